What follows belongs to an exercise in optimizing a design on an open flow for small area, a short achievable clock period and few clock cycles per item; a production flow would make more cautious choices. RTL that was checked went through simulation tests only; none was proved equivalent to the original. Runs are listed by start time; runs that overlapped did not see each other's results, and the first one shown may already differ from the original design. The series may have gaps, and a smaller design here may also do less where the tests do not look. No functional check of the RTL was part of run 23. No activity file was given, so power comes from the tool's default toggle rates.

==> design.v <==
package proc_pkg;
    typedef enum logic [3:0] {
        OP_NOP = 4'd0,
        OP_LD  = 4'd1,
        OP_STR = 4'd2,
        OP_BRA = 4'd3,
        OP_XOR = 4'd4,
        OP_ADD = 4'd5,
        OP_ROT = 4'd6,
        OP_SHF = 4'd7,
        OP_HLT = 4'd8,
        OP_CMP = 4'd9
    } opcode_e;
    localparam logic [2:0] BR_ALWAYS = 3'd0;
    localparam logic [2:0] BR_P      = 3'd1;
    localparam logic [2:0] BR_E      = 3'd2;
    localparam logic [2:0] BR_C      = 3'd3;
    localparam logic [2:0] BR_N      = 3'd4;
    localparam logic [2:0] BR_Z      = 3'd5;
    localparam logic [2:0] BR_NC     = 3'd6;
    localparam logic [2:0] BR_GT     = 3'd7;
    localparam int PSR_C = 0;
    localparam int PSR_P = 1;
    localparam int PSR_E = 2;
    localparam int PSR_N = 3;
    localparam int PSR_Z = 4;
    typedef enum logic [1:0] {
        ST_IDLE = 2'd0,
        ST_EXEC = 2'd1,
        ST_WB   = 2'd2,
        ST_HALT = 2'd3
    } state_e;
endpackage
import proc_pkg::*;
module proc_alu
#(
    parameter int BUSW = 32,
    parameter int IMMW = 12
) (
    input  logic [3:0]      op,
    input  logic [BUSW-1:0] dst_val,
    input  logic [BUSW-1:0] src_val,
    input  logic [IMMW-1:0] cnt,
    input  logic [4:0]      psr_in,
    output logic [BUSW-1:0] result,
    output logic            wr_en,
    output logic            psr_we,
    output logic [4:0]      psr_out,
    output logic            br_taken,
    output logic            illegal
);
    localparam logic [31:0] BUSW_U = 32'(BUSW);
    logic            cnt_neg;
    logic [IMMW-1:0] mag;
    logic [31:0]     mag_w;
    logic [31:0]     rot_amt;
    logic [BUSW:0]   sum;
    logic [BUSW:0]   shl_ext;
    logic [BUSW:0]   shr_ext;
    logic [BUSW-1:0] rotl;
    logic [BUSW-1:0] rotr;
    logic            carry;
    logic            cond;
    always_comb begin
        cnt_neg = cnt[IMMW-1];
        mag     = cnt_neg ? (~cnt + IMMW'(1)) : cnt;
        mag_w   = 32'(mag);
        rot_amt = mag_w % BUSW_U;
        sum     = {1'b0, dst_val} + {1'b0, src_val};
        shl_ext = {1'b0, dst_val} << mag;
        shr_ext = {dst_val, 1'b0} >> mag;
        rotl    = (dst_val << rot_amt) | (dst_val >> (BUSW_U - rot_amt));
        rotr    = (dst_val >> rot_amt) | (dst_val << (BUSW_U - rot_amt));
    end
    always_comb begin
        case (cnt[2:0])
            BR_ALWAYS: cond = 1'b1;
            BR_P:      cond = psr_in[PSR_P];
            BR_E:      cond = psr_in[PSR_E];
            BR_C:      cond = psr_in[PSR_C];
            BR_N:      cond = psr_in[PSR_N];
            BR_Z:      cond = psr_in[PSR_Z];
            BR_NC:     cond = ~psr_in[PSR_C];
            BR_GT:     cond = ~psr_in[PSR_N] & ~psr_in[PSR_Z];
            default:   cond = 1'b0;
        endcase
    end
    always_comb begin
        result   = '0;
        wr_en    = 1'b0;
        psr_we   = 1'b0;
        carry    = 1'b0;
        br_taken = 1'b0;
        illegal  = 1'b0;
        case (op)
            OP_NOP, OP_HLT: ;
            OP_LD:  begin result = src_val;           wr_en = 1'b1; psr_we = 1'b1; end
            OP_STR: begin result = dst_val;                         psr_we = 1'b1; end
            OP_BRA: br_taken = cond;
            OP_XOR: begin result = dst_val ^ src_val; wr_en = 1'b1; psr_we = 1'b1; end
            OP_ADD: begin
                result = sum[BUSW-1:0];
                carry  = sum[BUSW];
                wr_en  = 1'b1;
                psr_we = 1'b1;
            end
            OP_ROT: begin
                wr_en  = 1'b1;
                psr_we = 1'b1;
                if (mag_w == 32'd0) begin
                    result = dst_val;
                end else if (!cnt_neg) begin
                    result = rotl;
                    carry  = rotl[0];
                end else begin
                    result = rotr;
                    carry  = rotr[BUSW-1];
                end
            end
            OP_SHF: begin
                wr_en  = 1'b1;
                psr_we = 1'b1;
                if (mag_w == 32'd0) begin
                    result = dst_val;
                end else if (mag_w >= BUSW_U) begin
                    result = '0;
                end else if (!cnt_neg) begin
                    result = shl_ext[BUSW-1:0];
                    carry  = shl_ext[BUSW];
                end else begin
                    result = shr_ext[BUSW:1];
                    carry  = shr_ext[0];
                end
            end
            OP_CMP: begin result = ~src_val;          wr_en = 1'b1; psr_we = 1'b1; end
            default: illegal = 1'b1;
        endcase
    end
    always_comb begin
        psr_out        = '0;
        psr_out[PSR_C] = carry;
        psr_out[PSR_P] = ~^result;
        psr_out[PSR_E] = ~result[0];
        psr_out[PSR_N] = result[BUSW-1];
        psr_out[PSR_Z] = (result == '0);
    end
endmodule
import proc_pkg::*;
module proc_mc
#(
    parameter  int BUSW   = 32,
    parameter  int RWORDS = 16,
    parameter  int IMMW   = 12,
    parameter  int PSRW   = 5,
    localparam int RINDW  = $clog2(RWORDS)
) (
    input  logic             clk,
    input  logic             rst,
    input  logic             in_valid,
    output logic             in_ready,
    input  logic [3:0]       opcode,
    input  logic             src_is_imm,
    input  logic [IMMW-1:0]  src_op,
    input  logic [RINDW-1:0] dst_op,
    output logic [BUSW-1:0]  res,
    output logic             res_valid,
    output logic [PSRW-1:0]  status,
    output logic             br_taken,
    output logic             halted,
    output logic             illegal
);
    proc_pkg::state_e state_q;
    proc_pkg::state_e state_d;
    logic [3:0]                  op_q, op_d;
    logic [IMMW-1:0]             src_q, src_d;
    logic [RINDW-1:0]            dst_q, dst_d;
    logic                        imm_q, imm_d;
    logic [RWORDS-1:0][BUSW-1:0] regs_q, regs_d;
    logic [4:0]                  psr_q, psr_d;
    logic [BUSW-1:0] wb_res_q, wb_res_d;
    logic            wb_we_q, wb_we_d;
    logic            wb_psr_we_q, wb_psr_we_d;
    logic [4:0]      wb_psr_q, wb_psr_d;
    logic            wb_br_q, wb_br_d;
    logic            wb_ill_q, wb_ill_d;
    logic [BUSW-1:0] res_q, res_d;
    logic            res_valid_q, res_valid_d;
    logic            br_q, br_d;
    logic            ill_q, ill_d;
    logic [BUSW-1:0] dst_val, src_val, alu_res;
    logic            alu_we, alu_psr_we, alu_br, alu_ill;
    logic [4:0]      alu_psr;
    assign dst_val = regs_q[dst_q];
    assign src_val = imm_q ? BUSW'(src_q) : regs_q[src_q[RINDW-1:0]];
    proc_alu #(.BUSW(BUSW), .IMMW(IMMW)) u_alu (
        .op       (op_q),
        .dst_val  (dst_val),
        .src_val  (src_val),
        .cnt      (src_q),
        .psr_in   (psr_q),
        .result   (alu_res),
        .wr_en    (alu_we),
        .psr_we   (alu_psr_we),
        .psr_out  (alu_psr),
        .br_taken (alu_br),
        .illegal  (alu_ill)
    );
    always_ff @(posedge clk or posedge rst) begin
        if (rst) state_q <= ST_IDLE;
        else     state_q <= state_d;
    end
    always_comb begin
        state_d = state_q;
        case (state_q)
            ST_IDLE: if (in_valid) state_d = ST_EXEC;
            ST_EXEC: state_d = ST_WB;
            ST_WB:   state_d = (op_q == OP_HLT) ? ST_HALT : ST_IDLE;
            default: state_d = ST_HALT;
        endcase
    end
    always_comb begin
        in_ready = (state_q == ST_IDLE);
        halted   = (state_q == ST_HALT);
    end
    always_comb begin
        op_d        = op_q;
        src_d       = src_q;
        dst_d       = dst_q;
        imm_d       = imm_q;
        regs_d      = regs_q;
        psr_d       = psr_q;
        wb_res_d    = wb_res_q;
        wb_we_d     = wb_we_q;
        wb_psr_we_d = wb_psr_we_q;
        wb_psr_d    = wb_psr_q;
        wb_br_d     = wb_br_q;
        wb_ill_d    = wb_ill_q;
        res_d       = res_q;
        res_valid_d = 1'b0;
        br_d        = 1'b0;
        ill_d       = 1'b0;
        if (state_q == ST_IDLE && in_valid) begin
            op_d  = opcode;
            src_d = src_op;
            dst_d = dst_op;
            imm_d = src_is_imm;
        end
        if (state_q == ST_EXEC) begin
            wb_res_d    = alu_res;
            wb_we_d     = alu_we;
            wb_psr_we_d = alu_psr_we;
            wb_psr_d    = alu_psr;
            wb_br_d     = alu_br;
            wb_ill_d    = alu_ill;
        end
        if (state_q == ST_WB) begin
            if (wb_we_q)     regs_d[dst_q] = wb_res_q;
            if (wb_psr_we_q) psr_d = wb_psr_q;
            res_d       = wb_res_q;
            res_valid_d = 1'b1;
            br_d        = wb_br_q;
            ill_d       = wb_ill_q;
        end
    end
    always_ff @(posedge clk or posedge rst) begin
        if (rst) begin
            op_q        <= '0;
            src_q       <= '0;
            dst_q       <= '0;
            imm_q       <= 1'b0;
            regs_q      <= '0;
            psr_q       <= '0;
            wb_res_q    <= '0;
            wb_we_q     <= 1'b0;
            wb_psr_we_q <= 1'b0;
            wb_psr_q    <= '0;
            wb_br_q     <= 1'b0;
            wb_ill_q    <= 1'b0;
            res_q       <= '0;
            res_valid_q <= 1'b0;
            br_q        <= 1'b0;
            ill_q       <= 1'b0;
        end else begin
            op_q        <= op_d;
            src_q       <= src_d;
            dst_q       <= dst_d;
            imm_q       <= imm_d;
            regs_q      <= regs_d;
            psr_q       <= psr_d;
            wb_res_q    <= wb_res_d;
            wb_we_q     <= wb_we_d;
            wb_psr_we_q <= wb_psr_we_d;
            wb_psr_q    <= wb_psr_d;
            wb_br_q     <= wb_br_d;
            wb_ill_q    <= wb_ill_d;
            res_q       <= res_d;
            res_valid_q <= res_valid_d;
            br_q        <= br_d;
            ill_q       <= ill_d;
        end
    end
    assign res       = res_q;
    assign res_valid = res_valid_q;
    assign br_taken  = br_q;
    assign illegal   = ill_q;
    assign status    = PSRW'(psr_q);
endmodule
==> run.sh <==
#!/bin/bash
# synth_recipe.tcl (not shown) runs the flow's synth.tcl, then flattens the netlist and writes it again
# the make line also repeats each setting of config.mk as NAME=value (left out here)
make -C /OpenROAD-flow-scripts/flow DESIGN_CONFIG=/design/flow/config.mk WORK_HOME=/design/flow/orfs CLKGATE_MAP_FILE= SYNTH_SCRIPT=/design/flow/synth_recipe.tcl finish
==> config.mk <==
export PLATFORM = sky130hd
export DESIGN_NAME = proc_mc
export DESIGN_NICKNAME = proc_mc
export VERILOG_FILES = /design/flow/design.v
export SDC_FILE = /design/flow/constraint.sdc
export NUM_CORES = 4
export LEC_CHECK = 0
export CAP_MARGIN = 20
export CORE_MARGIN = 2
export CORE_UTILIZATION = 40
export SLEW_MARGIN = 20
==> constraint.sdc <==
create_clock -name core_clock -period 9.0 [get_ports {clk}]
set_input_delay 1.8000 -clock core_clock [delete_from_list [all_inputs] [get_ports {clk}]]
set_output_delay 1.8000 -clock core_clock [all_outputs]
set_load 0.01 [all_outputs]
==> summary.md, run 1 <==
| Metric | Value |
|---|---|
| Port buffer count | `65` |
| Die W | `339 um` |
| Warnings, synthesis | `2` |
| Post-CTS setup buffer count | `0` |
| CP arrival | `8220 ps` |
| Initial antenna violation count | `15` |
| Crit Path Category | `reg -> reg` |
| DRT antenna net count | `0` |
| Critical register-to-register path endpoint | `wb_psr_q[1]` |
| RSZ-0062 raised after global routing | `false` |
| Clk buf depth | `3` |
| Critical Path Fanout Max | `29` |
| Starting Density | `40.2%` |
| Root buffer cell | `clkbuf_16` |
| DRT iter0 DRCs | `6767` |
| Overflow after GRT | `0` |
| R2R Setup Slk | `1340 ps` |
| Final Wtd Congestion | `1.14` |
| Crit-path slowest cell | `dfrtp_4` |
| Post-synth EDFFs | `0` |
| Xor/xnor share of the synthesized area | `0.915%` |
| Row count | `123` |
| Hold path depth | `2` |
| CP cell instances | `mux4_2 -> mux2_2 -> o21ai_0 -> clkinv_1 -> ha_1 -> fa_1 -> a211o_1 -> a21oi_1 -> a211o_1 -> a31oi_1 -> o21ai_0 -> o21ai_0 -> o41ai_1 -> nand2b_1 -> xnor2_1 -> a211oi_1 -> ha_1 -> xnor2_1 -> xnor2_1 -> xnor2_1 -> xnor2_1 -> o21ai_0` |
| Post-CTS Resized | `0` |
| GRT Total Usage | `39.9%` |
| Worst R2R Path Depth | `22` |
| End point of the critical path | `wb_psr_q[1]` |
| Worst setup startpoint | `dst_q[3]` |
| Largest net degree at the start of global routing | `174` |
| Cell area after synthesis | `45000 um^2` |
| Clk pin slew, worst setup/hold paths | `70 ps` |
| Vert. Die Dim | `339 um` |
| Most Frequent Cell on Critical Path | `xnor2_1` |
| Final nets | `4159` |
| Mean Syn Cell Area | `10.8 um^2` |
| Hold_buf cts | `0` |
| Largest family of logic cells by synthesized area | `multiplexers` |
| Share of layout cells above drive strength 1 | `24.3%` |
| Simple-Gate Fraction of Synth Area | `9.11%` |
| Number of global-route vias before repair | `40900` |
| Boundary Pins | `66` |
| First drt pass iteration count | `9` |
| Worst Tran Pin Value | `1240 ps` |
| Top_reg_cell synth | `dfrtp_1` |
| HP Class | `reg -> reg` |
| R2r startpoint | `dst_q[3]` |
| Max-Cap Viols | `0` |
| Post-Synthesis Cells | `4181` |
| Complex-gate fraction of the synthesized area | `22.6%` |
| Setup crit start kind | `flip-flop` |
| Slew margin rel. | `16.9%` |
| Final worst path period need | `7660 ps` |
| Critical Path End Type | `flip-flop` |
| Final period util | `85.1%` |
| Slew Limit Fails | `0` |
| Vias per cell | `7.60` |
| Sequential share of the synthesized area | `34.2%` |
| Adder-Cell Fraction of Synth Area | `1.66%` |
| Wire per inst | `41.5 um` |
| Setup violators final | `0` |
| CTS tree | `done` |
| Hold Violations, Final | `0` |
| Async SR Flop Fraction | `100%` |
| FF+latch count, synth | `615` |
| Worst Path Required | `9560 ps` |
| Slowest cell delay on critical path | `780 ps` |
| Num CTS Buffers | `72` |
| Cell area after layout | `50100 um^2` |
| Mux cell area share after synthesis | `26.5%` |
| Routed via count | `42900` |
| CTS Sinks | `615` |
| DP HPWL | `165000 um` |
| Global-route wire length before repair | `328000 um` |
| CTS HTree Levels | `3` |
| Peak Freq | `0.131 GHz` |
| Drt drc | `0` |
| Status | `no timing/DRC/antenna violations` |
| Core Region | `112000 um^2` |
| Worst-Skew Late Latency | `730 ps` |
| Post-synth net total | `4264` |
| Area delta synth->final | `11.4%` |
| Clk_skew | `85.6 ps` |
| Die area | `115000 um^2` |
| Detailed Route WL | `234000 um` |
| Synth unique cells | `101` |
| DP Area | `47500 um^2` |
critical path: cells and delay by family, from the launching register on:
family                   cells  cell delay (ps)
adder cells (fa/ha/maj)      3             1140
flip-flops                   1              780
AO/OA/AOI/OAI               10             3300
multiplexers                 2              890
buffers and inverters        1              410
AND/OR/NAND/NOR              1              230
XOR/XNOR                     5              750
logic make-up after synthesis:
group,count (synthesis)
flip-flops,615
XOR/XNOR,47
AND/OR/NAND/NOR,912
AO/OA/AOI/OAI,1286
buffers and inverters,515
multiplexers,747
adder cells (fa/ha/maj),59
per-stage QoR:
| stage | cells | util, % | TNS, ps | setup slack [ps] | hold WS, ps |
|---|---|---|---|---|---|
| floorplan | 4181 | - | -733720 | -1190 | 442 |
| global placement | 5500 | 42.4 | 0 | 1410 | 457 |
| detailed placement | 5500 | 42.4 | 0 | 1540 | 462 |
| CTS | 5630 | 44.7 | 0 | 1530 | 478 |
| global route | 5633 | 44.7 | 0 | 1100 | 496 |
| finish | 5642 | 44.7 | 0 | 1340 | 472 |
cell type report:
| cell class | count | area (um^2) |
|---|---|---|
| tap | 1500 | 1880 |
| antenna | 10 | 25.0 |
| sequential | 615 | 15400 |
| multi-input combinational | 3051 | 27600 |
| inverter | 54 | 210 |
| timing repair buffer | 282 | 2460 |
| clock buffer | 106 | 2120 |
| fill | 10600 | 61900 |
| clock inverter | 24 | 418 |
cells in the final DEF, fill, tap and decap left out, drive strengths merged, types with 23 or more instances in the layout:
cell type,n
nand2,383
nor3,54
o221ai,33
clkdlybuf4s50,65
nor2,229
nand2b,33
nand3,52
and2,23
a32o,385
mux4,328
a21oi,145
dfrtp,615
a211oi,49
ha,58
mux2,240
o211ai,57
a22oi,40
inv,52
buf,216
a221oi,49
xnor2,34
o21ai,182
a31oi,28
mux2i,179
nor2b,41
clkbuf,107
and3,23
o31ai,27
o22ai,44
layer usage:
layer | track usage (%) | share of wire, % | vias up
met2 | 56.8 | 41 | 3444
met3 | 12.9 | 13 | 837
met4 | 25.1 | 8.1 | 14
met5 | 0.613 | 0.077 | -
met1 | 52.3 | 38 | 22100
li1 | - | - | 16600
registers in the layout, indices dropped and copies added, names as in the netlist:
register and count:
src_q 12, wb_we_q 1, wb_psr_we_q 1, op_q 4, regs_q 512, imm_q 1
state_q 2, res_valid_q 1, wb_ill_q 1, ill_q 1, res_q 32, wb_br_q 1
br_q 1, psr_q 5, dst_q 4, wb_res_q 31, wb_psr_q 5
Yosys cell counts, drive strengths merged, types with 10 or more instances:
master,count,area share [%]
nand2,383,3.2
and3,23,0.32
a2111oi,22,0.44
buf,179,2.2
xnor2,34,0.66
dfrtp,615,34
nand4,15,0.21
mux2,240,6.0
inv,51,0.43
a31oi,28,0.39
ha,58,1.6
o22a,10,0.19
nand2b,33,0.46
nor2,229,1.9
mux2i,179,4.0
and2,23,0.33
o22ai,44,0.61
o211ai,57,0.95
o311ai,11,0.21
nor2b,41,0.57
a21o,21,0.35
mux4,328,16
a221oi,49,0.97
a211oi,49,0.82
nor3,54,0.60
nand3,52,0.58
xor2,13,0.25
a211o,15,0.29
nor4,13,0.19
or2,14,0.19
a221o,16,0.36
a32o,385,8.6
o21ai,182,2.0
or3,10,0.15
a21oi,145,1.6
o21a,22,0.37
o2111ai,13,0.25
o221ai,33,0.64
clkbuf,279,2.3
o31ai,27,0.46
a22oi,40,0.67
how the worst min path moves through the flow:
stage          startpoint         to  slack [ps]
3_5_place_dp    res_q[26]  res_q[26]         460
5_1_grt          res_q[4]   res_q[4]         500
4_1_cts         res_q[20]  res_q[20]         480
3_3_place_gp    res_q[27]  res_q[27]         460
2_1_floorplan     wb_br_q    wb_br_q         440
6_report        res_q[20]  res_q[20]         470
Testbench counts, summed over its fixed seeds: cycles 48,008, items 16,000.
Power of run 1 is not shown: the default activity estimate is doubtful for this run.
==> inputs of run 2 (changes only) <==
==> design.v (replaced) <==
package proc_pkg;
    localparam logic [3:0] OP_NOP = 4'd0;
    localparam logic [3:0] OP_LD  = 4'd1;
    localparam logic [3:0] OP_STR = 4'd2;
    localparam logic [3:0] OP_BRA = 4'd3;
    localparam logic [3:0] OP_XOR = 4'd4;
    localparam logic [3:0] OP_ADD = 4'd5;
    localparam logic [3:0] OP_ROT = 4'd6;
    localparam logic [3:0] OP_SHF = 4'd7;
    localparam logic [3:0] OP_HLT = 4'd8;
    localparam logic [3:0] OP_CMP = 4'd9;
    localparam logic [2:0] BR_ALWAYS = 3'd0;
    localparam logic [2:0] BR_P      = 3'd1;
    localparam logic [2:0] BR_E      = 3'd2;
    localparam logic [2:0] BR_C      = 3'd3;
    localparam logic [2:0] BR_N      = 3'd4;
    localparam logic [2:0] BR_Z      = 3'd5;
    localparam logic [2:0] BR_NC     = 3'd6;
    localparam logic [2:0] BR_GT     = 3'd7;
    localparam int PSR_C = 0;
    localparam int PSR_P = 1;
    localparam int PSR_E = 2;
    localparam int PSR_N = 3;
    localparam int PSR_Z = 4;
endpackage
module proc_alu (
    input  logic [31:0] x,         
    input  logic [31:0] y,         
    input  logic        sel_add,   
    input  logic        sel_sh,    
    input  logic [4:0]  k,         
    input  logic        m_all,     
    input  logic        m_zero,    
    input  logic        m_pos,     
    input  logic        c_en,      
    output logic [31:0] result,
    output logic        carry
);
    logic [32:0] sum;
    logic [31:0] rot;
    logic [63:0] dbl;
    logic [31:0] mask;
    always_comb begin
        sum = {1'b0, x} + {1'b0, y};
        dbl = {x, x} << k;
        rot = dbl[63:32];
        for (int i = 0; i < 32; i++) begin
            mask[i] = m_all | (~m_zero & (m_pos ? (5'(i) >= k) : (5'(i) < k)));
        end
        if (sel_add)     result = sum[31:0];
        else if (sel_sh) result = rot & mask;
        else             result = x ^ y;
        if (sel_add)     carry = sum[32];
        else if (sel_sh) carry = c_en & (m_pos ? rot[0] : rot[31]);
        else             carry = 1'b0;
    end
endmodule
import proc_pkg::*;
module proc_mc
#(
    parameter  int BUSW   = 32,
    parameter  int RWORDS = 16,
    parameter  int IMMW   = 12,
    parameter  int PSRW   = 5,
    localparam int RINDW  = $clog2(RWORDS)
) (
    input  logic             clk,
    input  logic             rst,
    input  logic             in_valid,
    output logic             in_ready,
    input  logic [3:0]       opcode,
    input  logic             src_is_imm,
    input  logic [IMMW-1:0]  src_op,
    input  logic [RINDW-1:0] dst_op,
    output logic [BUSW-1:0]  res,
    output logic             res_valid,
    output logic [PSRW-1:0]  status,
    output logic             br_taken,
    output logic             halted,
    output logic             illegal
);
    logic [RWORDS-1:0][BUSW-1:0] rf_q;
    logic [RWORDS-1:0]           rfv_q;
    logic             hlt_acc_q;
    logic             a_v_q;
    logic [3:0]       a_op_q;
    logic             a_imm_q;
    logic [IMMW-1:0]  a_src_q;
    logic [RINDW-1:0] a_dst_q;
    logic             acc;
    assign in_ready = ~hlt_acc_q;
    assign acc      = in_valid & ~hlt_acc_q;
    always_ff @(posedge clk or posedge rst) begin
        if (rst) begin
            hlt_acc_q <= 1'b0;
            a_v_q     <= 1'b0;
        end else begin
            hlt_acc_q <= hlt_acc_q | (acc & (opcode == OP_HLT));
            a_v_q     <= acc;
        end
    end
    always_ff @(posedge clk) begin
        a_op_q  <= opcode;
        a_imm_q <= src_is_imm;
        a_src_q <= src_op;
        a_dst_q <= dst_op;
    end
    logic             e_v_q, e_wr_q, e_upd_q, e_bra_q, e_ill_q, e_hlt_q;
    logic [2:0]       e_cond_q;
    logic [RINDW-1:0] e_dst_q;
    logic [BUSW-1:0]  e_x_q, e_y_q;
    logic             e_add_q, e_sh_q, e_mall_q, e_mzero_q, e_mpos_q, e_cen_q;
    logic [4:0]       e_k_q;
    logic             w_v_q, w_wr_q, w_upd_q, w_bra_q, w_ill_q, w_hlt_q, w_c_q;
    logic [2:0]       w_cond_q;
    logic [RINDW-1:0] w_dst_q;
    logic [BUSW-1:0]  w_r_q;
    logic [BUSW-1:0]  alu_res;
    logic             alu_c;
    logic d_ld, d_str, d_bra, d_xor, d_add, d_rot, d_shf, d_hlt, d_cmp, d_ill;
    logic d_wr, d_upd, d_x_reg, d_y_reg;
    logic d_cnt_zero, d_cnt_pos, d_big;
    logic [RINDW-1:0] d_sidx;
    logic [BUSW-1:0]  d_xrf, d_yrf, d_xb, d_yb, d_x, d_y;
    logic d_x_fe, d_y_fe;
    always_comb begin
        d_ld  = (a_op_q == OP_LD);
        d_str = (a_op_q == OP_STR);
        d_bra = (a_op_q == OP_BRA);
        d_xor = (a_op_q == OP_XOR);
        d_add = (a_op_q == OP_ADD);
        d_rot = (a_op_q == OP_ROT);
        d_shf = (a_op_q == OP_SHF);
        d_hlt = (a_op_q == OP_HLT);
        d_cmp = (a_op_q == OP_CMP);
        d_ill = (a_op_q >= 4'd10);
        d_wr  = d_ld | d_xor | d_add | d_rot | d_shf | d_cmp;
        d_upd = d_wr | d_str;
        d_x_reg = d_str | d_xor | d_add | d_rot | d_shf;
        d_y_reg = (d_ld | d_xor | d_add | d_cmp) & ~a_imm_q;
        d_cnt_zero = (a_src_q == '0);
        d_cnt_pos  = ~a_src_q[IMMW-1] & ~d_cnt_zero;
        d_big      = a_src_q[IMMW-1] ? ((a_src_q[IMMW-2:5] != '1) | (a_src_q[4:0] == '0))
                                     : (a_src_q[IMMW-2:5] != '0);
        d_sidx = a_src_q[RINDW-1:0];
        d_xrf  = rfv_q[a_dst_q] ? rf_q[a_dst_q] : '0;
        d_yrf  = rfv_q[d_sidx]  ? rf_q[d_sidx]  : '0;
        if (d_x_reg)      d_xb = (w_v_q & w_wr_q & (w_dst_q == a_dst_q)) ? w_r_q : d_xrf;
        else if (d_cmp)   d_xb = '1;
        else              d_xb = '0;
        if (d_y_reg)      d_yb = (w_v_q & w_wr_q & (w_dst_q == d_sidx)) ? w_r_q : d_yrf;
        else if ((d_ld | d_xor | d_add | d_cmp)) d_yb = BUSW'(a_src_q);
        else              d_yb = '0;
        d_x_fe = d_x_reg & e_v_q & e_wr_q & (e_dst_q == a_dst_q);
        d_y_fe = d_y_reg & e_v_q & e_wr_q & (e_dst_q == d_sidx);
        d_x = d_x_fe ? alu_res : d_xb;
        d_y = d_y_fe ? alu_res : d_yb;
    end
    always_ff @(posedge clk or posedge rst) begin
        if (rst) begin
            e_v_q <= 1'b0;
        end else begin
            e_v_q <= a_v_q;
        end
    end
    always_ff @(posedge clk) begin
        e_wr_q    <= d_wr;
        e_upd_q   <= d_upd;
        e_bra_q   <= d_bra;
        e_ill_q   <= d_ill;
        e_hlt_q   <= d_hlt;
        e_cond_q  <= a_src_q[2:0];
        e_dst_q   <= a_dst_q;
        e_x_q     <= d_x;
        e_y_q     <= d_y;
        e_add_q   <= d_add;
        e_sh_q    <= d_rot | d_shf;
        e_k_q     <= a_src_q[4:0];
        e_mall_q  <= ~d_shf | d_cnt_zero;
        e_mzero_q <= d_big;
        e_mpos_q  <= d_cnt_pos;
        e_cen_q   <= ~d_cnt_zero & ~(d_shf & d_big);
    end
    proc_alu u_alu (
        .x       (e_x_q),
        .y       (e_y_q),
        .sel_add (e_add_q),
        .sel_sh  (e_sh_q),
        .k       (e_k_q),
        .m_all   (e_mall_q),
        .m_zero  (e_mzero_q),
        .m_pos   (e_mpos_q),
        .c_en    (e_cen_q),
        .result  (alu_res),
        .carry   (alu_c)
    );
    always_ff @(posedge clk or posedge rst) begin
        if (rst) begin
            w_v_q <= 1'b0;
        end else begin
            w_v_q <= e_v_q;
        end
    end
    always_ff @(posedge clk) begin
        w_wr_q   <= e_wr_q;
        w_upd_q  <= e_upd_q;
        w_bra_q  <= e_bra_q;
        w_ill_q  <= e_ill_q;
        w_hlt_q  <= e_hlt_q;
        w_cond_q <= e_cond_q;
        w_dst_q  <= e_dst_q;
        w_r_q    <= alu_res;
        w_c_q    <= alu_c;
    end
    logic [4:0] psr_q, w_flags, w_psr;
    logic       w_cond;
    logic       o_v_q, o_br_q, o_ill_q, halted_q;
    logic [BUSW-1:0] o_res_q;
    logic [4:0] o_st_q;
    always_comb begin
        w_flags        = '0;
        w_flags[PSR_C] = w_c_q;
        w_flags[PSR_P] = ~^w_r_q;
        w_flags[PSR_E] = ~w_r_q[0];
        w_flags[PSR_N] = w_r_q[BUSW-1];
        w_flags[PSR_Z] = (w_r_q == '0);
        w_psr = w_upd_q ? w_flags : psr_q;
        case (w_cond_q)
            BR_ALWAYS: w_cond = 1'b1;
            BR_P:      w_cond = psr_q[PSR_P];
            BR_E:      w_cond = psr_q[PSR_E];
            BR_C:      w_cond = psr_q[PSR_C];
            BR_N:      w_cond = psr_q[PSR_N];
            BR_Z:      w_cond = psr_q[PSR_Z];
            BR_NC:     w_cond = ~psr_q[PSR_C];
            default:   w_cond = ~psr_q[PSR_N] & ~psr_q[PSR_Z];
        endcase
    end
    always_ff @(posedge clk or posedge rst) begin
        if (rst) begin
            psr_q    <= '0;
            rfv_q    <= '0;
            o_v_q    <= 1'b0;
            halted_q <= 1'b0;
        end else begin
            o_v_q <= w_v_q;
            if (w_v_q) begin
                psr_q <= w_psr;
                if (w_wr_q) rfv_q[w_dst_q] <= 1'b1;
                if (w_hlt_q) halted_q <= 1'b1;
            end
        end
    end
    for (genvar r = 0; r < RWORDS; r++) begin : g_rf
        always_ff @(posedge clk) begin
            if (w_v_q && w_wr_q && (w_dst_q == RINDW'(r))) rf_q[r] <= w_r_q;
        end
    end
    always_ff @(posedge clk) begin
        o_res_q <= w_r_q;
        o_st_q  <= w_psr;
        o_br_q  <= w_bra_q & w_cond;
        o_ill_q <= w_ill_q;
    end
    assign res       = o_res_q;
    assign res_valid = o_v_q;
    assign status    = PSRW'(o_st_q);
    assign br_taken  = o_br_q;
    assign illegal   = o_ill_q;
    assign halted    = halted_q;
endmodule
==> run 2 against run 1 <==
  * Critical path depth is 16 lower
  * Non-clock buffer count is 166 lower
  * Utilization is 0.72 points higher
  * Still clean on timing, DRC and antenna
==> summary.md, run 2 <==
| Metric | Value |
|---|---|
| Boundary Pins | `66` |
| Post-CTS setup buffer count | `0` |
| DRT antenna net count | `0` |
| Largest register by flop count | `rf_q` |
| Crit-path slowest cell | `dfxtp_4` |
| Synth unique cells | `83` |
| Vert. Die Dim | `306 um` |
| Setup crit start kind | `flip-flop` |
| Most numerous cell in the Yosys netlist | `edfxtp_1` |
| Num CTS Buffers | `79` |
| Worst Tran Pin Value | `1140 ps` |
| Final Core Density | `45.5%` |
| Drt drc | `0` |
| Core Region | `90000 um^2` |
| Root buffer cell | `clkbuf_16` |
| Final Wtd Congestion | `0.964` |
| Setup violators final | `0` |
| Top_reg_cell synth | `edfxtp_1` |
| Status | `no timing/DRC/antenna violations` |
| Worst Path Required | `9500 ps` |
| Clk pin slew, worst setup/hold paths | `60 ps` |
| Clk_skew | `31.8 ps` |
| Max VDD drop | `127 uV` |
| Final period util | `43.0%` |
| Cell area after synthesis | `36400 um^2` |
| CTS tree | `done` |
| Final nets | `2548` |
| Fill cell count | `7801` |
| Slowest cell delay on critical path | `930 ps` |
| Post-route setup TNS | `0 ps` |
| Met1 GRT Util | `33.5%` |
| FF+latch count, synth | `728` |
| GRT Total Usage | `24.0%` |
| Area of the multi-input gates | `15500 um^2` |
| Detailed Route WL | `112000 um` |
| Routed via count | `23600` |
| Worst-Skew Late Latency | `650 ps` |
| CTS HTree Levels | `3` |
| Post-Synthesis Cells | `2448` |
| Vias per cell | `6.35` |
| RSZ-0062 raised after global routing | `false` |
| Async SR Flop Fraction | `3.71%` |
| CP cell instances | `buf_12 -> mux4_2 -> mux4_2 -> nor3b_1 -> a21oi_1 -> o22ai_1` |
| Mean Syn Cell Area | `14.9 um^2` |
| Met3 Resource Use GR | `4.47%` |
| Share of layout cells above drive strength 1 | `25.2%` |
| Largest register FFs | `512` |
| HP Class | `reg -> reg` |
| Most frequent cells after synthesis | `edfxtp_1 (512), mux4_2 (356), dfxtp_1 (189)` |
| Share of the synthesized area in the top cell type | `42.3%` |
| DP HPWL | `69000 um` |
| Global routing usage on met2 | `37.8%` |
| Slew Limit Fails | `0` |
| Port buffer count | `65` |
| CTS Sinks | `728` |
| Total power | `7.85 mW` |
| Pleak | `14.0 nW` |
| Sequential share of the synthesized area | `54.5%` |
| Ant. Diodes | `0` |
| Cell taking the most area after synthesis | `edfxtp_1` |
| Crit Path Category | `reg -> reg` |
| Area contributors post-synth | `edfxtp_1 (42%), mux4_2 (22%), dfxtp_1 (10%), a21oi_1 (2.1%), dfrtp_1 (1.9%)` |
| Clk buf depth | `3` |
| Gr busiest metal | `met2` |
| Post-CTS Resized | `0` |
| Warnings, synthesis | `2` |
| Global-route wire length before repair | `166000 um` |
| Post-synth EDFFs | `512` |
| Register Area | `19900 um^2` |
| Hold Violations, Final | `0` |
| Critical Path Fanout Max | `102` |
| Row count | `110` |
| Peak Freq | `0.258 GHz` |
| Overflow after GRT | `0` |
| Critical Path End Type | `flip-flop` |
| Slew margin rel. | `24.2%` |
| Most Frequent Cell on Critical Path | `mux4_2` |
| Die area | `93400 um^2` |
| Initial antenna violation count | `4` |
| CP arrival | `4370 ps` |
| Pwr dens | `192 nW/um^2` |
| Post-synth net total | `2526` |
| Area delta synth->final | `12.5%` |
| Most frequent cells in the layout | `edfxtp_1 (512), mux4_2 (356), dfxtp_1 (176)` |
| DRT iter0 DRCs | `3178` |
| Max-Cap Viols | `0` |
| Largest net degree at the start of global routing | `103` |
| Wire per inst | `30.2 um` |
| Commonest non-fill, non-tap cell in the layout | `edfxtp_1` |
| Die W | `306 um` |
| Starting Density | `40.4%` |
| First drt pass iteration count | `6` |
| Final worst path period need | `3870 ps` |
| Hold_buf cts | `0` |
| Number of global-route vias before repair | `23900` |
-- run 2: cell types whose count changed in the layout (fill, tap and decap cells not counted), moves of 130 or more --
cell / delta
nor2_1: -130
buf_4: -153
nand2_1: -232
dfrtp_1: -578
edfxtp_1: +512
dfxtp_1: +176
a32o_1: -384
mux2_2: -203
-- run 2: area by class of cell --
cell class,count,area share (%)
Sequential cell,728,48.5
Multi-Input combinational cell,1435,37.8
Clock buffer,99,5.29
Tap cell,1176,3.60
Timing Repair Buffer,116,2.61
Clock inverter,49,1.14
Inverter,110,1.01
-- run 2: logic make-up (layout without fill, tap and decap cells) --
logic type,count (synthesis),count (layout),share of synthesized area (%)
compound gates,466,466,8.20
xor+xnor,64,64,1.54
fa+ha+maj,54,54,1.88
buf+inv,285,374,3.35
flops,728,728,54.5
mux,464,464,25.5
simple gates,387,387,4.97
-- run 2: metal layers --
layer	up-vias	wire length (um)
li1	9835	-
met1	12200	46000
met2	1263	52200
met3	209	10200
met4	4	3540
met5	-	27
-- run 2: path summary, 6_finish.rpt --
kind | from | end | slack [ps] | cells after the start
worst max-delay path | a_src_q[0] | e_y_q[28] | 5130 | 6
worst min-delay path | e_upd_q | w_upd_q | 330 | 0
worst max register to register | a_src_q[0] | e_y_q[28] | 5130 | 6
worst min register to register | e_upd_q | w_upd_q | 330 | 0
max in group asynchronous | rst | psr_q[4] | 7100 | 2
min in group asynchronous | rst | halted_q | 1520 | 2
-- run 2: worst max-delay path: cells and delay by family (launching register included) --
family | cells | cell delay (ps)
AO/OA/AOI/OAI | 2 | 560
buffers and inverters | 1 | 520
flip-flops | 1 | 930
multiplexers | 2 | 1120
AND/OR/NAND/NOR | 1 | 170
-- run 2: where the power goes --
part	internal, mW	switching, mW
Clock	1.90	1.38
Combinational	0.350	0.400
Sequential	3.67	0.154
-- run 2: through the flow --
stage | cells | setup WS, ps | instance area (um^2) | hold slack (ps)
after global routing | 3713 | 4850 | 40900 | 327
after floorplan | 2448 | 5240 | 36400 | 310
after global placement | 3564 | 4980 | 38300 | 312
after CTS | 3712 | 4940 | 40900 | 328
after detailed placement | 3564 | 4970 | 38300 | 312
final | 3713 | 5130 | 40900 | 328
Testbench counts for the RTL of run 2, summed over its fixed seeds: cycles 16,032, items 16,000.
==> inputs of run 3 (changes only) <==
--- a/design.v
+++ b/design.v
@@ -145,4 +145,8 @@
         d_sidx = a_src_q[RINDW-1:0];
-        d_xrf  = rfv_q[a_dst_q] ? rf_q[a_dst_q] : '0;
-        d_yrf  = rfv_q[d_sidx]  ? rf_q[d_sidx]  : '0;
+        d_xrf  = '0;
+        d_yrf  = '0;
+        for (int r = 0; r < RWORDS; r++) begin
+            d_xrf = d_xrf | ({BUSW{rfv_q[r] & (a_dst_q == RINDW'(r))}} & rf_q[r]);
+            d_yrf = d_yrf | ({BUSW{rfv_q[r] & (d_sidx  == RINDW'(r))}} & rf_q[r]);
+        end
         if (d_x_reg)      d_xb = (w_v_q & w_wr_q & (w_dst_q == a_dst_q)) ? w_r_q : d_xrf;
==> run 3 against run 2 <==
  * Global-route usage is 4.7 points higher
  * Die area is 5.1% lower
  * Worst setup slack worse by 400 ps
  * Cell count is 12% higher
  * Fmax is 9.4% lower
  * Total power is 3.0% lower
  * Combinational power is 47% lower
  * Sequential share of layout area is 2.2 points higher
  * Largest power group unchanged
  * Highest routed layer is now met4
==> summary.md, run 3 <==
| Metric | Value |
|---|---|
| Met3 Resource Use GR | `7.27%` |
| Pwr dens | `195 nW/um^2` |
| Slew margin rel. | `10.5%` |
| Largest register by flop count | `rf_q` |
| Initial antenna violation count | `1` |
| Final period util | `47.5%` |
| Hold_buf cts | `0` |
| Post-CTS Resized | `0` |
| Cell area after synthesis | `34500 um^2` |
| Num CTS Buffers | `78` |
| Area contributors post-synth | `edfxtp_1 (45%), a22oi_1 (11%), dfxtp_1 (11%), nand2_1 (3.8%), dfrtp_1 (2.0%)` |
| DP Area | `36300 um^2` |
| Worst-Skew Late Latency | `640 ps` |
| Hold path depth | `0` |
| Global-route wire length before repair | `187000 um` |
| Final Wtd Congestion | `0.969` |
| Largest register FFs | `512` |
| Synth unique cells | `86` |
| Logic pwr share | `5.2%` |
| Slew Limit Fails | `0` |
| DRT iter0 DRCs | `4297` |
| Largest net degree at the start of global routing | `65` |
| Crit path depth | `11` |
| Switching power of the nets | `1.75 mW` |
| Root buffer cell | `clkbuf_16` |
| Post-Synthesis Cells | `2975` |
| Clock network power share | `45.4%` |
| Most Frequent Cell on Critical Path | `o21ai_1` |
| Total power | `7.62 mW` |
| Wire per inst | `31.6 um` |
| Critical Path End Type | `flip-flop` |
| Port buffer count | `65` |
| Status | `no timing/DRC/antenna violations` |
| Detailed Route WL | `132000 um` |
| Final worst path period need | `4270 ps` |
| Die W | `298 um` |
| First drt pass iteration count | `9` |
| Cell taking the most area after synthesis | `edfxtp_1` |
| Commonest non-fill, non-tap cell in the layout | `edfxtp_1` |
| Met1 GRT Util | `37.3%` |
| Hold Violations, Final | `0` |
| Internal Pwr Total | `5.86 mW` |
| Vert. Die Dim | `298 um` |
| DRT antenna net count | `0` |
| Boundary Pins | `66` |
| Worst Tran Pin Value | `1330 ps` |
| RSZ-0062 raised after global routing | `false` |
| CP arrival | `4710 ps` |
| Most frequent cells in the layout | `edfxtp_1 (512), a22oi_1 (506), nand2_1 (345)` |
| Async SR Flop Fraction | `3.71%` |
| Worst R2R Path Depth | `11` |
| Setup violators final | `0` |
| Max-Cap Viols | `0` |
| Post-CTS setup buffer count | `0` |
| Sequential share of the synthesized area | `57.5%` |
| Clk buf depth | `3` |
| Peak Freq | `0.234 GHz` |
| FF+latch count, synth | `728` |
| Warnings, synthesis | `2` |
| Core Region | `85300 um^2` |
| Gr busiest metal | `met2` |
| Crit Path Category | `reg -> reg` |
| Seq pwr share | `49.4%` |
| Share of the synthesized area in the top cell type | `44.6%` |
| Dpl ws | `5010 ps` |
| Starting Density | `40.5%` |
| Clk pin slew, worst setup/hold paths | `60 ps` |
| DP HPWL | `76400 um` |
| Critical Path Fanout Max | `8` |
| CTS HTree Levels | `3` |
| Slowest cell delay on critical path | `780 ps` |
| Area delta synth->final | `13.3%` |
| Overflow after GRT | `0` |
| Pleak | `14.6 nW` |
| Top_reg_cell synth | `edfxtp_1` |
| Buffer and inverter count on the worst path | `1` |
| Setup crit start kind | `flip-flop` |
| Share of layout cells above drive strength 1 | `11.1%` |
| Cell family with the largest share of critical-path delay | `compound AO/OA/AOI/OAI gates` |
| Most frequent cells after synthesis | `edfxtp_1 (512), a22oi_1 (506), nand2_1 (345)` |
| Row count | `107` |
| Drt drc | `0` |
| Post-synth net total | `3053` |
| Fin worst setup slack | `4730 ps` |
| Worst Path Required | `9440 ps` |
| Most numerous cell in the Yosys netlist | `edfxtp_1` |
| Max VDD drop | `150 uV` |
| Die area | `88600 um^2` |
| Routed via count | `27700` |
| GRT Total Usage | `28.8%` |
| Post-route setup TNS | `0 ps` |
| Number of global-route vias before repair | `26800` |
| Vias per cell | `6.65` |
| Sw frac | `23.0%` |
| Final nets | `3034` |
| Mean Syn Cell Area | `11.6 um^2` |
| Post-synth EDFFs | `512` |
| Cell area after layout | `39100 um^2` |
| CTS tree | `done` |
| CP cell instances | `ha_1 -> inv_1 -> fa_1 -> nor2b_1 -> o2111ai_1 -> a211oi_2 -> o21ai_1 -> o21ai_1 -> a2111oi_0 -> a311oi_1 -> a22oi_1` |
| Global routing usage on met2 | `45.0%` |
| HP Class | `reg -> reg` |
| Crit-path slowest cell | `a311oi_1` |
| CTS Sinks | `728` |
| Clk_skew | `20.1 ps` |
| Hold slack | `329 ps` |
==> run 3: area by class of cell <==
type	count	area [um^2]
diodes	1	2.50
repair buffers	130	1140
inverters	81	304
clock inverters	47	619
well taps	1144	1430
fillers	7702	46200
multi-input cells	1937	13600
clock buffers	99	2170
flip-flops and latches	728	19800
==> run 3: path summary, 6_finish.rpt <==
path                       startpoint  slack (ps)         to
setup / recovery             e_x_q[0]        4730  e_x_q[28]
hold / removal                e_hlt_q         330    w_hlt_q
setup reg to reg             e_x_q[0]        4730  e_x_q[28]
hold reg to reg               e_hlt_q         330    w_hlt_q
max in group asynchronous         rst        7040   rfv_q[2]
min in group asynchronous         rst        1560   halted_q
==> run 3: worst reg2reg max path, delay by kind of cell (launching register included) <==
family | cells | cell delay (ps)
simple gates | 1 | 250
compound gates | 7 | 2600
buf+inv | 1 | 60
fa+ha+maj | 2 | 640
flops | 1 | 540
==> run 3: kinds of logic (layout without fill, tap and decap cells) <==
group	count (synthesis)	count (layout)	synth area share (%)
compound gates	956	956	19.7
flops	728	728	57.5
simple gates	727	727	9.87
buf+inv	310	357	3.79
mux	136	136	5.54
xor+xnor	64	64	1.62
fa+ha+maj	54	54	1.98
other cells	0	1	0
==> run 3: power by group through the flow <==
stage | Combinational [mW] | Sequential, mW | Clock (mW)
2_1_floorplan | 0.254 | 3.77 | 0
3_3_place_gp | 0.391 | 3.83 | 0
3_5_place_dp | 0.392 | 3.83 | 0
4_1_cts | 0.394 | 3.76 | 3.49
5_1_grt | 0.424 | 3.77 | 3.62
6_report | 0.395 | 3.77 | 3.46
==> run 3: through the flow <==
| step | utilization, % | instances |
|---|---|---|
| 6_report | 45.8 | 4167 |
| 5_1_grt | 45.8 | 4166 |
| 4_1_cts | 45.8 | 4166 |
| 3_5_place_dp | 42.5 | 4020 |
| 3_3_place_gp | 42.5 | 4020 |
| 2_1_floorplan | - | 2975 |
==> run 3: layer usage <==
layer	vias to the layer above	wire (um)
met5	-	0
met4	0	6750
met3	456	16100
met2	2105	59100
met1	13600	49600
li1	11600	-
Testbench counts for the RTL of run 3, summed over its fixed seeds: cycles 16,032, items 16,000.
==> inputs of run 4 (changes only) <==
--- a/config.mk
+++ b/config.mk
@@ -7,2 +7,3 @@
 export LEC_CHECK = 0
+export ABC_CLOCK_PERIOD_IN_PS = 3000
 export CAP_MARGIN = 20
@@ -10,2 +11,3 @@
 export CORE_UTILIZATION = 40
+export SETUP_SLACK_MARGIN = 5
 export SLEW_MARGIN = 20
==> run 4 against run 3 <==
  * Clock power hardly changed
  * Clock-buffer cell count unchanged
  * Sequential cell count stayed put
  * Clock skew up 2.2 ps
  * Sequential power about the same
  * Synthesized cell count stayed put
  * Wire length grew 0.25%
  * Sequential share of layout area about the same
  * Still clean on timing, DRC and antenna
  * Total power hardly changed
  * Area after synthesis unchanged
  * Worst hold slack hardly changed
  * Utilization about the same
==> summary.md, run 4 <==
| Metric | Value |
|---|---|
| DRT antenna net count | `0` |
| CP cell instances | `ha_1 -> inv_1 -> fa_1 -> nor2b_1 -> o2111ai_1 -> a211oi_4 -> o21ai_1 -> o21ai_1 -> xor2_1 -> a221oi_2 -> o22ai_1` |
| FF+latch count, synth | `728` |
| Max VDD drop | `150 uV` |
| HP Class | `reg -> reg` |
| Share of layout cells above drive strength 1 | `11.3%` |
| Area delta synth->final | `13.4%` |
| Final Core Density | `45.9%` |
| Status | `no timing/DRC/antenna violations` |
| Num CTS Buffers | `78` |
| Synth unique cells | `86` |
| Sequential share of the synthesized area | `57.5%` |
| Overflow after GRT | `0` |
| CTS HTree Levels | `3` |
| Global-route wire length before repair | `187000 um` |
| CP arrival | `4280 ps` |
| Final period util | `42.7%` |
| Pleak | `14.6 nW` |
| Async SR Flop Fraction | `3.71%` |
| Critical register-to-register path endpoint | `e_y_q[26]` |
| Hold endpoint | `w_hlt_q` |
| R2R Setup Slk | `5150 ps` |
| Crit Path Category | `reg -> reg` |
| Setup violators final | `0` |
| Cell area after synthesis | `34500 um^2` |
| Warnings, synthesis | `2` |
| Number of global-route vias before repair | `26900` |
| Detailed Route WL | `132000 um` |
| Final worst path period need | `3850 ps` |
| GRT Total Usage | `28.8%` |
| Most Frequent Cell on Critical Path | `o21ai_1` |
| Root buffer cell | `clkbuf_16` |
| Port buffer count | `65` |
| Largest net degree at the start of global routing | `65` |
| Post-Synthesis Cells | `2975` |
| Die area | `88600 um^2` |
| Final Non-Filler Cells | `4168` |
| Wire per inst | `31.6 um` |
| CTS Sinks | `728` |
| CTS tree | `done` |
| Critical Path End Type | `flip-flop` |
| Peak Freq | `0.260 GHz` |
| Hold Violations, Final | `0` |
| Post-route setup TNS | `0 ps` |
| Clk buf depth | `3` |
| Most frequent cells in the layout | `edfxtp_1 (512), a22oi_1 (506), nand2_1 (344)` |
| Drt drc | `0` |
| Vias per cell | `6.65` |
| Post-synth net total | `3053` |
| Row count | `107` |
| Cell taking the most area after synthesis | `edfxtp_1` |
| R2r startpoint | `e_x_q[0]` |
| Boundary Pins | `66` |
| Worst Path Required | `9430 ps` |
| Max-Cap Viols | `0` |
| Starting Density | `40.5%` |
| Share of the synthesized area in the top cell type | `44.6%` |
| Slowest cell delay on critical path | `550 ps` |
| Clk pin slew, worst setup/hold paths | `60 ps` |
| Largest register FFs | `512` |
| Hold Crit Start | `e_hlt_q` |
| Final Wtd Congestion | `0.969` |
| Critical Path Fanout Max | `8` |
| DRT iter0 DRCs | `4126` |
| Initial antenna violation count | `1` |
| DP HPWL | `76400 um` |
| Top_reg_cell synth | `edfxtp_1` |
| Die W | `298 um` |
| Area contributors post-synth | `edfxtp_1 (45%), a22oi_1 (11%), dfxtp_1 (11%), nand2_1 (3.8%), dfrtp_1 (2.0%)` |
| Most numerous cell in the Yosys netlist | `edfxtp_1` |
| Vert. Die Dim | `298 um` |
| Core Region | `85300 um^2` |
| Pwr dens | `195 nW/um^2` |
| Setup crit start kind | `flip-flop` |
| Worst R2R Path Depth | `11` |
| Cells after DPL | `4020` |
| Slew margin rel. | `14.9%` |
| Crit-path slowest cell | `dfxtp_1` |
| Hold path depth | `0` |
| Final nets | `3035` |
| Slew Limit Fails | `0` |
| RSZ-0062 raised after global routing | `false` |
| Routed via count | `27700` |
| First drt pass iteration count | `6` |
| Mean Syn Cell Area | `11.6 um^2` |
| Worst Tran Pin Value | `1270 ps` |
| Post-synth EDFFs | `512` |
| Largest register by flop count | `rf_q` |
| Clk_skew | `22.3 ps` |
| Commonest non-fill, non-tap cell in the layout | `edfxtp_1` |
| Most frequent cells after synthesis | `edfxtp_1 (512), a22oi_1 (506), nand2_1 (345)` |
| Worst-Skew Late Latency | `650 ps` |
[run 4: cell types whose count changed in the layout (fill, tap and decap cells not counted)]
cell        change
a311oi_1        -1
clkinvlp_4      +1
a211oi_4        +1
nand2_1         -1
clkinv_1        -1
a221oi_2        +1
a311oi_2        +1
a221oi_1        -1
a211oi_2        -1
nand2_2         +1
buf_4           +1
[run 4: metal layers]
metal	global-route usage (%)	wire length (um)	vias to the layer above
li1	-	-	11600
met1	37.3	49700	13500
met2	44.8	59100	2159
met3	7.34	15800	492
met4	14.2	7230	0
met5	0	0	-
[run 4: what timing repair did]
item / 4_1_cts / 5_1_grt
pin swaps: 0 / 1
setup buffers: 0 / 1
endpoints found under the setup margin: 1 / 8
hold buffers: 0 / 0
gates resized for setup: 1 / 4
gates cloned: 0 / 0
[run 4: cells by family (layout without fill, tap and decap cells)]
kind of cell	count (synthesis)	in the layout	synth area share, %
other	0	1	0
flip-flops	728	728	57.5
buffers and inverters	310	358	3.79
AO/OA/AOI/OAI	956	956	19.7
AND/OR/NAND/NOR	727	727	9.87
multiplexers	136	136	5.54
XOR/XNOR	64	64	1.62
adder cells (fa/ha/maj)	54	54	1.98
[run 4: worst max-delay path by stage]
stage / endpoint / slack, ps / from / cells after the start
after global placement: e_x_q[28] / 5050 / e_x_q[0] / 11
final: e_y_q[26] / 5150 / e_x_q[0] / 11
after CTS: e_y_q[26] / 5110 / e_x_q[0] / 11
after floorplan: rf_q[32] / 5200 / w_v_q / 5
after detailed placement: e_x_q[28] / 5010 / e_x_q[0] / 11
after global routing: e_y_q[26] / 5020 / e_x_q[0] / 11
[run 4: final cells by class]
class                           count  area [um^2]
Tap cell                         1144         1430
Sequential cell                   728        19800
Inverter                           81          308
Fill cell                        7703        46200
Antenna cell                        1         2.50
Multi-Input combinational cell   1937        13600
Clock inverter                     47          619
Timing Repair Buffer              131         1150
Clock buffer                       99         2170
[run 4: per-stage QoR]
stage | hold WS (ps) | worst slack (ps) | cell area [um^2] | power, mW
floorplan | 310 | 5200 | 34500 | 4.03
global placement | 311 | 5050 | 36300 | 4.22
detailed placement | 317 | 5010 | 36300 | 4.22
CTS | 330 | 5110 | 39100 | 7.64
global route | 332 | 5020 | 39100 | 7.81
finish | 329 | 5150 | 39100 | 7.62
[run 4: critical path: cells and delay by family, from the launching register on]
kind	cells	cell delay (ps)
flip-flops	1	550
AO/OA/AOI/OAI	6	2000
buffers and inverters	1	60
adder cells (fa/ha/maj)	2	650
AND/OR/NAND/NOR	1	230
XOR/XNOR	1	150
[run 4: power by group]
| group | leakage, nW | switching, mW | internal (mW) |
|---|---|---|---|
| clock network | 1.35 | 1.40 | 2.05 |
| registers | 6.63 | 0.119 | 3.65 |
| logic | 6.61 | 0.232 | 0.165 |
| total | 14.6 | 1.76 | 5.86 |
==> inputs of run 5 (changes only) <==
==> flow/run.sh (new file) <==
#!/bin/bash
# Standard ORFS layout, with repair_timing aiming for more setup slack.
set -euo pipefail
bash standard.sh SETUP_SLACK_MARGIN=7 finish > standard.log 2>&1
==> standard.sh (new file) <==
#!/bin/bash
# synth_recipe.tcl (not shown) runs the flow's synth.tcl, then flattens the netlist and writes it again
# the make line also repeats each setting of config.mk as NAME=value (left out here)
make -C /OpenROAD-flow-scripts/flow DESIGN_CONFIG=/design/flow/config.mk WORK_HOME=/design/flow/orfs CLKGATE_MAP_FILE= SYNTH_SCRIPT=/design/flow/synth_recipe.tcl "${@:-finish}"
removed: run.sh
==> run 5 against run 4 <==
  * First-iteration DRC count grew 25%
  * Die area unchanged
  * Clock skew rose by 9.0 ps
  * Worst setup slack improved by 870 ps
  * Non-clock buffer count up 194
  * Sequential share of layout area fell by 5.4 points
  * Clock power decreased by 7.2%
  * Area after synthesis did not move
  * Largest power group unchanged
  * Highest routed layer is now met5
==> summary.md, run 5 <==
| Metric | Value |
|---|---|
| Status | `no timing/DRC/antenna violations` |
| CTS HTree Levels | `3` |
| Fill cell count | `7132` |
| Area contributors post-synth | `edfxtp_1 (45%), a22oi_1 (11%), dfxtp_1 (11%), nand2_1 (3.8%), dfrtp_1 (2.0%)` |
| Largest register by flop count | `rf_q` |
| Max VDD drop | `136 uV` |
| Hold Violations, Final | `0` |
| Sequential share of the synthesized area | `57.5%` |
| Warnings, synthesis | `2` |
| Cell area after synthesis | `34500 um^2` |
| Final Wtd Congestion | `0.946` |
| Area delta synth->final | `28.7%` |
| DRT antenna net count | `0` |
| Async SR Flop Fraction | `3.71%` |
| Hold endpoint | `o_ill_q` |
| Post-synth EDFFs | `512` |
| Initial antenna violation count | `4` |
| Largest net degree at the start of global routing | `65` |
| First drt pass iteration count | `6` |
| Critical Path End Type | `output pin` |
| Final Non-Filler Cells | `4366` |
| Root buffer cell | `clkbuf_16` |
| Post-Synthesis Cells | `2975` |
| Cell taking the most area after synthesis | `edfxtp_1` |
| Die area | `88600 um^2` |
| Clk buf depth | `3` |
| Post-route setup TNS | `0 ps` |
| Pleak | `16.3 nW` |
| R2r startpoint | `e_x_q[10]` |
| Hold path depth | `0` |
| Largest register FFs | `512` |
| Commonest non-fill, non-tap cell in the layout | `edfxtp_1` |
| Setup crit start kind | `flip-flop` |
| Overflow after GRT | `0` |
| Routed via count | `29800` |
| Vias per cell | `6.82` |
| Die W | `298 um` |
| Most frequent cells after synthesis | `edfxtp_1 (512), a22oi_1 (506), nand2_1 (345)` |
| Starting Density | `40.5%` |
| CTS Sinks | `728` |
| CTS tree | `done` |
| Crit Path Category | `reg -> out` |
| Worst Tran Pin Value | `1060 ps` |
| Cells after DPL | `4020` |
| Drt drc | `0` |
| Most numerous cell in the Yosys netlist | `edfxtp_1` |
| DP Area | `36700 um^2` |
| Mean Syn Cell Area | `11.6 um^2` |
| Port buffer count | `65` |
| Worst Path Required | `7200 ps` |
| Critical register-to-register path endpoint | `e_x_q[30]` |
| Register Area | `20100 um^2` |
| Max-Cap Viols | `0` |
| Cell area after layout | `44400 um^2` |
| Wire per inst | `33.7 um` |
| Top_reg_cell synth | `edfxtp_1` |
| Detailed Route WL | `147000 um` |
| RSZ-0062 raised after global routing | `true` |
| Most frequent cells in the layout | `edfxtp_1 (512), a22oi_1 (487), nand2_1 (326)` |
| Share of the synthesized area in the top cell type | `44.6%` |
| Boundary Pins | `66` |
| Clk pin slew, worst setup/hold paths | `60 ps` |
| Number of global-route vias before repair | `28900` |
| Final nets | `3231` |
| HP Class | `reg -> reg` |
| Synth unique cells | `86` |
| Peak Freq | `0.336 GHz` |
| CP arrival | `1180 ps` |
| DP HPWL | `79200 um` |
| FF+latch count, synth | `728` |
| Num CTS Buffers | `78` |
| Pwr dens | `173 nW/um^2` |
| Hold_buf cts | `0` |
| GRT Total Usage | `31.6%` |
| Slew margin rel. | `29.3%` |
| Global-route wire length before repair | `205000 um` |
| Setup violators final | `0` |
| Share of layout cells above drive strength 1 | `31.4%` |
| Vert. Die Dim | `298 um` |
| Core Region | `85300 um^2` |
| Post-synth net total | `3053` |
| Row count | `107` |
| Worst R2R Path Depth | `11` |
| Final period util | `33.1%` |
| Area of the multi-input gates | `16300 um^2` |
| Final worst path period need | `2980 ps` |
| Critical Path Fanout Max | `2` |
| Slew Limit Fails | `0` |
| Hold Crit Start | `w_ill_q` |
| DRT iter0 DRCs | `5158` |
| Worst-Skew Late Latency | `650 ps` |
| Clk_skew | `31.3 ps` |
| R2R Setup Slk | `6190 ps` |
## run 5: cell counts after synthesis
Identical to the previous run, type by type.
## run 5: layer usage
metal | routed length, um | up-vias | global-route usage (%) | part of all wire, %
met5 | 237 | - | 1.73 | 0.16
met1 | 53800 | 14500 | 40.8 | 37
met3 | 19600 | 629 | 9.09 | 13
li1 | - | 12000 | - | -
met4 | 9480 | 8 | 16.9 | 6.4
met2 | 64000 | 2631 | 48.1 | 43
## run 5: cell type report
cell class                 count  area share [%]
antenna                        3          0.0169
clock buffer                 109            4.89
clock inverter                37           0.845
inverter                      81           0.741
multi-input combinational   1938            36.7
sequential                   728            45.4
tap                         1144            3.22
timing repair buffer         325            8.22
timing repair inverter         1          0.0169
## run 5: worst max-delay path by stage
| stage | end | cells after the start | startpoint | slack, ps |
|---|---|---|---|---|
| 2_1_floorplan | e_x_q[28] | 11 | e_x_q[0] | 6410 |
| 3_3_place_gp | e_x_q[21] | 6 | e_add_q | 5110 |
| 3_5_place_dp | e_x_q[21] | 6 | e_add_q | 5200 |
| 4_1_cts | in_ready | 2 | hlt_acc_q | 5990 |
| 5_1_grt | in_ready | 2 | hlt_acc_q | 5980 |
| 6_report | in_ready | 2 | hlt_acc_q | 6020 |
## run 5: cells by family after synthesis
logic type      count (synthesis)  share of synthesized area, %
compound gates                956                          19.7
flops                         728                          57.5
simple gates                  727                          9.87
buf+inv                       310                          3.79
mux                           136                          5.54
xor+xnor                       64                          1.62
fa+ha+maj                      54                          1.98
## run 5: repair_timing
action,CTS,global route
gates cloned,9,4
setup endpoints to repair,664,264
pin swaps,106,93
setup buffers,149,35
gates resized for setup,727,210
## run 5: worst max-delay path, stage by stage (launching register included)
cell,delay [ps]
dfrtp_1,390
inv_2,70
buf_6,90
## run 5: power by group
group / internal, mW / switching [mW] / total (mW) / leakage (nW)
sequential: 3.64 / 0.0683 / 3.71 / 6.69
clock: 1.85 / 1.36 / 3.21 / 1.24
combinational: 0.356 / 0.422 / 0.778 / 8.34
## run 5: through the flow
stage          utilization [%]  hold WS (ps)  power, mW  setup WS (ps)
6_report                  52.1           325       7.69           6020
2_1_floorplan                -           310       4.04           6410
3_5_place_dp              43.0           315       4.24           5200
4_1_cts                   50.5           327       7.62           5990
5_1_grt                   52.1           330       7.87           5980
3_3_place_gp              43.0           311       4.24           5110
==> inputs of run 6 (changes only) <==
==> flow/run.sh (replaced) <==
#!/bin/bash
# Standard ORFS layout, with repair_timing aiming for more setup slack.
set -euo pipefail
bash standard.sh SETUP_SLACK_MARGIN=6 finish > standard.log 2>&1
==> run 6 against run 5 <==
  * Still clean on timing, DRC and antenna
  * Clock power barely moved
  * Global-route usage is 2.1 points lower
  * Die area is the same
  * Clock-buffer cell count shrank 6
  * Critical path type unchanged
  * Largest power group unchanged
  * Highest routed layer is now met4
==> summary.md, run 6 <==
| Metric | Value |
|---|---|
| Area contributors post-synth | `edfxtp_1 (45%), a22oi_1 (11%), dfxtp_1 (11%), nand2_1 (3.8%), dfrtp_1 (2.0%)` |
| Cells after DPL | `4022` |
| Mean Syn Cell Area | `11.6 um^2` |
| Slew margin rel. | `30.3%` |
| R2r startpoint | `e_k_q[3]` |
| Clk pin slew, worst setup/hold paths | `60 ps` |
| Cell area after layout | `39500 um^2` |
| HP Class | `reg -> reg` |
| Boundary Pins | `66` |
| Peak Freq | `0.334 GHz` |
| Sequential share of the synthesized area | `57.5%` |
| Most frequent cells after synthesis | `edfxtp_1 (512), a22oi_1 (506), nand2_1 (345)` |
| Post-Synthesis Cells | `2975` |
| Most numerous cell in the Yosys netlist | `edfxtp_1` |
| Drt drc | `0` |
| Final worst path period need | `3000 ps` |
| R2R Setup Slk | `6020 ps` |
| Row count | `107` |
| Adder-Cell Fraction of Synth Area | `1.98%` |
| Xor/xnor share of the synthesized area | `1.62%` |
| Critical register-to-register path endpoint | `w_c_q` |
| DRT iter0 DRCs | `5111` |
| CTS HTree Levels | `3` |
| Share of layout cells above drive strength 1 | `16.3%` |
| Final nets | `3054` |
| Core Region | `85300 um^2` |
| Detailed Route WL | `135000 um` |
| Warnings, synthesis | `2` |
| Root buffer cell | `clkbuf_16` |
| Complex-gate fraction of the synthesized area | `19.7%` |
| FF+latch count, synth | `728` |
| Worst Tran Pin Value | `1050 ps` |
| Port buffer count | `65` |
| Post-synth net total | `3053` |
| Most frequent cells in the layout | `edfxtp_1 (512), a22oi_1 (505), nand2_1 (343)` |
| First drt pass iteration count | `7` |
| Status | `no timing/DRC/antenna violations` |
| End point of the critical path | `in_ready` |
| Slew Limit Fails | `0` |
| Clk buf depth | `3` |
| Hold slack | `327 ps` |
| Die area | `88600 um^2` |
| Vert. Die Dim | `298 um` |
| Clk_skew | `45.7 ps` |
| Worst R2R Path Depth | `8` |
| Worst-Skew Late Latency | `660 ps` |
| DP HPWL | `78100 um` |
| Final Core Density | `46.3%` |
| Vias per cell | `6.77` |
| Worst Path Required | `7200 ps` |
| Final period util | `33.3%` |
| Cell taking the most area after synthesis | `edfxtp_1` |
| Pwr dens | `187 nW/um^2` |
| DP Area | `36300 um^2` |
| Max VDD drop | `133 uV` |
| GRT Total Usage | `29.6%` |
| Largest net degree at the start of global routing | `65` |
| Initial antenna violation count | `1` |
| Worst setup startpoint | `hlt_acc_q` |
| Final Non-Filler Cells | `4182` |
| CTS tree | `done` |
| Mux cell area share after synthesis | `5.54%` |
| Num CTS Buffers | `75` |
| Wire per inst | `32.3 um` |
| Global-route wire length before repair | `193000 um` |
| Largest family of logic cells by synthesized area | `compound AO/OA/AOI/OAI gates` |
| Largest register by flop count | `rf_q` |
| Number of global-route vias before repair | `27500` |
| Routed via count | `28300` |
| Synth unique cells | `86` |
| CTS Sinks | `728` |
| Critical Path Fanout Max | `2` |
| Async SR Flop Fraction | `3.71%` |
| Area delta synth->final | `14.4%` |
| Ant. Diodes | `0` |
| Simple-Gate Fraction of Synth Area | `9.87%` |
| Final Wtd Congestion | `0.985` |
| Cell area after synthesis | `34500 um^2` |
| Starting Density | `40.5%` |
| Top_reg_cell synth | `edfxtp_1` |
| CP arrival | `1200 ps` |
| Largest register FFs | `512` |
| DRT antenna net count | `0` |
| Commonest non-fill, non-tap cell in the layout | `edfxtp_1` |
| Pleak | `14.8 nW` |
| Critical Path End Type | `output pin` |
| Share of the synthesized area in the top cell type | `44.6%` |
| Overflow after GRT | `0` |
| Post-synth EDFFs | `512` |
| Setup violators final | `0` |
| Crit Path Category | `reg -> out` |
| Setup crit start kind | `flip-flop` |
| Hold Violations, Final | `0` |
| RSZ-0062 raised after global routing | `true` |
| Die W | `298 um` |
| Post-route setup TNS | `0 ps` |
| Max-Cap Viols | `0` |
[run 6: cell counts after synthesis]
Identical to the previous run, type by type.
[run 6: through the flow]
step	setup WS (ps)	power, mW
finish	6000	7.38
global route	5960	7.58
CTS	5920	7.40
detailed placement	5240	4.22
global placement	5300	4.22
floorplan	6050	4.03
[run 6: what timing repair did]
| action | in CTS | in global routing |
|---|---|---|
| endpoints found under the hold margin | 0 | 0 |
| resized for setup | 227 | 86 |
| gates cloned | 2 | 0 |
| endpoints found under the setup margin | 136 | 74 |
| pin swaps | 7 | 11 |
| hold buffers | 0 | 0 |
| setup buffers | 14 | 5 |
[run 6: metal layers]
metal  track usage (%)  wire length, um
met5                 0                0
met4              15.7             8180
met3              8.34            18100
met2              45.3            59500
met1              38.0            49300
[run 6: final cells by class]
cell class,count,area (um^2)
clock buffer,103,2120
clock inverter,36,417
fill,7665,45800
inverter,81,315
multi-input combinational,1937,14100
sequential,728,19900
tap,1144,1430
timing repair buffer,152,1220
timing repair inverter,1,5.00
[run 6: how the worst min path moves through the flow]
stage                  from       to  cells after the start
floorplan           w_ill_q  o_ill_q                      0
global placement    e_upd_q  w_upd_q                      0
detailed placement  e_ill_q  w_ill_q                      0
CTS                 e_ill_q  w_ill_q                      0
global route        w_ill_q  o_ill_q                      0
finish              e_ill_q  w_ill_q                      0
[run 6: power by group]
group | leakage [nW] | total, mW | switching (mW) | internal, mW
registers | 6.65 | 3.77 | 0.120 | 3.65
clock network | 1.24 | 3.21 | 1.37 | 1.84
logic | 6.91 | 0.399 | 0.236 | 0.163
[run 6: worst max-delay path: stages (launching register included)]
cell,delay (ps)
dfrtp_1,390
inv_2,70
buf_6,100
[run 6: cells by family after synthesis]
family	count (synthesis)
compound gates	956
xor+xnor	64
fa+ha+maj	54
buf+inv	310
flops	728
mux	136
simple gates	727
==> inputs of run 7 (changes only) <==
--- a/config.mk
+++ b/config.mk
@@ -11,2 +11,4 @@
 export CORE_UTILIZATION = 40
+export CTS_BUF_LIST = sky130_fd_sc_hd__clkbuf_8
+export CTS_CLUSTER_SIZE = 30
 export SETUP_SLACK_MARGIN = 5
==> run 7 against run 6 <==
  * Still clean on timing, DRC and antenna
  * Via count is 0.30% higher
  * Design area is 0.36% lower
  * Total power is 7.1% lower
  * Critical path depth stayed put
  * Sequential share of layout area is 0.30 points higher
  * Area after synthesis stayed put
  * Largest cell class unchanged
==> summary.md, run 7 <==
| Metric | Value |
|---|---|
| Hold Violations, Final | `0` |
| FF+latch count, synth | `728` |
| Critical Path End Type | `output pin` |
| Critical Path Fanout Max | `2` |
| Largest register FFs | `512` |
| Share of layout cells above drive strength 1 | `18.3%` |
| Cell taking the most area after synthesis | `edfxtp_1` |
| CP arrival | `1270 ps` |
| Fin worst setup slack | `5930 ps` |
| RSZ-0062 raised after global routing | `true` |
| Commonest non-fill, non-tap cell in the layout | `edfxtp_1` |
| Clk pin slew, worst setup/hold paths | `60 ps` |
| Final period util | `34.1%` |
| Largest net degree at the start of global routing | `65` |
| Slowest cell delay on critical path | `390 ps` |
| CTS Sinks | `728` |
| Largest register by flop count | `rf_q` |
| Warnings, synthesis | `2` |
| Detailed Route WL | `135000 um` |
| Area delta synth->final | `14.0%` |
| Routed via count | `28400` |
| Area contributors post-synth | `edfxtp_1 (45%), a22oi_1 (11%), dfxtp_1 (11%), nand2_1 (3.8%), dfrtp_1 (2.0%)` |
| Seq pwr share | `55.0%` |
| Sw frac | `24.6%` |
| Port buffer count | `65` |
| Crit-path slowest cell | `dfrtp_1` |
| Pwr dens | `174 nW/um^2` |
| Root buffer cell | `clkbuf_8` |
| GRT Total Usage | `29.4%` |
| Async SR Flop Fraction | `3.71%` |
| Internal Pwr Total | `5.17 mW` |
| Wire per inst | `31.7 um` |
| Status | `no timing/DRC/antenna violations` |
| DP Area | `36300 um^2` |
| Clock network power share | `39.0%` |
| First drt pass iteration count | `7` |
| CTS tree | `done` |
| Drt drc | `0` |
| Vias per cell | `6.67` |
| Final Core Density | `46.1%` |
| Post-synth EDFFs | `512` |
| Final nets | `3090` |
| DRT iter0 DRCs | `4832` |
| Worst-Skew Late Latency | `730 ps` |
| Die area | `88600 um^2` |
| Vert. Die Dim | `298 um` |
| DRT antenna net count | `0` |
| Final Wtd Congestion | `0.985` |
| Cell area after layout | `39400 um^2` |
| Crit Path Category | `reg -> out` |
| Clk_skew | `28.7 ps` |
| Worst Tran Pin Value | `1070 ps` |
| Core Region | `85300 um^2` |
| Clk buf depth | `3` |
| Final worst path period need | `3070 ps` |
| Max VDD drop | `106 uV` |
| Post-Synthesis Cells | `2975` |
| Post-route setup TNS | `0 ps` |
| Initial antenna violation count | `6` |
| Global-route wire length before repair | `192000 um` |
| Worst Path Required | `7200 ps` |
| Sequential share of the synthesized area | `57.5%` |
| Number of global-route vias before repair | `27700` |
| HP Class | `reg -> reg` |
| Max-Cap Viols | `0` |
| Share of the synthesized area in the top cell type | `44.6%` |
| CTS HTree Levels | `3` |
| Synth unique cells | `86` |
| Post-synth net total | `3053` |
| Switching power of the nets | `1.68 mW` |
| DP HPWL | `78100 um` |
| Fill cell count | `7727` |
| Starting Density | `40.5%` |
| Setup crit start kind | `flip-flop` |
| Dpl ws | `5240 ps` |
| Most frequent cells after synthesis | `edfxtp_1 (512), a22oi_1 (506), nand2_1 (345)` |
| Top_reg_cell synth | `edfxtp_1` |
| Row count | `107` |
| Pleak | `14.9 nW` |
| Setup violators final | `0` |
| CP cell instances | `inv_2 -> buf_6` |
| Most numerous cell in the Yosys netlist | `edfxtp_1` |
| Most frequent cells in the layout | `edfxtp_1 (512), a22oi_1 (505), nand2_1 (343)` |
| Slew Limit Fails | `0` |
| Hold_buf cts | `0` |
| Mean Syn Cell Area | `11.6 um^2` |
| Boundary Pins | `66` |
| Num CTS Buffers | `112` |
| Peak Freq | `0.326 GHz` |
| Logic pwr share | `6.0%` |
| Cell area after synthesis | `34500 um^2` |
| Overflow after GRT | `0` |
| Die W | `298 um` |
| Slew margin rel. | `28.5%` |
run 7: cell counts after synthesis:
No cell type changed its count.
run 7: path summary, 6_finish.rpt:
kind | start | to | slack, ps | cells past startpoint
worst min register to register | e_ill_q | w_ill_q | 330 | 0
worst min-delay path | e_ill_q | w_ill_q | 330 | 0
max in group asynchronous | rst | psr_q[1] | 7120 | 2
worst max register to register | e_k_q[3] | w_c_q | 5970 | 8
min in group asynchronous | rst | hlt_acc_q | 1470 | 2
worst max-delay path | hlt_acc_q | in_ready | 5930 | 2
run 7: repair_timing:
action | 4_1_cts | 5_1_grt
pin swaps | 7 | 8
setup endpoints to repair | 136 | 94
setup buffers | 15 | 3
gates resized for setup | 287 | 107
gates cloned | 2 | 0
run 7: critical path: cells and delay by family, from the launching register on:
family / cells / cell delay, ps
buf+inv: 2 / 170
flops: 1 / 390
run 7: layout make-up:
class / count / area, um^2 / area share [%]
Sequential cell: 728 / 20000 / 50.7
Multi-Input combinational cell: 1937 / 14100 / 35.9
Timing Repair inverter: 1 / 5.00 / 0.0127
Clock buffer: 119 / 1640 / 4.16
Inverter: 81 / 315 / 0.801
Timing Repair Buffer: 151 / 1330 / 3.39
Antenna cell: 1 / 2.50 / 0.00636
Clock inverter: 93 / 534 / 1.36
Tap cell: 1144 / 1430 / 3.64
run 7: per-layer routing:
layer	track usage (%)	routed length (um)
met5	0	57
met4	15.6	7490
met3	7.99	16800
met2	45.5	60200
met1	37.5	50200
run 7: metrics by stage:
step | power (mW) | cells | hold WS [ps]
3_5_place_dp | 4.22 | 4022 | 312
3_3_place_gp | 4.22 | 4022 | 313
4_1_cts | 6.88 | 4251 | 326
2_1_floorplan | 4.03 | 2975 | 310
6_report | 6.85 | 4255 | 326
5_1_grt | 7.08 | 4255 | 332
run 7: power groups by stage:
stage / clock network [mW] / registers (mW) / logic, mW
after floorplan: 0 / 3.77 / 0.254
after global placement: 0 / 3.83 / 0.392
after detailed placement: 0 / 3.83 / 0.393
after CTS: 2.71 / 3.77 / 0.401
after global routing: 2.86 / 3.78 / 0.437
final: 2.67 / 3.77 / 0.411
run 7: logic make-up (layout without fill, tap and decap cells):
family	after synthesis	in the layout	share of synthesized area (%)
AOI/OAI and AO/OA	956	956	19.7
xor gates and xnor gates	64	64	1.62
adders and majority gates	54	54	1.98
and+or+nand+nor	727	727	9.87
muxes	136	136	5.54
buffers and inverters	310	445	3.79
other	0	1	0
DFF	728	728	57.5
==> inputs of run 8 (changes only) <==
--- a/config.mk
+++ b/config.mk
@@ -11,4 +11,3 @@
 export CORE_UTILIZATION = 40
-export CTS_BUF_LIST = sky130_fd_sc_hd__clkbuf_8
-export CTS_CLUSTER_SIZE = 30
+export CTS_BUF_LIST = sky130_fd_sc_hd__clkbuf_4 sky130_fd_sc_hd__clkbuf_8
 export SETUP_SLACK_MARGIN = 5
==> run 8 against run 7 <==
  * Sequential cell count unchanged
  * Sequential share of layout area decreased by 0.21 points
  * Synthesized cell count unchanged
  * Clock skew increased by 3.8 ps
  * Via count increased by 0.13%
  * Fmax increased by 0.11%
  * Highest routed layer unchanged
==> summary.md, run 8 <==
| Metric | Value |
|---|---|
| CTS Sinks | `728` |
| Max-Cap Viols | `0` |
| Post-route setup TNS | `0 ps` |
| Hold Crit Start | `e_ill_q` |
| Cell taking the most area after synthesis | `edfxtp_1` |
| Slew margin rel. | `27.9%` |
| Pleak | `14.8 nW` |
| Share of the synthesized area in the top cell type | `44.6%` |
| Hold Violations, Final | `0` |
| Fin worst setup slack | `5930 ps` |
| Die area | `88600 um^2` |
| Vias per cell | `6.68` |
| Max VDD drop | `108 uV` |
| CTS HTree Levels | `3` |
| Overflow after GRT | `0` |
| Row count | `107` |
| Status | `no timing/DRC/antenna violations` |
| Final period util | `34.1%` |
| Area delta synth->final | `14.5%` |
| Largest register FFs | `512` |
| Peak Freq | `0.326 GHz` |
| Critical Path End Type | `output pin` |
| Share of layout cells above drive strength 1 | `19.6%` |
| Vert. Die Dim | `298 um` |
| Pwr dens | `178 nW/um^2` |
| Met3 Resource Use GR | `8.20%` |
| Sequential share of the synthesized area | `57.5%` |
| DRT antenna net count | `0` |
| Worst setup startpoint | `hlt_acc_q` |
| Drt drc | `0` |
| Hold slack | `326 ps` |
| Final nets | `3089` |
| DP HPWL | `78100 um` |
| Post-synth EDFFs | `512` |
| Core Region | `85300 um^2` |
| Global-route wire length before repair | `192000 um` |
| RSZ-0062 raised after global routing | `true` |
| Worst-Skew Late Latency | `740 ps` |
| Num CTS Buffers | `112` |
| DP Area | `36300 um^2` |
| Most numerous cell in the Yosys netlist | `edfxtp_1` |
| Most frequent cells in the layout | `edfxtp_1 (512), a22oi_1 (505), nand2_1 (343)` |
| Number of global-route vias before repair | `27800` |
| Async SR Flop Fraction | `3.71%` |
| CP arrival | `1270 ps` |
| Cell area after layout | `39500 um^2` |
| Warnings, synthesis | `2` |
| Clk pin slew, worst setup/hold paths | `60 ps` |
| Cell area after synthesis | `34500 um^2` |
| Port buffer count | `65` |
| Detailed Route WL | `135000 um` |
| Worst Path Required | `7200 ps` |
| Met1 GRT Util | `37.5%` |
| HP Class | `reg -> reg` |
| Slew Limit Fails | `0` |
| Mean Syn Cell Area | `11.6 um^2` |
| Most frequent cells after synthesis | `edfxtp_1 (512), a22oi_1 (506), nand2_1 (345)` |
| Initial antenna violation count | `4` |
| Worst Tran Pin Value | `1080 ps` |
| Die W | `298 um` |
| Setup violators final | `0` |
| Wire per inst | `31.7 um` |
| Boundary Pins | `66` |
| Final worst path period need | `3070 ps` |
| Area contributors post-synth | `edfxtp_1 (45%), a22oi_1 (11%), dfxtp_1 (11%), nand2_1 (3.8%), dfrtp_1 (2.0%)` |
| Global routing usage on met2 | `45.5%` |
| First drt pass iteration count | `8` |
| Crit Path Category | `reg -> out` |
| Post-Synthesis Cells | `2975` |
| Post-synth net total | `3053` |
| Root buffer cell | `clkbuf_8` |
| Largest net degree at the start of global routing | `65` |
| Top_reg_cell synth | `edfxtp_1` |
| CTS tree | `done` |
| R2r startpoint | `e_k_q[3]` |
| FF+latch count, synth | `728` |
| Clk_skew | `32.6 ps` |
| Routed via count | `28400` |
| DRT iter0 DRCs | `4874` |
| Setup crit start kind | `flip-flop` |
| Commonest non-fill, non-tap cell in the layout | `edfxtp_1` |
| Starting Density | `40.5%` |
| Clk buf depth | `3` |
| Critical Path Fanout Max | `2` |
| GRT Total Usage | `29.4%` |
| Total power | `7.02 mW` |
| Final Wtd Congestion | `0.985` |
| Dpl ws | `5240 ps` |
| Largest register by flop count | `rf_q` |
| Gr busiest metal | `met2` |
| Synth unique cells | `86` |
==> run 8: cell counts after synthesis <==
Identical to the previous run, type by type.
==> run 8: final timing paths <==
path                                  end  slack, ps  cells past startpoint
worst max-delay path             in_ready       5930                      2
worst min-delay path              w_ill_q        330                      0
worst max register to register      w_c_q       6000                      8
worst min register to register    w_ill_q        330                      0
max in group asynchronous        psr_q[1]       7120                      2
min in group asynchronous       hlt_acc_q       1480                      2
==> run 8: per-stage QoR <==
step / util [%] / instances
floorplan: - / 2975
global placement: 42.6 / 4022
detailed placement: 42.6 / 4022
CTS: 45.8 / 4251
global route: 46.3 / 4254
finish: 46.3 / 4255
==> run 8: kinds of logic after synthesis <==
| logic type | share of synthesized area, % |
|---|---|
| AO/OA/AOI/OAI | 19.7 |
| flip-flops | 57.5 |
| AND/OR/NAND/NOR | 9.87 |
| buffers and inverters | 3.79 |
| multiplexers | 5.54 |
| XOR/XNOR | 1.62 |
| adder cells (fa/ha/maj) | 1.98 |
==> run 8: metal layers <==
metal / up-vias / wire length [um]
met2: 2393 / 59900
met1: 13700 / 49100
met4: 4 / 7830
met3: 590 / 18000
met5: - / 26
li1: 11700 / -
==> run 8: final cells by class <==
cell class | instances | area, um^2
diodes | 2 | 5.00
clock buffers | 159 | 1940
clock inverters | 53 | 384
fillers | 7708 | 45800
inverters | 81 | 315
multi-input cells | 1937 | 14200
flip-flops and latches | 728 | 20000
well taps | 1144 | 1430
repair buffers | 150 | 1330
repair inverters | 1 | 5.00
==> run 8: where the power goes <==
| part | switching [mW] | internal (mW) | total [mW] |
|---|---|---|---|
| Combinational | 0.240 | 0.171 | 0.411 |
| Clock | 1.32 | 1.52 | 2.84 |
| Sequential | 0.122 | 3.65 | 3.77 |
| Total | 1.69 | 5.34 | 7.02 |
==> run 8: repair_timing <==
item,CTS,global route
pin swaps,7,4
cloned,2,0
gates resized for setup,287,112
setup buffers,15,2
hold buffers,0,0
setup endpoints to repair,136,97
==> run 8: critical path: stages (launching register included) <==
cell     delay (ps)
dfrtp_1         390
inv_2            70
buf_6           100
==> inputs of run 9 (changes only) <==
--- a/design.v
+++ b/design.v
@@ -123,3 +123,5 @@
     logic [RINDW-1:0] d_sidx;
-    logic [BUSW-1:0]  d_xrf, d_yrf, d_xb, d_yb, d_x, d_y;
+    logic [BUSW-1:0]  d_xb, d_yb, d_x, d_y;
+    logic [RWORDS-1:0] d_x_sel, d_y_sel;
+    logic             d_x_w, d_y_w;
     logic d_x_fe, d_y_fe;
@@ -145,14 +147,14 @@
         d_sidx = a_src_q[RINDW-1:0];
-        d_xrf  = '0;
-        d_yrf  = '0;
+        d_x_w = d_x_reg & w_v_q & w_wr_q & (w_dst_q == a_dst_q);
+        d_y_w = d_y_reg & w_v_q & w_wr_q & (w_dst_q == d_sidx);
         for (int r = 0; r < RWORDS; r++) begin
-            d_xrf = d_xrf | ({BUSW{rfv_q[r] & (a_dst_q == RINDW'(r))}} & rf_q[r]);
-            d_yrf = d_yrf | ({BUSW{rfv_q[r] & (d_sidx  == RINDW'(r))}} & rf_q[r]);
-        end
-        if (d_x_reg)      d_xb = (w_v_q & w_wr_q & (w_dst_q == a_dst_q)) ? w_r_q : d_xrf;
-        else if (d_cmp)   d_xb = '1;
-        else              d_xb = '0;
-        if (d_y_reg)      d_yb = (w_v_q & w_wr_q & (w_dst_q == d_sidx)) ? w_r_q : d_yrf;
-        else if ((d_ld | d_xor | d_add | d_cmp)) d_yb = BUSW'(a_src_q);
-        else              d_yb = '0;
+            d_x_sel[r] = d_x_reg & ~d_x_w & rfv_q[r] & (a_dst_q == RINDW'(r));
+            d_y_sel[r] = d_y_reg & ~d_y_w & rfv_q[r] & (d_sidx  == RINDW'(r));
+        end
+        d_xb = {BUSW{d_x_w}} & w_r_q | {BUSW{d_cmp}};
+        d_yb = {BUSW{d_y_w}} & w_r_q | ({BUSW{(d_ld | d_xor | d_add | d_cmp) & a_imm_q}} & BUSW'(a_src_q));
+        for (int r = 0; r < RWORDS; r++) begin
+            d_xb = d_xb | ({BUSW{d_x_sel[r]}} & rf_q[r]);
+            d_yb = d_yb | ({BUSW{d_y_sel[r]}} & rf_q[r]);
+        end
         d_x_fe = d_x_reg & e_v_q & e_wr_q & (e_dst_q == a_dst_q);
--- a/config.mk
+++ b/config.mk
@@ -11,3 +11,2 @@
 export CORE_UTILIZATION = 40
-export CTS_BUF_LIST = sky130_fd_sc_hd__clkbuf_4 sky130_fd_sc_hd__clkbuf_8
 export SETUP_SLACK_MARGIN = 5
==> run 9 against run 8 <==
  * Still clean
  * Worst setup slack got worse by 12 ps
  * Total power increased by 6.1%
  * Cell count fell by 8.4%
  * Clock-buffer cell count is 47 lower
  * Synthesized cell count decreased by 10%
  * Non-clock buffer count is 32 higher
  * Critical path type is now reg -> reg
==> summary.md, run 9 <==
| Metric | Value |
|---|---|
| Area contributors post-synth | `edfxtp_1 (46%), dfxtp_1 (11%), a222oi_1 (4.2%), a22oi_1 (3.1%), mux4_2 (2.8%)` |
| Synth unique cells | `88` |
| Final period util | `34.2%` |
| Detailed Route WL | `142000 um` |
| Pwr dens | `188 nW/um^2` |
| Post-synth net total | `2754` |
| Crit Path Category | `reg -> reg` |
| Vert. Die Dim | `294 um` |
| Row count | `106` |
| Register Area | `19900 um^2` |
| DP Area | `35800 um^2` |
| Async SR Flop Fraction | `3.71%` |
| Most frequent cells in the layout | `edfxtp_1 (512), nand2_1 (163), dfxtp_1 (147)` |
| Slowest cell delay on critical path | `510 ps` |
| Largest net degree at the start of global routing | `64` |
| Largest register by flop count | `rf_q` |
| Global-route wire length before repair | `198000 um` |
| Starting Density | `40.3%` |
| Final nets | `2823` |
| Post-Synthesis Cells | `2676` |
| Drt drc | `0` |
| Critical Path End Type | `flip-flop` |
| Number of global-route vias before repair | `26900` |
| Area delta synth->final | `17.5%` |
| Wire per inst | `36.5 um` |
| Initial antenna violation count | `9` |
| Most numerous cell in the Yosys netlist | `edfxtp_1` |
| Pleak | `13.4 nW` |
| Final Non-Filler Cells | `3896` |
| Mean Syn Cell Area | `12.6 um^2` |
| Final worst path period need | `3080 ps` |
| Share of layout cells above drive strength 1 | `20.2%` |
| Core Region | `83400 um^2` |
| Final Wtd Congestion | `0.991` |
| Fill cell count | `7266` |
| Cell area after synthesis | `33600 um^2` |
| Cell area after layout | `39500 um^2` |
| Vias per cell | `7.21` |
| Area of the multi-input gates | `13600 um^2` |
| First drt pass iteration count | `12` |
| Worst Tran Pin Value | `1000 ps` |
| Root buffer cell | `clkbuf_16` |
| Hold_buf cts | `0` |
| Setup crit start kind | `flip-flop` |
| Buffer and inverter count on the worst path | `2` |
| DP HPWL | `82300 um` |
| RSZ-0062 raised after global routing | `true` |
| Hold slack | `324 ps` |
| GRT Total Usage | `32.0%` |
| Worst-Skew Late Latency | `640 ps` |
| CTS tree | `done` |
| Share of the synthesized area in the top cell type | `45.7%` |
| Crit-path slowest cell | `mux4_2` |
| Slew margin rel. | `33.1%` |
| CP arrival | `3510 ps` |
| CTS HTree Levels | `3` |
| Final Core Density | `47.4%` |
| Die W | `294 um` |
| Max-Cap Viols | `0` |
| Overflow after GRT | `0` |
| DRT antenna net count | `0` |
| Die area | `86500 um^2` |
| DRT iter0 DRCs | `6079` |
| Sequential share of the synthesized area | `58.9%` |
| Status | `no timing/DRC/antenna violations` |
| Clk buf depth | `3` |
| CP cell instances | `buf_12 -> buf_4 -> mux2_2 -> mux4_2 -> o21ai_0 -> nand2_1 -> o221ai_2 -> a21o_1 -> a2bb2oi_2` |
| Clk pin slew, worst setup/hold paths | `60 ps` |
| Slew Limit Fails | `0` |
| Critical Path Fanout Max | `12` |
| Hold Violations, Final | `0` |
| Worst Path Required | `9430 ps` |
| Peak Freq | `0.325 GHz` |
| Cells after DPL | `3707` |
| Commonest non-fill, non-tap cell in the layout | `edfxtp_1` |
| Port buffer count | `65` |
| Largest register FFs | `512` |
| HP Class | `reg -> reg` |
| Cell family with the largest share of critical-path delay | `compound AO/OA/AOI/OAI gates` |
| CTS Sinks | `728` |
| Setup violators final | `0` |
| Cell taking the most area after synthesis | `edfxtp_1` |
| Top_reg_cell synth | `edfxtp_1` |
| Boundary Pins | `66` |
| Num CTS Buffers | `79` |
| Post-route setup TNS | `0 ps` |
| Post-synth EDFFs | `512` |
| Routed via count | `28100` |
| Clk_skew | `31.9 ps` |
| Max VDD drop | `128 uV` |
| Warnings, synthesis | `2` |
| Most frequent cells after synthesis | `edfxtp_1 (512), dfxtp_1 (189), nand2_1 (164)` |
| FF+latch count, synth | `728` |
run 9: cell types whose count changed after synthesis, moves of 27 or more:
cell,before,now
nand2_1,345,164
nor4_1,51,5
nand4_1,27,54
a22o_1,9,53
buf_2,38,67
nand3_1,37,69
clkbuf_1,167,103
a221oi_1,14,105
a22oi_1,506,137
a222oi_1,0,142
run 9: worst paths after layout:
kind                            depth (start not counted)        end  startpoint  slack (ps)
worst min register to register                          0    w_ill_q     e_ill_q         320
max in group asynchronous                               2      w_v_q         rst        6990
worst max register to register                          9  e_x_q[12]    e_k_q[2]        5920
worst min-delay path                                    0    w_ill_q     e_ill_q         320
worst max-delay path                                    9  e_x_q[12]    e_k_q[2]        5920
min in group asynchronous                               2   psr_q[0]         rst        1580
run 9: what timing repair did:
action,CTS,global route
endpoints found under the setup margin,134,73
pin swaps,13,15
cloned,4,1
setup buffers,18,14
resized for setup,270,103
run 9: stage by stage:
stage / worst slack, ps / power, mW
global route: 5910 / 7.62
finish: 5920 / 7.45
floorplan: 6180 / 4.02
global placement: 4880 / 4.23
CTS: 5960 / 7.43
detailed placement: 4840 / 4.23
run 9: cell type report:
class | instances | share of cell area [%]
Antenna cell | 6 | 0.0380
Clock buffer | 112 | 5.56
Clock inverter | 34 | 0.870
Inverter | 86 | 0.819
Multi-Input combinational cell | 1668 | 34.4
Sequential cell | 728 | 50.4
Tap cell | 1080 | 3.42
Timing Repair Buffer | 182 | 4.50
run 9: cell families after synthesis:
logic type / after synthesis / synth area share (%)
adders and majority gates: 54 / 2.03
DFF: 728 / 58.9
and+or+nand+nor: 583 / 8.68
muxes: 133 / 5.76
xor gates and xnor gates: 63 / 1.64
buffers and inverters: 280 / 3.50
AOI/OAI and AO/OA: 835 / 19.5
run 9: where the power goes:
| group | internal, mW | total, mW | switching [mW] |
|---|---|---|---|
| logic | 0.186 | 0.454 | 0.268 |
| registers | 3.65 | 3.76 | 0.110 |
| clock network | 1.86 | 3.24 | 1.38 |
| total | 5.69 | 7.45 | 1.76 |
run 9: routing by layer:
metal | global-route usage, % | wire length (um) | up-vias
li1 | - | - | 11100
met1 | 41.3 | 51100 | 13700
met2 | 47.0 | 60300 | 2656
met3 | 10.5 | 21700 | 644
met4 | 18.6 | 9090 | 4
met5 | 0 | 26 | -
run 9: worst register-to-register path, cell delays in order (launching register included):
cell and delay [ps]:
dfxtp_4 390, buf_12 160, buf_4 140, mux2_2 330, mux4_2 510, o21ai_0 400, nand2_1 120, o221ai_2 150
a21o_1 450, a2bb2oi_2 240
Testbench counts for the RTL of run 9, summed over its fixed seeds: cycles 16,032, items 16,000.
==> inputs of run 10 (changes only) <==
--- a/config.mk
+++ b/config.mk
@@ -11,2 +11,4 @@
 export CORE_UTILIZATION = 40
+export CTS_CLUSTER_DIAMETER = 100
+export CTS_CLUSTER_SIZE = 22
 export SETUP_SLACK_MARGIN = 5
==> run 10 against run 9 <==
  * Still clean
  * Sequential power hardly changed
  * Global-route usage is 0.26 points lower
  * Die area stayed put
  * Worst hold slack better by 9.8 ps
  * Synthesized cell count stayed put
  * Utilization is 1.4 points lower
  * Cell count is 1.8% lower
  * Critical path type unchanged
  * Highest routed layer unchanged
==> summary.md, run 10 <==
| Metric | Value |
|---|---|
| Global-route wire length before repair | `197000 um` |
| Wire per inst | `36.9 um` |
| Final period util | `33.9%` |
| Top_reg_cell synth | `edfxtp_1` |
| DRT antenna net count | `0` |
| Clk buf depth | `3` |
| Overflow after GRT | `0` |
| Vias per cell | `7.25` |
| Sw frac | `24.7%` |
| Hold Violations, Final | `0` |
| Critical Path End Type | `flip-flop` |
| Final worst path period need | `3050 ps` |
| Starting Density | `40.3%` |
| Slew margin rel. | `35.6%` |
| Initial antenna violation count | `6` |
| Slowest cell delay on critical path | `460 ps` |
| Final Wtd Congestion | `0.991` |
| Worst-Skew Late Latency | `650 ps` |
| Post-synth net total | `2754` |
| Internal Pwr Total | `4.74 mW` |
| Post-route setup TNS | `0 ps` |
| Die area | `86500 um^2` |
| CP arrival | `3550 ps` |
| Drt drc | `0` |
| Hold_buf cts | `0` |
| Peak Freq | `0.328 GHz` |
| Status | `no timing/DRC/antenna violations` |
| Warnings, synthesis | `2` |
| Vert. Die Dim | `294 um` |
| Most frequent cells after synthesis | `edfxtp_1 (512), dfxtp_1 (189), nand2_1 (164)` |
| Post-Synthesis Cells | `2676` |
| Crit-path slowest cell | `mux4_2` |
| Clk pin slew, worst setup/hold paths | `90 ps` |
| Routed via count | `27700` |
| Mean Syn Cell Area | `12.6 um^2` |
| Max-Cap Viols | `0` |
| Detailed Route WL | `141000 um` |
| CTS tree | `done` |
| Pleak | `12.8 nW` |
| FF+latch count, synth | `728` |
| Max VDD drop | `141 uV` |
| Seq pwr share | `59.6%` |
| Setup violators final | `0` |
| Logic pwr share | `7.4%` |
| Switching power of the nets | `1.56 mW` |
| Largest register by flop count | `rf_q` |
| RSZ-0062 raised after global routing | `true` |
| Crit Path Category | `reg -> reg` |
| Worst Tran Pin Value | `963 ps` |
| Core Region | `83400 um^2` |
| HP Class | `reg -> reg` |
| CTS Sinks | `728` |
| DRT iter0 DRCs | `5938` |
| Setup crit start kind | `flip-flop` |
| Share of the synthesized area in the top cell type | `45.7%` |
| Area of the multi-input gates | `13700 um^2` |
| Cell taking the most area after synthesis | `edfxtp_1` |
| Total power | `6.30 mW` |
| Async SR Flop Fraction | `3.71%` |
| First drt pass iteration count | `17` |
| Synth unique cells | `88` |
| Clk_skew | `49.2 ps` |
| Critical Path Fanout Max | `30` |
| Number of global-route vias before repair | `26500` |
| Slew Limit Fails | `0` |
| Cell area after synthesis | `33600 um^2` |
| Die W | `294 um` |
| Port buffer count | `65` |
| Num CTS Buffers | `41` |
| Boundary Pins | `66` |
| Clock network power share | `33.1%` |
| Root buffer cell | `clkbuf_16` |
| Most frequent cells in the layout | `edfxtp_1 (512), nand2_1 (163), a222oi_1 (142)` |
| Largest register FFs | `512` |
| Share of layout cells above drive strength 1 | `19.3%` |
| CP cell instances | `buf_12 -> bufbuf_16 -> nor2b_1 -> a222oi_1 -> buf_4 -> mux4_2 -> o21ai_2 -> o221ai_2 -> a32oi_1` |
| Commonest non-fill, non-tap cell in the layout | `edfxtp_1` |
| Worst Path Required | `9510 ps` |
| Sequential share of the synthesized area | `58.9%` |
| GRT Total Usage | `31.7%` |
| Final nets | `2790` |
| Most numerous cell in the Yosys netlist | `edfxtp_1` |
| Fill cell count | `7364` |
| Row count | `106` |
| Largest net degree at the start of global routing | `64` |
| Area contributors post-synth | `edfxtp_1 (46%), dfxtp_1 (11%), a222oi_1 (4.2%), a22oi_1 (3.1%), mux4_2 (2.8%)` |
| CTS HTree Levels | `2` |
| Post-synth EDFFs | `512` |
| Register Area | `19900 um^2` |
| Pwr dens | `164 nW/um^2` |
| DP HPWL | `82300 um` |
| Area delta synth->final | `14.0%` |
## run 10: logic make-up after synthesis
| group | share of synthesized area [%] |
|---|---|
| muxes | 5.76 |
| and+or+nand+nor | 8.68 |
| adders and majority gates | 2.03 |
| xor gates and xnor gates | 1.64 |
| buffers and inverters | 3.50 |
| DFF | 58.9 |
| AOI/OAI and AO/OA | 19.5 |
## run 10: final cells by class
class	instances	share of cell area [%]
Antenna cell	1	0.00653
Sequential cell	728	52.0
Inverter	86	0.845
Multi-Input combinational cell	1668	35.7
Clock inverter	9	0.408
Timing Repair Buffer	187	4.60
Tap cell	1080	3.52
Clock buffer	67	2.93
## run 10: path summary, 6_finish.rpt
path	from	end	slack (ps)	cells after the start
worst max register to register	e_k_q[2]	e_y_q[15]	5950	9
worst max-delay path	e_k_q[2]	e_y_q[15]	5950	9
min in group asynchronous	rst	psr_q[2]	1560	2
worst min register to register	e_ill_q	w_ill_q	330	0
worst min-delay path	e_ill_q	w_ill_q	330	0
max in group asynchronous	rst	w_v_q	7000	2
## run 10: layer usage
layer / global-route usage [%] / vias up / wire [um]
met5: 0 / - / 11
met4: 16.7 / 2 / 8510
met3: 9.98 / 574 / 21500
met2: 47.3 / 2507 / 60600
met1: 41.4 / 13700 / 50500
li1: - / 11000 / -
## run 10: through the flow
| step | hold WS, ps | cell area (um^2) | utilization (%) | setup WS [ps] | std cells |
|---|---|---|---|---|---|
| after floorplan | 310 | 33700 | - | 6180 | 2676 |
| after global placement | 312 | 35800 | 42.9 | 4880 | 3707 |
| after detailed placement | 312 | 35800 | 42.9 | 4840 | 3707 |
| after CTS | 333 | 37800 | 45.3 | 5940 | 3804 |
| after global routing | 336 | 38300 | 46.0 | 5900 | 3825 |
| final | 334 | 38300 | 46.0 | 5950 | 3826 |
## run 10: repair_timing
item	in CTS	in global routing
pin swaps	11	24
gates cloned	4	0
setup endpoints to repair	134	90
endpoints found under the hold margin	0	0
resized for setup	297	121
setup buffers	17	21
## run 10: power by group through the flow
stage	registers, mW	clock network (mW)	logic (mW)
after floorplan	3.77	0	0.250
after global placement	3.82	0	0.408
after detailed placement	3.82	0	0.411
after CTS	3.75	2.10	0.430
after global routing	3.76	2.21	0.485
final	3.75	2.08	0.464
## run 10: critical path: cells and delay by family (launching register included)
kind	cells	cell delay (ps)
and+or+nand+nor	1	340
AOI/OAI and AO/OA	4	1110
muxes	1	460
DFF	1	370
buffers and inverters	3	620
==> inputs of run 11 (changes only) <==
--- a/design.v
+++ b/design.v
@@ -83,3 +83,3 @@
     logic [RWORDS-1:0]           rfv_q;
-    logic             hlt_acc_q;
+    logic             ready_q;
     logic             a_v_q;
@@ -90,10 +90,10 @@
     logic             acc;
-    assign in_ready = ~hlt_acc_q;
-    assign acc      = in_valid & ~hlt_acc_q;
-    always_ff @(posedge clk or posedge rst) begin
-        if (rst) begin
-            hlt_acc_q <= 1'b0;
+    assign in_ready = ready_q;
+    assign acc      = in_valid & ready_q;
+    always_ff @(posedge clk or posedge rst) begin
+        if (rst) begin
+            ready_q   <= 1'b1;
             a_v_q     <= 1'b0;
         end else begin
-            hlt_acc_q <= hlt_acc_q | (acc & (opcode == OP_HLT));
+            if (acc && opcode == OP_HLT) ready_q <= 1'b0;
             a_v_q     <= acc;
@@ -224,3 +224,2 @@
     logic [BUSW-1:0] o_res_q;
-    logic [4:0] o_st_q;
     always_comb begin
@@ -266,3 +265,2 @@
         o_res_q <= w_r_q;
-        o_st_q  <= w_psr;
         o_br_q  <= w_bra_q & w_cond;
@@ -272,3 +270,3 @@
     assign res_valid = o_v_q;
-    assign status    = PSRW'(o_st_q);
+    assign status    = PSRW'(psr_q);
     assign br_taken  = o_br_q;
==> run 11 against run 10 <==
  * Still clean on timing, DRC and antenna
  * Non-clock buffer count rose by 32
  * Worst setup slack gained 1.6 ps
  * Worst hold slack got worse by 1.3 ps
  * Wire length is 1.8% lower
  * Sequential power down 1%
  * Cell count decreased by 2.6%
  * Die area fell by 1.7%
  * Largest cell class unchanged
==> summary.md, run 11 <==
| Metric | Value |
|---|---|
| Number of global-route vias before repair | `25300` |
| Starting Density | `40.3%` |
| Crit Path Category | `reg -> out` |
| Logic pwr share | `6.9%` |
| Slowest cell delay on critical path | `550 ps` |
| Cell taking the most area after synthesis | `edfxtp_1` |
| R2r startpoint | `a_dst_q[2]` |
| Status | `no timing/DRC/antenna violations` |
| Hold Crit Start | `w_ill_q` |
| Routed via count | `26900` |
| Largest register by flop count | `rf_q` |
| Hold path depth | `0` |
| First drt pass iteration count | `9` |
| Row count | `105` |
| Most frequent cells after synthesis | `edfxtp_1 (512), a22oi_1 (216), dfxtp_1 (184)` |
| Largest register FFs | `512` |
| Metal2 WL | `57800 um` |
| Most numerous cell in the Yosys netlist | `edfxtp_1` |
| Top Layer Used | `met5` |
| Final Wtd Congestion | `0.984` |
| Clk buf depth | `3` |
| Final Non-Filler Cells | `3728` |
| FF+latch count, synth | `723` |
| Critical Path End Type | `output pin` |
| Post-synth net total | `2639` |
| Register Area | `19800 um^2` |
| Area contributors post-synth | `edfxtp_1 (46%), dfxtp_1 (11%), a22oi_1 (4.9%), a221oi_1 (3.0%), a22o_1 (2.4%)` |
| Worst-Skew Late Latency | `620 ps` |
| Root buffer cell | `clkbuf_16` |
| Initial antenna violation count | `8` |
| Cell area after layout | `38100 um^2` |
| M1 wire length | `51200 um` |
| Fill cell count | `7200` |
| Share of the synthesized area in the top cell type | `46.5%` |
| Final worst path period need | `3050 ps` |
| Post-synth EDFFs | `512` |
| Critical Path Fanout Max | `2` |
| Core Region | `82000 um^2` |
| Post-route setup TNS | `0 ps` |
| Cell family with the largest share of critical-path delay | `flip-flops` |
| Wire per inst | `37.2 um` |
| Max-Cap Viols | `0` |
| Commonest non-fill, non-tap cell in the layout | `edfxtp_1` |
| Mean Syn Cell Area | `12.9 um^2` |
| DRT iter0 DRCs | `5779` |
| Boundary Pins | `66` |
| CTS Sinks | `723` |
| Final nets | `2703` |
| DP Area | `34800 um^2` |
| CP cell instances | `buf_6` |
| Drt drc | `0` |
| Seq pwr share | `60.1%` |
| Buffer and inverter count on the worst path | `1` |
| Die W | `292 um` |
| RSZ-0062 raised after global routing | `true` |
| Area of the multi-input gates | `13100 um^2` |
| Vias per cell | `7.22` |
| Post-Synthesis Cells | `2561` |
| Slew margin rel. | `32.6%` |
| CTS HTree Levels | `2` |
| Num CTS Buffers | `41` |
| Final period util | `33.9%` |
| CP arrival | `1250 ps` |
| Hold Violations, Final | `0` |
| Worst setup startpoint | `ready_q` |
| Sw frac | `24.3%` |
| Detailed Route WL | `139000 um` |
| Setup crit start kind | `flip-flop` |
| Warnings, synthesis | `2` |
| Clock network power share | `33.0%` |
| Sequential share of the synthesized area | `59.7%` |
| Worst Tran Pin Value | `1010 ps` |
| DRT antenna net count | `0` |
| Port buffer count | `65` |
| Hold_buf cts | `0` |
| Switching power of the nets | `1.50 mW` |
| Worst R2R Path Depth | `10` |
| Pleak | `13.9 nW` |
| GRT Total Usage | `31.1%` |
| Pwr dens | `162 nW/um^2` |
| Peak Freq | `0.328 GHz` |
| CTS tree | `done` |
| Slew Limit Fails | `0` |
| Area delta synth->final | `15.3%` |
| Clk pin slew, worst setup/hold paths | `90 ps` |
| Most frequent cells in the layout | `edfxtp_1 (512), a22oi_1 (205), dfxtp_1 (153)` |
| Async SR Flop Fraction | `3.73%` |
| Metal3 WL | `21600 um` |
| Total power | `6.17 mW` |
| Internal Pwr Total | `4.67 mW` |
| Die area | `85000 um^2` |
| Vert. Die Dim | `292 um` |
| Worst Path Required | `7200 ps` |
| DP HPWL | `76100 um` |
| Cells after DPL | `3571` |
| Crit-path slowest cell | `dfstp_2` |
| Synth unique cells | `94` |
| HP Class | `reg -> reg` |
| Crit path depth | `1` |
| Global-route wire length before repair | `190000 um` |
| Share of layout cells above drive strength 1 | `20.7%` |
| Largest net degree at the start of global routing | `56` |
| Top_reg_cell synth | `edfxtp_1` |
| Cell area after synthesis | `33100 um^2` |
| Max VDD drop | `105 uV` |
| Clk_skew | `34.3 ps` |
| Setup violators final | `0` |
| Overflow after GRT | `0` |
==> run 11: repair_timing <==
action,in CTS,in global routing
resized for setup,314,156
setup buffers,37,34
pin swaps,25,48
hold endpoints to repair,0,0
endpoints found under the setup margin,125,95
gates cloned,4,6
==> run 11: kinds of logic after synthesis <==
family / after synthesis / synth area share [%]
AOI/OAI and AO/OA: 854 / 20.5
DFF: 723 / 59.7
and+or+nand+nor: 451 / 7.16
buffers and inverters: 289 / 3.90
muxes: 123 / 4.88
xor gates and xnor gates: 67 / 1.77
adders and majority gates: 54 / 2.07
==> run 11: power by group through the flow <==
stage | clock (mW) | sequential, mW | combinational, mW
after floorplan | 0 | 3.74 | 0.231
after global placement | 0 | 3.78 | 0.383
after global routing | 2.16 | 3.71 | 0.446
after detailed placement | 0 | 3.78 | 0.384
after CTS | 2.05 | 3.70 | 0.405
final | 2.04 | 3.71 | 0.427
==> run 11: final cells by class <==
cell class	count	area share, %
Antenna cell	3	0.0197
Timing Repair Buffer	219	6.05
Multi-Input combinational cell	1549	34.4
Inverter	90	0.922
Tap cell	1070	3.51
Clock buffer	67	2.97
Clock inverter	6	0.213
Timing Repair inverter	1	0.0131
Sequential cell	723	51.9
==> run 11: path summary, 6_finish.rpt <==
kind / slack, ps / endpoint
max: 5950 / in_ready
min: 330 / o_ill_q
max reg2reg: 5970 / e_x_q[6]
min reg2reg: 330 / o_ill_q
max in group asynchronous: 6960 / w_v_q
min in group asynchronous: 1590 / psr_q[2]
==> run 11: metrics by stage <==
stage                     setup slack, ps  hold WS, ps  util (%)
final                                5950          333      46.5
after global routing                 5920          340      46.5
after CTS                            5890          333      45.4
after detailed placement             4660          312      42.5
after global placement               4370          315      42.5
after floorplan                      6160          310         -
==> run 11: layer usage <==
metal,track usage (%),vias to the layer above
li1,-,10500
met4,14.5,10
met2,44.6,2593
met3,10.6,550
met5,0.624,-
met1,42.2,13200
Testbench counts for the RTL of run 11, summed over its fixed seeds: cycles 16,032, items 16,000.
==> inputs of run 12 (changes only) <==
--- a/config.mk
+++ b/config.mk
@@ -10,3 +10,3 @@
 export CORE_MARGIN = 2
-export CORE_UTILIZATION = 40
+export CORE_UTILIZATION = 60
 export CTS_CLUSTER_DIAMETER = 100
==> run 12 against run 11 <==
  * Total power decreased by 0.89%
  * Sequential share of layout area fell by 0.17 points
  * Sequential power barely moved
  * Critical endpoint is now e_y_q[16]
==> summary.md, run 12 <==
| Metric | Value |
|---|---|
| Status | `no timing/DRC/antenna violations` |
| Worst Path Required | `9450 ps` |
| Internal Pwr Total | `4.63 mW` |
| Pleak | `14.1 nW` |
| Die area | `57000 um^2` |
| Cell family with the largest share of critical-path delay | `compound AO/OA/AOI/OAI gates` |
| Final worst path period need | `3210 ps` |
| Die W | `239 um` |
| Slew Limit Fails | `0` |
| RSZ-0062 raised after global routing | `true` |
| Sw frac | `24.3%` |
| Core Region | `54800 um^2` |
| Most numerous cell in the Yosys netlist | `edfxtp_1` |
| Async SR Flop Fraction | `3.73%` |
| Final Core Density | `69.9%` |
| Initial antenna violation count | `14` |
| Critical Path End Type | `flip-flop` |
| Post-Synthesis Cells | `2561` |
| Mean Syn Cell Area | `12.9 um^2` |
| Hold slack | `333 ps` |
| Largest register FFs | `512` |
| Slew margin rel. | `34.7%` |
| DRT antenna net count | `0` |
| Largest register by flop count | `rf_q` |
| Clk pin slew, worst setup/hold paths | `90 ps` |
| GRT Total Usage | `46.7%` |
| Area contributors post-synth | `edfxtp_1 (46%), dfxtp_1 (11%), a22oi_1 (4.9%), a221oi_1 (3.0%), a22o_1 (2.4%)` |
| Cell taking the most area after synthesis | `edfxtp_1` |
| Clk buf depth | `3` |
| Fin worst setup slack | `5790 ps` |
| CTS Sinks | `723` |
| Most frequent cells after synthesis | `edfxtp_1 (512), a22oi_1 (216), dfxtp_1 (184)` |
| Hold Violations, Final | `0` |
| CP cell instances | `ha_4 -> inv_2 -> fa_2 -> nor2b_1 -> o21ai_1 -> o21a_2 -> o31a_1 -> o31ai_4 -> xnor2_1 -> nand2_1 -> o21ai_4 -> a22oi_2` |
| Switching power of the nets | `1.48 mW` |
| Global-route wire length before repair | `187000 um` |
| Slowest cell delay on critical path | `620 ps` |
| Overflow after GRT | `0` |
| Pwr dens | `160 nW/um^2` |
| Critical Path Fanout Max | `4` |
| Share of the synthesized area in the top cell type | `46.5%` |
| Number of global-route vias before repair | `25800` |
| Final Wtd Congestion | `0.956` |
| Most frequent cells in the layout | `edfxtp_1 (512), a22oi_1 (206), dfxtp_1 (148)` |
| Share of layout cells above drive strength 1 | `22.9%` |
| Sequential share of the synthesized area | `59.7%` |
| Warnings, synthesis | `2` |
| Area delta synth->final | `15.8%` |
| HP Class | `reg -> reg` |
| CP arrival | `3660 ps` |
| Port buffer count | `65` |
| CTS HTree Levels | `2` |
| Vias per cell | `8.12` |
| Boundary Pins | `66` |
| Drt drc | `0` |
| Cell area after synthesis | `33100 um^2` |
| Dpl ws | `4290 ps` |
| Post-synth EDFFs | `512` |
| Hold_buf cts | `0` |
| DP HPWL | `73300 um` |
| Setup crit start kind | `flip-flop` |
| Final period util | `35.6%` |
| FF+latch count, synth | `723` |
| Buffer and inverter count on the worst path | `1` |
| Post-synth net total | `2639` |
| Setup violators final | `0` |
| DRT iter0 DRCs | `6194` |
| Clk_skew | `37.9 ps` |
| R2R Setup Slk | `5790 ps` |
| Seq pwr share | `60.5%` |
| Worst Tran Pin Value | `979 ps` |
| Crit-path slowest cell | `a22oi_2` |
| Largest net degree at the start of global routing | `58` |
| Routed via count | `27500` |
| Crit Path Category | `reg -> reg` |
| Clock network power share | `31.7%` |
| Vert. Die Dim | `239 um` |
| Worst-Skew Late Latency | `640 ps` |
| Logic pwr share | `7.7%` |
| Root buffer cell | `clkbuf_16` |
| Starting Density | `60.4%` |
| CTS tree | `done` |
| Wire per inst | `41.0 um` |
| Post-route setup TNS | `0 ps` |
| Synth unique cells | `94` |
| Max-Cap Viols | `0` |
| Commonest non-fill, non-tap cell in the layout | `edfxtp_1` |
| First drt pass iteration count | `10` |
| Max VDD drop | `230 uV` |
| Top_reg_cell synth | `edfxtp_1` |
| Peak Freq | `0.312 GHz` |
| Row count | `86` |
| Num CTS Buffers | `39` |
| Detailed Route WL | `139000 um` |
| Final nets | `2723` |
[run 12: cell types whose count changed in the layout (fill, tap and decap cells not counted), moves of 6 or more]
cell	delta
buf_4	+13
a21oi_1	-9
buf_2	-9
clkbuf_2	+11
nor2_1	-7
nor2_4	+7
o221ai_4	+6
a21oi_2	+12
ha_1	-6
[run 12: kinds of logic (layout without fill, tap and decap cells)]
kind of cell,Yosys count,count (layout),share of synthesized area (%)
adder cells (fa/ha/maj),54,54,2.07
AO/OA/AOI/OAI,854,855,20.5
multiplexers,123,123,4.88
flip-flops,723,723,59.7
AND/OR/NAND/NOR,451,454,7.16
other,0,7,0
XOR/XNOR,67,67,1.77
buffers and inverters,289,399,3.90
[run 12: cell type report]
class / count / area (um^2)
fill: 3780 / 16500
sequential: 723 / 19800
clock buffer: 67 / 1080
tap: 704 / 881
antenna: 7 / 17.5
timing repair inverter: 2 / 15.0
clock inverter: 4 / 61.3
multi-input combinational: 1553 / 13600
timing repair buffer: 236 / 2520
inverter: 90 / 349
[run 12: stage by stage]
| stage | total power, mW | instance area (um^2) | instances |
|---|---|---|---|
| after floorplan | 3.97 | 33100 | 2561 |
| after global placement | 4.16 | 34300 | 3202 |
| after detailed placement | 4.17 | 34300 | 3202 |
| after CTS | 6.05 | 37000 | 3322 |
| after global routing | 6.24 | 38300 | 3383 |
| final | 6.12 | 38300 | 3386 |
[run 12: per-layer routing]
metal / global-route usage, % / routed length [um]
met1: 57.9 / 45400
met2: 66.9 / 56900
met3: 21.9 / 25500
met4: 27.5 / 10900
met5: 1.30 / 158
[run 12: repair_timing]
item	in CTS	in global routing
resized for setup	347	207
pin swaps	32	75
endpoints found under the setup margin	129	103
setup buffers	41	45
gates cloned	8	12
[run 12: power groups by stage]
| stage | registers (mW) | clock network [mW] | logic [mW] |
|---|---|---|---|
| final | 3.70 | 1.94 | 0.474 |
| after global placement | 3.77 | 0 | 0.391 |
| after detailed placement | 3.77 | 0 | 0.393 |
| after CTS | 3.70 | 1.93 | 0.425 |
| after floorplan | 3.74 | 0 | 0.231 |
| after global routing | 3.71 | 2.04 | 0.489 |
[run 12: worst paths after layout]
check	from	to	depth (start not counted)
max	e_x_q[0]	e_y_q[16]	12
min	e_hlt_q	w_hlt_q	0
max reg2reg	e_x_q[0]	e_y_q[16]	12
min reg2reg	e_hlt_q	w_hlt_q	0
max in group asynchronous	rst	w_v_q	2
min in group asynchronous	rst	rfv_q[15]	2
==> inputs of run 13 (changes only) <==
--- a/design.v
+++ b/design.v
@@ -83,3 +83,3 @@
     logic [RWORDS-1:0]           rfv_q;
-    logic             ready_q;
+    logic             ready_q, hlt_q;
     logic             a_v_q;
@@ -90,4 +90,5 @@
     logic             acc;
+    logic             a_x_e_q, a_y_e_q, a_x_w_q, a_y_w_q, a_x_rf_q, a_y_rf_q, a_y_imm_q;
     assign in_ready = ready_q;
-    assign acc      = in_valid & ready_q;
+    assign acc      = in_valid & ~hlt_q;
     always_ff @(posedge clk or posedge rst) begin
@@ -95,5 +96,9 @@
             ready_q   <= 1'b1;
+            hlt_q     <= 1'b0;
             a_v_q     <= 1'b0;
         end else begin
-            if (acc && opcode == OP_HLT) ready_q <= 1'b0;
+            if (acc && opcode == OP_HLT) begin
+                ready_q <= 1'b0;
+                hlt_q   <= 1'b1;
+            end
             a_v_q     <= acc;
@@ -120,3 +125,3 @@
     logic d_ld, d_str, d_bra, d_xor, d_add, d_rot, d_shf, d_hlt, d_cmp, d_ill;
-    logic d_wr, d_upd, d_x_reg, d_y_reg;
+    logic d_wr, d_upd;
     logic d_cnt_zero, d_cnt_pos, d_big;
@@ -125,4 +130,2 @@
     logic [RWORDS-1:0] d_x_sel, d_y_sel;
-    logic             d_x_w, d_y_w;
-    logic d_x_fe, d_y_fe;
     always_comb begin
@@ -140,4 +143,2 @@
         d_upd = d_wr | d_str;
-        d_x_reg = d_str | d_xor | d_add | d_rot | d_shf;
-        d_y_reg = (d_ld | d_xor | d_add | d_cmp) & ~a_imm_q;
         d_cnt_zero = (a_src_q == '0);
@@ -147,10 +148,8 @@
         d_sidx = a_src_q[RINDW-1:0];
-        d_x_w = d_x_reg & w_v_q & w_wr_q & (w_dst_q == a_dst_q);
-        d_y_w = d_y_reg & w_v_q & w_wr_q & (w_dst_q == d_sidx);
         for (int r = 0; r < RWORDS; r++) begin
-            d_x_sel[r] = d_x_reg & ~d_x_w & rfv_q[r] & (a_dst_q == RINDW'(r));
-            d_y_sel[r] = d_y_reg & ~d_y_w & rfv_q[r] & (d_sidx  == RINDW'(r));
-        end
-        d_xb = {BUSW{d_x_w}} & w_r_q | {BUSW{d_cmp}};
-        d_yb = {BUSW{d_y_w}} & w_r_q | ({BUSW{(d_ld | d_xor | d_add | d_cmp) & a_imm_q}} & BUSW'(a_src_q));
+            d_x_sel[r] = a_x_rf_q & rfv_q[r] & (a_dst_q == RINDW'(r));
+            d_y_sel[r] = a_y_rf_q & rfv_q[r] & (d_sidx  == RINDW'(r));
+        end
+        d_xb = {BUSW{a_x_w_q}} & w_r_q | {BUSW{d_cmp}};
+        d_yb = {BUSW{a_y_w_q}} & w_r_q | ({BUSW{a_y_imm_q}} & BUSW'(a_src_q));
         for (int r = 0; r < RWORDS; r++) begin
@@ -159,6 +158,25 @@
         end
-        d_x_fe = d_x_reg & e_v_q & e_wr_q & (e_dst_q == a_dst_q);
-        d_y_fe = d_y_reg & e_v_q & e_wr_q & (e_dst_q == d_sidx);
-        d_x = d_x_fe ? alu_res : d_xb;
-        d_y = d_y_fe ? alu_res : d_yb;
+        d_x = a_x_e_q ? alu_res : d_xb;
+        d_y = a_y_e_q ? alu_res : d_yb;
+    end
+    logic i_x_reg, i_y_reg, i_y_src, i_x_e, i_y_e, i_x_w, i_y_w;
+    always_comb begin
+        i_x_reg = (opcode == OP_STR) | (opcode == OP_XOR) | (opcode == OP_ADD) |
+                  (opcode == OP_ROT) | (opcode == OP_SHF);
+        i_y_src = (opcode == OP_LD) | (opcode == OP_XOR) | (opcode == OP_ADD) |
+                  (opcode == OP_CMP);
+        i_y_reg = i_y_src & ~src_is_imm;
+        i_x_e   = i_x_reg & a_v_q & d_wr & (a_dst_q == dst_op);
+        i_y_e   = i_y_reg & a_v_q & d_wr & (a_dst_q == src_op[RINDW-1:0]);
+        i_x_w   = i_x_reg & e_v_q & e_wr_q & (e_dst_q == dst_op);
+        i_y_w   = i_y_reg & e_v_q & e_wr_q & (e_dst_q == src_op[RINDW-1:0]);
+    end
+    always_ff @(posedge clk) begin
+        a_x_e_q   <= i_x_e;
+        a_y_e_q   <= i_y_e;
+        a_x_w_q   <= i_x_w;
+        a_y_w_q   <= i_y_w;
+        a_x_rf_q  <= i_x_reg & ~i_x_w;
+        a_y_rf_q  <= i_y_reg & ~i_y_w;
+        a_y_imm_q <= i_y_src & src_is_imm;
     end
--- a/config.mk
+++ b/config.mk
@@ -10,3 +10,3 @@
 export CORE_MARGIN = 2
-export CORE_UTILIZATION = 60
+export CORE_UTILIZATION = 40
 export CTS_CLUSTER_DIAMETER = 100
==> run 13 against run 12 <==
  * Critical endpoint is now in_ready
  * Die area rose by 50%
  * Worst setup slack better by 150 ps
  * Sequential power up 7.3%
  * Largest power group unchanged
  * Critical path type is now reg -> out
  * Design area is 5.2% lower
  * Combinational power rose by 44%
  * Cell count up 12%
==> summary.md, run 13 <==
| Metric | Value |
|---|---|
| Setup violators final | `0` |
| Final worst path period need | `3050 ps` |
| Final Non-Filler Cells | `3795` |
| Most frequent cells in the layout | `edfxtp_1 (512), a22oi_1 (289), dfxtp_1 (158)` |
| Worst Tran Pin Value | `1130 ps` |
| Max VDD drop | `143 uV` |
| Core Region | `82100 um^2` |
| RSZ-0062 raised after global routing | `true` |
| Boundary Pins | `66` |
| Vert. Die Dim | `292 um` |
| Post-synth EDFFs | `512` |
| Logic pwr share | `10.2%` |
| Fill cell count | `7366` |
| Num CTS Buffers | `41` |
| Async SR Flop Fraction | `3.84%` |
| Commonest non-fill, non-tap cell in the layout | `edfxtp_1` |
| Total power | `6.69 mW` |
| Critical Path End Type | `output pin` |
| Status | `no timing/DRC/antenna violations` |
| Worst-Skew Late Latency | `630 ps` |
| Final Wtd Congestion | `1.04` |
| Share of layout cells above drive strength 1 | `12.6%` |
| Final period util | `33.9%` |
| Register Area | `19900 um^2` |
| DRT iter0 DRCs | `5424` |
| Global-route wire length before repair | `187000 um` |
| Root buffer cell | `clkbuf_16` |
| Area delta synth->final | `9.38%` |
| Post-Synthesis Cells | `2720` |
| Clk buf depth | `3` |
| Sw frac | `26.6%` |
| Post-route setup TNS | `0 ps` |
| Peak Freq | `0.327 GHz` |
| Area contributors post-synth | `edfxtp_1 (46%), dfxtp_1 (11%), a22oi_1 (6.5%), mux4_2 (3.1%), a221oi_1 (2.8%)` |
| FF+latch count, synth | `730` |
| CTS Sinks | `730` |
| Hold slack | `332 ps` |
| HP Class | `reg -> reg` |
| CTS HTree Levels | `2` |
| Internal Pwr Total | `4.92 mW` |
| Largest net degree at the start of global routing | `55` |
| Detailed Route WL | `134000 um` |
| Area of the multi-input gates | `12400 um^2` |
| R2R Setup Slk | `6020 ps` |
| Pleak | `12.7 nW` |
| Cell area after synthesis | `33200 um^2` |
| Initial antenna violation count | `7` |
| Warnings, synthesis | `2` |
| Clk pin slew, worst setup/hold paths | `90 ps` |
| Slowest cell delay on critical path | `550 ps` |
| Vias per cell | `7.04` |
| Slew margin rel. | `24.9%` |
| R2r startpoint | `e_x_q[13]` |
| DRT antenna net count | `0` |
| Largest register by flop count | `rf_q` |
| Hold Crit Start | `e_hlt_q` |
| GRT Total Usage | `30.4%` |
| Starting Density | `40.4%` |
| Drt drc | `0` |
| Mean Syn Cell Area | `12.2 um^2` |
| Clk_skew | `45.7 ps` |
| Worst R2R Path Depth | `10` |
| Port buffer count | `65` |
| Most numerous cell in the Yosys netlist | `edfxtp_1` |
| Buffer and inverter count on the worst path | `1` |
| Max-Cap Viols | `0` |
| Die area | `85300 um^2` |
| Post-synth net total | `2798` |
| Overflow after GRT | `0` |
| Final nets | `2768` |
| Pwr dens | `184 nW/um^2` |
| Cell taking the most area after synthesis | `edfxtp_1` |
| Sequential share of the synthesized area | `59.9%` |
| Setup crit start kind | `flip-flop` |
| Critical Path Fanout Max | `2` |
| Seq pwr share | `59.4%` |
| Hold_buf cts | `0` |
| Most frequent cells after synthesis | `edfxtp_1 (512), a22oi_1 (289), dfxtp_1 (190)` |
| First drt pass iteration count | `8` |
| Number of global-route vias before repair | `25500` |
| Cells after DPL | `3709` |
| Cell family with the largest share of critical-path delay | `flip-flops` |
| CP cell instances | `buf_6` |
| Switching power of the nets | `1.78 mW` |
| Wire per inst | `35.3 um` |
| Hold path depth | `0` |
| Crit Path Category | `reg -> out` |
| CP arrival | `1250 ps` |
| Hold Violations, Final | `0` |
| Top_reg_cell synth | `edfxtp_1` |
| Share of the synthesized area in the top cell type | `46.3%` |
| CTS tree | `done` |
| Clock network power share | `30.5%` |
| Slew Limit Fails | `0` |
| Row count | `105` |
| Hold endpoint | `w_hlt_q` |
| Critical register-to-register path endpoint | `e_y_q[25]` |
| Largest register FFs | `512` |
| Crit-path slowest cell | `dfstp_2` |
| Die W | `292 um` |
| Routed via count | `26700` |
| Synth unique cells | `82` |
| DP HPWL | `75300 um` |
| Worst Path Required | `7200 ps` |
run 13: cell types whose count changed after synthesis, moves of 31 or more:
cell      change
a21oi_1      +59
a221o_1      -35
a22oi_1      +73
buf_2        -55
clkbuf_1     +72
mux2i_1      -31
nand2_1      +38
nand4_1      +41
nor2_1       +70
run 13: worst max path at each step:
stage / cells after the start / to / start / slack (ps)
floorplan: 12 / e_x_q[30] / e_x_q[0] / 6370
global placement: 10 / e_y_q[23] / e_x_q[10] / 5710
detailed placement: 10 / e_x_q[23] / e_x_q[10] / 5740
CTS: 1 / res[18] / o_res_q[18] / 5890
global route: 1 / in_ready / ready_q / 5910
finish: 1 / in_ready / ready_q / 5950
run 13: power groups by stage:
stage | Combinational (mW) | Clock [mW] | Sequential, mW
finish | 0.681 | 2.04 | 3.97
global route | 0.721 | 2.17 | 3.98
CTS | 0.668 | 2.06 | 3.96
detailed placement | 0.674 | 0 | 4.04
global placement | 0.668 | 0 | 4.04
floorplan | 0.398 | 0 | 3.94
run 13: timing repair:
action | 4_1_cts | 5_1_grt
gates resized for setup | 165 | 50
setup endpoints to repair | 90 | 70
cloned | 0 | 0
setup buffers | 5 | 2
pin swaps | 2 | 4
run 13: cell type report:
cell class              count  share of cell area (%)
multi-input cells        1693                    34.0
repair buffers            138                    3.04
flip-flops and latches    730                    54.9
well taps                1070                    3.69
clock buffers              67                    3.10
diodes                      2                  0.0138
clock inverters             9                   0.327
inverters                  86                   0.893
run 13: metal layers:
layer | part of all wire, % | vias to the layer above | global-route usage (%)
met5 | 0.031 | - | 0.227
met4 | 5.5 | 6 | 13.9
met3 | 15 | 542 | 9.09
met2 | 42 | 2470 | 44.0
met1 | 37 | 13000 | 41.8
li1 | - | 10700 | -
run 13: kinds of logic after synthesis:
group	count (synthesis)	share of synthesized area, %
xor+xnor	66	1.74
compound gates	897	19.8
mux	84	4.28
buf+inv	297	3.57
fa+ha+maj	54	2.06
flops	730	59.9
simple gates	592	8.63
run 13: stage by stage:
stage          worst slack, ps  area, um^2  utilization (%)
4_1_cts                   5890       36200             44.1
3_5_place_dp              5740       34900             42.5
2_1_floorplan             6370       33200                -
6_report                  5950       36300             44.2
3_3_place_gp              5710       34900             42.5
5_1_grt                   5910       36300             44.2
Testbench counts for the RTL of run 13, summed over its fixed seeds: cycles 16,032, items 16,000.
==> inputs of run 14 (changes only) <==
==> flow/run.sh (replaced) <==
#!/bin/bash
# Standard ORFS layout, with repair_timing aiming for more setup slack.
set -euo pipefail
bash standard.sh SETUP_SLACK_MARGIN=6.3 finish > standard.log 2>&1
==> run 14 against run 13 <==
  * Sequential cell count stayed put
  * Sequential share of layout area is 1.4 points lower
  * Design area is 3.2% higher
  * Clock skew is 7.1 ps lower
  * Wire length is 1.5% higher
  * Worst setup slack worse by 3.8 ps
  * Sequential power hardly changed
  * Still clean
  * Synthesized cell count stayed put
  * Total power is 1.2% higher
==> summary.md, run 14 <==
| Metric | Value |
|---|---|
| Async SR Flop Fraction | `3.84%` |
| Final nets | `2814` |
| Core Region | `82100 um^2` |
| DRT antenna net count | `0` |
| Most frequent cells in the layout | `edfxtp_1 (512), a22oi_1 (289), nor2_1 (146)` |
| First drt pass iteration count | `8` |
| Largest register FFs | `512` |
| Crit path depth | `1` |
| Row count | `105` |
| Routed via count | `27200` |
| Share of layout cells above drive strength 1 | `18.5%` |
| Mean Syn Cell Area | `12.2 um^2` |
| Worst setup startpoint | `ready_q` |
| Boundary Pins | `66` |
| Drt drc | `0` |
| Cell family with the largest share of critical-path delay | `flip-flops` |
| Critical Path End Type | `output pin` |
| Die area | `85300 um^2` |
| Slew margin rel. | `23.8%` |
| Slew Limit Fails | `0` |
| Logic pwr share | `11.1%` |
| Peak Freq | `0.327 GHz` |
| Buffer and inverter count on the worst path | `1` |
| Warnings, synthesis | `2` |
| Dpl ws | `5740 ps` |
| Root buffer cell | `clkbuf_16` |
| Largest register by flop count | `rf_q` |
| Slowest cell delay on critical path | `550 ps` |
| FF+latch count, synth | `730` |
| Vert. Die Dim | `292 um` |
| Final worst path period need | `3060 ps` |
| Cell area after synthesis | `33200 um^2` |
| Pwr dens | `181 nW/um^2` |
| Wire per inst | `35.4 um` |
| Internal Pwr Total | `4.97 mW` |
| CTS tree | `done` |
| Clk_skew | `38.6 ps` |
| Worst Tran Pin Value | `1140 ps` |
| Overflow after GRT | `0` |
| Post-synth net total | `2798` |
| Crit Path Category | `reg -> out` |
| Critical Path Fanout Max | `2` |
| Max-Cap Viols | `0` |
| Clock network power share | `30.1%` |
| DP HPWL | `75300 um` |
| Fin worst setup slack | `5940 ps` |
| Area contributors post-synth | `edfxtp_1 (46%), dfxtp_1 (11%), a22oi_1 (6.5%), mux4_2 (3.1%), a221oi_1 (2.8%)` |
| End point of the critical path | `in_ready` |
| Setup crit start kind | `flip-flop` |
| Hold Violations, Final | `0` |
| RSZ-0062 raised after global routing | `true` |
| Num CTS Buffers | `41` |
| Initial antenna violation count | `8` |
| Top_reg_cell synth | `edfxtp_1` |
| Most numerous cell in the Yosys netlist | `edfxtp_1` |
| Port buffer count | `65` |
| Most frequent cells after synthesis | `edfxtp_1 (512), a22oi_1 (289), dfxtp_1 (190)` |
| Starting Density | `40.4%` |
| GRT Total Usage | `30.6%` |
| Cell taking the most area after synthesis | `edfxtp_1` |
| Clk buf depth | `3` |
| Post-synth EDFFs | `512` |
| Clk pin slew, worst setup/hold paths | `90 ps` |
| Setup violators final | `0` |
| Detailed Route WL | `136000 um` |
| Synth unique cells | `82` |
| DRT iter0 DRCs | `5355` |
| CP cell instances | `buf_6` |
| Largest net degree at the start of global routing | `55` |
| Pleak | `13.0 nW` |
| Vias per cell | `7.07` |
| Global-route wire length before repair | `189000 um` |
| Sequential share of the synthesized area | `59.9%` |
| Post-route setup TNS | `0 ps` |
| R2R Setup Slk | `6270 ps` |
| Share of the synthesized area in the top cell type | `46.3%` |
| Max VDD drop | `142 uV` |
| Seq pwr share | `58.8%` |
| Hold_buf cts | `0` |
| Sw frac | `26.7%` |
| Final Wtd Congestion | `1.04` |
| Die W | `292 um` |
| Crit-path slowest cell | `dfstp_2` |
| Status | `no timing/DRC/antenna violations` |
| Worst R2R Path Depth | `12` |
| Number of global-route vias before repair | `25800` |
| CTS Sinks | `730` |
| Commonest non-fill, non-tap cell in the layout | `edfxtp_1` |
| CTS HTree Levels | `2` |
| Switching power of the nets | `1.81 mW` |
| HP Class | `reg -> reg` |
| CP arrival | `1260 ps` |
| Worst Path Required | `7200 ps` |
| Hold path depth | `0` |
| Post-Synthesis Cells | `2720` |
| Area delta synth->final | `12.9%` |
| R2r startpoint | `e_y_q[10]` |
| Worst-Skew Late Latency | `630 ps` |
| Critical register-to-register path endpoint | `e_x_q[23]` |
| Final period util | `34.0%` |
==> run 14: what timing repair did <==
action,4_1_cts,5_1_grt
setup endpoints to repair,140,110
cloned,2,3
pin swaps,18,36
setup buffers,26,23
hold endpoints to repair,0,0
resized for setup,333,127
==> run 14: power by group through the flow <==
stage               Sequential (mW)  Clock (mW)  Combinational (mW)
floorplan                      3.94           0               0.398
global placement               4.04           0               0.668
detailed placement             4.04           0               0.674
CTS                            3.97        2.06               0.707
global route                   3.99        2.17               0.792
finish                         3.98        2.04               0.752
==> run 14: logic make-up (layout without fill, tap and decap cells) <==
logic type,after synthesis,in the layout,synth area share (%)
muxes,84,84,4.28
other,0,2,0
AOI/OAI and AO/OA,897,897,19.8
xor gates and xnor gates,66,66,1.74
and+or+nand+nor,592,592,8.63
buffers and inverters,297,346,3.57
adders and majority gates,54,54,2.06
DFF,730,730,59.9
==> run 14: how the worst min path moves through the flow <==
stage                 start  endpoint  slack, ps
finish              e_hlt_q   w_hlt_q        330
CTS                 e_hlt_q   w_hlt_q        330
detailed placement  e_hlt_q   w_hlt_q        310
global route        e_hlt_q   w_hlt_q        340
global placement    e_hlt_q   w_hlt_q        310
floorplan           w_ill_q   o_ill_q        310
==> run 14: per-layer routing <==
| layer | GRT usage (%) | routed length (um) |
|---|---|---|
| met4 | 14.3 | 7760 |
| met5 | 0.454 | 103 |
| met3 | 8.94 | 20500 |
| met2 | 44.4 | 56800 |
| met1 | 42.0 | 50700 |
==> run 14: layout make-up <==
type	instances	area, um^2
well taps	1070	1340
clock buffers	67	1120
flip-flops and latches	730	20000
clock inverters	9	119
fillers	7279	44600
repair buffers	183	1660
multi-input cells	1693	12900
inverters	86	334
repair inverters	1	7.51
diodes	2	5.00
==> run 14: per-stage QoR <==
step           cell area [um^2]  std cells  util, %  hold slack, ps  total power [mW]
2_1_floorplan             33200       2720        -             310              4.34
3_3_place_gp              34900       3709     42.5             311              4.70
3_5_place_dp              34900       3709     42.5             312              4.71
4_1_cts                   36800       3813     44.8             333              6.73
5_1_grt                   37500       3839     45.6             342              6.96
6_report                  37500       3841     45.6             332              6.77
==> inputs of run 15 (changes only) <==
--- a/design.v
+++ b/design.v
@@ -82,3 +82,2 @@
     logic [RWORDS-1:0][BUSW-1:0] rf_q;
-    logic [RWORDS-1:0]           rfv_q;
     logic             ready_q, hlt_q;
@@ -112,3 +111,3 @@
     end
-    logic             e_v_q, e_wr_q, e_upd_q, e_bra_q, e_ill_q, e_hlt_q;
+    logic             e_v_q, e_wr_q, e_upd_q, e_bra_q, e_ill_q;
     logic [2:0]       e_cond_q;
@@ -118,3 +117,3 @@
     logic [4:0]       e_k_q;
-    logic             w_v_q, w_wr_q, w_upd_q, w_bra_q, w_ill_q, w_hlt_q, w_c_q;
+    logic             w_v_q, w_wr_q, w_upd_q, w_bra_q, w_ill_q, w_c_q;
     logic [2:0]       w_cond_q;
@@ -124,3 +123,3 @@
     logic             alu_c;
-    logic d_ld, d_str, d_bra, d_xor, d_add, d_rot, d_shf, d_hlt, d_cmp, d_ill;
+    logic d_ld, d_str, d_bra, d_xor, d_add, d_rot, d_shf, d_cmp, d_ill;
     logic d_wr, d_upd;
@@ -138,3 +137,2 @@
         d_shf = (a_op_q == OP_SHF);
-        d_hlt = (a_op_q == OP_HLT);
         d_cmp = (a_op_q == OP_CMP);
@@ -149,4 +147,4 @@
         for (int r = 0; r < RWORDS; r++) begin
-            d_x_sel[r] = a_x_rf_q & rfv_q[r] & (a_dst_q == RINDW'(r));
-            d_y_sel[r] = a_y_rf_q & rfv_q[r] & (d_sidx  == RINDW'(r));
+            d_x_sel[r] = a_x_rf_q & (a_dst_q == RINDW'(r));
+            d_y_sel[r] = a_y_rf_q & (d_sidx  == RINDW'(r));
         end
@@ -194,3 +192,2 @@
         e_ill_q   <= d_ill;
-        e_hlt_q   <= d_hlt;
         e_cond_q  <= a_src_q[2:0];
@@ -232,3 +229,2 @@
         w_ill_q  <= e_ill_q;
-        w_hlt_q  <= e_hlt_q;
         w_cond_q <= e_cond_q;
@@ -264,3 +260,2 @@
             psr_q    <= '0;
-            rfv_q    <= '0;
             o_v_q    <= 1'b0;
@@ -269,6 +264,5 @@
             o_v_q <= w_v_q;
+            if (hlt_q && w_v_q && !e_v_q && !a_v_q) halted_q <= 1'b1;
             if (w_v_q) begin
                 psr_q <= w_psr;
-                if (w_wr_q) rfv_q[w_dst_q] <= 1'b1;
-                if (w_hlt_q) halted_q <= 1'b1;
             end
@@ -278,3 +272,4 @@
         always_ff @(posedge clk) begin
-            if (w_v_q && w_wr_q && (w_dst_q == RINDW'(r))) rf_q[r] <= w_r_q;
+            if (rst || (w_v_q && w_wr_q && (w_dst_q == RINDW'(r))))
+                rf_q[r] <= rst ? '0 : w_r_q;
         end
==> flow/run.sh (replaced) <==
#!/bin/bash
# Standard ORFS layout, with repair_timing aiming for more setup slack.
set -euo pipefail
bash standard.sh SETUP_SLACK_MARGIN=6 finish > standard.log 2>&1
==> run 15 against run 14 <==
  * Area after synthesis shrank 1.7%
  * Non-clock buffer count decreased by 4
  * Total power grew 8.9%
  * Cell count is 0.47% lower
  * Fmax increased by 0.30%
  * First-iteration DRC count fell by 11%
  * Clock skew is 3.6 ps lower
  * Still clean on timing, DRC and antenna
  * Critical endpoint unchanged
  * Sequential power up 6.0%
==> summary.md, run 15 <==
| Metric | Value |
|---|---|
| Status | `no timing/DRC/antenna violations` |
| Clock network power share | `27.2%` |
| Fin worst setup slack | `5950 ps` |
| Overflow after GRT | `0` |
| Final Wtd Congestion | `0.953` |
| Final Core Density | `45.6%` |
| First drt pass iteration count | `9` |
| Global-route wire length before repair | `189000 um` |
| Final Non-Filler Cells | `3823` |
| Starting Density | `40.4%` |
| Worst Tran Pin Value | `1150 ps` |
| Core Region | `80700 um^2` |
| Seq pwr share | `57.2%` |
| Largest register by flop count | `rf_q` |
| Cell taking the most area after synthesis | `edfxtp_1` |
| DRT iter0 DRCs | `4742` |
| Drt drc | `0` |
| Switching power of the nets | `2.19 mW` |
| Routed via count | `26800` |
| Async SR Flop Fraction | `1.69%` |
| Slowest cell delay on critical path | `550 ps` |
| CTS tree | `done` |
| Setup crit start kind | `flip-flop` |
| GRT Total Usage | `31.7%` |
| Clk buf depth | `3` |
| Port buffer count | `65` |
| Synth unique cells | `80` |
| Initial antenna violation count | `5` |
| Slew Limit Fails | `0` |
| Fill cell count | `7303` |
| Largest register FFs | `512` |
| Hold slack | `334 ps` |
| Commonest non-fill, non-tap cell in the layout | `edfxtp_1` |
| CP cell instances | `buf_6` |
| Vert. Die Dim | `290 um` |
| FF+latch count, synth | `712` |
| Area contributors post-synth | `edfxtp_1 (47%), dfxtp_1 (12%), a22oi_1 (6.9%), a221oi_1 (2.7%), mux4_2 (2.5%)` |
| Critical Path End Type | `output pin` |
| Hold Violations, Final | `0` |
| Pleak | `13.1 nW` |
| Share of layout cells above drive strength 1 | `14.1%` |
| DP HPWL | `82500 um` |
| Area of the multi-input gates | `12900 um^2` |
| Root buffer cell | `clkbuf_16` |
| Wire per inst | `35.7 um` |
| Sequential share of the synthesized area | `59.6%` |
| Mean Syn Cell Area | `12.0 um^2` |
| Clk_skew | `35.0 ps` |
| Peak Freq | `0.328 GHz` |
| Max VDD drop | `125 uV` |
| Setup violators final | `0` |
| Final period util | `33.9%` |
| HP Class | `reg -> reg` |
| Warnings, synthesis | `2` |
| Die area | `83800 um^2` |
| CP arrival | `1250 ps` |
| Post-synth net total | `2781` |
| Die W | `290 um` |
| Internal Pwr Total | `5.18 mW` |
| Cell area after synthesis | `32600 um^2` |
| Cell family with the largest share of critical-path delay | `flip-flops` |
| Number of global-route vias before repair | `25600` |
| CTS Sinks | `712` |
| Cells after DPL | `3716` |
| Post-route setup TNS | `0 ps` |
| Row count | `104` |
| Crit-path slowest cell | `dfstp_2` |
| Post-synth EDFFs | `512` |
| Most frequent cells after synthesis | `edfxtp_1 (512), a22oi_1 (301), dfxtp_1 (188)` |
| Worst Path Required | `7200 ps` |
| Area delta synth->final | `12.7%` |
| Most numerous cell in the Yosys netlist | `edfxtp_1` |
| Largest net degree at the start of global routing | `61` |
| Share of the synthesized area in the top cell type | `47.1%` |
| Buffer and inverter count on the worst path | `1` |
| CTS HTree Levels | `2` |
| Clk pin slew, worst setup/hold paths | `90 ps` |
| DRT antenna net count | `0` |
| Hold_buf cts | `0` |
| Critical Path Fanout Max | `2` |
| Logic pwr share | `15.6%` |
| Top_reg_cell synth | `edfxtp_1` |
| Final nets | `2811` |
| Boundary Pins | `66` |
| Most frequent cells in the layout | `edfxtp_1 (512), a22oi_1 (301), dfxtp_1 (167)` |
| Final worst path period need | `3050 ps` |
| Register Area | `19500 um^2` |
| Slew margin rel. | `23.0%` |
| Worst-Skew Late Latency | `610 ps` |
| Crit Path Category | `reg -> out` |
| Dpl ws | `4510 ps` |
| Post-Synthesis Cells | `2708` |
| Max-Cap Viols | `0` |
| Detailed Route WL | `136000 um` |
| Sw frac | `29.7%` |
| Vias per cell | `7.00` |
| Pwr dens | `201 nW/um^2` |
| RSZ-0062 raised after global routing | `true` |
| Num CTS Buffers | `40` |
-- run 15: cell count changes in the layout (fill, tap and decap cells not counted), sizes merged, moves of 14 or more --
| cell | before | now |
|---|---|---|
| nor3 | 28 | 49 |
| o21ai | 73 | 95 |
| a21oi | 155 | 141 |
| nand4 | 90 | 106 |
| dfrtp | 27 | 11 |
| a21o | 37 | 16 |
| clkdlybuf4s15 | 0 | 18 |
| nand2 | 133 | 170 |
| nor2 | 161 | 185 |
| buf | 157 | 123 |
| mux2i | 26 | 42 |
| and3 | 40 | 7 |
| and2 | 22 | 6 |
-- run 15: cell type report --
class | count | share of cell area, %
Antenna cell | 1 | 0.00681
Clock buffer | 60 | 2.99
Clock inverter | 6 | 0.262
Inverter | 87 | 0.916
Multi-Input combinational cell | 1718 | 35.0
Sequential cell | 712 | 53.0
Tap cell | 1060 | 3.61
Timing Repair Buffer | 179 | 4.21
-- run 15: logic make-up (layout without fill, tap and decap cells) --
group                    count (synthesis)  in the layout  share of synthesized area [%]
AO/OA/AOI/OAI                          870            870                           19.3
flip-flops                             712            712                           59.6
AND/OR/NAND/NOR                        635            635                           9.09
buffers and inverters                  278            332                           3.54
multiplexers                           104            104                           4.90
XOR/XNOR                                60             60                           1.61
adder cells (fa/ha/maj)                 49             49                           1.90
other                                    0              1                              0
-- run 15: metal layers --
metal | routed length [um] | vias to the layer above | global-route usage, %
met3 | 19800 | 582 | 10.6
met5 | 170 | - | 0
li1 | - | 10800 | -
met1 | 48800 | 13100 | 40.7
met4 | 8260 | 6 | 15.8
met2 | 59300 | 2345 | 48.2
-- run 15: worst paths after layout --
| path | startpoint | to | slack, ps | depth (start not counted) |
|---|---|---|---|---|
| max | ready_q | in_ready | 5950 | 1 |
| min | e_bra_q | w_bra_q | 330 | 0 |
| max reg2reg | a_dst_q[1] | e_x_q[17] | 5960 | 7 |
| min reg2reg | e_bra_q | w_bra_q | 330 | 0 |
| min in group asynchronous | rst | halted_q | 1490 | 2 |
| max in group asynchronous | rst | ready_q | 7160 | 2 |
-- run 15: metrics by stage --
stage | total power [mW] | area, um^2
finish | 7.37 | 36800
global route | 7.55 | 36700
CTS | 7.30 | 36500
detailed placement | 5.35 | 34700
global placement | 5.34 | 34700
floorplan | 4.73 | 32700
-- run 15: repair_timing --
item                                    4_1_cts  5_1_grt
hold endpoints to repair                      0        0
pin swaps                                    24       19
cloned                                        0        0
gates resized for setup                     170       69
endpoints found under the setup margin      633      422
setup buffers                                28       12
-- run 15: power by group through the flow --
stage	logic, mW	registers, mW	clock network [mW]
floorplan	0.607	4.13	0
global placement	1.08	4.26	0
detailed placement	1.09	4.26	0
CTS	1.10	4.19	2.01
global route	1.19	4.23	2.12
finish	1.15	4.22	2.00
Testbench counts for the RTL of run 15, summed over its fixed seeds: cycles 16,032, items 16,000.
==> inputs of run 16 (changes only) <==
--- a/design.v
+++ b/design.v
@@ -82,3 +82,3 @@
     logic [RWORDS-1:0][BUSW-1:0] rf_q;
-    logic             ready_q, hlt_q;
+    logic             hlt_q;
     logic             a_v_q;
@@ -90,3 +90,3 @@
     logic             a_x_e_q, a_y_e_q, a_x_w_q, a_y_w_q, a_x_rf_q, a_y_rf_q, a_y_imm_q;
-    assign in_ready = ready_q;
+    assign in_ready = ~hlt_q;
     assign acc      = in_valid & ~hlt_q;
@@ -94,3 +94,2 @@
         if (rst) begin
-            ready_q   <= 1'b1;
             hlt_q     <= 1'b0;
@@ -98,6 +97,3 @@
         end else begin
-            if (acc && opcode == OP_HLT) begin
-                ready_q <= 1'b0;
-                hlt_q   <= 1'b1;
-            end
+            if (acc && opcode == OP_HLT) hlt_q <= 1'b1;
             a_v_q     <= acc;
==> run 16 against run 15 <==
  * Still clean
  * First-iteration DRC count up 3.5%
  * Worst hold slack better by 1.1 ps
  * Non-clock buffer count up 2
  * Cell count down 0.97%
  * Total power up 0.20%
  * Utilization up 0.49 points
  * Worst setup slack worse by 100 ps
  * Sequential cell count down 1
  * Fmax down 3.2%
  * Wire length down 1.1%
  * Clock skew up 14 ps
  * Die area down 0.19%
  * Critical path type is now reg -> reg
  * Critical endpoint is now e_x_q[30]
  * Largest cell class unchanged
==> summary.md, run 16 <==
| Metric | Value |
|---|---|
| Worst Tran Pin Value | `971 ps` |
| Most frequent cells after synthesis | `edfxtp_1 (512), a22oi_1 (254), dfxtp_1 (188)` |
| Status | `no timing/DRC/antenna violations` |
| Final Non-Filler Cells | `3786` |
| Top_reg_cell synth | `edfxtp_1` |
| Internal Pwr Total | `5.21 mW` |
| Die area | `83700 um^2` |
| Commonest non-fill, non-tap cell in the layout | `edfxtp_1` |
| Pwr dens | `199 nW/um^2` |
| Starting Density | `40.4%` |
| Critical Path Fanout Max | `5` |
| Peak Freq | `0.317 GHz` |
| Drt drc | `0` |
| Worst-Skew Late Latency | `620 ps` |
| Overflow after GRT | `0` |
| FF+latch count, synth | `711` |
| GRT Total Usage | `31.2%` |
| Logic pwr share | `15.7%` |
| Cell family with the largest share of critical-path delay | `compound AO/OA/AOI/OAI gates` |
| Post-route setup TNS | `0 ps` |
| Share of layout cells above drive strength 1 | `15.2%` |
| Max-Cap Viols | `0` |
| Row count | `104` |
| Crit-path slowest cell | `dfxtp_2` |
| Final period util | `35.0%` |
| DP HPWL | `79200 um` |
| Clk_skew | `49.3 ps` |
| Synth unique cells | `83` |
| Async SR Flop Fraction | `1.55%` |
| Share of the synthesized area in the top cell type | `47.2%` |
| Core Region | `80500 um^2` |
| Clock network power share | `27.9%` |
| Final Core Density | `46.0%` |
| First drt pass iteration count | `8` |
| CP cell instances | `ha_4 -> inv_2 -> fa_2 -> nand3b_1 -> a211oi_4 -> buf_4 -> o21ai_2 -> o2bb2ai_4 -> o31ai_4 -> nand4b_1 -> nor3b_4 -> buf_6 -> a32oi_4` |
| Hold_buf cts | `0` |
| Max VDD drop | `147 uV` |
| HP Class | `reg -> reg` |
| Slew margin rel. | `35.0%` |
| Largest register FFs | `512` |
| Most numerous cell in the Yosys netlist | `edfxtp_1` |
| Buffer and inverter count on the worst path | `3` |
| Num CTS Buffers | `41` |
| Warnings, synthesis | `2` |
| R2r startpoint | `e_x_q[0]` |
| Fill cell count | `7123` |
| Clk buf depth | `3` |
| Post-Synthesis Cells | `2660` |
| Hold path depth | `0` |
| CTS HTree Levels | `2` |
| Seq pwr share | `56.5%` |
| CTS tree | `done` |
| Boundary Pins | `66` |
| Pleak | `13.0 nW` |
| Area contributors post-synth | `edfxtp_1 (47%), dfxtp_1 (12%), a22oi_1 (5.9%), a221oi_1 (2.8%), mux4_2 (2.6%)` |
| Cells after DPL | `3670` |
| Hold Crit Start | `e_ill_q` |
| CP arrival | `3640 ps` |
| Vert. Die Dim | `289 um` |
| Detailed Route WL | `135000 um` |
| Setup violators final | `0` |
| Crit Path Category | `reg -> reg` |
| Slowest cell delay on critical path | `360 ps` |
| Setup crit start kind | `flip-flop` |
| Register Area | `19400 um^2` |
| Largest net degree at the start of global routing | `63` |
| Mean Syn Cell Area | `12.2 um^2` |
| Switching power of the nets | `2.18 mW` |
| Wire per inst | `35.6 um` |
| Worst Path Required | `9490 ps` |
| Cell taking the most area after synthesis | `edfxtp_1` |
| Final Wtd Congestion | `0.973` |
| Sequential share of the synthesized area | `59.6%` |
| DRT iter0 DRCs | `4908` |
| Root buffer cell | `clkbuf_16` |
| Largest register by flop count | `rf_q` |
| RSZ-0062 raised after global routing | `true` |
| Post-synth net total | `2733` |
| Final nets | `2767` |
| Sw frac | `29.5%` |
| Routed via count | `26700` |
| Slew Limit Fails | `0` |
| DRT antenna net count | `0` |
| Area of the multi-input gates | `12900 um^2` |
| R2R Setup Slk | `5850 ps` |
| Vias per cell | `7.04` |
| Worst R2R Path Depth | `13` |
| Initial antenna violation count | `5` |
| Area delta synth->final | `13.9%` |
| Final worst path period need | `3150 ps` |
| Most frequent cells in the layout | `edfxtp_1 (512), a22oi_1 (254), dfxtp_1 (166)` |
| Hold endpoint | `w_ill_q` |
| Critical Path End Type | `flip-flop` |
| Port buffer count | `65` |
| CTS Sinks | `711` |
| Number of global-route vias before repair | `25100` |
| Hold Violations, Final | `0` |
| Clk pin slew, worst setup/hold paths | `90 ps` |
| Die W | `289 um` |
| Global-route wire length before repair | `186000 um` |
| Cell area after synthesis | `32500 um^2` |
| Post-synth EDFFs | `512` |
| Critical register-to-register path endpoint | `e_x_q[30]` |
==> run 16: layer usage <==
metal	part of all wire (%)	GRT usage (%)
met5	0.019	0
met4	6.6	16.0
met3	15	12.1
met2	42	46.2
met1	36	39.7
==> run 16: through the flow <==
| stage | cell area (um^2) | hold WS, ps | power (mW) | worst slack (ps) |
|---|---|---|---|---|
| 2_1_floorplan | 32700 | 310 | 4.70 | 5460 |
| 3_3_place_gp | 34700 | 310 | 5.27 | 4410 |
| 3_5_place_dp | 34700 | 317 | 5.29 | 4360 |
| 4_1_cts | 36700 | 337 | 7.31 | 5910 |
| 5_1_grt | 37100 | 348 | 7.58 | 5770 |
| 6_report | 37100 | 335 | 7.39 | 5850 |
==> run 16: area by class of cell <==
| type | instances | area share, % |
|---|---|---|
| Timing Repair inverter | 1 | 0.0135 |
| Sequential cell | 711 | 52.4 |
| Inverter | 89 | 0.945 |
| Tap cell | 1060 | 3.58 |
| Timing Repair Buffer | 181 | 4.70 |
| Antenna cell | 2 | 0.0135 |
| Multi-Input combinational cell | 1669 | 34.9 |
| Clock inverter | 8 | 0.354 |
| Clock buffer | 65 | 3.07 |
==> run 16: kinds of logic after synthesis <==
logic type | synth area share [%]
xor gates and xnor gates | 1.70
muxes | 5.35
AOI/OAI and AO/OA | 19.8
adders and majority gates | 1.91
DFF | 59.6
buffers and inverters | 3.40
and+or+nand+nor | 8.20
==> run 16: worst max path at each step <==
stage,cells after the start,slack [ps],from,end
detailed placement,5,4360,rst,rf_q[354]
finish,13,5850,e_x_q[0],e_x_q[30]
CTS,13,5910,e_x_q[0],e_x_q[28]
global route,14,5770,e_x_q[0],e_y_q[28]
floorplan,3,5460,rst,rf_q[224]
global placement,5,4410,rst,rf_q[354]
==> run 16: power by group through the flow <==
stage | registers (mW) | clock network [mW] | logic (mW)
2_1_floorplan | 4.10 | 0 | 0.600
3_3_place_gp | 4.22 | 0 | 1.05
3_5_place_dp | 4.22 | 0 | 1.06
4_1_cts | 4.15 | 2.07 | 1.09
5_1_grt | 4.19 | 2.19 | 1.21
6_report | 4.17 | 2.06 | 1.16
==> run 16: repair_timing <==
action / CTS / global route
setup buffers: 23 / 11
cloned: 1 / 5
hold endpoints to repair: 0 / 0
gates resized for setup: 212 / 91
pin swaps: 15 / 29
setup endpoints to repair: 702 / 309
Testbench counts for the RTL of run 16, summed over its fixed seeds: cycles 16,032, items 16,000.
==> inputs of run 17 (changes only) <==
--- a/design.v
+++ b/design.v
@@ -38,3 +38,5 @@
 );
-    logic [32:0] sum;
+    logic [31:0] p, g, pp, gg, gn, pn;
+    logic [31:0] addx;
+    logic        cout;
     logic [31:0] rot;
@@ -43,3 +45,21 @@
     always_comb begin
-        sum = {1'b0, x} + {1'b0, y};
+        p  = x ^ y;
+        g  = x & y & {32{sel_add}};
+        gg = g;
+        pp = p;
+        for (int d = 1; d < 32; d = d * 2) begin
+            for (int i = 0; i < 32; i++) begin
+                if (i >= d) begin
+                    gn[i] = gg[i] | (pp[i] & gg[i-d]);
+                    pn[i] = pp[i] & pp[i-d];
+                end else begin
+                    gn[i] = gg[i];
+                    pn[i] = pp[i];
+                end
+            end
+            gg = gn;
+            pp = pn;
+        end
+        addx = p ^ {gg[30:0], 1'b0};
+        cout = gg[31];
         dbl = {x, x} << k;
@@ -49,8 +69,6 @@
         end
-        if (sel_add)     result = sum[31:0];
-        else if (sel_sh) result = rot & mask;
-        else             result = x ^ y;
-        if (sel_add)     carry = sum[32];
-        else if (sel_sh) carry = c_en & (m_pos ? rot[0] : rot[31]);
-        else             carry = 1'b0;
+        if (sel_sh) result = rot & mask;
+        else        result = addx;
+        if (sel_sh) carry = c_en & (m_pos ? rot[0] : rot[31]);
+        else        carry = cout;
     end
==> run 17 against run 16 <==
  * Synthesized cell count shrank 0.68%
  * Clock skew shrank 15 ps
  * Worst hold slack lost 1.7 ps
  * Design area shrank 0.56%
  * Critical path type unchanged
  * Largest cell class unchanged
==> summary.md, run 17 <==
| Metric | Value |
|---|---|
| Status | `no timing/DRC/antenna violations` |
| Hold endpoint | `w_ill_q` |
| Ant. Diodes | `0` |
| RSZ-0062 raised after global routing | `true` |
| Pwr dens | `199 nW/um^2` |
| Logic pwr share | `15.7%` |
| Critical register-to-register path endpoint | `e_x_q[2]` |
| CTS HTree Levels | `2` |
| Fill cell count | `7108` |
| Met3 Resource Use GR | `13.8%` |
| Post-synth net total | `2715` |
| Hold path depth | `0` |
| Clk buf depth | `3` |
| Crit Path Category | `reg -> reg` |
| Die area | `83200 um^2` |
| Setup crit start kind | `flip-flop` |
| Sw frac | `29.7%` |
| Hold Violations, Final | `0` |
| Overflow after GRT | `0` |
| DP HPWL | `80200 um` |
| Clk pin slew, worst setup/hold paths | `90 ps` |
| Max-Cap Viols | `0` |
| Warnings, synthesis | `2` |
| Hold slack | `333 ps` |
| Synth unique cells | `79` |
| DRT antenna net count | `0` |
| Global routing usage on met2 | `47.7%` |
| Max VDD drop | `232 uV` |
| HP Class | `reg -> reg` |
| Most numerous cell in the Yosys netlist | `edfxtp_1` |
| Hold_buf cts | `0` |
| Slew Limit Fails | `0` |
| R2R Setup Slk | `5920 ps` |
| Vias per cell | `7.12` |
| DRT iter0 DRCs | `5810` |
| CTS tree | `done` |
| Post-synth EDFFs | `512` |
| Detailed Route WL | `138000 um` |
| Final period util | `34.2%` |
| Starting Density | `40.3%` |
| Clk_skew | `34.2 ps` |
| Met1 GRT Util | `39.4%` |
| R2r startpoint | `a_dst_q[1]` |
| Hold Crit Start | `e_ill_q` |
| Critical Path End Type | `flip-flop` |
| Crit-path slowest cell | `dfxtp_4` |
| Cell area after synthesis | `32400 um^2` |
| Row count | `104` |
| Seq pwr share | `56.9%` |
| Gr busiest metal | `met2` |
| Peak Freq | `0.324 GHz` |
| Async SR Flop Fraction | `1.55%` |
| Sequential share of the synthesized area | `60.0%` |
| Slew margin rel. | `23.1%` |
| Initial antenna violation count | `10` |
| Global-route wire length before repair | `190000 um` |
| CTS Sinks | `711` |
| Post-route setup TNS | `0 ps` |
| Core Region | `80300 um^2` |
| Pleak | `12.9 nW` |
| Cell taking the most area after synthesis | `edfxtp_1` |
| Top_reg_cell synth | `edfxtp_1` |
| Share of layout cells above drive strength 1 | `15.5%` |
| Most frequent cells after synthesis | `edfxtp_1 (512), a22oi_1 (237), dfxtp_1 (188)` |
| Worst Tran Pin Value | `1150 ps` |
| Critical Path Fanout Max | `32` |
| Area delta synth->final | `14.0%` |
| GRT Total Usage | `32.2%` |
| Number of global-route vias before repair | `25800` |
| Worst R2R Path Depth | `7` |
| Clock network power share | `27.4%` |
| Worst-Skew Late Latency | `630 ps` |
| Share of the synthesized area in the top cell type | `47.5%` |
| Die W | `288 um` |
| First drt pass iteration count | `11` |
| CP arrival | `3520 ps` |
| Worst Path Required | `9440 ps` |
| Internal Pwr Total | `5.15 mW` |
| Port buffer count | `65` |
| Vert. Die Dim | `288 um` |
| Commonest non-fill, non-tap cell in the layout | `edfxtp_1` |
| Setup violators final | `0` |
| Boundary Pins | `66` |
| CP cell instances | `nand2b_1 -> nor2_4 -> buf_4 -> a222oi_1 -> o21ai_0 -> nor2_1 -> a32oi_1` |
| Final nets | `2741` |
| Largest net degree at the start of global routing | `56` |
| Most frequent cells in the layout | `edfxtp_1 (512), a22oi_1 (236), dfxtp_1 (169)` |
| Largest register by flop count | `rf_q` |
| FF+latch count, synth | `711` |
| Wire per inst | `36.7 um` |
| Switching power of the nets | `2.18 mW` |
| Root buffer cell | `clkbuf_16` |
| Num CTS Buffers | `40` |
| Routed via count | `26800` |
| Final worst path period need | `3080 ps` |
| Largest register FFs | `512` |
| Slowest cell delay on critical path | `680 ps` |
| Post-Synthesis Cells | `2642` |
| Area contributors post-synth | `edfxtp_1 (48%), dfxtp_1 (12%), a22oi_1 (5.5%), a221oi_1 (2.9%), mux4_2 (2.6%)` |
| Drt drc | `0` |
| Mean Syn Cell Area | `12.2 um^2` |
| Final Wtd Congestion | `0.994` |
-- run 17: cell count changes after synthesis, moves of 17 or more --
cell	before	now
a222oi_1	47	66
nor2_1	150	167
a22oi_1	254	237
a21oi_1	157	125
o21ai_0	90	66
o21ai_1	3	53
-- run 17: metrics by stage --
| stage | cell area [um^2] | setup WS (ps) | cells | util [%] | power (mW) |
|---|---|---|---|---|---|
| global route | 36900 | 5870 | 3759 | 45.9 | 7.51 |
| finish | 36900 | 5920 | 3759 | 45.9 | 7.32 |
| global placement | 34500 | 4450 | 3651 | 43.0 | 5.26 |
| floorplan | 32500 | 5460 | 2642 | - | 4.68 |
| detailed placement | 34500 | 4400 | 3651 | 43.0 | 5.27 |
| CTS | 36300 | 5990 | 3742 | 45.3 | 7.24 |
-- run 17: per-layer routing --
layer | part of all wire [%] | up-vias
met5 | 0.095 | -
met4 | 7.2 | 18
met3 | 16 | 704
met2 | 42 | 2518
met1 | 34 | 12900
li1 | - | 10600
-- run 17: cell families after synthesis --
| group | count (synthesis) | share of synthesized area [%] |
|---|---|---|
| AND/OR/NAND/NOR | 567 | 8.16 |
| XOR/XNOR | 75 | 2.03 |
| buffers and inverters | 267 | 3.24 |
| adder cells (fa/ha/maj) | 49 | 1.90 |
| multiplexers | 117 | 5.17 |
| flip-flops | 711 | 60.0 |
| AO/OA/AOI/OAI | 856 | 19.5 |
-- run 17: worst max path at each step --
| stage | startpoint | to | cells past startpoint |
|---|---|---|---|
| finish | a_dst_q[1] | e_x_q[2] | 7 |
| global route | a_dst_q[1] | e_x_q[2] | 9 |
| CTS | hlt_q | in_ready | 2 |
| detailed placement | rst | rf_q[185] | 5 |
| global placement | rst | rf_q[168] | 5 |
| floorplan | rst | rf_q[224] | 3 |
-- run 17: final cells by class --
| class | instances | area [um^2] | area share (%) |
|---|---|---|---|
| clock buffer | 67 | 1110 | 3.02 |
| timing repair inverter | 1 | 7.51 | 0.0204 |
| tap | 1060 | 1330 | 3.60 |
| inverter | 81 | 320 | 0.869 |
| timing repair buffer | 169 | 1660 | 4.49 |
| clock inverter | 6 | 93.8 | 0.254 |
| multi-input combinational | 1664 | 12900 | 35.0 |
| sequential | 711 | 19400 | 52.7 |
-- run 17: worst max-delay path: cells and delay by family, from the launching register on --
kind / cells / cell delay, ps
compound gates: 3 / 980
flops: 1 / 680
buf+inv: 1 / 590
simple gates: 3 / 600
-- run 17: power by group through the flow --
| stage | clock network [mW] | logic [mW] | registers (mW) |
|---|---|---|---|
| after floorplan | 0 | 0.587 | 4.09 |
| after global placement | 0 | 1.05 | 4.21 |
| after detailed placement | 0 | 1.06 | 4.22 |
| after CTS | 2.01 | 1.09 | 4.14 |
| after global routing | 2.13 | 1.20 | 4.18 |
| final | 2.00 | 1.15 | 4.17 |
-- run 17: what timing repair did --
action	in CTS	in global routing
gates resized for setup	207	102
gates cloned	1	3
pin swaps	10	8
setup buffers	17	13
endpoints found under the setup margin	756	424
Testbench counts for the RTL of run 17, summed over its fixed seeds: cycles 16,032, items 16,000.
==> inputs of run 18 (changes only) <==
--- a/design.v
+++ b/design.v
@@ -51,5 +51,5 @@
             for (int i = 0; i < 32; i++) begin
-                if (i >= d) begin
-                    gn[i] = gg[i] | (pp[i] & gg[i-d]);
-                    pn[i] = pp[i] & pp[i-d];
+                if ((i & d) != 0) begin
+                    gn[i] = gg[i] | (pp[i] & gg[(i & ~(2*d-1)) + d - 1]);
+                    pn[i] = pp[i] & pp[(i & ~(2*d-1)) + d - 1];
                 end else begin
==> run 18 against run 17 <==
  * Still clean on timing, DRC and antenna
  * Clock power about the same
  * Utilization decreased by 0.79 points
  * Register-to-register slack improved by 30 ps
  * Clock skew decreased by 9.8 ps
  * Design area decreased by 2.0%
  * Via count decreased by 4.1%
  * Worst setup slack improved by 32 ps
  * Sequential share of layout area increased by 1.1 points
  * Die area decreased by 0.53%
  * Sequential cell count unchanged
  * Fmax increased by 1.1%
  * Critical endpoint is now e_y_q[27]
  * Largest cell class unchanged
==> summary.md, run 18 <==
| Metric | Value |
|---|---|
| Status | `no timing/DRC/antenna violations` |
| CTS Sinks | `711` |
| Largest register by flop count | `rf_q` |
| Most Frequent Cell on Critical Path | `a221o_1` |
| Final Wtd Congestion | `0.946` |
| Post-synth net total | `2661` |
| Die W | `288 um` |
| Cells after DPL | `3591` |
| Global routing usage on met2 | `45.0%` |
| Met1 GRT Util | `38.9%` |
| Crit-path slowest cell | `nor3_1` |
| Drt drc | `0` |
| Routed via count | `25700` |
| Vias per cell | `6.95` |
| Row count | `104` |
| First drt pass iteration count | `9` |
| Cell family with the largest share of critical-path delay | `simple AND/OR/NAND/NOR gates` |
| Worst-Skew Late Latency | `610 ps` |
| Hold Crit Start | `e_bra_q` |
| Gr busiest metal | `met2` |
| Async SR Flop Fraction | `1.55%` |
| Root buffer cell | `clkbuf_16` |
| Worst Tran Pin Value | `1090 ps` |
| Port buffer count | `65` |
| Total power | `7.13 mW` |
| Initial antenna violation count | `3` |
| Post-synth EDFFs | `512` |
| Detailed Route WL | `128000 um` |
| Overflow after GRT | `0` |
| Final period util | `33.9%` |
| Largest register FFs | `512` |
| Setup violators final | `0` |
| Share of the synthesized area in the top cell type | `47.8%` |
| HP Class | `reg -> reg` |
| Sequential share of the synthesized area | `60.3%` |
| Vert. Die Dim | `288 um` |
| Largest net degree at the start of global routing | `64` |
| Clk pin slew, worst setup/hold paths | `100 ps` |
| Final worst path period need | `3050 ps` |
| Share of layout cells above drive strength 1 | `13.4%` |
| Hold Violations, Final | `0` |
| Max VDD drop | `167 uV` |
| R2r startpoint | `a_src_q[3]` |
| DRT iter0 DRCs | `4710` |
| GRT Total Usage | `30.3%` |
| Area contributors post-synth | `edfxtp_1 (48%), dfxtp_1 (12%), a22oi_1 (7.1%), mux4_2 (2.9%), mux2i_1 (2.3%)` |
| Most frequent cells after synthesis | `edfxtp_1 (512), a22oi_1 (303), dfxtp_1 (188)` |
| Peak Freq | `0.328 GHz` |
| Mean Syn Cell Area | `12.5 um^2` |
| Fin worst setup slack | `5950 ps` |
| Slew Limit Fails | `0` |
| Crit Path Category | `reg -> reg` |
| Final nets | `2678` |
| Commonest non-fill, non-tap cell in the layout | `edfxtp_1` |
| Most numerous cell in the Yosys netlist | `edfxtp_1` |
| DRT antenna net count | `0` |
| Clk buf depth | `3` |
| Number of global-route vias before repair | `24600` |
| DP Area | `34300 um^2` |
| Clock network power share | `27.8%` |
| Xor/xnor share of the synthesized area | `2.10%` |
| Warnings, synthesis | `2` |
| CP cell instances | `buf_6 -> nand2b_2 -> nor2_4 -> buf_4 -> a221o_1 -> a221o_1 -> nor3_1 -> a21oi_1` |
| Post-route setup TNS | `0 ps` |
| Synth unique cells | `74` |
| Starting Density | `40.2%` |
| Die area | `82700 um^2` |
| Critical Path End Type | `flip-flop` |
| Worst Path Required | `9470 ps` |
| Max-Cap Viols | `0` |
| Core Region | `80000 um^2` |
| Switching power of the nets | `2.01 mW` |
| Sw frac | `28.3%` |
| Boundary Pins | `66` |
| CTS tree | `done` |
| CP arrival | `3520 ps` |
| Slew margin rel. | `27.2%` |
| Dpl ws | `4570 ps` |
| Global-route wire length before repair | `179000 um` |
| Hold slack | `333 ps` |
| Pleak | `13.0 nW` |
| CTS HTree Levels | `2` |
| FF+latch count, synth | `711` |
| Final Non-Filler Cells | `3692` |
| Pwr dens | `197 nW/um^2` |
| Seq pwr share | `58.2%` |
| Adder-Cell Fraction of Synth Area | `2.06%` |
| Most frequent cells in the layout | `edfxtp_1 (512), a22oi_1 (302), dfxtp_1 (171)` |
| Cell taking the most area after synthesis | `edfxtp_1` |
| Post-Synthesis Cells | `2584` |
| Final Core Density | `45.1%` |
| Met3 Resource Use GR | `11.5%` |
| Critical Path Fanout Max | `32` |
| Worst setup startpoint | `a_src_q[3]` |
| Slowest cell delay on critical path | `630 ps` |
| Cell area after synthesis | `32200 um^2` |
| Internal Pwr Total | `5.11 mW` |
| Complex-gate fraction of the synthesized area | `17.9%` |
| Area delta synth->final | `12.2%` |
| Logic pwr share | `14.0%` |
| Num CTS Buffers | `39` |
| Mux cell area share after synthesis | `6.05%` |
| DP HPWL | `73700 um` |
| Largest family of logic cells by synthesized area | `compound AO/OA/AOI/OAI gates` |
| Cell area after layout | `36100 um^2` |
| Setup crit start kind | `flip-flop` |
| Simple-Gate Fraction of Synth Area | `8.41%` |
| RSZ-0062 raised after global routing | `true` |
| Buffer and inverter count on the worst path | `2` |
| Wire per inst | `34.6 um` |
| Clk_skew | `24.3 ps` |
| Top_reg_cell synth | `edfxtp_1` |
## run 18: changes by cell type in the layout (fill, tap and decap cells not counted), moves of 21 or more
cell | previous run | this run
nor2_2 | 29 | 3
a222oi_1 | 66 | 4
mux2i_1 | 45 | 73
o21ai_1 | 50 | 1
a221oi_1 | 107 | 76
a22oi_1 | 236 | 302
a221o_1 | 2 | 49
nor2_1 | 122 | 93
nor3_1 | 21 | 42
## run 18: power by group through the flow
| stage | combinational [mW] | sequential, mW | clock [mW] |
|---|---|---|---|
| 3_3_place_gp | 0.939 | 4.20 | 0 |
| 6_report | 1.00 | 4.15 | 1.98 |
| 5_1_grt | 1.05 | 4.16 | 2.11 |
| 4_1_cts | 0.959 | 4.12 | 2.00 |
| 3_5_place_dp | 0.953 | 4.20 | 0 |
| 2_1_floorplan | 0.547 | 4.07 | 0 |
## run 18: path summary, 6_finish.rpt
kind	end	slack, ps	depth (start not counted)
setup reg to reg	e_y_q[27]	5950	8
max in group asynchronous	psr_q[0]	7250	2
setup / recovery	e_y_q[27]	5950	8
hold reg to reg	w_bra_q	330	0
hold / removal	w_bra_q	330	0
min in group asynchronous	o_v_q	1390	2
## run 18: per-layer routing
metal  routed length, um  share of wire (%)
met5                  23              0.018
met4                7310                5.7
met3               19200                 15
met2               54900                 43
met1               46200                 36
## run 18: what timing repair did
item | 4_1_cts | 5_1_grt
gates cloned | 1 | 1
setup endpoints to repair | 636 | 136
hold buffers | 0 | 0
resized for setup | 155 | 57
pin swaps | 10 | 12
setup buffers | 13 | 14
## run 18: cells by family after synthesis
group,after synthesis
AOI/OAI and AO/OA,783
DFF,711
and+or+nand+nor,566
buffers and inverters,254
muxes,140
xor gates and xnor gates,77
adders and majority gates,53
## run 18: layout make-up
type	count	area, um^2
antenna	5	12.5
timing repair inverter	1	7.51
inverter	74	292
sequential	711	19400
clock buffer	63	1130
multi-input combinational	1619	12400
tap	1060	1330
fill	7105	43900
timing repair buffer	155	1420
clock inverter	4	65.1
Testbench counts for the RTL of run 18, summed over its fixed seeds: cycles 16,032, items 16,000.
==> inputs of run 19 (changes only) <==
--- a/config.mk
+++ b/config.mk
@@ -13,2 +13,3 @@
 export CTS_CLUSTER_SIZE = 22
+export PLACE_DENSITY = 0.7
 export SETUP_SLACK_MARGIN = 5
==> run 19 against run 18 <==
  * Via count up 0.54%
  * Die area unchanged
  * Non-clock buffer count shrank 8
  * Worst setup slack worse by 41 ps
  * Total power decreased by 1.3%
  * Sequential share of layout area up 0.099 points
  * Sequential cell count unchanged
  * Critical path depth did not move
  * First-iteration DRC count is 23% higher
  * Worst hold slack improved by 2.1 ps
  * Largest cell class unchanged
==> summary.md, run 19 <==
| Metric | Value |
|---|---|
| Status | `no timing/DRC/antenna violations` |
| Hold slack | `335 ps` |
| Warnings, synthesis | `2` |
| CP cell instances | `nand2b_1 -> nor2_4 -> buf_4 -> nand2_1 -> nand3_1 -> a221oi_1 -> nand4_1 -> o221a_2` |
| Worst Path Required | `9510 ps` |
| Top_reg_cell synth | `edfxtp_1` |
| Post-synth net total | `2661` |
| Crit-path slowest cell | `dfxtp_1` |
| Setup crit start kind | `flip-flop` |
| HP Class | `reg -> reg` |
| Most numerous cell in the Yosys netlist | `edfxtp_1` |
| Slew Limit Fails | `0` |
| Area contributors post-synth | `edfxtp_1 (48%), dfxtp_1 (12%), a22oi_1 (7.1%), mux4_2 (2.9%), mux2i_1 (2.3%)` |
| Row count | `104` |
| Synth unique cells | `74` |
| DP Area | `34300 um^2` |
| CTS Sinks | `711` |
| Num CTS Buffers | `39` |
| Crit Path Category | `reg -> reg` |
| Hold_buf cts | `0` |
| Root buffer cell | `clkbuf_16` |
| Total power | `7.04 mW` |
| GRT Total Usage | `29.0%` |
| Sequential share of the synthesized area | `60.3%` |
| CTS tree | `done` |
| DRT antenna net count | `0` |
| DRT iter0 DRCs | `5803` |
| Critical Path Fanout Max | `32` |
| Mux cell area share after synthesis | `6.05%` |
| Peak Freq | `0.324 GHz` |
| First drt pass iteration count | `21` |
| Xor/xnor share of the synthesized area | `2.10%` |
| Clk_skew | `36.8 ps` |
| Worst-Skew Late Latency | `610 ps` |
| Fill cell count | `6951` |
| Largest register FFs | `512` |
| Share of layout cells above drive strength 1 | `12.6%` |
| Largest register by flop count | `rf_q` |
| Global-route wire length before repair | `174000 um` |
| Final worst path period need | `3090 ps` |
| Core Region | `80000 um^2` |
| Register Area | `19400 um^2` |
| Most frequent cells in the layout | `edfxtp_1 (512), a22oi_1 (302), dfxtp_1 (175)` |
| Area of the multi-input gates | `12400 um^2` |
| Final period util | `34.3%` |
| Overflow after GRT | `0` |
| Largest family of logic cells by synthesized area | `compound AO/OA/AOI/OAI gates` |
| Die W | `288 um` |
| Pleak | `13.0 nW` |
| DP HPWL | `70100 um` |
| Final nets | `2670` |
| Detailed Route WL | `123000 um` |
| Wire per inst | `33.6 um` |
| Vias per cell | `7.02` |
| Slowest cell delay on critical path | `640 ps` |
| Clk pin slew, worst setup/hold paths | `90 ps` |
| Adder-Cell Fraction of Synth Area | `2.06%` |
| Share of the synthesized area in the top cell type | `47.8%` |
| CP arrival | `3600 ps` |
| Initial antenna violation count | `3` |
| Boundary Pins | `66` |
| RSZ-0062 raised after global routing | `true` |
| Port buffer count | `65` |
| Clk buf depth | `3` |
| Max VDD drop | `129 uV` |
| Routed via count | `25800` |
| Starting Density | `40.2%` |
| Worst Tran Pin Value | `1150 ps` |
| Slew margin rel. | `23.5%` |
| Final Wtd Congestion | `0.984` |
| Number of global-route vias before repair | `24900` |
| Cell taking the most area after synthesis | `edfxtp_1` |
| Die area | `82700 um^2` |
| Commonest non-fill, non-tap cell in the layout | `edfxtp_1` |
| Largest net degree at the start of global routing | `64` |
| Complex-gate fraction of the synthesized area | `17.9%` |
| Cell area after layout | `36000 um^2` |
| Post-route setup TNS | `0 ps` |
| Area delta synth->final | `12.0%` |
| Simple-Gate Fraction of Synth Area | `8.41%` |
| Vert. Die Dim | `288 um` |
| Cell area after synthesis | `32200 um^2` |
| Post-synth EDFFs | `512` |
| Post-Synthesis Cells | `2584` |
| FF+latch count, synth | `711` |
| Mean Syn Cell Area | `12.5 um^2` |
| CTS HTree Levels | `2` |
| Setup violators final | `0` |
| Final Core Density | `45.0%` |
| Hold Violations, Final | `0` |
| Drt drc | `0` |
| Pwr dens | `195 nW/um^2` |
| Async SR Flop Fraction | `1.55%` |
| Most frequent cells after synthesis | `edfxtp_1 (512), a22oi_1 (303), dfxtp_1 (188)` |
| Critical Path End Type | `flip-flop` |
| Max-Cap Viols | `0` |
[run 19: final cells by class]
class	count	share of cell area, %
Tap cell	1060	3.68
Antenna cell	2	0.0139
Clock buffer	55	2.88
Sequential cell	711	53.9
Timing Repair inverter	1	0.0208
Timing Repair Buffer	147	4.06
Clock inverter	5	0.188
Inverter	74	0.816
Multi-Input combinational cell	1619	34.4
[run 19: power breakdown]
part | internal [mW] | switching, mW | total [mW] | leakage (nW)
combinational | 0.347 | 0.642 | 0.989 | 5.48
sequential | 3.86 | 0.286 | 4.15 | 6.97
clock | 0.832 | 1.07 | 1.90 | 0.535
total | 5.04 | 2.00 | 7.04 | 13.0
[run 19: path summary, 6_finish.rpt]
path,startpoint,to,slack (ps),cells past startpoint
worst min-delay path,e_ill_q,w_ill_q,330,0
worst min register to register,e_ill_q,w_ill_q,330,0
worst max-delay path,a_dst_q[3],e_x_q[21],5910,8
max in group asynchronous,rst,o_v_q,6960,3
worst max register to register,a_dst_q[3],e_x_q[21],5910,8
min in group asynchronous,rst,psr_q[3],1760,3
[run 19: logic make-up (layout without fill, tap and decap cells)]
group	after synthesis	after routing
simple gates	566	566
xor+xnor	77	77
flops	711	711
compound gates	783	783
fa+ha+maj	53	53
other cells	0	2
buf+inv	254	282
mux	140	140
[run 19: per-layer routing]
metal | vias to the layer above | GRT usage (%) | part of all wire (%)
li1 | 10200 | - | -
met4 | 8 | 14.4 | 6.5
met2 | 2619 | 44.1 | 43
met3 | 641 | 13.9 | 18
met5 | - | 0 | 0.10
met1 | 12300 | 34.3 | 33
[run 19: worst max-delay path: cells and delay by family, from the launching register on]
| kind | cells | cell delay [ps] |
|---|---|---|
| simple gates | 5 | 1290 |
| flops | 1 | 640 |
| compound gates | 2 | 680 |
| buf+inv | 1 | 370 |
[run 19: through the flow]
stage               std cells  setup slack [ps]
CTS                      3661              5990
floorplan                2584              5460
finish                   3674              5910
global placement         3590              4460
global route             3672              5910
detailed placement       3590              4390
[run 19: timing repair]
item	in CTS	in global routing
resized for setup	155	56
cloned	1	1
setup buffers	10	10
endpoints found under the hold margin	0	0
endpoints found under the setup margin	698	300
pin swaps	3	11
==> inputs of run 20 (changes only) <==
--- a/config.mk
+++ b/config.mk
@@ -11,5 +11,4 @@
 export CORE_UTILIZATION = 40
-export CTS_CLUSTER_DIAMETER = 100
-export CTS_CLUSTER_SIZE = 22
-export PLACE_DENSITY = 0.7
+export CTS_CLUSTER_DIAMETER = 80
+export CTS_CLUSTER_SIZE = 30
 export SETUP_SLACK_MARGIN = 5
==> run 20 against run 19 <==
  * Clock power up 14%
  * Sequential share of layout area down 0.30 points
  * Still clean on timing, DRC and antenna
  * Critical endpoint is now e_y_q[17]
  * Largest power group unchanged
  * Clock-buffer cell count down 8
  * Combinational power about the same
  * Sequential power about the same
  * Sequential cell count unchanged
  * Die area unchanged
  * Global-route usage up 1.2 points
==> summary.md, run 20 <==
| Metric | Value |
|---|---|
| Status | `no timing/DRC/antenna violations` |
| Die W | `288 um` |
| Cell area after synthesis | `32200 um^2` |
| Slew Limit Fails | `0` |
| Vias per cell | `6.88` |
| Register Area | `19500 um^2` |
| Clk buf depth | `3` |
| Sw frac | `29.5%` |
| Core Region | `80000 um^2` |
| Final worst path period need | `3060 ps` |
| Area contributors post-synth | `edfxtp_1 (48%), dfxtp_1 (12%), a22oi_1 (7.1%), mux4_2 (2.9%), mux2i_1 (2.3%)` |
| Starting Density | `40.2%` |
| Max-Cap Viols | `0` |
| Crit Path Category | `reg -> reg` |
| Max VDD drop | `174 uV` |
| Die area | `82700 um^2` |
| Detailed Route WL | `127000 um` |
| Share of layout cells above drive strength 1 | `14.8%` |
| Share of the synthesized area in the top cell type | `47.8%` |
| Vert. Die Dim | `288 um` |
| Peak Freq | `0.327 GHz` |
| Wire per inst | `34.5 um` |
| Clock network power share | `29.6%` |
| Final Wtd Congestion | `0.946` |
| Hold Violations, Final | `0` |
| Fill cell count | `7103` |
| Number of global-route vias before repair | `24600` |
| Setup violators final | `0` |
| Final Core Density | `45.3%` |
| Pleak | `13.1 nW` |
| DRT antenna net count | `0` |
| GRT Total Usage | `30.2%` |
| CTS tree | `done` |
| Root buffer cell | `clkbuf_16` |
| Switching power of the nets | `2.16 mW` |
| Seq pwr share | `56.7%` |
| Routed via count | `25400` |
| Area delta synth->final | `12.7%` |
| Area of the multi-input gates | `12400 um^2` |
| Final nets | `2678` |
| Post-route setup TNS | `0 ps` |
| First drt pass iteration count | `9` |
| Most numerous cell in the Yosys netlist | `edfxtp_1` |
| Largest register FFs | `512` |
| Setup crit start kind | `flip-flop` |
| Synth unique cells | `74` |
| Most frequent cells after synthesis | `edfxtp_1 (512), a22oi_1 (303), dfxtp_1 (188)` |
| DP HPWL | `73700 um` |
| Num CTS Buffers | `38` |
| Final period util | `34.0%` |
| Logic pwr share | `13.7%` |
| Sequential share of the synthesized area | `60.3%` |
| Cell area after layout | `36300 um^2` |
| Cell taking the most area after synthesis | `edfxtp_1` |
| Critical Path Fanout Max | `21` |
| Clk_skew | `36.9 ps` |
| Largest net degree at the start of global routing | `64` |
| Slew margin rel. | `32.3%` |
| Most frequent cells in the layout | `edfxtp_1 (512), a22oi_1 (302), dfxtp_1 (166)` |
| Row count | `104` |
| CTS HTree Levels | `2` |
| Largest register by flop count | `rf_q` |
| Hold_buf cts | `0` |
| Initial antenna violation count | `4` |
| Global-route wire length before repair | `179000 um` |
| Port buffer count | `65` |
| RSZ-0062 raised after global routing | `true` |
| Async SR Flop Fraction | `1.55%` |
| Boundary Pins | `66` |
| Top_reg_cell synth | `edfxtp_1` |
| Commonest non-fill, non-tap cell in the layout | `edfxtp_1` |
| Internal Pwr Total | `5.15 mW` |
| Drt drc | `0` |
| CP arrival | `3530 ps` |
| Overflow after GRT | `0` |
| Post-synth net total | `2661` |
| Critical Path End Type | `flip-flop` |
| Worst Path Required | `9470 ps` |
| Worst-Skew Late Latency | `630 ps` |
| Pwr dens | `201 nW/um^2` |
| Post-synth EDFFs | `512` |
| Mean Syn Cell Area | `12.5 um^2` |
| Worst Tran Pin Value | `1010 ps` |
| Clk pin slew, worst setup/hold paths | `110 ps` |
| DP Area | `34300 um^2` |
| Warnings, synthesis | `2` |
| FF+latch count, synth | `711` |
| DRT iter0 DRCs | `4661` |
| HP Class | `reg -> reg` |
| Post-Synthesis Cells | `2584` |
| CTS Sinks | `711` |
-- run 20: repair_timing --
item,CTS,global route
gates resized for setup,165,68
setup endpoints to repair,634,121
pin swaps,6,14
setup buffers,13,15
gates cloned,1,1
-- run 20: power by group through the flow --
stage	Clock, mW	Sequential, mW	Combinational, mW
5_1_grt	2.30	4.16	1.05
2_1_floorplan	0	4.07	0.547
3_5_place_dp	0	4.20	0.953
4_1_cts	2.18	4.12	0.961
3_3_place_gp	0	4.20	0.939
6_report	2.16	4.15	1.00
-- run 20: path summary, 6_finish.rpt --
path	from	to	slack, ps	cells past startpoint
setup / recovery	a_src_q[3]	e_y_q[17]	5940	9
hold / removal	w_ill_q	o_ill_q	340	0
setup reg to reg	a_src_q[3]	e_y_q[17]	5940	9
hold reg to reg	w_ill_q	o_ill_q	340	0
max in group asynchronous	rst	psr_q[0]	7170	2
min in group asynchronous	rst	a_v_q	1480	2
-- run 20: cells by family (layout without fill, tap and decap cells) --
logic type                 Yosys count  in the layout  synth area share, %
muxes                              140            140                 6.05
and+or+nand+nor                    566            566                 8.41
adders and majority gates           53             53                 2.06
buffers and inverters              254            300                 3.12
xor gates and xnor gates            77             77                 2.10
other                                0              2                    0
DFF                                711            711                 60.3
AOI/OAI and AO/OA                  783            783                 17.9
-- run 20: layout make-up --
class                           count  share of cell area (%)
Clock buffer                       47                    2.89
Antenna cell                        2                  0.0138
Inverter                           74                   0.804
Timing Repair Buffer              156                    3.71
Timing Repair inverter              1                  0.0207
Clock inverter                     22                   0.997
Multi-Input combinational cell   1619                    34.3
Tap cell                         1060                    3.66
Sequential cell                   711                    53.6
-- run 20: per-stage QoR --
stage	setup WS, ps	cells	total power, mW	hold WS [ps]
after CTS	5920	3674	7.26	343
after global routing	5950	3690	7.51	347
after detailed placement	4570	3591	5.15	314
final	5940	3692	7.31	336
after floorplan	5460	2584	4.62	310
after global placement	4620	3591	5.14	314
-- run 20: per-layer routing --
metal | vias to the layer above | share of wire [%] | GRT usage, %
met3 | 498 | 15 | 12.2
li1 | 10200 | - | -
met5 | - | 0.018 | 0.174
met1 | 12500 | 36 | 38.4
met2 | 2156 | 43 | 44.9
met4 | 4 | 5.9 | 14.5
-- run 20: critical path, cell delays in order, from the launching register on --
cell      delay (ps)
dfxtp_4          440
buf_6            360
nand2b_1         370
nor3_2            60
buf_4            250
buf_4            320
a221oi_1         310
nand3_1          150
nor3_2           530
a21oi_1           90
==> inputs of run 21 (changes only) <==
==> flow/run.sh (replaced) <==
#!/bin/bash
# Standard ORFS layout, with repair_timing aiming for more setup slack and a
# shorter H-tree wire segment unit for clock tree synthesis.
set -euo pipefail
bash standard.sh SETUP_SLACK_MARGIN=6 \
  "CTS_ARGS=-sink_clustering_enable -repair_clock_nets -sink_clustering_size 22 -sink_clustering_max_diameter 100 -wire_unit 5" \
  finish > standard.log 2>&1
--- a/config.mk
+++ b/config.mk
@@ -11,4 +11,4 @@
 export CORE_UTILIZATION = 40
-export CTS_CLUSTER_DIAMETER = 80
-export CTS_CLUSTER_SIZE = 30
+export CTS_CLUSTER_DIAMETER = 100
+export CTS_CLUSTER_SIZE = 22
 export SETUP_SLACK_MARGIN = 5
==> run 21 against run 20 <==
  * Fmax increased by 1.7%
  * Via count grew 0.40%
  * Sequential cell count unchanged
  * Worst hold slack worse by 2.4 ps
  * Sequential power is essentially flat
  * Wire length barely moved
  * Non-clock buffer count stayed put
  * Total power decreased by 3.0%
  * Worst setup slack improved by 53 ps
==> summary.md, run 21 <==
| Metric | Value |
|---|---|
| Status | `no timing/DRC/antenna violations` |
| DRT iter0 DRCs | `4658` |
| Final Core Density | `45.1%` |
| Most numerous cell in the Yosys netlist | `edfxtp_1` |
| Port buffer count | `65` |
| Critical Path Fanout Max | `32` |
| Die W | `288 um` |
| Crit Path Category | `reg -> reg` |
| Setup crit start kind | `flip-flop` |
| Overflow after GRT | `0` |
| Share of layout cells above drive strength 1 | `13.1%` |
| Top_reg_cell synth | `edfxtp_1` |
| Sw frac | `28.4%` |
| Initial antenna violation count | `7` |
| CTS HTree Levels | `2` |
| Final worst path period need | `3010 ps` |
| CTS tree | `done` |
| Worst-Skew Late Latency | `580 ps` |
| Number of global-route vias before repair | `24600` |
| Adder-Cell Fraction of Synth Area | `2.06%` |
| Fill cell count | `7111` |
| Largest register by flop count | `rf_q` |
| Post-Synthesis Cells | `2584` |
| Clk_skew | `41.0 ps` |
| Clk buf depth | `3` |
| Row count | `104` |
| Worst Tran Pin Value | `1070 ps` |
| Boundary Pins | `66` |
| Peak Freq | `0.332 GHz` |
| Warnings, synthesis | `2` |
| Synth unique cells | `74` |
| CP arrival | `3420 ps` |
| Cells after DPL | `3591` |
| Final Wtd Congestion | `0.946` |
| Post-synth EDFFs | `512` |
| Most frequent cells in the layout | `edfxtp_1 (512), a22oi_1 (302), dfxtp_1 (172)` |
| Drt drc | `0` |
| Sequential share of the synthesized area | `60.3%` |
| DP HPWL | `73700 um` |
| Post-synth net total | `2661` |
| Seq pwr share | `58.5%` |
| Clock network power share | `27.4%` |
| Routed via count | `25500` |
| Pleak | `13.0 nW` |
| Clk pin slew, worst setup/hold paths | `90 ps` |
| Final period util | `33.4%` |
| Commonest non-fill, non-tap cell in the layout | `edfxtp_1` |
| Root buffer cell | `clkbuf_16` |
| Hold_buf cts | `0` |
| Mean Syn Cell Area | `12.5 um^2` |
| Vert. Die Dim | `288 um` |
| Critical Path End Type | `flip-flop` |
| Post-route setup TNS | `0 ps` |
| Global-route wire length before repair | `179000 um` |
| Max-Cap Viols | `0` |
| Worst Path Required | `9420 ps` |
| Num CTS Buffers | `39` |
| Xor/xnor share of the synthesized area | `2.10%` |
| Largest net degree at the start of global routing | `64` |
| HP Class | `reg -> reg` |
| Internal Pwr Total | `5.07 mW` |
| Final nets | `2679` |
| Logic pwr share | `14.1%` |
| Mux cell area share after synthesis | `6.05%` |
| Largest register FFs | `512` |
| Pwr dens | `196 nW/um^2` |
| Setup violators final | `0` |
| Slew Limit Fails | `0` |
| Slew margin rel. | `28.3%` |
| Crit-path slowest cell | `nor3_1` |
| Async SR Flop Fraction | `1.55%` |
| CTS Sinks | `711` |
| Slowest cell delay on critical path | `810 ps` |
| Die area | `82700 um^2` |
| GRT Total Usage | `30.1%` |
| Complex-gate fraction of the synthesized area | `17.9%` |
| Max VDD drop | `173 uV` |
| Wire per inst | `34.5 um` |
| Final Non-Filler Cells | `3690` |
| Largest family of logic cells by synthesized area | `compound AO/OA/AOI/OAI gates` |
| Most frequent cells after synthesis | `edfxtp_1 (512), a22oi_1 (303), dfxtp_1 (188)` |
| Area contributors post-synth | `edfxtp_1 (48%), dfxtp_1 (12%), a22oi_1 (7.1%), mux4_2 (2.9%), mux2i_1 (2.3%)` |
| Vias per cell | `6.91` |
| RSZ-0062 raised after global routing | `true` |
| Hold Violations, Final | `0` |
| FF+latch count, synth | `711` |
| Detailed Route WL | `127000 um` |
| CP cell instances | `nand2b_1 -> nor2_4 -> buf_4 -> a22o_1 -> a221o_1 -> nor3_1 -> a21oi_1` |
| DRT antenna net count | `0` |
| First drt pass iteration count | `8` |
| Core Region | `80000 um^2` |
| Simple-Gate Fraction of Synth Area | `8.41%` |
| Starting Density | `40.2%` |
| Share of the synthesized area in the top cell type | `47.8%` |
| Cell area after synthesis | `32200 um^2` |
| Switching power of the nets | `2.01 mW` |
| Area delta synth->final | `12.1%` |
| Cell taking the most area after synthesis | `edfxtp_1` |
run 21: cell counts after synthesis:
No cell type changed its count.
run 21: final timing paths:
check                            from  slack, ps        end  cells past startpoint
max                        a_dst_q[1]       5990  e_x_q[24]                      7
max in group asynchronous         rst       7070   psr_q[4]                      2
min                           e_ill_q        330    w_ill_q                      0
min in group asynchronous         rst       1500      o_v_q                      2
min reg2reg                   e_ill_q        330    w_ill_q                      0
max reg2reg                a_dst_q[1]       5990  e_x_q[24]                      7
run 21: repair_timing:
action,4_1_cts,5_1_grt
setup buffers,13,15
gates resized for setup,110,59
endpoints found under the setup margin,637,204
gates cloned,1,1
pin swaps,4,19
run 21: through the flow:
step | area, um^2 | power [mW] | setup WS (ps) | hold slack (ps)
3_5_place_dp | 34300 | 5.15 | 4570 | 314
4_1_cts | 35700 | 7.02 | 6000 | 337
2_1_floorplan | 32300 | 4.62 | 5460 | 310
6_report | 36100 | 7.09 | 5990 | 333
5_1_grt | 36100 | 7.27 | 5870 | 344
3_3_place_gp | 34300 | 5.14 | 4620 | 314
run 21: layout make-up:
type	count	area, um^2	area share [%]
diodes	3	7.51	0.0208
clock buffers	61	1080	2.99
clock inverters	5	73.8	0.205
inverters	74	289	0.801
multi-input cells	1619	12500	34.5
flip-flops and latches	711	19400	53.9
well taps	1060	1330	3.68
repair buffers	156	1390	3.84
repair inverters	1	7.51	0.0208
run 21: worst max-delay path: cells and delay by family, from the launching register on:
family / cells / cell delay (ps)
AOI/OAI and AO/OA: 3 / 670
buffers and inverters: 1 / 370
DFF: 1 / 490
and+or+nand+nor: 3 / 1270
run 21: layer usage:
metal | routed length (um) | global-route usage [%]
met2 | 54700 | 45.3
met5 | 99 | 0
met4 | 7590 | 13.4
met1 | 45500 | 38.8
met3 | 19500 | 11.1
run 21: cell families (layout without fill, tap and decap cells):
family / count (synthesis) / count (layout)
AOI/OAI and AO/OA: 783 / 783
DFF: 711 / 711
and+or+nand+nor: 566 / 566
buffers and inverters: 254 / 297
muxes: 140 / 140
xor gates and xnor gates: 77 / 77
adders and majority gates: 53 / 53
other: 0 / 3
run 21: power by group through the flow:
stage	clock network [mW]	logic, mW	registers [mW]
floorplan	0	0.547	4.07
global placement	0	0.939	4.20
detailed placement	0	0.953	4.20
CTS	1.95	0.953	4.12
global route	2.06	1.05	4.16
finish	1.94	1.00	4.14
==> inputs of run 22 (changes only) <==
--- a/flow/run.sh
+++ b/flow/run.sh
@@ -4,3 +4,3 @@
 set -euo pipefail
-bash standard.sh SETUP_SLACK_MARGIN=6 \
+bash standard.sh SETUP_SLACK_MARGIN=6.15 \
   "CTS_ARGS=-sink_clustering_enable -repair_clock_nets -sink_clustering_size 22 -sink_clustering_max_diameter 100 -wire_unit 5" \
==> run 22 against run 21 <==
  * First-iteration DRC count is 4.9% higher
  * Sequential cell count did not move
  * Wire length grew 2.3%
  * Largest cell class unchanged
  * Worst hold slack worse by 2.5 ps
  * Fmax rose by 2.0%
==> summary.md, run 22 <==
| Metric | Value |
|---|---|
| Sw frac | `28.5%` |
| Slew margin rel. | `30.4%` |
| Most numerous cell in the Yosys netlist | `edfxtp_1` |
| Detailed Route WL | `130000 um` |
| Crit Path Category | `reg -> out` |
| Routed via count | `25800` |
| Global-route wire length before repair | `182000 um` |
| Cell area after synthesis | `32200 um^2` |
| Critical Path Fanout Max | `2` |
| Post-Synthesis Cells | `2584` |
| Internal Pwr Total | `5.08 mW` |
| Final worst path period need | `2950 ps` |
| Clk pin slew, worst setup/hold paths | `90 ps` |
| Final nets | `2692` |
| Crit-path slowest cell | `dfrtp_1` |
| Overflow after GRT | `0` |
| Vias per cell | `6.97` |
| Num CTS Buffers | `39` |
| Area delta synth->final | `13.1%` |
| Row count | `104` |
| Final period util | `32.8%` |
| Commonest non-fill, non-tap cell in the layout | `edfxtp_1` |
| Area of the multi-input gates | `12600 um^2` |
| Clock network power share | `27.1%` |
| Slowest cell delay on critical path | `430 ps` |
| Worst Path Required | `7200 ps` |
| Die area | `82700 um^2` |
| Max-Cap Viols | `0` |
| FF+latch count, synth | `711` |
| Peak Freq | `0.339 GHz` |
| Largest net degree at the start of global routing | `64` |
| Wire per inst | `35.2 um` |
| Post-synth EDFFs | `512` |
| Core Region | `80000 um^2` |
| DP HPWL | `74200 um` |
| Cell area after layout | `36400 um^2` |
| Pleak | `13.1 nW` |
| Cell family with the largest share of critical-path delay | `flip-flops` |
| Die W | `288 um` |
| First drt pass iteration count | `7` |
| Logic pwr share | `14.5%` |
| GRT Total Usage | `30.6%` |
| Status | `no timing/DRC/antenna violations` |
| Hold slack | `331 ps` |
| Mean Syn Cell Area | `12.5 um^2` |
| Final Wtd Congestion | `0.967` |
| Initial antenna violation count | `6` |
| Drt drc | `0` |
| Critical Path End Type | `output pin` |
| CTS HTree Levels | `2` |
| CTS tree | `done` |
| Ant. Diodes | `0` |
| DRT antenna net count | `0` |
| HP Class | `reg -> reg` |
| Number of global-route vias before repair | `24900` |
| Warnings, synthesis | `2` |
| Max VDD drop | `172 uV` |
| Buffer and inverter count on the worst path | `1` |
| Async SR Flop Fraction | `1.55%` |
| Slew Limit Fails | `0` |
| DP Area | `34300 um^2` |
| CP cell instances | `buf_2` |
| Share of the synthesized area in the top cell type | `47.8%` |
| Clk buf depth | `3` |
| Vert. Die Dim | `288 um` |
| Top_reg_cell synth | `edfxtp_1` |
| Total power | `7.11 mW` |
| Seq pwr share | `58.4%` |
| Largest register by flop count | `rf_q` |
| CP arrival | `1150 ps` |
| Worst-Skew Late Latency | `570 ps` |
| Hold_buf cts | `0` |
| Largest register FFs | `512` |
| Worst Tran Pin Value | `1040 ps` |
| Post-route setup TNS | `0 ps` |
| Register Area | `19500 um^2` |
| Hold Violations, Final | `0` |
| Synth unique cells | `74` |
| Clk_skew | `37.1 ps` |
| Most frequent cells in the layout | `edfxtp_1 (512), a22oi_1 (301), nand2_1 (164)` |
| Post-synth net total | `2661` |
| Share of layout cells above drive strength 1 | `16.1%` |
| Most frequent cells after synthesis | `edfxtp_1 (512), a22oi_1 (303), dfxtp_1 (188)` |
| Sequential share of the synthesized area | `60.3%` |
| Starting Density | `40.2%` |
| Area contributors post-synth | `edfxtp_1 (48%), dfxtp_1 (12%), a22oi_1 (7.1%), mux4_2 (2.9%), mux2i_1 (2.3%)` |
| Setup crit start kind | `flip-flop` |
| Root buffer cell | `clkbuf_16` |
| Switching power of the nets | `2.02 mW` |
| CTS Sinks | `711` |
| Port buffer count | `65` |
| RSZ-0062 raised after global routing | `true` |
| Pwr dens | `195 nW/um^2` |
| Fill cell count | `7127` |
| Setup violators final | `0` |
| Boundary Pins | `66` |
| Cell taking the most area after synthesis | `edfxtp_1` |
| DRT iter0 DRCs | `4887` |
==> run 22: changes by cell type in the layout (fill, tap and decap cells not counted), sizes merged <==
cell and delta:
buf +43, dlygate4sd2 -31, diode -3, clkbuf +2
clkdlybuf4s15 -2, bufbuf +1, clkinv +1, clkinvlp +1
inv -1
==> run 22: final timing paths <==
path                           from   endpoint  slack, ps  depth (start not counted)
max                        psr_q[1]  status[1]       6050                          1
min                         e_upd_q    w_upd_q        330                          0
max in group asynchronous       rst   psr_q[0]       7300                          3
min reg2reg                 e_upd_q    w_upd_q        330                          0
min in group asynchronous       rst      o_v_q       1450                          3
max reg2reg                e_x_q[0]  e_x_q[27]       6070                         13
==> run 22: layout make-up <==
cell class | instances | share of cell area, %
clock buffer | 61 | 2.93
clock inverter | 6 | 0.223
inverter | 74 | 0.825
multi-input combinational | 1619 | 34.6
sequential | 711 | 53.5
tap | 1060 | 3.64
timing repair buffer | 169 | 4.25
timing repair inverter | 1 | 0.0206
==> run 22: what timing repair did <==
action,CTS,global route
cloned,2,1
setup buffers,31,8
pin swaps,14,18
resized for setup,263,68
setup endpoints to repair,655,145
==> run 22: cell families (layout without fill, tap and decap cells) <==
family	count (synthesis)	after routing	synth area share (%)
AOI/OAI and AO/OA	783	783	17.9
DFF	711	711	60.3
and+or+nand+nor	566	566	8.41
buffers and inverters	254	311	3.12
muxes	140	140	6.05
xor gates and xnor gates	77	77	2.10
adders and majority gates	53	53	2.06
==> run 22: power groups by stage <==
stage / Combinational, mW / Clock, mW / Sequential, mW
3_3_place_gp: 0.945 / 0 / 4.20
6_report: 1.03 / 1.92 / 4.15
3_5_place_dp: 0.959 / 0 / 4.20
4_1_cts: 0.980 / 1.93 / 4.12
5_1_grt: 1.07 / 2.04 / 4.16
2_1_floorplan: 0.552 / 0 / 4.07
==> run 22: per-layer routing <==
layer | part of all wire (%) | track usage (%) | up-vias
met5 | 0.052 | 0 | -
met4 | 6.3 | 16.3 | 10
met3 | 15 | 10.3 | 563
met2 | 43 | 45.7 | 2322
met1 | 36 | 39.2 | 12600
li1 | - | - | 10300
==> run 22: metrics by stage <==
| step | worst slack, ps | utilization (%) | std cells |
|---|---|---|---|
| 3_3_place_gp | 5260 | 42.9 | 3592 |
| 6_report | 6050 | 45.5 | 3701 |
| 3_5_place_dp | 5230 | 42.9 | 3592 |
| 5_1_grt | 6040 | 45.5 | 3701 |
| 4_1_cts | 6040 | 45.0 | 3692 |
| 2_1_floorplan | 6150 | - | 2584 |
==> inputs of run 23 (changes only) <==
--- a/design.v
+++ b/design.v
@@ -251,2 +251,3 @@
     logic       o_v_q, o_br_q, o_ill_q, halted_q;
+    logic [4:0] o_st_q;
     logic [BUSW-1:0] o_res_q;
@@ -292,2 +293,3 @@
         o_res_q <= w_r_q;
+        o_st_q  <= w_psr;
         o_br_q  <= w_bra_q & w_cond;
@@ -297,3 +299,3 @@
     assign res_valid = o_v_q;
-    assign status    = PSRW'(psr_q);
+    assign status    = PSRW'(o_st_q);
     assign br_taken  = o_br_q;
==> run 23 against run 22 <==
  * Wire length grew 0.59%
  * Highest routed layer unchanged
  * Cell count decreased by 1.6%
  * Still clean on timing, DRC and antenna
  * Utilization up 0.13 points
  * Area after synthesis down 0.11%
==> summary.md, run 23 <==
| Metric | Value |
|---|---|
| Status | `no timing/DRC/antenna violations` |
| DRT antenna net count | `0` |
| Area delta synth->final | `12.5%` |
| Largest register FFs | `512` |
| Most frequent cells in the layout | `edfxtp_1 (512), a22oi_1 (254), dfxtp_1 (163)` |
| Final nets | `2637` |
| Share of layout cells above drive strength 1 | `15.5%` |
| DRT iter0 DRCs | `5093` |
| Num CTS Buffers | `39` |
| Largest net degree at the start of global routing | `69` |
| Post-synth EDFFs | `512` |
| Overflow after GRT | `0` |
| Final worst path period need | `3080 ps` |
| Root buffer cell | `clkbuf_16` |
| Port buffer count | `65` |
| Slew margin rel. | `19.7%` |
| Most frequent cells after synthesis | `edfxtp_1 (512), a22oi_1 (254), dfxtp_1 (193)` |
| Worst Path Required | `9420 ps` |
| Clk_skew | `30.8 ps` |
| Cell taking the most area after synthesis | `edfxtp_1` |
| Clk buf depth | `3` |
| Final Wtd Congestion | `0.983` |
| Crit Path Category | `reg -> reg` |
| Die area | `82600 um^2` |
| Mean Syn Cell Area | `12.6 um^2` |
| Max VDD drop | `156 uV` |
| Final period util | `34.2%` |
| Share of the synthesized area in the top cell type | `47.8%` |
| HP Class | `reg -> reg` |
| Setup crit start kind | `flip-flop` |
| Starting Density | `40.6%` |
| Async SR Flop Fraction | `1.54%` |
| Post-Synthesis Cells | `2549` |
| First drt pass iteration count | `10` |
| Most numerous cell in the Yosys netlist | `edfxtp_1` |
| Area contributors post-synth | `edfxtp_1 (48%), dfxtp_1 (12%), a22oi_1 (5.9%), a222oi_1 (2.6%), mux4_2 (2.2%)` |
| Pleak | `12.7 nW` |
| Routed via count | `26000` |
| Warnings, synthesis | `2` |
| Row count | `103` |
| Worst-Skew Late Latency | `570 ps` |
| Max-Cap Viols | `0` |
| Global-route wire length before repair | `181000 um` |
| Core Region | `79300 um^2` |
| Vert. Die Dim | `287 um` |
| Setup violators final | `0` |
| Synth unique cells | `84` |
| CTS Sinks | `716` |
| Vias per cell | `7.14` |
| Sequential share of the synthesized area | `60.7%` |
| Largest register by flop count | `rf_q` |
| CP arrival | `3500 ps` |
| GRT Total Usage | `30.7%` |
| Cell area after synthesis | `32100 um^2` |
| DP Area | `34300 um^2` |
| DP HPWL | `75800 um` |
| Number of global-route vias before repair | `24600` |
| Slew Limit Fails | `0` |
| Wire per inst | `36.0 um` |
| Worst Tran Pin Value | `1200 ps` |
| Post-route setup TNS | `0 ps` |
| Detailed Route WL | `131000 um` |
| Pwr dens | `198 nW/um^2` |
| Die W | `287 um` |
| Boundary Pins | `66` |
| Hold_buf cts | `0` |
| CTS tree | `done` |
| Peak Freq | `0.325 GHz` |
| Critical Path Fanout Max | `32` |
| Drt drc | `0` |
| Top_reg_cell synth | `edfxtp_1` |
| Critical Path End Type | `flip-flop` |
| RSZ-0062 raised after global routing | `true` |
| Cell area after layout | `36200 um^2` |
| Clk pin slew, worst setup/hold paths | `100 ps` |
| Commonest non-fill, non-tap cell in the layout | `edfxtp_1` |
| FF+latch count, synth | `716` |
| CTS HTree Levels | `2` |
| Post-synth net total | `2626` |
| Hold Violations, Final | `0` |
| Initial antenna violation count | `6` |
## run 23: changes by cell type after synthesis, sizes merged, moves of 17 or more
cell / before / now
a222oi: 4 / 84
a221o: 49 / 4
a22o: 52 / 69
a22oi: 303 / 254
a21oi: 124 / 146
nor2: 115 / 148
nand2: 169 / 117
o21ai: 78 / 52
mux2i: 74 / 46
nor3: 68 / 39
o2111ai: 0 / 17
## run 23: final timing paths
check                            from         to  slack (ps)  cells after the start
setup reg to reg           a_dst_q[0]  e_x_q[24]        5920                      7
setup / recovery           a_dst_q[0]  e_x_q[24]        5920                      7
min in group asynchronous         rst      hlt_q        1450                      3
hold reg to reg               e_upd_q    w_upd_q         330                      0
max in group asynchronous         rst      e_v_q        7320                      3
hold / removal                e_upd_q    w_upd_q         330                      0
## run 23: cell type report
type	instances	area [um^2]
Fill cell	7006	43100
Sequential cell	716	19600
Multi-Input combinational cell	1575	12500
Timing Repair Buffer	152	1330
Tap cell	1050	1310
Clock buffer	64	1070
Inverter	75	300
Clock inverter	4	46.3
Timing Repair inverter	1	7.51
Antenna cell	3	7.51
## run 23: repair_timing
| action | in CTS | in global routing |
|---|---|---|
| setup buffers | 5 | 10 |
| pin swaps | 8 | 21 |
| endpoints found under the setup margin | 654 | 86 |
| gates resized for setup | 259 | 83 |
| gates cloned | 2 | 1 |
## run 23: kinds of logic after synthesis
family | share of synthesized area (%)
adder cells (fa/ha/maj) | 2.06
buffers and inverters | 3.29
AND/OR/NAND/NOR | 7.59
AO/OA/AOI/OAI | 19.4
flip-flops | 60.7
multiplexers | 4.89
XOR/XNOR | 2.07
## run 23: power by group
part           switching [mW]  internal (mW)
Sequential              0.280           3.89
Combinational           0.709          0.365
Clock                    1.09          0.831
Total                    2.08           5.09
## run 23: stage by stage
stage / setup WS (ps) / std cells / util, % / hold WS (ps) / power [mW]
2_1_floorplan: 6150 / 2549 / - / 310 / 4.66
6_report: 5920 / 3640 / 45.6 / 331 / 7.16
3_3_place_gp: 5150 / 3549 / 43.2 / 311 / 5.20
4_1_cts: 6010 / 3625 / 45.0 / 338 / 7.08
5_1_grt: 6020 / 3637 / 45.6 / 349 / 7.35
3_5_place_dp: 5260 / 3550 / 43.3 / 317 / 5.22
## run 23: per-layer routing
layer / part of all wire [%] / wire, um / track usage [%]
met5: 0.031 / 41 / 0
met4: 7.1 / 9290 / 17.4
met3: 16 / 20500 / 9.89
met2: 43 / 56400 / 46.4
met1: 34 / 44900 / 38.8
## run 23: critical path: stages, from the launching register on
cell and delay [ps]:
dfxtp_1 580, nand2b_2 410, nor3_2 110, buf_12 220, a222oi_1 730, o21ai_1 340
nor2_1 310, a32oi_4 190
==> inputs of run 24 (changes only) <==
--- a/design.v
+++ b/design.v
@@ -251,3 +251,2 @@
     logic       o_v_q, o_br_q, o_ill_q, halted_q;
-    logic [4:0] o_st_q;
     logic [BUSW-1:0] o_res_q;
@@ -293,3 +292,2 @@
         o_res_q <= w_r_q;
-        o_st_q  <= w_psr;
         o_br_q  <= w_bra_q & w_cond;
@@ -299,3 +297,3 @@
     assign res_valid = o_v_q;
-    assign status    = PSRW'(o_st_q);
+    assign status    = PSRW'(psr_q);
     assign br_taken  = o_br_q;
--- a/flow/run.sh
+++ b/flow/run.sh
@@ -4,3 +4,3 @@
 set -euo pipefail
-bash standard.sh SETUP_SLACK_MARGIN=6.15 \
+bash standard.sh SETUP_SLACK_MARGIN=6.3 \
   "CTS_ARGS=-sink_clustering_enable -repair_clock_nets -sink_clustering_size 22 -sink_clustering_max_diameter 100 -wire_unit 5" \
==> run 24 against run 23 <==
  * Still clean on timing, DRC and antenna
  * First-iteration DRC count fell by 7.4%
  * Critical path depth fell by 6
  * Sequential cell count fell by 5
  * Combinational power barely moved
  * Fmax rose by 4.8%
  * Synthesized cell count rose by 1.4%
  * Critical endpoint is now status[3]
  * Largest cell class unchanged
==> summary.md, run 24 <==
| Metric | Value |
|---|---|
| Status | `no timing/DRC/antenna violations` |
| FF+latch count, synth | `711` |
| Largest register FFs | `512` |
| Fin worst setup slack | `6060 ps` |
| Final period util | `32.7%` |
| Final Wtd Congestion | `0.953` |
| Async SR Flop Fraction | `1.55%` |
| Row count | `104` |
| Hold_buf cts | `0` |
| Drt drc | `0` |
| Area contributors post-synth | `edfxtp_1 (48%), dfxtp_1 (12%), a22oi_1 (7.1%), mux4_2 (2.9%), mux2i_1 (2.3%)` |
| Initial antenna violation count | `3` |
| Pwr dens | `194 nW/um^2` |
| Cell area after layout | `37300 um^2` |
| Sequential share of the synthesized area | `60.3%` |
| Worst Path Required | `7200 ps` |
| Slew margin rel. | `29.7%` |
| Clk buf depth | `3` |
| Final worst path period need | `2940 ps` |
| CTS Sinks | `711` |
| R2R Setup Slk | `6190 ps` |
| Cell area after synthesis | `32200 um^2` |
| Critical Path Fanout Max | `2` |
| Worst-Skew Late Latency | `570 ps` |
| Most frequent cells after synthesis | `edfxtp_1 (512), a22oi_1 (303), dfxtp_1 (188)` |
| Synth unique cells | `74` |
| Pleak | `13.4 nW` |
| Starting Density | `40.2%` |
| Routed via count | `25800` |
| Wire per inst | `34.9 um` |
| Most frequent cells in the layout | `edfxtp_1 (512), a22oi_1 (301), nand2_1 (162)` |
| Crit-path slowest cell | `dfrtp_1` |
| Boundary Pins | `66` |
| Slew Limit Fails | `0` |
| HP Class | `reg -> reg` |
| Largest net degree at the start of global routing | `64` |
| Post-Synthesis Cells | `2584` |
| Crit Path Category | `reg -> out` |
| Area delta synth->final | `15.9%` |
| Die W | `288 um` |
| Final Core Density | `46.6%` |
| Total power | `7.25 mW` |
| CP cell instances | `buf_2` |
| Register Area | `19500 um^2` |
| Overflow after GRT | `0` |
| Largest register by flop count | `rf_q` |
| Post-synth EDFFs | `512` |
| Post-synth net total | `2661` |
| Vias per cell | `6.94` |
| First drt pass iteration count | `9` |
| Hold Violations, Final | `0` |
| RSZ-0062 raised after global routing | `true` |
| R2r startpoint | `e_x_q[3]` |
| Clk pin slew, worst setup/hold paths | `90 ps` |
| Detailed Route WL | `130000 um` |
| CP arrival | `1140 ps` |
| Cell taking the most area after synthesis | `edfxtp_1` |
| Dpl ws | `5280 ps` |
| Mean Syn Cell Area | `12.5 um^2` |
| Global-route wire length before repair | `181000 um` |
| Top_reg_cell synth | `edfxtp_1` |
| Post-route setup TNS | `0 ps` |
| Setup crit start kind | `flip-flop` |
| Area of the multi-input gates | `13000 um^2` |
| Share of the synthesized area in the top cell type | `47.8%` |
| CTS tree | `done` |
| DRT iter0 DRCs | `4716` |
| Slowest cell delay on critical path | `420 ps` |
| Setup violators final | `0` |
| Root buffer cell | `clkbuf_16` |
| Worst Tran Pin Value | `1050 ps` |
| Commonest non-fill, non-tap cell in the layout | `edfxtp_1` |
| Peak Freq | `0.340 GHz` |
| Ant. Diodes | `0` |
| Hold path depth | `0` |
| Clk_skew | `24.4 ps` |
| Most numerous cell in the Yosys netlist | `edfxtp_1` |
| Max-Cap Viols | `0` |
| Hold Crit Start | `e_bra_q` |
| Critical register-to-register path endpoint | `e_x_q[28]` |
| Core Region | `80000 um^2` |
| Worst R2R Path Depth | `11` |
| GRT Total Usage | `30.5%` |
| Hold endpoint | `w_bra_q` |
| Die area | `82700 um^2` |
| Num CTS Buffers | `39` |
| Final nets | `2712` |
| Cell family with the largest share of critical-path delay | `flip-flops` |
| CTS HTree Levels | `2` |
| DRT antenna net count | `0` |
| Critical Path End Type | `output pin` |
| Port buffer count | `65` |
| Number of global-route vias before repair | `24800` |
| Fill cell count | `7038` |
| Share of layout cells above drive strength 1 | `20.0%` |
| Warnings, synthesis | `2` |
| Max VDD drop | `206 uV` |
| DP Area | `34400 um^2` |
| DP HPWL | `74100 um` |
| Buffer and inverter count on the worst path | `1` |
| Vert. Die Dim | `288 um` |
## run 24: changes by cell type in the layout (fill, tap and decap cells not counted), moves of 22 or more
cell / previous run / this run
a21oi_1: 132 / 107
a221o_1: 4 / 49
a222oi_1: 84 / 4
a22oi_1: 254 / 301
dfxtp_1: 163 / 139
mux2i_1: 44 / 70
nand2_1: 111 / 162
nor2_1: 130 / 66
nor2_2: 5 / 29
nor3_1: 18 / 40
o21ai_0: 22 / 55
## run 24: cell type report
class,count,share of cell area (%)
multi-input combinational,1619,34.8
clock inverter,5,0.258
clock buffer,64,2.98
sequential,711,52.3
inverter,74,0.822
timing repair buffer,190,5.29
tap,1060,3.56
## run 24: power by group
part / switching [mW] / total, mW / internal, mW
combinational: 0.692 / 1.09 / 0.398
clock: 1.08 / 2.00 / 0.921
sequential: 0.288 / 4.15 / 3.87
total: 2.06 / 7.25 / 5.19
## run 24: routing by layer
layer / wire length, um / global-route usage (%) / vias to the layer above / share of wire [%]
li1: - / - / 10300 / -
met1: 46200 / 38.6 / 12700 / 36
met2: 56000 / 46.3 / 2312 / 43
met3: 20000 / 11.3 / 547 / 15
met4: 7750 / 14.3 / 4 / 6.0
met5: 27 / 0 / - / 0.021
## run 24: how the worst max path moves through the flow
stage	from	to	slack [ps]	depth (start not counted)
3_3_place_gp	e_y_q[14]	e_x_q[24]	5230	9
2_1_floorplan	rst	rf_q[0]	6150	3
4_1_cts	psr_q[3]	status[3]	6050	1
5_1_grt	hlt_q	in_ready	6040	2
6_report	psr_q[3]	status[3]	6060	1
3_5_place_dp	e_y_q[14]	e_x_q[24]	5280	9
## run 24: logic make-up after synthesis
family          synth area share (%)
flops                           60.3
xor+xnor                        2.10
compound gates                  17.9
simple gates                    8.41
mux                             6.05
buf+inv                         3.12
fa+ha+maj                       2.06
## run 24: metrics by stage
step	hold slack (ps)	cells
2_1_floorplan	310	2584
3_3_place_gp	314	3593
3_5_place_dp	314	3593
4_1_cts	336	3703
5_1_grt	341	3723
6_report	332	3723
## run 24: repair_timing
item,4_1_cts,5_1_grt
endpoints found under the setup margin,917,544
resized for setup,345,155
setup buffers,38,19
pin swaps,26,26
cloned,3,1
Testbench counts for the RTL of run 24, summed over its fixed seeds: cycles 16,032, items 16,000.
==> inputs of run 25 (changes only) <==
--- a/flow/run.sh
+++ b/flow/run.sh
@@ -4,3 +4,3 @@
 set -euo pipefail
-bash standard.sh SETUP_SLACK_MARGIN=6.3 \
+bash standard.sh SETUP_SLACK_MARGIN=6.15 \
   "CTS_ARGS=-sink_clustering_enable -repair_clock_nets -sink_clustering_size 22 -sink_clustering_max_diameter 100 -wire_unit 5" \
--- a/config.mk
+++ b/config.mk
@@ -10,3 +10,3 @@
 export CORE_MARGIN = 2
-export CORE_UTILIZATION = 40
+export CORE_UTILIZATION = 35
 export CTS_CLUSTER_DIAMETER = 100
==> run 25 against run 24 <==
  * Still clean on timing, DRC and antenna
  * Register-to-register slack worse by 60 ps
  * Critical path depth is 1 higher
  * Critical path type unchanged
  * Total power is 1.9% lower
  * Design area is 2.6% lower
  * Sequential share of layout area is 1.3 points higher
  * Worst setup slack worse by 1.9 ps
  * Clock-buffer cell count is 3 higher
  * Sequential power hardly changed
  * Global-route usage is 3.9 points lower
  * Worst hold slack better by 3.4 ps
==> summary.md, run 25 <==
| Metric | Value |
|---|---|
| Post-synth EDFFs | `512` |
| CP cell instances | `inv_2 -> buf_6` |
| CTS tree | `done` |
| Core Region | `91400 um^2` |
| Share of layout cells above drive strength 1 | `15.1%` |
| Area of the multi-input gates | `12500 um^2` |
| RSZ-0062 raised after global routing | `true` |
| Post-synth net total | `2661` |
| Row count | `111` |
| Worst-Skew Late Latency | `570 ps` |
| Most frequent cells after synthesis | `edfxtp_1 (512), a22oi_1 (303), dfxtp_1 (188)` |
| Cell taking the most area after synthesis | `edfxtp_1` |
| Port buffer count | `65` |
| Detailed Route WL | `130000 um` |
| Largest register by flop count | `rf_q` |
| Pleak | `13.1 nW` |
| Share of the synthesized area in the top cell type | `47.8%` |
| Global-route wire length before repair | `181000 um` |
| Clk buf depth | `3` |
| Die area | `94400 um^2` |
| Total power | `7.11 mW` |
| Area delta synth->final | `12.9%` |
| Synth unique cells | `74` |
| Slew margin rel. | `33.9%` |
| Fin worst setup slack | `6060 ps` |
| GRT Total Usage | `26.6%` |
| Async SR Flop Fraction | `1.55%` |
| Crit-path slowest cell | `dfrtp_1` |
| Complex-gate fraction of the synthesized area | `17.9%` |
| DP HPWL | `73200 um` |
| Commonest non-fill, non-tap cell in the layout | `edfxtp_1` |
| Adder-Cell Fraction of Synth Area | `2.06%` |
| Worst Tran Pin Value | `989 ps` |
| Mux cell area share after synthesis | `6.05%` |
| CP arrival | `1140 ps` |
| Overflow after GRT | `0` |
| Clk_skew | `29.5 ps` |
| Sequential share of the synthesized area | `60.3%` |
| Dpl ws | `5240 ps` |
| Area contributors post-synth | `edfxtp_1 (48%), dfxtp_1 (12%), a22oi_1 (7.1%), mux4_2 (2.9%), mux2i_1 (2.3%)` |
| Root buffer cell | `clkbuf_16` |
| Wire per inst | `34.1 um` |
| Final worst path period need | `2940 ps` |
| Slew Limit Fails | `0` |
| DRT antenna net count | `0` |
| Fill cell count | `8512` |
| Final period util | `32.7%` |
| Top_reg_cell synth | `edfxtp_1` |
| Buffer and inverter count on the worst path | `2` |
| Cell family with the largest share of critical-path delay | `flip-flops` |
| DP Area | `34500 um^2` |
| Most numerous cell in the Yosys netlist | `edfxtp_1` |
| Pwr dens | `196 nW/um^2` |
| Largest family of logic cells by synthesized area | `compound AO/OA/AOI/OAI gates` |
| Critical Path End Type | `output pin` |
| Max-Cap Viols | `0` |
| Number of global-route vias before repair | `24500` |
| Setup violators final | `0` |
| Simple-Gate Fraction of Synth Area | `8.41%` |
| Mean Syn Cell Area | `12.5 um^2` |
| Setup crit start kind | `flip-flop` |
| DRT iter0 DRCs | `4798` |
| Register Area | `19500 um^2` |
| Hold_buf cts | `0` |
| Peak Freq | `0.340 GHz` |
| Vert. Die Dim | `307 um` |
| Xor/xnor share of the synthesized area | `2.10%` |
| Hold Violations, Final | `0` |
| Crit Path Category | `reg -> out` |
| Clk pin slew, worst setup/hold paths | `90 ps` |
| Warnings, synthesis | `2` |
| Post-Synthesis Cells | `2584` |
| Starting Density | `35.2%` |
| Final Wtd Congestion | `0.935` |
| Boundary Pins | `66` |
| Vias per cell | `6.72` |
| R2R Setup Slk | `6130 ps` |
| Cell area after synthesis | `32200 um^2` |
| CTS Sinks | `711` |
| Die W | `307 um` |
| Status | `no timing/DRC/antenna violations` |
| Post-route setup TNS | `0 ps` |
| Drt drc | `0` |
| Slowest cell delay on critical path | `410 ps` |
| Largest register FFs | `512` |
| Initial antenna violation count | `7` |
| Final nets | `2678` |
| Worst Path Required | `7200 ps` |
| HP Class | `reg -> reg` |
| Routed via count | `25700` |
| Critical Path Fanout Max | `2` |
| FF+latch count, synth | `711` |
| Max VDD drop | `196 uV` |
| Num CTS Buffers | `39` |
| Largest net degree at the start of global routing | `64` |
| First drt pass iteration count | `9` |
| CTS HTree Levels | `2` |
| Cell area after layout | `36300 um^2` |
| Most frequent cells in the layout | `edfxtp_1 (512), a22oi_1 (302), nand2_1 (165)` |
==> run 25: per-layer routing <==
| layer | up-vias | wire length (um) | GRT usage, % |
|---|---|---|---|
| met3 | 629 | 19800 | 10.0 |
| met4 | 8 | 8860 | 13.3 |
| met1 | 12400 | 45700 | 33.2 |
| li1 | 10300 | - | - |
| met5 | - | 51 | 0 |
| met2 | 2355 | 56000 | 40.3 |
==> run 25: layout make-up <==
class / count / area share [%]
repair buffers: 156 / 3.77
flip-flops and latches: 711 / 53.6
multi-input cells: 1619 / 34.5
clock buffers: 67 / 3.09
inverters: 74 / 0.813
well taps: 1186 / 4.09
diodes: 2 / 0.0138
clock inverters: 4 / 0.138
==> run 25: worst reg2reg max path: cells and delay by family (launching register included) <==
kind	cells	cell delay [ps]
buffers and inverters	2	720
AO/OA/AOI/OAI	4	1090
AND/OR/NAND/NOR	1	580
flip-flops	1	320
==> run 25: worst paths after layout <==
check	from	cells past startpoint	end
max reg2reg	a_y_e_q	7	e_y_q[10]
max in group asynchronous	rst	3	w_v_q
max	hlt_q	2	in_ready
min reg2reg	e_ill_q	0	w_ill_q
min	e_ill_q	0	w_ill_q
min in group asynchronous	rst	3	e_v_q
==> run 25: power breakdown <==
part / switching, mW / internal [mW]
sequential: 0.280 / 3.87
clock: 1.07 / 0.869
combinational: 0.665 / 0.357
total: 2.02 / 5.09
==> run 25: repair_timing <==
item                       in CTS  in global routing
setup buffers                  12                 10
pin swaps                       2                 10
cloned                          0                  3
setup endpoints to repair     640                180
gates resized for setup       244                 64
==> run 25: cells by family (layout without fill, tap and decap cells) <==
group                      after synthesis  count (layout)
other                                    0               2
AOI/OAI and AO/OA                      783             783
xor gates and xnor gates                77              77
adders and majority gates               53              53
and+or+nand+nor                        566             566
muxes                                  140             140
buffers and inverters                  254             301
DFF                                    711             711
==> run 25: stage by stage <==
| step | cells | hold slack, ps | util, % |
|---|---|---|---|
| after floorplan | 2584 | 310 | - |
| final | 3819 | 335 | 39.7 |
| after global placement | 3721 | 314 | 37.8 |
| after detailed placement | 3721 | 315 | 37.8 |
| after CTS | 3804 | 338 | 39.3 |
| after global routing | 3817 | 351 | 39.7 |
==> inputs of run 26 (changes only) <==
--- a/config.mk
+++ b/config.mk
@@ -10,3 +10,3 @@
 export CORE_MARGIN = 2
-export CORE_UTILIZATION = 35
+export CORE_UTILIZATION = 30
 export CTS_CLUSTER_DIAMETER = 100
==> run 26 against run 25 <==
  * Still clean
  * Clock-buffer cell count down 3
  * Utilization down 5.3 points
  * Synthesized cell count unchanged
  * Via count down 1.8%
  * Worst hold slack worse by 2.4 ps
  * First-iteration DRC count down 17%
  * Sequential share of layout area down 0.70 points
  * Global-route usage down 4.6 points
  * Non-clock buffer count up 6
  * Critical endpoint is now status[0]
  * Largest cell class unchanged
==> summary.md, run 26 <==
| Metric | Value |
|---|---|
| Crit-path slowest cell | `dfrtp_1` |
| Number of global-route vias before repair | `24000` |
| Largest net degree at the start of global routing | `64` |
| Routed via count | `25200` |
| Critical Path End Type | `output pin` |
| Worst-Skew Late Latency | `600 ps` |
| Crit path depth | `1` |
| Slew Limit Fails | `0` |
| Sw frac | `29.0%` |
| Cells after DPL | `3941` |
| Core Region | `107000 um^2` |
| Worst R2R Path Depth | `9` |
| First drt pass iteration count | `12` |
| Critical register-to-register path endpoint | `e_y_q[24]` |
| Fill cell count | `10300` |
| Detailed Route WL | `127000 um` |
| Clk buf depth | `3` |
| Worst Tran Pin Value | `1070 ps` |
| CP arrival | `1190 ps` |
| Area delta synth->final | `14.4%` |
| CTS Sinks | `711` |
| Commonest non-fill, non-tap cell in the layout | `edfxtp_1` |
| Die area | `110000 um^2` |
| Max VDD drop | `188 uV` |
| Top_reg_cell synth | `edfxtp_1` |
| Buffer and inverter count on the worst path | `1` |
| Global routing usage on met2 | `33.5%` |
| Initial antenna violation count | `2` |
| Clk_skew | `60.3 ps` |
| Area contributors post-synth | `edfxtp_1 (48%), dfxtp_1 (12%), a22oi_1 (7.1%), mux4_2 (2.9%), mux2i_1 (2.3%)` |
| Row count | `120` |
| Port buffer count | `65` |
| End point of the critical path | `status[0]` |
| Met1 GRT Util | `27.8%` |
| DRT iter0 DRCs | `3987` |
| CTS tree | `done` |
| Cell area after layout | `36800 um^2` |
| Post-synth EDFFs | `512` |
| Synth unique cells | `74` |
| Switching power of the nets | `2.09 mW` |
| Largest register FFs | `512` |
| Sequential share of the synthesized area | `60.3%` |
| Global-route wire length before repair | `177000 um` |
| Hold_buf cts | `0` |
| Root buffer cell | `clkbuf_16` |
| Seq pwr share | `57.5%` |
| Async SR Flop Fraction | `1.55%` |
| Worst setup startpoint | `psr_q[0]` |
| DRT antenna net count | `0` |
| Total power | `7.21 mW` |
| Slew margin rel. | `28.5%` |
| Clk pin slew, worst setup/hold paths | `80 ps` |
| Critical Path Fanout Max | `4` |
| Final Non-Filler Cells | `4045` |
| Pwr dens | `196 nW/um^2` |
| Internal Pwr Total | `5.13 mW` |
| DP Area | `34800 um^2` |
| Wire per inst | `31.3 um` |
| Crit Path Category | `reg -> out` |
| Status | `no timing/DRC/antenna violations` |
| Setup crit start kind | `flip-flop` |
| CTS HTree Levels | `2` |
| Final period util | `33.2%` |
| GRT Total Usage | `22.0%` |
| DP HPWL | `75100 um` |
| Post-route setup TNS | `0 ps` |
| Die W | `332 um` |
| Share of the synthesized area in the top cell type | `47.8%` |
| Hold Violations, Final | `0` |
| Met3 Resource Use GR | `8.14%` |
| Largest register by flop count | `rf_q` |
| Max-Cap Viols | `0` |
| CP cell instances | `buf_2` |
| RSZ-0062 raised after global routing | `true` |
| Final worst path period need | `2990 ps` |
| Logic pwr share | `14.2%` |
| Clock network power share | `28.3%` |
| Pleak | `13.1 nW` |
| Cell area after synthesis | `32200 um^2` |
| Most numerous cell in the Yosys netlist | `edfxtp_1` |
| Post-Synthesis Cells | `2584` |
| Most frequent cells after synthesis | `edfxtp_1 (512), a22oi_1 (303), dfxtp_1 (188)` |
| Boundary Pins | `66` |
| HP Class | `reg -> reg` |
| Slowest cell delay on critical path | `430 ps` |
| Warnings, synthesis | `2` |
| Final Wtd Congestion | `0.934` |
| Num CTS Buffers | `41` |
| Vias per cell | `6.23` |
| Gr busiest metal | `met2` |
| R2r startpoint | `a_src_q[0]` |
| Peak Freq | `0.334 GHz` |
| Cell family with the largest share of critical-path delay | `flip-flops` |
| Overflow after GRT | `0` |
| Share of layout cells above drive strength 1 | `16.3%` |
| FF+latch count, synth | `711` |
| Drt drc | `0` |
| Cell taking the most area after synthesis | `edfxtp_1` |
| Post-synth net total | `2661` |
| R2R Setup Slk | `6170 ps` |
| Worst Path Required | `7200 ps` |
| Most frequent cells in the layout | `edfxtp_1 (512), a22oi_1 (301), nand2_1 (165)` |
| Setup violators final | `0` |
| Mean Syn Cell Area | `12.5 um^2` |
| Starting Density | `30.1%` |
| Vert. Die Dim | `332 um` |
| Final nets | `2686` |
run 26: metal layers:
metal / share of wire (%) / wire length, um / vias up
met3: 15 / 19000 / 476
met4: 5.3 / 6710 / 2
met1: 36 / 45800 / 12300
met5: 0.010 / 13 / -
li1: - / - / 10300
met2: 44 / 55200 / 2141
run 26: worst min path at each step:
stage | cells past startpoint | startpoint | to
floorplan | 0 | w_ill_q | o_ill_q
global placement | 0 | e_bra_q | w_bra_q
detailed placement | 0 | e_ill_q | w_ill_q
CTS | 0 | e_ill_q | w_ill_q
global route | 0 | e_bra_q | w_bra_q
finish | 0 | e_ill_q | w_ill_q
run 26: what timing repair did:
item,in CTS,in global routing
endpoints found under the hold margin,0,0
gates resized for setup,253,86
setup buffers,16,11
cloned,0,1
pin swaps,6,15
setup endpoints to repair,614,183
run 26: cell families after synthesis:
family / share of synthesized area [%]
AOI/OAI and AO/OA: 17.9
xor gates and xnor gates: 2.10
muxes: 6.05
DFF: 60.3
buffers and inverters: 3.12
adders and majority gates: 2.06
and+or+nand+nor: 8.41
run 26: power by group through the flow:
stage / logic (mW) / registers, mW / clock network [mW]
finish: 1.03 / 4.15 / 2.04
global route: 1.07 / 4.16 / 2.18
global placement: 0.960 / 4.20 / 0
floorplan: 0.552 / 4.07 / 0
detailed placement: 0.970 / 4.19 / 0
CTS: 0.973 / 4.12 / 2.07
run 26: area by class of cell:
type / instances / area, um^2 / area share (%)
Antenna cell: 2 / 5.00 / 0.0136
Clock buffer: 64 / 1130 / 3.08
Clock inverter: 10 / 128 / 0.347
Inverter: 74 / 295 / 0.802
Multi-Input combinational cell: 1619 / 12600 / 34.2
Sequential cell: 711 / 19500 / 52.9
Tap cell: 1403 / 1760 / 4.77
Timing Repair Buffer: 162 / 1450 / 3.93
run 26: per-stage QoR:
stage / utilization [%] / hold WS, ps / setup WS [ps]
finish: 34.5 / 333 / 6010
global route: 34.5 / 340 / 5960
CTS: 34.1 / 333 / 5980
detailed placement: 32.6 / 312 / 5140
global placement: 32.6 / 311 / 5170
floorplan: - / 310 / 6150

==> static timing again, ports no longer ideal <==
Ports are ideal in the flow. The routed layouts listed here were re-timed in OpenROAD. Step 1 (the two cells are an assumption about what drives the block):
set clk [get_ports {clk}]
set_driving_cell -lib_cell sky130_fd_sc_hd__clkbuf_16 $clk
set_driving_cell -lib_cell sky130_fd_sc_hd__buf_2 [delete_from_list [all_inputs] $clk]
Step 2 times the ports against the registers' clock, not the clock port: input delays grow and output delays shrink by t, the midpoint of the rising clock arrivals with the driver on. Three values: ideal ports, drivers, drivers and shift; two values: the first two.
run | t, ns | setup slack, ns | clock arrival spread, ns | worst slew at a driven data input, ns
run 1 | 0.756 | 1.342 / 1.342 / 1.342 | 0.086 / 0.085 | 0.07
run 2 | 0.710 | 5.130 / 5.130 / 5.130 | 0.036 / 0.035 | 0.05
run 3 | 0.690 | 4.727 / 4.727 / 4.727 | 0.024 / 0.024 | 0.04
run 4 | 0.695 | 5.154 / 5.154 / 5.154 | 0.027 / 0.027 | 0.05
run 5 | 0.703 | 6.023 / 5.956 / 6.186 | 0.032 / 0.032 | 0.06
run 6 | 0.699 | 6.002 / 5.937 / 6.016 | 0.046 / 0.046 | 0.07
run 7 | 0.784 | 5.928 / 5.860 / 5.972 | 0.033 / 0.032 | 0.07
run 8 | 0.782 | 5.931 / 5.868 / 6.000 | 0.035 / 0.035 | 0.07
run 9 | 0.690 | 5.919 / 5.919 / 5.919 | 0.032 / 0.032 | 0.04
run 10 | 0.693 | 5.951 / 5.943 / 5.951 | 0.050 / 0.049 | 0.04
run 11 | 0.661 | 5.953 / 5.889 / 5.974 | 0.034 / 0.034 | 0.07
run 12 | 0.684 | 5.792 / 5.792 / 5.792 | 0.038 / 0.038 | 0.04
run 13 | 0.682 | 5.946 / 5.876 / 5.871 | 0.048 / 0.047 | 0.04
run 14 | 0.684 | 5.942 / 5.874 / 5.873 | 0.041 / 0.042 | 0.04
run 15 | 0.661 | 5.951 / 5.883 / 5.395 | 0.035 / 0.035 | 0.06
run 16 | 0.659 | 5.849 / 5.849 / 5.467 | 0.056 / 0.055 | 0.04
run 17 | 0.679 | 5.918 / 5.918 / 5.324 | 0.037 / 0.036 | 0.05
run 18 | 0.663 | 5.950 / 5.949 / 5.541 | 0.030 / 0.030 | 0.06
run 19 | 0.658 | 5.909 / 5.909 / 5.371 | 0.037 / 0.036 | 0.06
run 20 | 0.676 | 5.940 / 5.924 / 5.378 | 0.044 / 0.044 | 0.06
run 21 | 0.624 | 5.992 / 5.965 / 5.453 | 0.042 / 0.042 | 0.06
run 22 | 0.610 | 6.052 / 5.989 / 5.581 | 0.038 / 0.038 | 0.05
run 23 | 0.627 | 5.920 / 5.920 / 5.549 | 0.042 / 0.041 | 0.05
run 24 | 0.624 | 6.061 / 5.996 / 5.763 | 0.025 / 0.024 | 0.04
run 25 | 0.614 | 6.059 / 5.996 / 5.546 | 0.030 / 0.030 | 0.07
run 26 | 0.642 | 6.009 / 5.942 / 5.530 | 0.064 / 0.064 | 0.05
After both steps setup and hold are still met in every run listed. The setup slack of run 17, which loses most, moves by 0.000 ns with the drivers and by -0.594 ns with both steps.
